Background: an optimization exercise with open tools, aiming at small area. Do not read the settings as production practice.
RTL that was checked went through simulation tests only; none was proved equivalent to the original.
The runs stand in the order in which they began. Some may have run side by side, so a run need not build on the results above it, and the first need not be the original design.
The series may have gaps, and a smaller design here may also do less where the tests do not look.
For run 19, only the layout was checked, not whether the RTL still works.
No driver is modelled on the clock port, so clocking that relies on it looks cheaper here than on a real chip.

[flow/design.v]
package isa_pkg;
    localparam int WORD_W   = 16;
    localparam int REG_AW   = 4;
    localparam int MEM_AW   = 8;
    localparam int IMM_W    = 8;
    localparam int NUM_REGS = 16;
    localparam int OPC_LSB = 12;
    localparam int RD_LSB  = 8;
    localparam int RP_LSB  = 4;
    localparam int RQ_LSB  = 0;
    typedef logic [WORD_W-1:0] word_t;      
    typedef logic [REG_AW-1:0] reg_addr_t;
    typedef logic [MEM_AW-1:0] mem_addr_t;  
    typedef logic [IMM_W-1:0]  imm_t;
    typedef enum logic [3:0] {
        ADD = 4'd0,  SUB = 4'd1,  AND = 4'd2,  OR  = 4'd3,
        XOR = 4'd4,  NOT = 4'd5,  SLA = 4'd6,  SRA = 4'd7,
        LI  = 4'd8,  LW  = 4'd9,  SW  = 4'd10, BIZ = 4'd11,
        BNZ = 4'd12, JAL = 4'd13, JMP = 4'd14, JR  = 4'd15
    } opcode_e;
    typedef enum logic [2:0] {
        ALU_ADD = 3'd0,
        ALU_SUB = 3'd1,
        ALU_AND = 3'd2,
        ALU_OR  = 3'd3,
        ALU_XOR = 3'd4,
        ALU_NOT = 3'd5,
        ALU_SLA = 3'd6,
        ALU_SRA = 3'd7
    } alu_op_e;
endpackage
package ctrl_pkg;
    typedef enum logic [1:0] {
        S_FETCH   = 2'd0,
        S_DECODE  = 2'd1,
        S_EXECUTE = 2'd2
    } state_e;
    typedef enum logic [1:0] {
        PC_HOLD = 2'd0,
        PC_INC  = 2'd1,
        PC_REL  = 2'd2,  
        PC_ABS  = 2'd3   
    } pc_op_e;
    typedef enum logic [1:0] {
        WB_ALU  = 2'd0,
        WB_MEM  = 2'd1,
        WB_IMM  = 2'd2,
        WB_LINK = 2'd3
    } wb_sel_e;
endpackage
module alu
(
    input  logic [3:0] op_i,
    input  logic       a_i,      
    input  logic       b_i,      
    input  logic       a_next_i, 
    input  logic       cin_i,
    input  logic       imm_bit_i,
    input  logic       mem_bit_i,
    input  logic       last_i,   
    input  logic       high_i,   
    output logic       y_o,
    output logic       cout_o
);
    logic sub;
    logic b;
    logic bx;
    logic sum;
    assign sub    = (op_i == isa_pkg::SUB);
    assign b      = (op_i == isa_pkg::SLA) ? a_i : ((op_i == isa_pkg::JAL) ? 1'b0 : b_i);
    assign bx     = b ^ sub;
    assign sum    = a_i ^ bx ^ cin_i;
    assign cout_o = (a_i & bx) | (a_i & cin_i) | (bx & cin_i);
    always_comb begin
        case (op_i)
            isa_pkg::ADD, isa_pkg::SUB, isa_pkg::SLA: y_o = sum;
            isa_pkg::AND: y_o = a_i & b;
            isa_pkg::OR:  y_o = a_i | b;
            isa_pkg::XOR: y_o = a_i ^ b;
            isa_pkg::NOT: y_o = ~a_i;
            isa_pkg::SRA: y_o = last_i ? 1'b0 : a_next_i;
            isa_pkg::LI:  y_o = imm_bit_i;
            isa_pkg::LW:  y_o = mem_bit_i;
            isa_pkg::JAL: y_o = high_i ? 1'b0 : sum;
            default:      y_o = 1'b0;
        endcase
    end
endmodule
module reg_file
(
    input  logic        clk,
    input  logic [15:0] we_i,     
    input  logic        wbit_i,
    input  logic [3:0]  p_addr_i,
    input  logic [3:0]  q_addr_i,
    output logic        p_bit_o,  
    output logic        q_bit_o   
);
    logic [15:0] tap1;
    logic [15:0] tap0;
    for (genvar k = 0; k < 16; k++) begin : g_reg
        logic [15:0] bits_q;
        always_ff @(posedge clk) begin
            bits_q <= {we_i[k] ? wbit_i : bits_q[0], bits_q[15:1]};
        end
        assign tap1[k] = bits_q[1];
        assign tap0[k] = bits_q[0];
    end
    assign p_bit_o = tap1[p_addr_i];
    assign q_bit_o = tap0[q_addr_i];
endmodule
module risc16_top
(
    input  logic      clk,
    input  logic      rst,
    input  logic [15:0] mem_rdata_i,
    output logic [7:0]  mem_addr_o,
    output logic [15:0] mem_wdata_o,
    output logic      mem_wr_o
);
    logic [3:0]  ph_q;
    logic        clr_q;
    logic [7:0]  pc_q;
    logic [15:0] ir_q;
    logic [15:0] t_q;      
    logic        pd_q;     
    logic        c_q;
    logic        s15_q;
    logic ph15;
    logic ph14;
    assign ph15 = (ph_q == 4'd15);
    assign ph14 = (ph_q == 4'd14);
    always_ff @(posedge clk or posedge rst) begin
        if (rst) begin
            ph_q  <= 4'd0;
            clr_q <= 1'b1;
        end else begin
            ph_q <= ph_q + 4'd1;
            if (ph15) clr_q <= 1'b0;
        end
    end
    always_ff @(posedge clk) begin
        if (ph15) ir_q <= mem_rdata_i;
    end
    logic [3:0] op;
    logic [3:0] rd;
    logic [3:0] rq;
    logic [7:0] imm;
    assign op  = ir_q[15:12];
    assign rd  = ir_q[11:8];
    assign rq  = ir_q[3:0];
    assign imm = ir_q[7:0];
    logic [11:0] src;
    logic [3:0]  src_op;
    logic [3:0]  p_addr;
    assign src    = ph15 ? mem_rdata_i[15:4] : ir_q[15:4];
    assign src_op = src[11:8];
    assign p_addr = (src_op == isa_pkg::SW || src_op == isa_pkg::BIZ || src_op == isa_pkg::BNZ)
                    ? src[7:4] : src[3:0];
    logic        p_bit;
    logic        q_bit;
    logic [15:0] we;
    logic        wbit;
    logic        y;
    logic        wen;
    reg_file u_reg_file (
        .clk      (clk),
        .we_i     (we),
        .wbit_i   (wbit),
        .p_addr_i (p_addr),
        .q_addr_i (rq),
        .p_bit_o  (p_bit),
        .q_bit_o  (q_bit)
    );
    always_ff @(posedge clk) begin
        pd_q  <= p_bit;
        t_q   <= {p_bit, t_q[15:1]};
        s15_q <= mem_rdata_i[15];
    end
    logic a;
    logic pc_bit;
    logic imm_bit;
    logic mem_bit;
    logic cin;
    logic cout;
    logic is_jal;
    assign is_jal  = (op == isa_pkg::JAL);
    assign pc_bit  = pc_q[ph_q[2:0]];
    assign a       = is_jal ? pc_bit : pd_q;
    assign imm_bit = ph_q[3] ? imm[7] : imm[ph_q[2:0]];
    assign mem_bit = ph15 ? s15_q : mem_rdata_i[ph_q];
    assign cin     = (ph_q == 4'd0) ? (op == isa_pkg::SUB || is_jal) : c_q;
    alu u_alu (
        .op_i      (op),
        .a_i       (a),
        .b_i       (q_bit),
        .a_next_i  (p_bit),
        .cin_i     (cin),
        .imm_bit_i (imm_bit),
        .mem_bit_i (mem_bit),
        .last_i    (ph15),
        .high_i    (ph_q[3]),
        .y_o       (y),
        .cout_o    (cout)
    );
    always_ff @(posedge clk) begin
        c_q <= cout;
    end
    assign wen  = (op <= isa_pkg::LW) || is_jal;
    assign wbit = y & ~clr_q;
    always_comb begin
        for (int k = 0; k < 16; k++) begin
            we[k] = clr_q || (wen && rd == 4'(k));
        end
    end
    logic       zero;
    logic       taken;
    logic       is_jr;
    logic [7:0] npc;
    assign zero  = (t_q == 16'h0000);
    assign taken = ~clr_q && ((op == isa_pkg::JMP) || is_jal ||
                              (op == isa_pkg::BIZ && zero) || (op == isa_pkg::BNZ && !zero));
    assign is_jr = ~clr_q && (op == isa_pkg::JR);
    assign npc   = is_jr ? t_q[7:0] : pc_q + (taken ? imm : 8'd1);
    always_ff @(posedge clk or posedge rst) begin
        if (rst) begin
            pc_q <= 8'hFF;
        end else if (ph15) begin
            pc_q <= npc;
        end
    end
    assign mem_addr_o  = ph15 ? npc : imm;
    assign mem_wdata_o = {p_bit, t_q[15:1]};
    assign mem_wr_o    = ph14 && (op == isa_pkg::SW) && ~clr_q;
endmodule
[flow/run.sh]
#!/bin/bash
# synth_recipe.tcl (not shown) runs the flow's synth.tcl, then flattens the netlist and writes it again
# the make line also repeats each setting of config.mk as NAME=value (left out here)
make -C /OpenROAD-flow-scripts/flow DESIGN_CONFIG=/design/flow/config.mk WORK_HOME=/design/flow/orfs CLKGATE_MAP_FILE= SYNTH_SCRIPT=/design/flow/synth_recipe.tcl finish
[flow/config.mk]
export PLATFORM = sky130hd
export DESIGN_NAME = risc16_top
export DESIGN_NICKNAME = risc16_top
export VERILOG_FILES = /design/flow/design.v
export SDC_FILE = /design/flow/constraint.sdc
export NUM_CORES = 4
export LEC_CHECK = 0
export CAP_MARGIN = 20
export CORE_MARGIN = 2
export CORE_UTILIZATION = 40
export SLEW_MARGIN = 20
[flow/constraint.sdc]
create_clock -name core_clock -period 8.0 [get_ports {clk}]
set_input_delay 1.6000 -clock core_clock [delete_from_list [all_inputs] [get_ports {clk}]]
set_output_delay 1.6000 -clock core_clock [all_outputs]
set_load 0.01 [all_outputs]
==> results of run 1 <==
final cells by class:
class	count	area (sq um)
repair buffers	43	427.9
inverters	17	63.81
well taps	275	344.1
clock inverters	15	122.6
flip-flops and latches	303	6302
clock buffers	35	747.0
fillers	1815	11010
multi-input cells	239	2002
worst max-delay path, delay by kind of cell, from the launching register on:
family,cells,cell delay (ns)
AOI/OAI and AO/OA,8,1.98
and+or+nand+nor,4,1.21
buffers and inverters,2,0.57
DFF,1,0.32
adders and majority gates,1,0.22
xor gates and xnor gates,1,0.19
synth_stat cells (8+ instances only):
| cell | number |
|---|---|
| nor2_1 | 18 |
| nand2_1 | 24 |
| o21ai_0 | 8 |
| ha_1 | 12 |
| dfxtp_1 | 274 |
| inv_1 | 15 |
| mux4_2 | 15 |
| nor2b_1 | 10 |
| o21a_1 | 10 |
| edfxtp_1 | 16 |
| o211ai_1 | 17 |
| o21ai_1 | 8 |
| buf_4 | 17 |
| dfstp_2 | 9 |
| clkbuf_1 | 10 |
| o21ai_2 | 10 |
| mux2i_1 | 18 |
| a21oi_1 | 16 |
placed cells by master, fill, tap and decap left out, drive strengths merged, types with 15 or more instances in the layout:
cell type,synthesis,layout
clkdlybuf4s50,0,42
nand2,24,24
mux4,15,15
o211ai,17,17
clkbuf,10,35
o21ai,26,26
dfxtp,274,274
nor2,18,18
edfxtp,16,16
a21oi,16,16
inv,16,17
mux2i,19,19
path summary, 6_finish.rpt:
kind                            slack (ns)                         endpoint                      startpoint
worst max-delay path                  1.37                    mem_addr_o[7]                         t_q[10]
worst min-delay path                  0.31   u_reg_file.g_reg[10].bits_q[3]  u_reg_file.g_reg[10].bits_q[4]
worst max register to register        3.64  u_reg_file.g_reg[12].bits_q[15]                         ph_q[0]
worst min register to register        0.31   u_reg_file.g_reg[10].bits_q[3]  u_reg_file.g_reg[10].bits_q[4]
max in group asynchronous             6.16                          ph_q[1]                             rst
min in group asynchronous             1.46                          ph_q[0]                             rst
metrics by stage:
stage,utilization,worst slack [ns],instances,hold slack [ns],area [sq um]
6_report,0.4762,1.370,927,0.3107,10010
5_1_grt,0.4762,0.9897,927,0.3230,10010
4_1_cts,0.4762,1.285,927,0.3123,10010
3_5_place_dp,0.4348,1.887,877,0.3121,9140
3_3_place_gp,0.4348,1.950,877,0.3100,9140
2_1_floorplan,-,3.129,591,0.3096,8576
state kept, by name, indices dropped and copies added, names as in the netlist:
register             cells
pc_q                     8
u_reg_file.g.bits_q    256
ir_q                    16
t_q                     16
s15_q                    1
c_q                      1
clr_q                    1
ph_q                     4
routing by layer:
layer  global-route usage  routed length, um
met4              0.05189                452
met1               0.1794               6886
met2               0.2168               6734
met3              0.03152                818
met5                    0                  0
cells by family (layout without fill, tap and decap cells):
group	after synthesis	after routing	synth area share
AO/OA/AOI/OAI	93	93	0.07850
adder cells (fa/ha/maj)	14	14	0.02218
XOR/XNOR	8	8	0.009775
AND/OR/NAND/NOR	87	87	0.05603
flip-flops	303	303	0.7349
multiplexers	37	37	0.06697
buffers and inverters	49	110	0.03166
==> results.py, run 1 <==
metrics = {
    "detailed_routing": {
        "remaining_drc_errors": 0,
        "wire_per_inst_um": 16.06,
        "drtAntennaViolNets": 0,
        "viasPerCell": 4.691,
        "dr.pass1.iters": 4,
        "routed_wl_um": 14890,
        "via_count": 4349,
        "drt-initial-drc-count": 194,
    },
    "synth": {
        "ys.flop_type": "dfxtp_1",
        "synth_edf_count": 16,
        "synth.ff_latch_count": 303,
        "syn-mean-instance-area_sq_um": 14.51,
        "synth_warnings": 3,
        "synth_area_leaders": "dfxtp_1 64%, edfxtp_1 5.6%, mux4_2 3.9%",
        "syn_inst": 591,
        "syn-num-nets": 623,
        "synth_cell_types": 59,
        "synthArstFlopShare": 0.04290,
        "ys_seq_area_frac": 0.7349,
        "synth_top_area_cell": "dfxtp_1",
        "syn_area_sq_um": 8576,
        "synth_top_cell_area_share": 0.6396,
    },
    "setup_path": {
        "reg2reg_depth": 11,
        "timing.critical_path.fanout_max": 8,
        "crit_required_ns": 6.40,
        "cpMaxStageDelayCell": "a311oi_1",
        "cp_cell_sequence": "nor4_1 > nand4_1 > or3b_1 > a311oi_1 > nand2_1 > inv_1 > ha_1 > a21o_1 > a21oi_1 > o21bai_1 > a21oi_1 > o21ai_0 > xnor3_1 > o21a_1 > a21o_1 > clkdlybuf4s50_1",
        "cp_data_arrival_time_ns": 5.03,
        "start_kind": "register",
        "critPathCaptureType": "primary output",
        "max_stage_delay_ns": 0.78,
        "path_class": "register to primary output",
    },
    "cts": {
        "hold_buffers": 0,
        "cts_resized": 0,
        "cts_max_path_buffers": 3,
        "postCtsSetupRepairBufs": 0,
        "cts_buffers": 27,
        "cts_sinks": 303,
        "cts.clk_slew.worst_paths_ns": 0.07,
        "ctsHtreeMaxLevel": 1,
        "cts_root_buf": "clkbuf_16",
        "cts_tree": "done",
        "clkLatencyLatePin_ns": 0.54,
    },
    "grt": {
        "antenna_found_initial": 0,
        "track_usage": 0.1356,
        "grt_max_degree": 32,
        "grt_pass1_wl_um": 23650,
        "grt-ovfl-total": 0,
        "grt_pass1_vias": 4377,
    },
    "floorplanning": {
        "die_area_sq_um": 22630,
        "rows": 53,
        "top_level_ports": 43,
        "core_sq_um": 21020,
        "start_util": 0.4080,
        "die_h_um": 150.4,
        "die_w_um": 150.4,
    },
    "flow_run": {
        "cap_violations": 0,
    },
    "placed_design": {
        "place_congestion": 0.8721,
        "portBuffers": 42,
        "dp_hpwl_um": 10070,
    },
    "sta": {
        "worst_slew_pin_slew_ns": 0.9915,
        "fin_worst_skew_ns": 0.01838,
        "relSlewSlack": 0.3345,
        "rsz0062_at_grt": "no",
        "fmax_mhz": 150.8,
        "period_share": 0.8288,
        "setup_violations": 0,
        "slew_viol_final": 0,
        "min_period_ns": 6.630,
        "finalHoldViolations": 0,
        "tns_ns": 0,
    },
    "worst_hold_path": {
        "whs_path_depth": 0,
        "hold_path.class": "register to register",
    },
    "final_layout": {
        "diodes": 0,
        "finalNetCount": 663,
        "area_growth_syn_to_layout_pct": 16.72,
        "layout-drive-gt1-share": 0.1365,
    },
    "outcome": {
        "outcome": "finished clean",
    },
}
Power of run 1 is not shown: the default activity estimate is doubtful for this run.
==> run 2, diff against run 1 <==
--- a/flow/config.mk
+++ b/flow/config.mk
@@ -8,4 +8,6 @@
 export CAP_MARGIN = 20
 export CORE_MARGIN = 2
 export CORE_UTILIZATION = 40
+export CTS_BUF_LIST = sky130_fd_sc_hd__clkbuf_8
+export CTS_CLUSTER_SIZE = 30
 export SLEW_MARGIN = 20
==> run 2 against run 1 <==
Design area is 0.34% higher. Routed wire length grew 1.7%. Register-to-register slack worse by 0.03 ns. Non-clock buffer count did not move. Critical path type unchanged. Critical endpoint unchanged. Global-route usage up 0.45 points.
==> results.py, run 2 <==
metrics = {
    "grt": {
        "track_usage": 0.1401,
        "grt_max_degree": 32,
        "grt_pass1_vias": 4604,
        "grt-ovfl-total": 0,
        "grt_pass1_wl_um": 24270,
        "antenna_found_initial": 0,
    },
    "cts": {
        "cts_root_buf": "clkbuf_8",
        "postCtsSetupRepairBufs": 0,
        "cts_max_path_buffers": 3,
        "ctsHtreeMaxLevel": 2,
        "cts_tree": "done",
        "hold_buffers": 0,
        "cts_buffers": 44,
        "cts.clk_slew.worst_paths_ns": 0.06,
        "clkLatencyLatePin_ns": 0.56,
        "cts_resized": 0,
        "cts_sinks": 303,
    },
    "floorplanning": {
        "rows": 53,
        "die_h_um": 150.4,
        "core_sq_um": 21020,
        "top_level_ports": 43,
        "die_w_um": 150.4,
        "die_area_sq_um": 22630,
        "start_util": 0.4080,
    },
    "synth": {
        "synth_warnings": 3,
        "synth_edf_count": 16,
        "synth_area_leaders": "dfxtp_1 64%, edfxtp_1 5.6%, mux4_2 3.9%",
        "synth.ff_latch_count": 303,
        "synthArstFlopShare": 0.04290,
        "synth_commonest_cells": "274 x dfxtp_1, 24 x nand2_1, 18 x mux2i_1, 18 x nor2_1",
        "synth_top_cell_area_share": 0.6396,
        "yosysMostFrequentCell": "dfxtp_1",
        "syn_inst": 591,
        "synth_top_area_cell": "dfxtp_1",
        "syn_area_sq_um": 8576,
        "synth_cell_types": 59,
        "ys_seq_area_frac": 0.7349,
        "syn-num-nets": 623,
        "ys.flop_type": "dfxtp_1",
        "syn-mean-instance-area_sq_um": 14.51,
    },
    "setup_path": {
        "cpMaxStageDelayCell": "a311oi_1",
        "max_stage_delay_ns": 0.77,
        "start_kind": "register",
        "cp_data_arrival_time_ns": 5.03,
        "path_class": "register to primary output",
        "critPathCaptureType": "primary output",
        "crit_required_ns": 6.40,
        "timing.critical_path.fanout_max": 8,
        "cp_cell_sequence": "nor4_1 > nand4_1 > or3b_1 > a311oi_1 > nand2_1 > inv_1 > ha_1 > a21o_1 > a21oi_1 > o21bai_1 > a21oi_1 > o21ai_0 > xnor3_1 > o21a_1 > a21o_1 > clkdlybuf4s50_1",
    },
    "detailed_routing": {
        "drtAntennaViolNets": 0,
        "routed_wl_um": 15140,
        "met2_length_um": 6962,
        "dr.pass1.iters": 4,
        "drt-initial-drc-count": 204,
        "met3_length_um": 844,
        "via_count": 4465,
        "viasPerCell": 4.675,
        "met1_length_um": 6963,
        "wire_per_inst_um": 15.85,
        "remaining_drc_errors": 0,
        "topRoutingLayerUsed": "met4",
    },
    "sta": {
        "period_share": 0.8288,
        "fmax_mhz": 150.8,
        "postLayoutSetupSlackWorst_ns": 1.370,
        "tns_ns": 0,
        "relSlewSlack": 0.3474,
        "slew_viol_final": 0,
        "worst_slew_pin_slew_ns": 0.9723,
        "rsz0062_at_grt": "no",
        "min_period_ns": 6.630,
        "fin_worst_skew_ns": 0.03265,
        "setup_violations": 0,
        "finalHoldViolations": 0,
    },
    "placed_design": {
        "pre_cts_ws_ns": 1.887,
        "dp_hpwl_um": 10070,
        "place_area_sq_um": 9140,
        "portBuffers": 42,
        "place_congestion": 0.8721,
    },
    "final_layout": {
        "layout_commonest_cell": "dfxtp_1",
        "diodes": 0,
        "layout-drive-gt1-share": 0.1544,
        "largest_register_ffs": 256,
        "final_cell_mix": "274 x dfxtp_1, 53 x clkbuf_8, 42 x clkdlybuf4s50_1",
        "fillers": 1823,
        "finalNetCount": 680,
        "reg_top3": "u_reg_file.g.bits_q: 256 flops, ir_q: 16 flops, t_q: 16 flops",
        "largest_register": "u_reg_file.g.bits_q",
        "area_growth_syn_to_layout_pct": 17.11,
        "final_area_sq_um": 10040,
    },
    "outcome": {
        "outcome": "finished clean",
    },
    "worst_hold_path": {
        "hold_path.class": "register to register",
    },
    "flow_run": {
        "cap_violations": 0,
    },
}
-- run 2: changes by cell type in the layout (fill, tap and decap cells not counted), sizes merged --
cell	delta
bufinv	+1
clkinv	-4
inv	+15
clkbuf	+18
clkinvlp	-2
-- run 2: layout make-up --
cell class              instances  area, sq um  share of cell area
clock buffers                  53        729.5             0.07263
clock inverters                25        173.9             0.01732
inverters                      17        63.81            0.006354
multi-input cells             239         2002              0.1993
flip-flops and latches        303         6302              0.6275
well taps                     275        344.1             0.03426
repair buffers                 43        427.9             0.04261
-- run 2: metal layers --
layer,global-route usage,up-vias
li1,-,2151
met1,0.1799,2156
met2,0.2205,121
met3,0.03848,37
met4,0.06509,0
met5,0,-
-- run 2: worst paths after layout --
check / cells past startpoint / slack, ns / end / from
max reg2reg: 11 / 3.61 / u_reg_file.g_reg[12].bits_q[15] / ph_q[0]
max: 16 / 1.37 / mem_addr_o[7] / t_q[10]
max in group asynchronous: 2 / 6.15 / pc_q[3] / rst
min: 0 / 0.30 / u_reg_file.g_reg[6].bits_q[1] / u_reg_file.g_reg[6].bits_q[2]
min reg2reg: 0 / 0.30 / u_reg_file.g_reg[6].bits_q[1] / u_reg_file.g_reg[6].bits_q[2]
min in group asynchronous: 2 / 1.45 / ph_q[0] / rst
-- run 2: per-stage QoR --
step | util | std cells | hold slack (ns)
detailed placement | 0.4348 | 877 | 0.3121
global placement | 0.4348 | 877 | 0.3100
finish | 0.4778 | 955 | 0.3004
global route | 0.4778 | 955 | 0.3183
CTS | 0.4778 | 955 | 0.3016
floorplan | - | 591 | 0.3096
-- run 2: worst max-delay path: cells and delay by family (launching register included) --
kind	cells	cell delay [ns]
AND/OR/NAND/NOR	4	1.20
flip-flops	1	0.32
XOR/XNOR	1	0.19
buffers and inverters	2	0.57
adder cells (fa/ha/maj)	1	0.22
AO/OA/AOI/OAI	8	1.97
-- run 2: logic make-up after synthesis --
logic type	share of synthesized area
DFF	0.7349
AOI/OAI and AO/OA	0.07850
and+or+nand+nor	0.05603
buffers and inverters	0.03166
muxes	0.06697
adders and majority gates	0.02218
xor gates and xnor gates	0.009775
Power of run 2 is not shown: the default activity estimate is doubtful for this run.
==> run 3, diff against run 2 <==
--- a/flow/config.mk
+++ b/flow/config.mk
@@ -7,7 +7,7 @@
 export LEC_CHECK = 0
 export CAP_MARGIN = 20
 export CORE_MARGIN = 2
-export CORE_UTILIZATION = 40
-export CTS_BUF_LIST = sky130_fd_sc_hd__clkbuf_8
-export CTS_CLUSTER_SIZE = 30
+export CORE_UTILIZATION = 60
+export CTS_BUF_LIST = sky130_fd_sc_hd__clkbuf_4
+export CTS_CLUSTER_SIZE = 20
 export SLEW_MARGIN = 20
==> run 3 against run 2 <==
Routed wire length down 1.1%. Non-clock buffer count up 1. Critical endpoint unchanged. Critical path depth unchanged. Via count up 2.7%. Worst hold slack better by 0.014 ns. Still clean. Clock-buffer cell count up 58.
==> results.py, run 3 <==
metrics = {
    "outcome": {
        "outcome": "finished clean",
    },
    "synth": {
        "synth.mux.area_fraction": 0.06697,
        "synth_commonest_cells": "274 x dfxtp_1, 24 x nand2_1, 18 x mux2i_1, 18 x nor2_1",
        "synth_top_cell_area_share": 0.6396,
        "synth_cell_types": 59,
        "synth_compound_area_frac": 0.07849,
        "yosysMostFrequentCell": "dfxtp_1",
        "syn-num-nets": 623,
        "syn_area_sq_um": 8576,
        "yosys.area_share.simple": 0.05603,
        "synth_adder_area_share": 0.02218,
        "synth.ff_latch_count": 303,
        "synth_warnings": 3,
        "synth-xor-area-share": 0.009775,
        "synth_area_leaders": "dfxtp_1 64%, edfxtp_1 5.6%, mux4_2 3.9%",
        "synth_edf_count": 16,
        "ys.flop_type": "dfxtp_1",
        "synth_comb_area_leader": "compound AO/OA/AOI/OAI gates",
        "syn-mean-instance-area_sq_um": 14.51,
        "syn_inst": 591,
        "ys_seq_area_frac": 0.7349,
        "synth_top_area_cell": "dfxtp_1",
        "synthArstFlopShare": 0.04290,
    },
    "floorplanning": {
        "die_h_um": 123.6,
        "start_util": 0.6154,
        "die_w_um": 123.6,
        "die_area_sq_um": 15260,
        "core_sq_um": 13930,
        "rows": 43,
        "top_level_ports": 43,
    },
    "flow_run": {
        "cap_violations": 0,
    },
    "setup_path": {
        "start_kind": "register",
        "crit_required_ns": 6.40,
        "cpMaxStageDelayCell": "edfxtp_1",
        "path_delay_family": "compound AO/OA/AOI/OAI gates",
        "reg2reg_depth": 11,
        "reg2reg_to": "u_reg_file.g_reg[12].bits_q[15]",
        "critPathCaptureType": "primary output",
        "setup.worst_path.start": "ir_q[13]",
        "r2r-start": "ir_q[0]",
        "timing.critical_path.fanout_max": 15,
        "cp_cell_sequence": "nor2b_4 > or3b_1 > a311oi_1 > buf_4 > nand2_1 > inv_1 > ha_1 > a21o_1 > a21oi_1 > o21bai_1 > a21oi_1 > o21ai_0 > xnor3_1 > o21a_1 > a21o_1 > clkdlybuf4s50_1",
        "critPathBufInv": 3,
        "max_stage_delay_ns": 0.64,
        "path_class": "register to primary output",
        "cp_data_arrival_time_ns": 4.64,
        "r2r_slack_ns": 3.74,
    },
    "cts": {
        "cts_resized": 0,
        "cts_buffers": 71,
        "cts_tree": "done",
        "ctsHtreeMaxLevel": 3,
        "hold_buffers": 0,
        "cts_max_path_buffers": 3,
        "postCtsSetupRepairBufs": 0,
        "cts.clk_slew.worst_paths_ns": 0.08,
        "cts_root_buf": "clkbuf_4",
        "cts_sinks": 303,
        "clkLatencyLatePin_ns": 0.65,
    },
    "sta": {
        "worst_slew_pin_slew_ns": 0.9017,
        "relSlewSlack": 0.3967,
        "rsz0062_at_grt": "no",
        "finalHoldViolations": 0,
        "fin_worst_skew_ns": 0.03743,
        "setup_violations": 0,
        "slew_viol_final": 0,
        "min_period_ns": 6.243,
        "period_share": 0.7804,
        "tns_ns": 0,
        "postLayoutSetupSlackWorst_ns": 1.757,
        "fmax_mhz": 160.2,
    },
    "worst_hold_path": {
        "hold_path_end": "u_reg_file.g_reg[1].bits_q[13]",
        "hold_path.startpoint": "u_reg_file.g_reg[1].bits_q[14]",
        "whs_path_depth": 0,
        "hold_path.class": "register to register",
    },
    "grt": {
        "antenna_found_initial": 1,
        "grt_max_degree": 27,
        "grt-ovfl-total": 0,
        "grt_pass1_wl_um": 23630,
        "grt_pass1_vias": 4649,
        "track_usage": 0.2116,
    },
    "final_layout": {
        "area_growth_syn_to_layout_pct": 16.94,
        "seq_area_sq_um": 6302,
        "multi_input_area_sq_um": 2002,
        "final_core_util": 0.7197,
        "reg_top3": "u_reg_file.g.bits_q: 256 flops, ir_q: 16 flops, t_q: 16 flops",
        "largest_register_ffs": 256,
        "layout-drive-gt1-share": 0.2256,
        "layout_commonest_cell": "dfxtp_1",
        "final_cell_mix": "274 x dfxtp_1, 111 x clkbuf_4, 42 x clkdlybuf4s50_1",
        "largest_register": "u_reg_file.g.bits_q",
        "fillers": 934,
        "finalNetCount": 708,
    },
    "placed_design": {
        "pre_cts_ws_ns": 1.978,
        "portBuffers": 42,
        "place_congestion": 0.8361,
        "dp_hpwl_um": 9779,
    },
    "detailed_routing": {
        "routed_wl_um": 14970,
        "dr.pass1.iters": 4,
        "drt-initial-drc-count": 229,
        "drtAntennaViolNets": 0,
        "wire_per_inst_um": 16.49,
        "via_count": 4584,
        "viasPerCell": 5.048,
        "remaining_drc_errors": 0,
    },
}
-- run 3: cell counts after synthesis --
Identical to the previous run, type by type.
-- run 3: per-layer routing --
metal / share of wire / routed length [um] / global-route usage / up-vias
met2: 0.49 / 7304 / 0.3372 / 134
met4: 0.023 / 346 / 0.09801 / 0
met3: 0.061 / 911 / 0.06827 / 30
li1: - / - / - / 2244
met5: 0 / 0 / 0 / -
met1: 0.43 / 6411 / 0.2628 / 2176
-- run 3: area by class of cell --
cell class	instances	area share
diodes	1	0.0002495
clock buffers	111	0.08309
clock inverters	13	0.01634
inverters	17	0.006363
multi-input cells	239	0.1996
flip-flops and latches	303	0.6284
well taps	180	0.02246
repair buffers	44	0.04342
-- run 3: worst max path at each step --
stage	to	slack, ns	depth (start not counted)
detailed placement	mem_wdata_o[15]	1.98	8
global route	mem_addr_o[7]	1.34	17
floorplan	mem_addr_o[7]	3.13	15
CTS	mem_addr_o[7]	1.67	17
global placement	mem_wdata_o[15]	2.05	8
finish	mem_addr_o[7]	1.76	16
-- run 3: logic make-up after synthesis --
| kind of cell | count (synthesis) |
|---|---|
| compound gates | 93 |
| xor+xnor | 8 |
| fa+ha+maj | 14 |
| flops | 303 |
| simple gates | 87 |
| mux | 37 |
| buf+inv | 49 |
-- run 3: stage by stage --
step	cells	instance area [sq um]	hold slack (ns)
finish	908	10030	0.3148
CTS	907	10030	0.3119
floorplan	591	8576	0.3096
global route	908	10030	0.3145
detailed placement	783	9029	0.3121
global placement	783	9029	0.3097
Power of run 3 is not shown: the default activity estimate is doubtful for this run.
==> run 4, diff against run 3 <==
--- a/flow/config.mk
+++ b/flow/config.mk
@@ -7,7 +7,7 @@
 export LEC_CHECK = 0
 export CAP_MARGIN = 20
 export CORE_MARGIN = 2
-export CORE_UTILIZATION = 60
-export CTS_BUF_LIST = sky130_fd_sc_hd__clkbuf_4
-export CTS_CLUSTER_SIZE = 20
+export CORE_UTILIZATION = 40
+export CTS_CLUSTER_DIAMETER = 150
+export CTS_CLUSTER_SIZE = 24
 export SLEW_MARGIN = 20
==> run 4 against run 3 <==
Still clean. Worst hold slack better by 0.0018 ns. Critical path depth unchanged. Global-route usage down 7.8 points. Largest cell class unchanged.
==> results.py, run 4 <==
metrics = {
    "synth": {
        "yosysMostFrequentCell": "dfxtp_1",
        "synthArstFlopShare": 0.04290,
        "ys_seq_area_frac": 0.7349,
        "synth_top_area_cell": "dfxtp_1",
        "synth_edf_count": 16,
        "synth_comb_area_leader": "compound AO/OA/AOI/OAI gates",
        "synth_warnings": 3,
        "syn_inst": 591,
        "ys.flop_type": "dfxtp_1",
        "synth_area_leaders": "dfxtp_1 64%, edfxtp_1 5.6%, mux4_2 3.9%",
        "synth.mux.area_fraction": 0.06697,
        "syn-mean-instance-area_sq_um": 14.51,
        "synth_commonest_cells": "274 x dfxtp_1, 24 x nand2_1, 18 x mux2i_1, 18 x nor2_1",
        "syn-num-nets": 623,
        "syn_area_sq_um": 8576,
        "synth_adder_area_share": 0.02218,
        "synth_top_cell_area_share": 0.6396,
        "synth_cell_types": 59,
        "synth_compound_area_frac": 0.07849,
        "synth.ff_latch_count": 303,
        "yosys.area_share.simple": 0.05603,
        "synth-xor-area-share": 0.009775,
    },
    "final_layout": {
        "finalNetCount": 652,
        "reg_top3": "u_reg_file.g.bits_q: 256 flops, ir_q: 16 flops, t_q: 16 flops",
        "layout-drive-gt1-share": 0.09936,
        "fillers": 1857,
        "final_cell_mix": "274 x dfxtp_1, 42 x clkdlybuf4s50_1, 24 x nand2_1",
        "largest_register": "u_reg_file.g.bits_q",
        "multi_input_area_sq_um": 2002,
        "layout_commonest_cell": "dfxtp_1",
        "area_growth_syn_to_layout_pct": 11.74,
        "largest_register_ffs": 256,
        "diodes": 0,
        "seq_area_sq_um": 6302,
    },
    "detailed_routing": {
        "viasPerCell": 4.741,
        "wire_per_inst_um": 16.32,
        "remaining_drc_errors": 0,
        "dr.pass1.iters": 4,
        "drt-initial-drc-count": 197,
        "drtAntennaViolNets": 0,
        "via_count": 4262,
        "routed_wl_um": 14670,
    },
    "grt": {
        "grt-ovfl-total": 0,
        "grt_pass1_vias": 4294,
        "grt_pass1_wl_um": 23290,
        "track_usage": 0.1332,
        "grt_max_degree": 32,
        "antenna_found_initial": 0,
    },
    "sta": {
        "tns_ns": 0,
        "period_share": 0.8229,
        "slew_viol_final": 0,
        "fin_worst_skew_ns": 0.01429,
        "min_period_ns": 6.583,
        "rsz0062_at_grt": "no",
        "worst_slew_pin_slew_ns": 0.9649,
        "finalHoldViolations": 0,
        "relSlewSlack": 0.3523,
        "fmax_mhz": 151.9,
        "setup_violations": 0,
    },
    "floorplanning": {
        "core_sq_um": 21020,
        "rows": 53,
        "top_level_ports": 43,
        "die_w_um": 150.4,
        "die_area_sq_um": 22630,
        "start_util": 0.4080,
        "die_h_um": 150.4,
    },
    "setup_path": {
        "critPathCaptureType": "primary output",
        "path_class": "register to primary output",
        "crit_required_ns": 6.40,
        "timing.critical_path.fanout_max": 8,
        "cp_data_arrival_time_ns": 4.98,
        "start_kind": "register",
    },
    "cts": {
        "cts_resized": 0,
        "cts_buffers": 16,
        "postCtsSetupRepairBufs": 0,
        "cts.clk_slew.worst_paths_ns": 0.10,
        "cts_max_path_buffers": 3,
        "cts_sinks": 303,
        "cts_tree": "done",
        "hold_buffers": 0,
        "cts_root_buf": "clkbuf_16",
        "clkLatencyLatePin_ns": 0.50,
        "ctsHtreeMaxLevel": 1,
    },
    "worst_hold_path": {
        "hold_path.class": "register to register",
    },
    "flow_run": {
        "cap_violations": 0,
    },
    "placed_design": {
        "dp_hpwl_um": 10070,
        "place_congestion": 0.8721,
        "portBuffers": 42,
    },
    "outcome": {
        "outcome": "finished clean",
    },
}
## run 4: worst paths after layout
kind | slack (ns) | cells past startpoint | start | end
setup / recovery | 1.42 | 16 | t_q[10] | mem_addr_o[7]
hold / removal | 0.32 | 0 | u_reg_file.g_reg[13].bits_q[2] | u_reg_file.g_reg[13].bits_q[1]
setup reg to reg | 3.63 | 11 | ph_q[0] | u_reg_file.g_reg[12].bits_q[15]
hold reg to reg | 0.32 | 0 | u_reg_file.g_reg[13].bits_q[2] | u_reg_file.g_reg[13].bits_q[1]
max in group asynchronous | 6.12 | 2 | rst | pc_q[3]
min in group asynchronous | 1.50 | 2 | rst | ph_q[2]
## run 4: per-layer routing
metal | track usage | wire (um) | vias up
met5 | 0 | 0 | -
met4 | 0.03915 | 375 | 0
met3 | 0.02394 | 646 | 26
met2 | 0.2220 | 6680 | 102
met1 | 0.1778 | 6966 | 2061
li1 | - | - | 2073
## run 4: kinds of logic (layout without fill, tap and decap cells)
logic type	count (synthesis)	in the layout
buffers and inverters	49	82
and+or+nand+nor	87	87
muxes	37	37
AOI/OAI and AO/OA	93	93
xor gates and xnor gates	8	8
adders and majority gates	14	14
DFF	303	303
## run 4: metrics by stage
stage,area [sq um],utilization,std cells,hold slack [ns],worst slack (ns)
6_report,9583,0.4559,899,0.3165,1.417
5_1_grt,9583,0.4559,899,0.3316,1.010
4_1_cts,9583,0.4559,899,0.3254,1.320
3_5_place_dp,9140,0.4348,877,0.3121,1.887
3_3_place_gp,9140,0.4348,877,0.3100,1.950
2_1_floorplan,8576,-,591,0.3096,3.129
## run 4: final cells by class
class,count,area share
Sequential cell,303,0.6577
Multi-Input combinational cell,239,0.2089
Timing Repair Buffer,43,0.04465
Clock buffer,20,0.04335
Tap cell,275,0.03591
Inverter,17,0.006659
Clock inverter,2,0.002872
## run 4: worst max-delay path, cell delays in order, from the launching register on
cell and delay [ns]:
dfxtp_1 0.34, nor4_1 0.37, nand4_1 0.22, or3b_1 0.39, a311oi_1 0.76, nand2_1 0.22, inv_1 0.10, ha_1 0.22
a21o_1 0.18, a21oi_1 0.22, o21bai_1 0.10, a21oi_1 0.22, o21ai_0 0.13, xnor3_1 0.19, o21a_1 0.19, a21o_1 0.16
clkdlybuf4s50_1 0.47
Power of run 4 is not shown: the default activity estimate is doubtful for this run.
==> run 5, diff against run 4 <==
--- a/flow/config.mk
+++ b/flow/config.mk
@@ -7,7 +7,7 @@
 export LEC_CHECK = 0
 export CAP_MARGIN = 20
 export CORE_MARGIN = 2
-export CORE_UTILIZATION = 40
+export CORE_UTILIZATION = 65
 export CTS_CLUSTER_DIAMETER = 150
-export CTS_CLUSTER_SIZE = 24
+export CTS_CLUSTER_SIZE = 28
 export SLEW_MARGIN = 20
==> run 5 against run 4 <==
Still clean. Clock-buffer cell count down 1. Worst setup slack better by 0.31 ns. Clock skew up 0.0045 ns. Synthesized cell count unchanged. Non-clock buffer count unchanged. Worst hold slack better by 0.0031 ns. Core utilization up 28 points. Critical path depth unchanged. Flip-flop and latch count unchanged. Sequential share of layout area up 1.2 points. Highest routed layer unchanged.
==> results.py, run 5 <==
metrics = {
    "placed_design": {
        "place_congestion": 0.8295,
        "dp_hpwl_um": 9841,
        "portBuffers": 42,
    },
    "floorplanning": {
        "top_level_ports": 43,
        "rows": 41,
        "core_sq_um": 12770,
        "start_util": 0.6714,
        "die_w_um": 118.9,
        "die_area_sq_um": 14130,
        "die_h_um": 118.9,
    },
    "cts": {
        "clkLatencyLatePin_ns": 0.48,
        "cts_root_buf": "clkbuf_16",
        "cts_sinks": 303,
        "cts_max_path_buffers": 3,
        "ctsHtreeMaxLevel": 1,
        "cts_buffers": 14,
        "cts_tree": "done",
        "hold_buffers": 0,
        "cts_resized": 0,
        "postCtsSetupRepairBufs": 0,
        "cts.clk_slew.worst_paths_ns": 0.11,
    },
    "synth": {
        "synth_commonest_cells": "274 x dfxtp_1, 24 x nand2_1, 18 x mux2i_1, 18 x nor2_1",
        "synth.ff_latch_count": 303,
        "syn-mean-instance-area_sq_um": 14.51,
        "ys_seq_area_frac": 0.7349,
        "syn_area_sq_um": 8576,
        "synthArstFlopShare": 0.04290,
        "synth_area_leaders": "dfxtp_1 64%, edfxtp_1 5.6%, mux4_2 3.9%",
        "syn-num-nets": 623,
        "syn_inst": 591,
        "synth_cell_types": 59,
        "synth_top_area_cell": "dfxtp_1",
        "synth_edf_count": 16,
        "yosysMostFrequentCell": "dfxtp_1",
        "ys.flop_type": "dfxtp_1",
        "synth_warnings": 3,
        "synth_top_cell_area_share": 0.6396,
    },
    "final_layout": {
        "layout-drive-gt1-share": 0.09807,
        "area_growth_syn_to_layout_pct": 9.790,
        "fillers": 755,
        "largest_register": "u_reg_file.g.bits_q",
        "finalNetCount": 650,
        "layout_commonest_cell": "dfxtp_1",
        "diodes": 0,
        "largest_register_ffs": 256,
        "final_cell_mix": "274 x dfxtp_1, 42 x clkdlybuf4s50_1, 24 x nand2_1",
        "reg_top3": "u_reg_file.g.bits_q: 256 flops, ir_q: 16 flops, t_q: 16 flops",
    },
    "sta": {
        "tns_ns": 0,
        "fmax_mhz": 159.4,
        "min_period_ns": 6.274,
        "rsz0062_at_grt": "no",
        "finalHoldViolations": 0,
        "relSlewSlack": 0.4406,
        "worst_slew_pin_slew_ns": 0.8360,
        "period_share": 0.7842,
        "setup_violations": 0,
        "fin_worst_skew_ns": 0.01883,
        "slew_viol_final": 0,
    },
    "grt": {
        "grt_pass1_vias": 4306,
        "grt_pass1_wl_um": 23630,
        "antenna_found_initial": 0,
        "grt_max_degree": 38,
        "grt-ovfl-total": 0,
        "track_usage": 0.2157,
    },
    "detailed_routing": {
        "via_count": 4294,
        "viasPerCell": 5.408,
        "routed_wl_um": 14890,
        "dr.pass1.iters": 4,
        "remaining_drc_errors": 0,
        "drtAntennaViolNets": 0,
        "wire_per_inst_um": 18.75,
        "drt-initial-drc-count": 282,
    },
    "setup_path": {
        "timing.critical_path.fanout_max": 8,
        "setup.worst_path.start": "t_q[10]",
        "endpoint": "mem_addr_o[7]",
        "path_class": "register to primary output",
        "reg2reg_depth": 11,
        "critPathCaptureType": "primary output",
        "crit_required_ns": 6.40,
        "r2r_slack_ns": 3.80,
        "cp_data_arrival_time_ns": 4.67,
        "r2r-start": "ph_q[0]",
        "reg2reg_to": "u_reg_file.g_reg[12].bits_q[15]",
        "start_kind": "register",
    },
    "flow_run": {
        "cap_violations": 0,
    },
    "worst_hold_path": {
        "hold_path.class": "register to register",
    },
    "outcome": {
        "outcome": "finished clean",
    },
}
==> run 5: cell counts after synthesis <==
Identical to the previous run, type by type.
==> run 5: logic make-up after synthesis <==
family / synth area share
AO/OA/AOI/OAI: 0.07850
flip-flops: 0.7349
buffers and inverters: 0.03166
multiplexers: 0.06697
XOR/XNOR: 0.009775
AND/OR/NAND/NOR: 0.05603
adder cells (fa/ha/maj): 0.02218
==> run 5: how the worst min path moves through the flow <==
stage,startpoint,to,depth (start not counted)
2_1_floorplan,u_reg_file.g_reg[0].bits_q[11],u_reg_file.g_reg[0].bits_q[10],0
3_3_place_gp,u_reg_file.g_reg[2].bits_q[6],u_reg_file.g_reg[2].bits_q[5],0
3_5_place_dp,u_reg_file.g_reg[11].bits_q[3],u_reg_file.g_reg[11].bits_q[2],0
4_1_cts,u_reg_file.g_reg[0].bits_q[10],u_reg_file.g_reg[0].bits_q[9],0
5_1_grt,u_reg_file.g_reg[0].bits_q[10],u_reg_file.g_reg[0].bits_q[9],0
6_report,u_reg_file.g_reg[0].bits_q[10],u_reg_file.g_reg[0].bits_q[9],0
==> run 5: routing by layer <==
metal / track usage / wire, um
met5: 0 / 0
met4: 0.04315 / 213
met3: 0.03209 / 605
met2: 0.3703 / 7337
met1: 0.2951 / 6735
==> run 5: cell type report <==
class / instances / area (sq um) / area share
flip-flops and latches: 303 / 6302 / 0.6694
well taps: 172 / 215.2 / 0.02286
inverters: 17 / 63.81 / 0.006777
multi-input cells: 239 / 2008 / 0.2133
clock inverters: 1 / 7.507 / 0.0007973
repair buffers: 43 / 427.9 / 0.04545
clock buffers: 19 / 390.4 / 0.04146
==> run 5: through the flow <==
step	hold WS, ns	cells	area [sq um]	utilization	worst slack, ns
after floorplan	0.3096	591	8576	-	3.129
after global placement	0.3097	774	9011	0.7055	1.947
after detailed placement	0.3121	774	9011	0.7055	1.902
after CTS	0.3211	794	9409	0.7366	1.350
after global routing	0.3232	794	9415	0.7371	1.379
final	0.3197	794	9415	0.7371	1.726
==> run 5: worst max-delay path, cell delays in order (launching register included) <==
cell and delay [ns]:
dfxtp_1 0.34, nor4_1 0.33, nand4_1 0.20, or3b_1 0.40, a311oi_2 0.56, nand2_1 0.20
inv_1 0.09, ha_1 0.22, a21o_1 0.18, a21oi_1 0.23, o21bai_1 0.09, a21oi_1 0.22
o21ai_0 0.14, xnor3_1 0.19, o21a_1 0.19, a21o_1 0.16, clkdlybuf4s50_1 0.47
Power of run 5 is not shown: the default activity estimate is doubtful for this run.
==> run 6, diff against run 5 <==
==> flow/flow/run.sh (new file) <==
#!/bin/bash
# Standard ORFS layout with two changes: ports are buffered with the smallest
# buffer, and clock tree synthesis uses larger sink clusters without dummy loads.
set -euo pipefail
bash standard.sh \
  "BUFFER_PORTS_ARGS=-buffer_cell sky130_fd_sc_hd__buf_1" \
  "CTS_ARGS=-sink_clustering_enable -repair_clock_nets -dont_use_dummy_load -sink_clustering_size 28 -sink_clustering_max_diameter 150" \
  finish > orfs_make.log 2>&1
==> flow/standard.sh (new file) <==
#!/bin/bash
# synth_recipe.tcl (not shown) runs the flow's synth.tcl, then flattens the netlist and writes it again
# the make line also repeats each setting of config.mk as NAME=value (left out here)
make -C /OpenROAD-flow-scripts/flow DESIGN_CONFIG=/design/flow/config.mk WORK_HOME=/design/flow/orfs CLKGATE_MAP_FILE= SYNTH_SCRIPT=/design/flow/synth_recipe.tcl "${@:-finish}"
--- a/flow/config.mk
+++ b/flow/config.mk
@@ -8,6 +8,4 @@
 export CAP_MARGIN = 20
 export CORE_MARGIN = 2
 export CORE_UTILIZATION = 65
-export CTS_CLUSTER_DIAMETER = 150
-export CTS_CLUSTER_SIZE = 28
 export SLEW_MARGIN = 20
removed: flow/run.sh
==> run 6 against run 5 <==
Via count decreased by 0.12%. Still clean. Non-clock buffer count unchanged. Critical endpoint unchanged. Critical path depth unchanged. Sequential share of layout area increased by 2.3 points.
==> results.py, run 6 <==
metrics = {
    "synth": {
        "synth_warnings": 3,
        "synth_commonest_cells": "274 x dfxtp_1, 24 x nand2_1, 18 x mux2i_1, 18 x nor2_1",
        "yosysMostFrequentCell": "dfxtp_1",
        "ys.flop_type": "dfxtp_1",
        "synth_edf_count": 16,
        "synthArstFlopShare": 0.04290,
        "syn_inst": 591,
        "synth_top_cell_area_share": 0.6396,
        "ys_seq_area_frac": 0.7349,
        "syn-num-nets": 623,
        "synth.ff_latch_count": 303,
        "syn-mean-instance-area_sq_um": 14.51,
        "synth_top_area_cell": "dfxtp_1",
        "synth_area_leaders": "dfxtp_1 64%, edfxtp_1 5.6%, mux4_2 3.9%",
        "synth_cell_types": 59,
        "syn_area_sq_um": 8576,
    },
    "floorplanning": {
        "die_area_sq_um": 14130,
        "die_h_um": 118.9,
        "start_util": 0.6714,
        "top_level_ports": 43,
        "core_sq_um": 12770,
        "rows": 41,
        "die_w_um": 118.9,
    },
    "final_layout": {
        "largest_register_ffs": 256,
        "largest_register": "u_reg_file.g.bits_q",
        "diodes": 0,
        "area_growth_syn_to_layout_pct": 6.172,
        "reg_top3": "u_reg_file.g.bits_q: 256 flops, ir_q: 16 flops, t_q: 16 flops",
        "final_cell_mix": "274 x dfxtp_1, 42 x buf_1, 24 x nand2_1",
        "layout-drive-gt1-share": 0.09578,
        "finalNetCount": 650,
        "layout_commonest_cell": "dfxtp_1",
    },
    "setup_path": {
        "path_delay_family": "compound AO/OA/AOI/OAI gates",
        "start_kind": "register",
        "critPathCaptureType": "primary output",
        "r2r-start": "ph_q[0]",
        "cp_cell_sequence": "nor4_1 > nand4_1 > or3b_1 > a311oi_2 > nand2_1 > inv_1 > ha_1 > a21o_1 > a21oi_1 > o21bai_1 > a21oi_1 > o21ai_0 > xnor3_1 > o21a_1 > a21o_1 > buf_1",
        "critPathBufInv": 2,
        "timing.critical_path.fanout_max": 8,
        "r2r_slack_ns": 3.76,
        "path_class": "register to primary output",
        "reg2reg_to": "u_reg_file.g_reg[12].bits_q[15]",
        "reg2reg_depth": 11,
        "crit_required_ns": 6.40,
        "max_stage_delay_ns": 0.60,
        "cpMaxStageDelayCell": "a311oi_2",
        "cp_data_arrival_time_ns": 4.48,
    },
    "sta": {
        "rsz0062_at_grt": "no",
        "worst_slew_pin_slew_ns": 0.8312,
        "fin_worst_skew_ns": 0.03265,
        "min_period_ns": 6.076,
        "relSlewSlack": 0.4438,
        "tns_ns": 0,
        "slew_viol_final": 0,
        "period_share": 0.7594,
        "finalHoldViolations": 0,
        "fmax_mhz": 164.6,
        "setup_violations": 0,
    },
    "worst_hold_path": {
        "hold_path.class": "register to register",
        "hold_path_end": "u_reg_file.g_reg[9].bits_q[1]",
        "hold_path.startpoint": "u_reg_file.g_reg[9].bits_q[2]",
        "whs_path_depth": 0,
    },
    "cts": {
        "ctsHtreeMaxLevel": 1,
        "cts.clk_slew.worst_paths_ns": 0.10,
        "cts_max_path_buffers": 3,
        "cts_sinks": 303,
        "cts_buffers": 14,
        "cts_root_buf": "clkbuf_16",
        "hold_buffers": 0,
        "cts_tree": "done",
        "postCtsSetupRepairBufs": 0,
        "cts_resized": 0,
        "clkLatencyLatePin_ns": 0.48,
    },
    "grt": {
        "track_usage": 0.2094,
        "grt_pass1_wl_um": 23150,
        "grt-ovfl-total": 0,
        "grt_max_degree": 33,
        "grt_pass1_vias": 4295,
        "antenna_found_initial": 0,
    },
    "detailed_routing": {
        "routed_wl_um": 14360,
        "viasPerCell": 5.443,
        "dr.pass1.iters": 5,
        "drtAntennaViolNets": 0,
        "wire_per_inst_um": 18.22,
        "drt-initial-drc-count": 346,
        "via_count": 4289,
        "remaining_drc_errors": 0,
    },
    "placed_design": {
        "dp_hpwl_um": 9741,
        "place_congestion": 0.8305,
        "portBuffers": 42,
    },
    "outcome": {
        "outcome": "finished clean",
    },
    "flow_run": {
        "cap_violations": 0,
    },
}
run 6: cell counts after synthesis:
Identical to the previous run, type by type.
run 6: layout make-up:
| cell class | instances | area, sq um |
|---|---|---|
| Sequential cell | 303 | 6302 |
| Fill cell | 842 | 3669 |
| Multi-Input combinational cell | 239 | 2008 |
| Clock buffer | 14 | 350.3 |
| Tap cell | 172 | 215.2 |
| Timing Repair Buffer | 43 | 165.2 |
| Inverter | 17 | 63.81 |
run 6: metal layers:
metal	global-route usage	vias up	wire length, um
li1	-	2063	-
met1	0.2858	2101	6188
met2	0.3599	113	7299
met3	0.03113	12	724
met4	0.04241	0	149
met5	0	-	0
run 6: worst max path at each step:
stage | slack [ns] | end | depth (start not counted) | start
5_1_grt | 1.66 | mem_addr_o[7] | 16 | t_q[1]
3_5_place_dp | 2.14 | mem_addr_o[7] | 16 | t_q[1]
6_report | 1.92 | mem_addr_o[7] | 16 | t_q[1]
3_3_place_gp | 2.29 | mem_addr_o[7] | 16 | t_q[1]
2_1_floorplan | 3.13 | mem_addr_o[7] | 15 | t_q[3]
4_1_cts | 1.62 | mem_addr_o[7] | 16 | t_q[1]
run 6: stage by stage:
step	cells	util	instance area, sq um	setup slack [ns]	hold WS [ns]
2_1_floorplan	591	-	8576	3.129	0.3096
3_3_place_gp	774	0.6849	8748	2.285	0.3103
3_5_place_dp	774	0.6849	8748	2.143	0.3121
4_1_cts	788	0.7123	9099	1.624	0.3237
5_1_grt	788	0.7128	9105	1.655	0.3262
6_report	788	0.7128	9105	1.924	0.3213
run 6: kinds of logic (layout without fill, tap and decap cells):
logic type / count (synthesis) / after routing / synth area share
adders and majority gates: 14 / 14 / 0.02218
DFF: 303 / 303 / 0.7349
muxes: 37 / 37 / 0.06697
buffers and inverters: 49 / 74 / 0.03166
AOI/OAI and AO/OA: 93 / 93 / 0.07850
xor gates and xnor gates: 8 / 8 / 0.009775
and+or+nand+nor: 87 / 87 / 0.05603
run 6: worst reg2reg max path, stage by stage, from the launching register on:
cell,delay (ns)
dfrtp_1,0.82
ha_1,0.37
nand3_4,0.22
inv_1,0.26
buf_4,0.41
a2111o_1,0.19
nand4_4,0.23
mux2i_1,0.22
mux4_2,0.51
mux2i_4,0.25
a31oi_4,0.32
o41ai_2,0.36
Power of run 6 is not shown: the default activity estimate is doubtful for this run.
==> run 7, diff against run 6 <==
--- a/flow/design.v
+++ b/flow/design.v
@@ -51,38 +51,50 @@
 module alu
 (
     input  logic [3:0] op_i,
-    input  logic       a_i,      
-    input  logic       b_i,      
-    input  logic       a_next_i, 
-    input  logic       cin_i,
+    input  logic       a_i,       
+    input  logic       b_i,       
+    input  logic       a_next_i,  
+    input  logic       c_i,       
+    input  logic       first_i,   
     input  logic       imm_bit_i,
     input  logic       mem_bit_i,
-    input  logic       last_i,   
-    input  logic       high_i,   
+    input  logic       last_i,    
+    input  logic       high_i,    
     output logic       y_o,
     output logic       cout_o
 );
-    logic sub;
+    logic arith;
     logic b;
-    logic bx;
+    logic cin;
     logic sum;
-    assign sub    = (op_i == isa_pkg::SUB);
-    assign b      = (op_i == isa_pkg::SLA) ? a_i : ((op_i == isa_pkg::JAL) ? 1'b0 : b_i);
-    assign bx     = b ^ sub;
-    assign sum    = a_i ^ bx ^ cin_i;
-    assign cout_o = (a_i & bx) | (a_i & cin_i) | (bx & cin_i);
+    assign arith = (op_i == isa_pkg::ADD) || (op_i == isa_pkg::SUB) ||
+                   (op_i == isa_pkg::SLA) || (op_i == isa_pkg::JAL);
     always_comb begin
         case (op_i)
-            isa_pkg::ADD, isa_pkg::SUB, isa_pkg::SLA: y_o = sum;
-            isa_pkg::AND: y_o = a_i & b;
-            isa_pkg::OR:  y_o = a_i | b;
-            isa_pkg::XOR: y_o = a_i ^ b;
-            isa_pkg::NOT: y_o = ~a_i;
+            isa_pkg::SUB: b = ~b_i;
+            isa_pkg::SLA: b = a_i;
+            isa_pkg::NOT: b = 1'b1;
+            isa_pkg::JAL: b = 1'b0;
+            default:      b = b_i;
+        endcase
+    end
+    always_comb begin
+        if (arith && !first_i) begin
+            cin = c_i;
+        end else begin
+            cin = (op_i == isa_pkg::SUB) || (op_i == isa_pkg::JAL) || (op_i == isa_pkg::OR);
+        end
+    end
+    assign sum    = a_i ^ b ^ cin;
+    assign cout_o = (a_i & b) | (a_i & cin) | (b & cin);
+    always_comb begin
+        case (op_i)
+            isa_pkg::AND, isa_pkg::OR: y_o = cout_o;
             isa_pkg::SRA: y_o = last_i ? 1'b0 : a_next_i;
             isa_pkg::LI:  y_o = imm_bit_i;
             isa_pkg::LW:  y_o = mem_bit_i;
             isa_pkg::JAL: y_o = high_i ? 1'b0 : sum;
-            default:      y_o = 1'b0;
+            default:      y_o = sum;  
         endcase
     end
 endmodule
@@ -181,21 +193,20 @@
     logic pc_bit;
     logic imm_bit;
     logic mem_bit;
-    logic cin;
     logic cout;
     logic is_jal;
     assign is_jal  = (op == isa_pkg::JAL);
-    assign pc_bit  = pc_q[ph_q[2:0]];
+    assign pc_bit  = pc_q[0];
     assign a       = is_jal ? pc_bit : pd_q;
     assign imm_bit = ph_q[3] ? imm[7] : imm[ph_q[2:0]];
     assign mem_bit = ph15 ? s15_q : mem_rdata_i[ph_q];
-    assign cin     = (ph_q == 4'd0) ? (op == isa_pkg::SUB || is_jal) : c_q;
     alu u_alu (
         .op_i      (op),
         .a_i       (a),
         .b_i       (q_bit),
         .a_next_i  (p_bit),
-        .cin_i     (cin),
+        .c_i       (c_q),
+        .first_i   (ph_q == 4'd0),
         .imm_bit_i (imm_bit),
         .mem_bit_i (mem_bit),
         .last_i    (ph15),
@@ -221,12 +232,16 @@
     assign taken = ~clr_q && ((op == isa_pkg::JMP) || is_jal ||
                               (op == isa_pkg::BIZ && zero) || (op == isa_pkg::BNZ && !zero));
     assign is_jr = ~clr_q && (op == isa_pkg::JR);
-    assign npc   = is_jr ? t_q[7:0] : pc_q + (taken ? imm : 8'd1);
+    logic [7:0] pc;
+    assign pc    = {pc_q[0], pc_q[7:1]};
+    assign npc   = is_jr ? t_q[7:0] : pc + (taken ? imm : {7'd0, ~clr_q});
     always_ff @(posedge clk or posedge rst) begin
         if (rst) begin
-            pc_q <= 8'hFF;
+            pc_q <= 8'h00;
         end else if (ph15) begin
             pc_q <= npc;
+        end else begin
+            pc_q <= {pc_q[0], pc_q[7:1]};
         end
     end
     assign mem_addr_o  = ph15 ? npc : imm;
==> flow/flow/run.sh (replaced) <==
#!/bin/bash
# Standard ORFS layout with two changes: ports are buffered with the smallest
# buffer, and clock tree synthesis uses larger sink clusters without dummy loads.
set -euo pipefail
bash standard.sh \
  "BUFFER_PORTS_ARGS=-buffer_cell sky130_fd_sc_hd__buf_1" \
  "CTS_ARGS=-sink_clustering_enable -repair_clock_nets -dont_use_dummy_load -sink_clustering_size 32 -sink_clustering_max_diameter 150" \
  finish > orfs_make.log 2>&1
==> run 7 against run 6 <==
Critical endpoint unchanged. Highest routed layer unchanged. Synthesized cell count increased by 1.9%. Sequential share of layout area grew 0.10 points. Via count down 1.6%. Still clean.
==> results.py, run 7 <==
metrics = {
    "detailed_routing": {
        "drt-initial-drc-count": 309,
        "dr.pass1.iters": 7,
        "routed_wl_um": 13730,
        "via_count": 4221,
        "viasPerCell": 5.289,
        "wire_per_inst_um": 17.20,
        "drtAntennaViolNets": 0,
        "remaining_drc_errors": 0,
    },
    "sta": {
        "finalHoldViolations": 0,
        "period_share": 0.7412,
        "min_period_ns": 5.930,
        "worst_slew_pin_slew_ns": 0.6963,
        "relSlewSlack": 0.5349,
        "slew_viol_final": 0,
        "fmax_mhz": 168.6,
        "rsz0062_at_grt": "no",
        "fin_worst_skew_ns": 0.06262,
        "setup_violations": 0,
        "tns_ns": 0,
    },
    "grt": {
        "grt_pass1_vias": 4360,
        "grt_pass1_wl_um": 22920,
        "grt_max_degree": 44,
        "antenna_found_initial": 0,
        "track_usage": 0.2044,
        "grt-ovfl-total": 0,
    },
    "setup_path": {
        "start_kind": "register",
        "crit_required_ns": 6.40,
        "critPathCaptureType": "primary output",
        "timing.critical_path.fanout_max": 18,
        "cp_data_arrival_time_ns": 4.33,
        "path_class": "register to primary output",
    },
    "synth": {
        "synth_warnings": 3,
        "syn_inst": 602,
        "ys_seq_area_frac": 0.7306,
        "synth_edf_count": 16,
        "syn_area_sq_um": 8612,
        "synth_cell_types": 62,
        "syn-mean-instance-area_sq_um": 14.31,
        "synth_area_leaders": "dfxtp_1 64%, edfxtp_1 5.6%, dfrtp_1 3.5%",
        "synth.ff_latch_count": 303,
        "synth_commonest_cells": "274 x dfxtp_1, 34 x nand2_1, 18 x mux2i_1, 18 x nand3b_1, 17 x buf_4",
        "yosysMostFrequentCell": "dfxtp_1",
        "syn-num-nets": 632,
        "synth_top_area_cell": "dfxtp_1",
        "synthArstFlopShare": 0.04290,
        "synth_top_cell_area_share": 0.6369,
        "ys.flop_type": "dfxtp_1",
    },
    "floorplanning": {
        "core_sq_um": 13090,
        "die_area_sq_um": 14190,
        "rows": 42,
        "die_w_um": 119.1,
        "start_util": 0.6582,
        "die_h_um": 119.1,
        "top_level_ports": 43,
    },
    "final_layout": {
        "diodes": 0,
        "layout-drive-gt1-share": 0.07395,
        "final_cell_mix": "274 x dfxtp_1, 42 x buf_1, 34 x nand2_1",
        "finalNetCount": 654,
        "fillers": 913,
        "largest_register": "u_reg_file.g.bits_q",
        "reg_top3": "u_reg_file.g.bits_q: 256 flops, ir_q: 16 flops, t_q: 16 flops",
        "largest_register_ffs": 256,
        "layout_commonest_cell": "dfxtp_1",
        "area_growth_syn_to_layout_pct": 5.405,
    },
    "outcome": {
        "outcome": "finished clean",
    },
    "cts": {
        "cts_max_path_buffers": 3,
        "cts_sinks": 303,
        "cts.clk_slew.worst_paths_ns": 0.11,
        "cts_buffers": 13,
        "clkLatencyLatePin_ns": 0.48,
        "cts_tree": "done",
        "cts_root_buf": "clkbuf_16",
        "ctsHtreeMaxLevel": 1,
        "postCtsSetupRepairBufs": 0,
        "hold_buffers": 0,
        "cts_resized": 0,
    },
    "flow_run": {
        "cap_violations": 0,
    },
    "worst_hold_path": {
        "hold_path.class": "register to register",
    },
    "placed_design": {
        "portBuffers": 42,
        "dp_hpwl_um": 9368,
        "place_congestion": 0.8869,
    },
}
-- run 7: changes by cell type in the layout (fill, tap and decap cells not counted), sizes merged, moves of 5 or more --
cell | previous run | this run
dfrtp | 4 | 12
dfstp | 9 | 1
nand2 | 24 | 34
nand2b | 3 | 8
nand3b | 0 | 18
nor2b | 11 | 6
o211ai | 17 | 2
o21ai | 26 | 11
o31ai | 0 | 16
-- run 7: worst paths after layout --
path                                                startpoint                              end  slack (ns)  cells past startpoint
worst max-delay path                                  ir_q[14]                    mem_addr_o[7]        2.07                     15
worst min register to register  u_reg_file.g_reg[15].bits_q[3]   u_reg_file.g_reg[15].bits_q[2]        0.30                      0
worst min-delay path            u_reg_file.g_reg[15].bits_q[3]   u_reg_file.g_reg[15].bits_q[2]        0.30                      0
min in group asynchronous                                  rst                          pc_q[7]        1.13                      2
worst max register to register                         ir_q[0]  u_reg_file.g_reg[15].bits_q[15]        3.66                     15
max in group asynchronous                                  rst                            clr_q        6.48                      2
-- run 7: per-layer routing --
| metal | wire length, um | GRT usage | share of wire | vias up |
|---|---|---|---|---|
| met1 | 6689 | 0.2931 | 0.49 | 2041 |
| li1 | - | - | - | 2089 |
| met4 | 190 | 0.04167 | 0.014 | 0 |
| met3 | 535 | 0.03065 | 0.039 | 19 |
| met2 | 6311 | 0.3355 | 0.46 | 72 |
| met5 | 0 | 0 | 0 | - |
-- run 7: final cells by class --
| type | count | area [sq um] | area share |
|---|---|---|---|
| inverter | 14 | 55.05 | 0.006065 |
| tap | 176 | 220.2 | 0.02426 |
| timing repair buffer | 42 | 157.7 | 0.01737 |
| sequential | 303 | 6292 | 0.6932 |
| multi-input combinational | 250 | 2027 | 0.2233 |
| clock buffer | 13 | 325.3 | 0.03584 |
-- run 7: cell families after synthesis --
kind of cell / after synthesis / synth area share
xor gates and xnor gates: 8 / 0.009734
buffers and inverters: 49 / 0.03400
DFF: 303 / 0.7306
adders and majority gates: 12 / 0.01918
AOI/OAI and AO/OA: 80 / 0.07468
muxes: 33 / 0.05622
and+or+nand+nor: 117 / 0.07555
-- run 7: stage by stage --
| step | worst slack (ns) | cells | util | instance area [sq um] | hold WS [ns] |
|---|---|---|---|---|---|
| 3_5_place_dp | 2.601 | 785 | 0.6689 | 8752 | 0.3121 |
| 3_3_place_gp | 2.676 | 785 | 0.6689 | 8752 | 0.3106 |
| 2_1_floorplan | 3.114 | 602 | - | 8612 | 0.3096 |
| 5_1_grt | 1.758 | 798 | 0.6937 | 9077 | 0.2914 |
| 6_report | 2.070 | 798 | 0.6937 | 9077 | 0.2965 |
| 4_1_cts | 2.061 | 798 | 0.6937 | 9077 | 0.2954 |
-- run 7: worst max-delay path, stage by stage (launching register included) --
cell	delay, ns
edfxtp_1	0.71
nand2b_1	0.27
o211a_1	0.23
a2111oi_2	0.68
nand2_1	0.21
inv_1	0.09
ha_1	0.22
a21o_1	0.17
a21oi_1	0.22
o21bai_1	0.09
a21oi_1	0.21
o21ai_0	0.13
xnor3_1	0.20
o21ai_0	0.21
nand2_1	0.09
buf_1	0.14
Power of run 7 is not shown: the default activity estimate is doubtful for this run.
==> run 8, diff against run 7 <==
==> flow/flow/run.sh (replaced) <==
#!/bin/bash
# Standard ORFS layout with two changes: ports are buffered with the smallest
# buffer, and clock tree synthesis uses larger sink clusters without dummy loads.
set -euo pipefail
bash standard.sh \
  "BUFFER_PORTS_ARGS=-buffer_cell sky130_fd_sc_hd__buf_1" \
  "CTS_ARGS=-sink_clustering_enable -repair_clock_nets -dont_use_dummy_load -sink_clustering_size 28 -sink_clustering_max_diameter 150 -root_buf sky130_fd_sc_hd__clkbuf_8 -tree_buf sky130_fd_sc_hd__clkbuf_8" \
  finish > orfs_make.log 2>&1
==> run 8 against run 7 <==
First-iteration DRC count is 11% higher. Global-route usage is essentially flat. Still clean. Critical path depth did not move. Worst setup slack lost 0.024 ns. Die area is the same. Worst hold slack better by 0.015 ns. Sequential share of layout area rose by 0.067 points. Core utilization shrank 0.067 points.
==> results.py, run 8 <==
metrics = {
    "sta": {
        "tns_ns": 0,
        "fin_hold_ws_ns": 0.3112,
        "fin_worst_skew_ns": 0.03833,
        "rsz0062_at_grt": "no",
        "postLayoutSetupSlackWorst_ns": 2.046,
        "fmax_mhz": 168.0,
        "period_share": 0.7442,
        "setup_violations": 0,
        "relSlewSlack": 0.5387,
        "slew_viol_final": 0,
        "min_period_ns": 5.954,
        "finalHoldViolations": 0,
        "worst_slew_pin_slew_ns": 0.6905,
    },
    "synth": {
        "synthArstFlopShare": 0.04290,
        "yosysMostFrequentCell": "dfxtp_1",
        "synth_warnings": 3,
        "syn-num-nets": 632,
        "ys.flop_type": "dfxtp_1",
        "syn-mean-instance-area_sq_um": 14.31,
        "synth_edf_count": 16,
        "synth_area_leaders": "dfxtp_1 64%, edfxtp_1 5.6%, dfrtp_1 3.5%",
        "synth_cell_types": 62,
        "syn_inst": 602,
        "synth_top_cell_area_share": 0.6369,
        "synth_top_area_cell": "dfxtp_1",
        "synth_commonest_cells": "274 x dfxtp_1, 34 x nand2_1, 18 x mux2i_1, 18 x nand3b_1, 17 x buf_4",
        "syn_area_sq_um": 8612,
        "ys_seq_area_frac": 0.7306,
        "synth.ff_latch_count": 303,
    },
    "floorplanning": {
        "start_util": 0.6582,
        "rows": 42,
        "die_area_sq_um": 14190,
        "core_sq_um": 13090,
        "die_w_um": 119.1,
        "die_h_um": 119.1,
        "top_level_ports": 43,
    },
    "setup_path": {
        "cp_cell_sequence": "nand2b_1 > o211a_1 > a2111oi_2 > nand2_1 > inv_1 > ha_1 > a21o_1 > a21oi_1 > o21bai_1 > a21oi_1 > o21ai_0 > xnor3_1 > o21ai_0 > nand2_1 > buf_1",
        "timing.critical_path.fanout_max": 18,
        "critPathBufInv": 2,
        "path_delay_family": "compound AO/OA/AOI/OAI gates",
        "max_stage_delay_ns": 0.71,
        "path_class": "register to primary output",
        "cpMaxStageDelayCell": "edfxtp_1",
        "setup.worst_path.start": "ir_q[14]",
        "r2r-start": "ir_q[0]",
        "start_kind": "register",
        "critPathCaptureType": "primary output",
        "crit_required_ns": 6.40,
        "cp_data_arrival_time_ns": 4.35,
    },
    "grt": {
        "track_usage": 0.2046,
        "antenna_found_initial": 0,
        "grt_pass1_vias": 4354,
        "grt_max_degree": 44,
        "grt-ovfl-total": 0,
        "grt_pass1_wl_um": 22980,
    },
    "worst_hold_path": {
        "hold_path.startpoint": "u_reg_file.g_reg[15].bits_q[4]",
        "hold_path.class": "register to register",
    },
    "cts": {
        "hold_buffers": 0,
        "cts_sinks": 303,
        "clkLatencyLatePin_ns": 0.52,
        "ctsHtreeMaxLevel": 1,
        "cts_buffers": 14,
        "cts_root_buf": "clkbuf_8",
        "cts_resized": 0,
        "postCtsSetupRepairBufs": 0,
        "cts.clk_slew.worst_paths_ns": 0.11,
        "cts_max_path_buffers": 3,
        "cts_tree": "done",
    },
    "detailed_routing": {
        "drt-initial-drc-count": 343,
        "via_count": 4272,
        "drtAntennaViolNets": 0,
        "dr.pass1.iters": 5,
        "routed_wl_um": 13800,
        "viasPerCell": 5.347,
        "remaining_drc_errors": 0,
        "wire_per_inst_um": 17.27,
    },
    "flow_run": {
        "cap_violations": 0,
    },
    "final_layout": {
        "layout-drive-gt1-share": 0.07544,
        "final_cell_mix": "274 x dfxtp_1, 42 x buf_1, 34 x nand2_1",
        "fillers": 909,
        "diodes": 0,
        "largest_register_ffs": 256,
        "reg_top3": "u_reg_file.g.bits_q: 256 flops, ir_q: 16 flops, t_q: 16 flops",
        "area_growth_syn_to_layout_pct": 5.303,
        "largest_register": "u_reg_file.g.bits_q",
        "finalNetCount": 655,
        "layout_commonest_cell": "dfxtp_1",
    },
    "placed_design": {
        "dp_hpwl_um": 9368,
        "portBuffers": 42,
        "pre_cts_ws_ns": 2.601,
        "place_congestion": 0.8869,
    },
    "outcome": {
        "outcome": "finished clean",
    },
}
## run 8: metrics by stage
step | cells | util | area [sq um]
after floorplan | 602 | - | 8612
after global placement | 785 | 0.6689 | 8752
after detailed placement | 785 | 0.6689 | 8752
after CTS | 799 | 0.6931 | 9069
after global routing | 799 | 0.6931 | 9069
final | 799 | 0.6931 | 9069
## run 8: path summary, 6_finish.rpt
check / endpoint / depth (start not counted) / slack, ns
worst max-delay path: mem_addr_o[7] / 15 / 2.05
worst min-delay path: u_reg_file.g_reg[15].bits_q[3] / 0 / 0.31
worst max register to register: u_reg_file.g_reg[15].bits_q[15] / 15 / 3.65
worst min register to register: u_reg_file.g_reg[15].bits_q[3] / 0 / 0.31
max in group asynchronous: clr_q / 2 / 6.52
min in group asynchronous: ph_q[2] / 2 / 1.10
## run 8: kinds of logic (layout without fill, tap and decap cells)
logic type	Yosys count	after routing	synth area share
xor gates and xnor gates	8	8	0.009734
AOI/OAI and AO/OA	80	80	0.07468
DFF	303	303	0.7306
muxes	33	33	0.05622
adders and majority gates	12	12	0.01918
buffers and inverters	49	70	0.03400
and+or+nand+nor	117	117	0.07555
## run 8: final cells by class
class / count / area (sq um) / share of cell area
Multi-Input combinational cell: 250 / 2027 / 0.2235
Timing Repair Buffer: 42 / 157.7 / 0.01738
Clock buffer: 14 / 316.6 / 0.03491
Tap cell: 176 / 220.2 / 0.02428
Sequential cell: 303 / 6292 / 0.6938
Inverter: 14 / 55.05 / 0.006071
## run 8: layer usage
| layer | part of all wire | up-vias | track usage | routed length (um) |
|---|---|---|---|---|
| met5 | 0 | - | 0 | 0 |
| met4 | 0.018 | 0 | 0.04539 | 247 |
| met3 | 0.039 | 25 | 0.02778 | 538 |
| met2 | 0.46 | 103 | 0.3308 | 6319 |
| met1 | 0.49 | 2053 | 0.2982 | 6694 |
| li1 | - | 2091 | - | - |
Power of run 8 is not shown: the default activity estimate is doubtful for this run.
==> run 9, diff against run 8 <==
--- a/flow/config.mk
+++ b/flow/config.mk
@@ -5,6 +5,7 @@
 export SDC_FILE = /design/flow/constraint.sdc
 export NUM_CORES = 4
 export LEC_CHECK = 0
+export ABC_AREA = 1
 export CAP_MARGIN = 20
 export CORE_MARGIN = 2
 export CORE_UTILIZATION = 65
==> run 9 against run 8 <==
Area after synthesis grew 0.96%. Fmax increased by 12%. Clock skew fell by 0.014 ns. Clock-buffer cell count is the same. Register-to-register slack gained 0.87 ns. Flip-flop and latch count stayed put. Final cell count grew 21%. Critical path depth rose by 1. Worst hold slack got worse by 0.0014 ns. Non-clock buffer count increased by 1. First-iteration DRC count increased by 24%. Critical path type unchanged. Critical endpoint is now mem_addr_o[6].
==> results.py, run 9 <==
metrics = {
    "outcome": {
        "outcome": "finished clean",
    },
    "final_layout": {
        "finalNetCount": 820,
        "diodes": 0,
        "layout_commonest_cell": "dfxtp_1",
        "largest_register_ffs": 256,
        "largest_register": "u_reg_file.g.bits_q",
        "final_cells": 964,
        "area_growth_syn_to_layout_pct": 5.756,
        "layout-drive-gt1-share": 0.06345,
        "reg_top3": "u_reg_file.g.bits_q: 256 flops, ir_q: 16 flops, t_q: 16 flops",
        "final_cell_mix": "274 x dfxtp_1, 99 x nand2_1, 83 x nor2_1",
        "fillers": 939,
    },
    "setup_path": {
        "cpMaxStageDelayCell": "edfxtp_1",
        "critPathCaptureType": "primary output",
        "cpMostUsedCell": "nor2_1",
        "timing.critical_path.fanout_max": 7,
        "crit_required_ns": 6.40,
        "cp_data_arrival_time_ns": 3.73,
        "start_kind": "register",
        "path_class": "register to primary output",
        "max_stage_delay_ns": 0.49,
        "cp_cell_sequence": "nor2_1 > inv_2 > nor2_1 > nand3_1 > nand3b_1 > nand2_1 > nor2_1 > inv_1 > fa_1 > o21ai_0 > a21oi_1 > o21ai_0 > xor2_1 > o21bai_1 > nand2_1 > buf_1",
    },
    "cts": {
        "cts_buffers": 14,
        "hold_buffers": 0,
        "cts_root_buf": "clkbuf_8",
        "cts_resized": 0,
        "clkLatencyLatePin_ns": 0.51,
        "ctsHtreeMaxLevel": 1,
        "cts_tree": "done",
        "postCtsSetupRepairBufs": 0,
        "cts.clk_slew.worst_paths_ns": 0.11,
        "cts_sinks": 303,
        "cts_max_path_buffers": 3,
    },
    "synth": {
        "synth_area_leaders": "dfxtp_1 63%, edfxtp_1 5.5%, nand2_1 4.3%",
        "syn_inst": 760,
        "synth.ff_latch_count": 303,
        "synth_top_area_cell": "dfxtp_1",
        "yosys.area_share.simple": 0.1482,
        "synth-xor-area-share": 0.006044,
        "synth_comb_area_leader": "simple AND/OR/NAND/NOR gates",
        "synth_commonest_cells": "274 x dfxtp_1, 99 x nand2_1, 83 x nor2_1, 51 x inv_1, 50 x nand3_1",
        "synth.mux.area_fraction": 0,
        "syn_area_sq_um": 8695,
        "synth_adder_area_share": 0.01900,
        "yosysMostFrequentCell": "dfxtp_1",
        "synth_edf_count": 16,
        "synthArstFlopShare": 0.04290,
        "synth_top_cell_area_share": 0.6309,
        "syn-mean-instance-area_sq_um": 11.44,
        "ys.flop_type": "dfxtp_1",
        "syn-num-nets": 790,
        "ys_seq_area_frac": 0.7237,
        "synth_compound_area_frac": 0.05483,
        "synth_warnings": 3,
        "synth_cell_types": 39,
    },
    "placed_design": {
        "placed_cells": 950,
        "dp_hpwl_um": 10450,
        "place_congestion": 0.8935,
        "portBuffers": 42,
    },
    "grt": {
        "grt_pass1_wl_um": 24850,
        "grt-ovfl-total": 0,
        "antenna_found_initial": 0,
        "grt_pass1_vias": 4910,
        "track_usage": 0.2211,
        "grt_max_degree": 35,
    },
    "detailed_routing": {
        "wire_per_inst_um": 15.99,
        "via_count": 4973,
        "routed_wl_um": 15420,
        "viasPerCell": 5.159,
        "drt-initial-drc-count": 427,
        "remaining_drc_errors": 0,
        "dr.pass1.iters": 5,
        "drtAntennaViolNets": 0,
    },
    "floorplanning": {
        "die_w_um": 119.7,
        "die_area_sq_um": 14320,
        "die_h_um": 119.7,
        "start_util": 0.6618,
        "rows": 42,
        "core_sq_um": 13140,
        "top_level_ports": 43,
    },
    "worst_hold_path": {
        "hold_path.class": "register to register",
    },
    "sta": {
        "rsz0062_at_grt": "no",
        "period_share": 0.6658,
        "worst_slew_pin_slew_ns": 0.6052,
        "min_period_ns": 5.326,
        "fmax_mhz": 187.8,
        "finalHoldViolations": 0,
        "tns_ns": 0,
        "relSlewSlack": 0.5923,
        "setup_violations": 0,
        "fin_worst_skew_ns": 0.02426,
        "slew_viol_final": 0,
    },
    "flow_run": {
        "cap_violations": 0,
    },
}
==> run 9: cell types whose count changed in the layout (fill, tap and decap cells not counted), sizes merged, moves of 8 or more <==
cell and change:
nand2b -8, o21ai +35, nor2 +69, mux2i -18, nand3b -17, nand3 +56, o21a -8, mux4 -12
o31ai -16, inv +43, nand2 +74
==> run 9: worst paths after layout <==
check | startpoint | endpoint | slack (ns) | depth (start not counted)
setup / recovery | ir_q[14] | mem_addr_o[6] | 2.67 | 16
hold / removal | u_reg_file.g_reg[13].bits_q[3] | u_reg_file.g_reg[13].bits_q[2] | 0.31 | 0
setup reg to reg | ir_q[0] | u_reg_file.g_reg[13].bits_q[15] | 4.52 | 14
hold reg to reg | u_reg_file.g_reg[13].bits_q[3] | u_reg_file.g_reg[13].bits_q[2] | 0.31 | 0
max in group asynchronous | rst | ph_q[1] | 6.47 | 2
min in group asynchronous | rst | pc_q[3] | 1.11 | 2
==> run 9: logic make-up after synthesis <==
logic type / Yosys count
compound gates: 82
xor+xnor: 6
fa+ha+maj: 12
buf+inv: 87
flops: 303
simple gates: 270
==> run 9: through the flow <==
step	worst slack, ns	hold WS (ns)	area [sq um]	util
global route	2.304	0.3120	9195	0.6999
floorplan	3.739	0.3096	8695	-
finish	2.674	0.3098	9195	0.6999
global placement	3.384	0.3096	8879	0.6758
detailed placement	3.259	0.3121	8879	0.6758
CTS	2.666	0.3147	9195	0.6999
==> run 9: layout make-up <==
class / count / area [sq um] / area share
sequential: 303 / 6292 / 0.6843
multi-input combinational: 370 / 1983 / 0.2157
clock buffer: 14 / 316.6 / 0.03443
tap: 176 / 220.2 / 0.02395
inverter: 58 / 217.7 / 0.02368
timing repair buffer: 43 / 165.2 / 0.01796
==> run 9: critical path, delay by kind of cell (launching register included) <==
family / cells / cell delay [ns]
compound gates: 4 / 0.75
xor+xnor: 1 / 0.17
buf+inv: 3 / 0.30
flops: 1 / 0.49
fa+ha+maj: 1 / 0.44
simple gates: 7 / 1.04
==> run 9: routing by layer <==
layer  GRT usage  routed length (um)
met1      0.3064                7120
met5           0                   0
met4     0.06691                 468
met3     0.03327                 725
met2      0.3636                7101
Power of run 9 is not shown: the default activity estimate is doubtful for this run.
==> run 10, diff against run 9 <==
==> flow/flow/run.sh (replaced) <==
#!/bin/bash
# Standard ORFS layout with three changes: ports are buffered with the smallest
# buffer, clock tree synthesis uses larger sink clusters without dummy loads,
# and after CTS cells with spare slack are downsized.
set -euo pipefail
bash standard.sh \
  "BUFFER_PORTS_ARGS=-buffer_cell sky130_fd_sc_hd__buf_1" \
  "CTS_ARGS=-sink_clustering_enable -repair_clock_nets -dont_use_dummy_load -sink_clustering_size 28 -sink_clustering_max_diameter 150 -root_buf sky130_fd_sc_hd__clkbuf_8 -tree_buf sky130_fd_sc_hd__clkbuf_8" \
  "POST_CTS_TCL=$PWD/flow/post_cts.tcl" \
  finish > orfs_make.log 2>&1
==> flow/flow/post_cts.tcl (new file) <==
# Downsize cells that have timing slack to spare, then legalize again.
repair_timing -recover_power 100 -setup_margin 0.3 -verbose
detailed_placement
check_placement -verbose
--- a/flow/config.mk
+++ b/flow/config.mk
@@ -5,7 +5,6 @@
 export SDC_FILE = /design/flow/constraint.sdc
 export NUM_CORES = 4
 export LEC_CHECK = 0
-export ABC_AREA = 1
 export CAP_MARGIN = 20
 export CORE_MARGIN = 2
 export CORE_UTILIZATION = 65
==> run 10 against run 9 <==
Synthesized cell count fell by 21%. Non-clock buffer count did not move. Register-to-register slack got worse by 1.1 ns. Clock skew rose by 0.016 ns. Die area fell by 0.92%. Routed wire length fell by 11%. Flip-flop and latch count did not move. Critical path type unchanged.
==> results.py, run 10 <==
metrics = {
    "synth": {
        "synth_commonest_cells": "274 x dfxtp_1, 34 x nand2_1, 18 x mux2i_1, 18 x nand3b_1, 17 x buf_4",
        "syn_area_sq_um": 8612,
        "syn-mean-instance-area_sq_um": 14.31,
        "ys.flop_type": "dfxtp_1",
        "synth_area_leaders": "dfxtp_1 64%, edfxtp_1 5.6%, dfrtp_1 3.5%",
        "synth_top_area_cell": "dfxtp_1",
        "synth_edf_count": 16,
        "synthArstFlopShare": 0.04290,
        "yosysMostFrequentCell": "dfxtp_1",
        "synth_cell_types": 62,
        "syn_inst": 602,
        "synth.ff_latch_count": 303,
        "syn-num-nets": 632,
        "synth_warnings": 3,
        "ys_seq_area_frac": 0.7306,
        "synth_top_cell_area_share": 0.6369,
    },
    "sta": {
        "worst_slew_pin_slew_ns": 0.7007,
        "setup_violations": 0,
        "postLayoutSetupSlackWorst_ns": 2.085,
        "finalHoldViolations": 0,
        "tns_ns": 0,
        "relSlewSlack": 0.5329,
        "min_period_ns": 5.915,
        "fin_worst_skew_ns": 0.04066,
        "rsz0062_at_grt": "no",
        "slew_viol_final": 0,
        "fmax_mhz": 169.1,
        "period_share": 0.7393,
    },
    "setup_path": {
        "crit_required_ns": 6.40,
        "timing.critical_path.fanout_max": 7,
        "path_class": "register to primary output",
        "cpMaxStageDelayCell": "a2111oi_2",
        "cp_cell_sequence": "nor4_1 > nand4_1 > o211a_1 > a2111oi_2 > nand2_1 > inv_1 > ha_1 > a21o_1 > a21oi_1 > o21bai_1 > a21oi_1 > o21ai_0 > xnor3_1 > o21ai_0 > nand2_1 > buf_1",
        "start_kind": "register",
        "critPathCaptureType": "primary output",
        "r2r-start": "ph_q[0]",
        "max_stage_delay_ns": 0.66,
        "setup.worst_path.start": "t_q[10]",
        "cp_data_arrival_time_ns": 4.31,
    },
    "cts": {
        "clkLatencyLatePin_ns": 0.52,
        "cts_tree": "done",
        "cts.clk_slew.worst_paths_ns": 0.11,
        "cts_sinks": 303,
    },
    "final_layout": {
        "fillers": 913,
        "diodes": 0,
        "layout_commonest_cell": "dfxtp_1",
        "reg_top3": "u_reg_file.g.bits_q: 256 flops, ir_q: 16 flops, t_q: 16 flops",
        "largest_register": "u_reg_file.g.bits_q",
        "final_cell_mix": "274 x dfxtp_1, 41 x buf_1, 34 x nand2_1",
        "finalNetCount": 656,
        "area_growth_syn_to_layout_pct": 4.882,
        "layout-drive-gt1-share": 0.07051,
        "largest_register_ffs": 256,
    },
    "grt": {
        "grt-ovfl-total": 0,
        "antenna_found_initial": 0,
        "grt_pass1_wl_um": 22980,
        "grt_max_degree": 44,
        "grt_pass1_vias": 4355,
        "track_usage": 0.2046,
    },
    "floorplanning": {
        "core_sq_um": 13090,
        "die_w_um": 119.1,
        "rows": 42,
        "die_area_sq_um": 14190,
        "top_level_ports": 43,
        "start_util": 0.6582,
        "die_h_um": 119.1,
    },
    "detailed_routing": {
        "via_count": 4233,
        "drt-initial-drc-count": 315,
        "viasPerCell": 5.291,
        "drtAntennaViolNets": 0,
        "remaining_drc_errors": 0,
        "dr.pass1.iters": 5,
        "wire_per_inst_um": 17.18,
        "routed_wl_um": 13740,
    },
    "placed_design": {
        "pre_cts_ws_ns": 2.601,
        "portBuffers": 42,
        "dp_hpwl_um": 9368,
        "place_congestion": 0.8869,
    },
    "worst_hold_path": {
        "hold_path.startpoint": "u_reg_file.g_reg[15].bits_q[4]",
        "hold_path.class": "register to register",
    },
    "flow_run": {
        "cap_violations": 0,
    },
    "outcome": {
        "outcome": "finished clean",
    },
}
==> run 10: changes by cell type after synthesis, moves of 12 or more <==
cell | before | now
nor2_1 | 83 | 15
nand2_1 | 99 | 34
nand3_1 | 50 | 9
inv_1 | 51 | 13
mux2i_1 | 0 | 18
o21ai_0 | 40 | 11
nand3b_1 | 1 | 18
nand3_2 | 13 | 0
mux4_2 | 0 | 12
==> run 10: cell type report <==
| cell class | instances | area [sq um] | share of cell area |
|---|---|---|---|
| Clock buffer | 14 | 316.6 | 0.03505 |
| Inverter | 14 | 55.05 | 0.006095 |
| Multi-Input combinational cell | 250 | 1979 | 0.2191 |
| Sequential cell | 303 | 6292 | 0.6966 |
| Tap cell | 176 | 220.2 | 0.02438 |
| Timing Repair Buffer | 43 | 168.9 | 0.01870 |
==> run 10: through the flow <==
stage	hold WS, ns	utilization	std cells	instance area, sq um
finish	0.3121	0.6903	800	9032
global route	0.3221	0.6903	800	9032
detailed placement	0.3121	0.6689	785	8752
global placement	0.3106	0.6689	785	8752
floorplan	0.3096	-	602	8612
==> run 10: cells by family after synthesis <==
group	after synthesis	share of synthesized area
AO/OA/AOI/OAI	80	0.07468
multiplexers	33	0.05622
buffers and inverters	49	0.03400
flip-flops	303	0.7306
XOR/XNOR	8	0.009734
AND/OR/NAND/NOR	117	0.07555
adder cells (fa/ha/maj)	12	0.01918
==> run 10: final timing paths <==
kind / to / slack (ns) / cells past startpoint
setup / recovery: mem_addr_o[7] / 2.09 / 16
hold / removal: u_reg_file.g_reg[15].bits_q[3] / 0.31 / 0
setup reg to reg: u_reg_file.g_reg[10].bits_q[15] / 3.40 / 11
hold reg to reg: u_reg_file.g_reg[15].bits_q[3] / 0.31 / 0
max in group asynchronous: clr_q / 6.52 / 2
min in group asynchronous: ph_q[2] / 1.10 / 2
==> run 10: routing by layer <==
layer / track usage / part of all wire / vias up
li1: - / - / 2098
met1: 0.2986 / 0.49 / 2038
met2: 0.3283 / 0.46 / 76
met3: 0.02921 / 0.036 / 21
met4: 0.04762 / 0.017 / 0
met5: 0 / 0 / -
==> run 10: critical path, delay by kind of cell (launching register included) <==
family,cells,cell delay (ns)
AOI/OAI and AO/OA,8,1.99
xor gates and xnor gates,1,0.20
adders and majority gates,1,0.22
and+or+nand+nor,4,0.87
DFF,1,0.33
buffers and inverters,2,0.22
Power of run 10 is not shown: the default activity estimate is doubtful for this run.
==> run 11, diff against run 10 <==
==> flow/design.v (replaced) <==
package isa_pkg;
    localparam int WORD_W   = 16;
    localparam int REG_AW   = 4;
    localparam int MEM_AW   = 8;
    localparam int IMM_W    = 8;
    localparam int NUM_REGS = 16;
    localparam int OPC_LSB = 12;
    localparam int RD_LSB  = 8;
    localparam int RP_LSB  = 4;
    localparam int RQ_LSB  = 0;
    typedef logic [WORD_W-1:0] word_t;      
    typedef logic [REG_AW-1:0] reg_addr_t;
    typedef logic [MEM_AW-1:0] mem_addr_t;  
    typedef logic [IMM_W-1:0]  imm_t;
    typedef enum logic [3:0] {
        ADD = 4'd0,  SUB = 4'd1,  AND = 4'd2,  OR  = 4'd3,
        XOR = 4'd4,  NOT = 4'd5,  SLA = 4'd6,  SRA = 4'd7,
        LI  = 4'd8,  LW  = 4'd9,  SW  = 4'd10, BIZ = 4'd11,
        BNZ = 4'd12, JAL = 4'd13, JMP = 4'd14, JR  = 4'd15
    } opcode_e;
    typedef enum logic [2:0] {
        ALU_ADD = 3'd0,
        ALU_SUB = 3'd1,
        ALU_AND = 3'd2,
        ALU_OR  = 3'd3,
        ALU_XOR = 3'd4,
        ALU_NOT = 3'd5,
        ALU_SLA = 3'd6,
        ALU_SRA = 3'd7
    } alu_op_e;
endpackage
package ctrl_pkg;
    typedef enum logic [1:0] {
        S_FETCH   = 2'd0,
        S_DECODE  = 2'd1,
        S_EXECUTE = 2'd2
    } state_e;
    typedef enum logic [1:0] {
        PC_HOLD = 2'd0,
        PC_INC  = 2'd1,
        PC_REL  = 2'd2,  
        PC_ABS  = 2'd3   
    } pc_op_e;
    typedef enum logic [1:0] {
        WB_ALU  = 2'd0,
        WB_MEM  = 2'd1,
        WB_IMM  = 2'd2,
        WB_LINK = 2'd3
    } wb_sel_e;
endpackage
module alu
(
    input  logic [3:0] op_i,
    input  logic       pd_i,      
    input  logic       b_i,       
    input  logic       a_next_i,  
    input  logic       pc_bit_i,  
    input  logic       inc_bit_i, 
    input  logic       c_i,       
    input  logic       first_i,   
    input  logic       imm_bit_i,
    input  logic       mem_bit_i,
    input  logic       last_i,    
    input  logic       high_i,    
    output logic       y_o,
    output logic       sum_o,
    output logic       cout_o
);
    logic br;
    logic arith;
    logic a;
    logic b;
    logic cin;
    assign br    = (op_i == isa_pkg::BIZ) || (op_i == isa_pkg::BNZ) ||
                   (op_i == isa_pkg::JAL) || (op_i == isa_pkg::JMP);
    assign arith = (op_i == isa_pkg::ADD) || (op_i == isa_pkg::SUB) ||
                   (op_i == isa_pkg::SLA) || br;
    assign a     = br ? pc_bit_i : pd_i;
    always_comb begin
        if (br) begin
            b = imm_bit_i;
        end else begin
            case (op_i)
                isa_pkg::SUB: b = ~b_i;
                isa_pkg::SLA: b = pd_i;
                isa_pkg::NOT: b = 1'b1;
                default:      b = b_i;
            endcase
        end
    end
    always_comb begin
        if (arith && !first_i) begin
            cin = c_i;
        end else begin
            cin = (op_i == isa_pkg::SUB) || (op_i == isa_pkg::OR);
        end
    end
    assign sum_o  = a ^ b ^ cin;
    assign cout_o = (a & b) | (a & cin) | (b & cin);
    always_comb begin
        case (op_i)
            isa_pkg::AND, isa_pkg::OR: y_o = cout_o;
            isa_pkg::SRA: y_o = last_i ? 1'b0 : a_next_i;
            isa_pkg::LI:  y_o = imm_bit_i;
            isa_pkg::LW:  y_o = mem_bit_i;
            isa_pkg::JAL: y_o = high_i ? 1'b0 : inc_bit_i;
            default:      y_o = sum_o;  
        endcase
    end
endmodule
module reg_file
(
    input  logic        clk,
    input  logic [15:0] we_i,     
    input  logic        wbit_i,
    input  logic [3:0]  p_addr_i,
    input  logic [3:0]  q_addr_i,
    output logic        p_bit_o,  
    output logic        q_bit_o   
);
    logic [15:0] tap1;
    logic [15:0] tap0;
    for (genvar k = 0; k < 16; k++) begin : g_reg
        logic [15:0] bits_q;
        always_ff @(posedge clk) begin
            bits_q <= {we_i[k] ? wbit_i : bits_q[0], bits_q[15:1]};
        end
        assign tap1[k] = bits_q[1];
        assign tap0[k] = bits_q[0];
    end
    assign p_bit_o = tap1[p_addr_i];
    assign q_bit_o = tap0[q_addr_i];
endmodule
module program_counter
(
    input  logic        clk,
    input  logic        rst,
    input  logic [3:0]  ph_i,
    input  logic        clr_i,
    input  logic [3:0]  op_i,
    input  logic [7:0]  imm_i,
    input  logic [7:0]  target_i,  
    input  logic        nz_i,      
    input  logic        pd_i,      
    output logic        pc_bit_o,
    output logic        inc_bit_o,
    output logic [7:0]  mem_addr_o
);
    logic [7:0] pc_q;
    logic       ic_q;
    logic       ph15;
    logic       first;
    logic       cin;
    logic       is_jr;
    logic       taken;
    logic       d7;
    logic [7:0] seq;
    logic [7:0] npc;
    assign ph15  = (ph_i == 4'd15);
    assign first = (ph_i == 4'd0);
    assign cin       = first ? ~clr_i : ic_q;
    assign inc_bit_o = pc_q[0] ^ cin;
    assign pc_bit_o  = pc_q[0];
    assign is_jr = ~clr_i && (op_i == isa_pkg::JR);
    assign taken = ~clr_i && ((op_i == isa_pkg::JMP) || (op_i == isa_pkg::JAL) ||
                              (op_i == isa_pkg::BIZ && !nz_i) || (op_i == isa_pkg::BNZ && nz_i));
    assign d7    = ph_i[3] ? pc_q[0] : (is_jr ? pd_i : inc_bit_o);
    always_ff @(posedge clk or posedge rst) begin
        if (rst) begin
            pc_q <= 8'h00;
        end else if (ph15 && taken) begin
            pc_q <= target_i;
        end else begin
            pc_q <= {d7, pc_q[7:1]};
        end
    end
    always_ff @(posedge clk) begin
        ic_q <= pc_q[0] & cin;
    end
    assign seq        = {pc_q[0], pc_q[7:1]};
    assign npc        = taken ? target_i : seq;
    assign mem_addr_o = ph15 ? npc : imm_i;
endmodule
module core_control
(
    input  logic        clk,
    input  logic        rst,
    input  logic [15:0] mem_rdata_i,
    output logic [3:0]  ph_o,
    output logic        clr_o,
    output logic [15:0] ir_o,
    output logic [3:0]  p_addr_o   
);
    logic [3:0]  ph_q;
    logic        clr_q;
    logic [15:0] ir_q;
    logic        ph15;
    assign ph15 = (ph_q == 4'd15);
    always_ff @(posedge clk or posedge rst) begin
        if (rst) begin
            ph_q  <= 4'd0;
            clr_q <= 1'b1;
        end else begin
            ph_q <= ph_q + 4'd1;
            if (ph15) clr_q <= 1'b0;
        end
    end
    always_ff @(posedge clk) begin
        if (ph15) ir_q <= mem_rdata_i;
    end
    logic [11:0] src;
    logic [3:0]  src_op;
    assign src    = ph15 ? mem_rdata_i[15:4] : ir_q[15:4];
    assign src_op = src[11:8];
    assign p_addr_o = (src_op == isa_pkg::SW || src_op == isa_pkg::BIZ || src_op == isa_pkg::BNZ)
                      ? src[7:4] : src[3:0];
    assign ph_o  = ph_q;
    assign clr_o = clr_q;
    assign ir_o  = ir_q;
endmodule
module datapath
(
    input  logic        clk,
    input  logic [3:0]  ph_i,
    input  logic        clr_i,
    input  logic [15:0] ir_i,
    input  logic        p_bit_i,
    input  logic        q_bit_i,
    input  logic        pc_bit_i,
    input  logic        inc_bit_i,
    input  logic [15:0] mem_rdata_i,
    output logic [15:0] t_o,
    output logic        nz_o,
    output logic        pd_o,
    output logic [15:0] we_o,
    output logic        wbit_o,
    output logic [15:0] mem_wdata_o,
    output logic        mem_wr_o
);
    logic [15:0] t_q;      
    logic        pd;       
    logic        z_q;      
    logic        sum;
    logic        br;
    logic        c_q;
    logic        s15_q;
    logic [3:0] op;
    logic [3:0] rd;
    logic [7:0] imm;
    logic       ph15;
    assign op   = ir_i[15:12];
    assign rd   = ir_i[11:8];
    assign imm  = ir_i[7:0];
    assign ph15 = (ph_i == 4'd15);
    assign br = (op == isa_pkg::BIZ) || (op == isa_pkg::BNZ) ||
                (op == isa_pkg::JAL) || (op == isa_pkg::JMP);
    assign pd = t_q[15];
    always_ff @(posedge clk) begin
        t_q   <= {(br && !ph_i[3]) ? sum : p_bit_i, t_q[15:1]};
        z_q   <= (z_q & ~ph15) | p_bit_i;
        s15_q <= mem_rdata_i[15];
    end
    logic imm_bit;
    logic mem_bit;
    logic cout;
    logic y;
    logic wen;
    assign imm_bit = ph_i[3] ? imm[7] : imm[ph_i[2:0]];
    assign mem_bit = ph15 ? s15_q : mem_rdata_i[ph_i];
    alu u_alu (
        .op_i      (op),
        .pd_i      (pd),
        .b_i       (q_bit_i),
        .a_next_i  (p_bit_i),
        .pc_bit_i  (pc_bit_i),
        .inc_bit_i (inc_bit_i),
        .c_i       (c_q),
        .first_i   (ph_i == 4'd0),
        .imm_bit_i (imm_bit),
        .mem_bit_i (mem_bit),
        .last_i    (ph15),
        .high_i    (ph_i[3]),
        .y_o       (y),
        .sum_o     (sum),
        .cout_o    (cout)
    );
    always_ff @(posedge clk) begin
        c_q <= cout;
    end
    assign wen    = (op <= isa_pkg::LW) || (op == isa_pkg::JAL);
    assign wbit_o = y & ~clr_i;
    always_comb begin
        for (int k = 0; k < 16; k++) begin
            we_o[k] = clr_i || (wen && rd == 4'(k));
        end
    end
    assign t_o         = t_q;
    assign nz_o        = z_q;
    assign pd_o        = pd;
    assign mem_wdata_o = {p_bit_i, t_q[15:1]};
    assign mem_wr_o    = (ph_i == 4'd14) && (op == isa_pkg::SW) && ~clr_i;
endmodule
module risc16_top
(
    input  logic        clk,
    input  logic        rst,
    input  logic [15:0] mem_rdata_i,
    output logic [7:0]  mem_addr_o,
    output logic [15:0] mem_wdata_o,
    output logic        mem_wr_o
);
    logic [3:0]  ph;
    logic        clr;
    logic [15:0] ir;
    logic [3:0]  p_addr;
    logic        p_bit;
    logic        q_bit;
    logic        pc_bit;
    logic        inc_bit;
    logic        nz;
    logic        pd;
    logic [15:0] t;
    logic [15:0] we;
    logic        wbit;
    core_control u_core_control (
        .clk         (clk),
        .rst         (rst),
        .mem_rdata_i (mem_rdata_i),
        .ph_o        (ph),
        .clr_o       (clr),
        .ir_o        (ir),
        .p_addr_o    (p_addr)
    );
    reg_file u_reg_file (
        .clk      (clk),
        .we_i     (we),
        .wbit_i   (wbit),
        .p_addr_i (p_addr),
        .q_addr_i (ir[3:0]),
        .p_bit_o  (p_bit),
        .q_bit_o  (q_bit)
    );
    datapath u_datapath (
        .clk         (clk),
        .ph_i        (ph),
        .clr_i       (clr),
        .ir_i        (ir),
        .p_bit_i     (p_bit),
        .q_bit_i     (q_bit),
        .pc_bit_i    (pc_bit),
        .inc_bit_i   (inc_bit),
        .mem_rdata_i (mem_rdata_i),
        .t_o         (t),
        .nz_o        (nz),
        .pd_o        (pd),
        .we_o        (we),
        .wbit_o      (wbit),
        .mem_wdata_o (mem_wdata_o),
        .mem_wr_o    (mem_wr_o)
    );
    program_counter u_program_counter (
        .clk        (clk),
        .rst        (rst),
        .ph_i       (ph),
        .clr_i      (clr),
        .op_i       (ir[15:12]),
        .imm_i      (ir[7:0]),
        .target_i   (t[8:1]),
        .nz_i       (nz),
        .pd_i       (pd),
        .pc_bit_o   (pc_bit),
        .inc_bit_o  (inc_bit),
        .mem_addr_o (mem_addr_o)
    );
endmodule
--- a/flow/flow/run.sh
+++ b/flow/flow/run.sh
@@ -1,7 +1,7 @@
 #!/bin/bash
 # Standard ORFS layout with three changes: ports are buffered with the smallest
 # buffer, clock tree synthesis uses larger sink clusters without dummy loads,
-# and after CTS cells with spare slack are downsized.
+# and after CTS logic cells with spare slack are downsized.
 set -euo pipefail
 bash standard.sh \
   "BUFFER_PORTS_ARGS=-buffer_cell sky130_fd_sc_hd__buf_1" \
==> flow/flow/downsize.tcl (new file) <==
# Try each logic cell at the smallest drive strength of its family that keeps
# setup slack above a margin and adds no max-slew or max-capacitance violation.
proc my_area { m } { return [expr {[$m getWidth] * [$m getHeight]}] }
proc my_downsize { margin } {
  set db [ord::get_db]
  array set fam {}
  set dont_use {}
  if {[info exists ::env(DONT_USE_CELLS)]} { set dont_use $::env(DONT_USE_CELLS) }
  foreach lib [$db getLibs] {
    foreach m [$lib getMasters] {
      set n [$m getName]
      if {[lsearch -exact $dont_use $n] >= 0} continue
      if {[regexp {^(sky130_fd_sc_hd__[a-z0-9]+)_([0-9]+)$} $n -> base drv]} {
        lappend fam($base) [list $n [my_area $m]]
      }
    }
  }
  estimate_parasitics -placement
  set slew0 [sta::max_slew_violation_count]
  set cap0 [sta::max_capacitance_violation_count]
  set n_changed 0
  set saved 0
  foreach inst [[ord::get_db_block] getInsts] {
    set m [$inst getMaster]
    set n [$m getName]
    if {![regexp {^(sky130_fd_sc_hd__[a-z0-9]+)_([0-9]+)$} $n -> base drv]} continue
    if {[regexp {clkbuf|clkinv|clkdly|df|dl|tap|fill|decap|conb|probe} $base]} continue
    if {![info exists fam($base)]} continue
    set a0 [my_area $m]
    set cands [lsort -real -index 1 $fam($base)]
    foreach c $cands {
      lassign $c cn ca
      if {$ca >= $a0} break
      replace_cell [$inst getName] $cn
      estimate_parasitics -placement
      set ws [sta::time_sta_ui [sta::worst_slack_cmd max]]
      set wh [sta::time_sta_ui [sta::worst_slack_cmd min]]
      if {$ws >= $margin && $wh >= 0 && [sta::max_slew_violation_count] <= $slew0 && [sta::max_capacitance_violation_count] <= $cap0} {
        incr n_changed
        set saved [expr {$saved + $a0 - $ca}]
        break
      }
      replace_cell [$inst getName] $n
    }
  }
  estimate_parasitics -placement
  puts "my_downsize: $n_changed cells downsized, [expr {$saved / 1e6}] um2 saved"
}
==> flow/flow/post_cts.tcl (replaced) <==
# After CTS: downsize logic cells that have timing slack to spare, then
# legalize the placement again.
source [file join [file dirname [info script]] downsize.tcl]
my_downsize 0.3
detailed_placement
check_placement -verbose
==> run 11 against run 10 <==
Register-to-register slack got worse by 0.75 ns. Critical path depth is 7 lower. Clock-buffer cell count unchanged. Synthesized cell count is 9.5% lower. Global-route usage grew 0.85 points. Area after synthesis down 5.0%. Flip-flop and latch count rose by 1. Critical endpoint is now mem_wdata_o[15]. Highest routed layer unchanged.
==> results.py, run 11 <==
metrics = {
    "outcome": {
        "outcome": "finished clean",
    },
    "synth": {
        "synth_edf_count": 16,
        "synth_adder_area_share": 0.008567,
        "synth_compound_area_frac": 0.04849,
        "synth_area_leaders": "dfxtp_1 67%, edfxtp_1 5.9%, dfrtp_1 3.7%",
        "synth_comb_area_leader": "multiplexers",
        "synth.mux.area_fraction": 0.08750,
        "syn-mean-instance-area_sq_um": 15.01,
        "yosysMostFrequentCell": "dfxtp_1",
        "syn-num-nets": 568,
        "synth_commonest_cells": "275 x dfxtp_1, 34 x nand2_1, 29 x mux2i_1, 29 x o21ai_0, 16 x edfxtp_1",
        "synth_warnings": 5,
        "synth_cell_types": 57,
        "synth_top_area_cell": "dfxtp_1",
        "ys.flop_type": "dfxtp_1",
        "synth-xor-area-share": 0.005354,
        "syn_area_sq_um": 8179,
        "syn_inst": 545,
        "yosys.area_share.simple": 0.06196,
        "synth.ff_latch_count": 304,
        "synth_top_cell_area_share": 0.6731,
        "synthArstFlopShare": 0.04276,
        "ys_seq_area_frac": 0.7718,
    },
    "final_layout": {
        "final_cells": 749,
        "largest_register": "u_reg_file.g.bits_q",
        "final_cell_mix": "275 x dfxtp_1, 42 x buf_1, 37 x o21ai_0",
        "area_growth_syn_to_layout_pct": 6.272,
        "largest_register_ffs": 256,
        "layout-drive-gt1-share": 0.07229,
        "layout_commonest_cell": "dfxtp_1",
        "finalNetCount": 606,
        "fillers": 814,
        "diodes": 0,
        "reg_top3": "u_reg_file.g.bits_q: 256 flops, u_core_control.ir_q: 16 flops, u_datapath.t_q: 15 flops",
    },
    "grt": {
        "grt_max_degree": 29,
        "grt_pass1_vias": 3938,
        "track_usage": 0.2130,
        "grt_pass1_wl_um": 21710,
        "antenna_found_initial": 0,
        "grt-ovfl-total": 0,
    },
    "setup_path": {
        "crit_required_ns": 6.40,
        "max_stage_delay_ns": 0.89,
        "cpMostUsedCell": "mux2i_1",
        "cp_data_arrival_time_ns": 4.85,
        "path_class": "register to primary output",
        "start_kind": "register",
        "cpMaxStageDelayCell": "inv_1",
        "critPathCaptureType": "primary output",
        "critPathBufInv": 2,
        "setup.worst_path.start": "u_core_control.ph_q[0]",
        "path_delay_family": "buffers and inverters",
        "r2r-start": "u_core_control.ph_q[0]",
        "timing.critical_path.fanout_max": 26,
        "cp_cell_sequence": "ha_1 > nand3_1 > inv_1 > nand4_1 > o2111ai_1 > mux2i_1 > mux2i_1 > mux4_2 > buf_1",
    },
    "sta": {
        "fin_hold_ws_ns": 0.2896,
        "tns_ns": 0,
        "relSlewSlack": 0.3119,
        "fin_worst_skew_ns": 0.05845,
        "period_share": 0.8065,
        "slew_viol_final": 0,
        "fmax_mhz": 155.0,
        "worst_slew_pin_slew_ns": 1.031,
        "finalHoldViolations": 0,
        "rsz0062_at_grt": "no",
        "setup_violations": 0,
        "min_period_ns": 6.452,
    },
    "flow_run": {
        "cap_violations": 0,
    },
    "floorplanning": {
        "die_h_um": 116.2,
        "start_util": 0.6725,
        "core_sq_um": 12160,
        "die_area_sq_um": 13500,
        "top_level_ports": 43,
        "rows": 40,
        "die_w_um": 116.2,
    },
    "placed_design": {
        "place_congestion": 0.8821,
        "placed_cells": 735,
        "portBuffers": 42,
        "dp_hpwl_um": 8815,
    },
    "cts": {
        "clkLatencyLatePin_ns": 0.53,
        "cts_sinks": 304,
        "cts_tree": "done",
        "cts.clk_slew.worst_paths_ns": 0.10,
    },
    "detailed_routing": {
        "remaining_drc_errors": 0,
        "via_count": 3983,
        "drtAntennaViolNets": 0,
        "dr.pass1.iters": 4,
        "viasPerCell": 5.318,
        "wire_per_inst_um": 18.28,
        "drt-initial-drc-count": 429,
        "routed_wl_um": 13690,
    },
    "worst_hold_path": {
        "hold_path.startpoint": "u_reg_file.g_reg[10].bits_q[4]",
        "hold_path.class": "register to register",
    },
}
-- run 11: changes by cell type after synthesis, sizes merged, moves of 6 or more --
| cell | previous run | this run |
|---|---|---|
| inv | 14 | 7 |
| o31ai | 16 | 1 |
| a21oi | 15 | 4 |
| o21a | 8 | 0 |
| nor2 | 15 | 8 |
| mux2 | 3 | 11 |
| o21ai | 11 | 37 |
| mux2i | 18 | 31 |
| buf | 26 | 8 |
| ha | 10 | 4 |
-- run 11: final timing paths --
kind | to | slack, ns | depth (start not counted)
min in group asynchronous | u_program_counter.pc_q[2] | 1.05 | 2
max in group asynchronous | u_program_counter.pc_q[1] | 6.58 | 2
worst max register to register | u_reg_file.g_reg[11].bits_q[15] | 2.65 | 10
worst min-delay path | u_reg_file.g_reg[10].bits_q[3] | 0.29 | 0
worst max-delay path | mem_wdata_o[15] | 1.55 | 9
worst min register to register | u_reg_file.g_reg[10].bits_q[3] | 0.29 | 0
-- run 11: kinds of logic (layout without fill, tap and decap cells) --
kind of cell,after synthesis,count (layout)
flip-flops,304,304
buffers and inverters,27,63
XOR/XNOR,5,5
adder cells (fa/ha/maj),5,5
multiplexers,54,54
AND/OR/NAND/NOR,93,93
AO/OA/AOI/OAI,57,57
-- run 11: worst reg2reg max path, cell delays in order (launching register included) --
cell and delay, ns:
dfrtp_1 0.64, ha_1 0.29, nand3_1 0.66, inv_1 0.89, nand4_1 0.18, o2111ai_1 0.50
mux2i_1 0.31, mux2i_1 0.14, mux4_2 0.56, a21oi_2 0.64, o21ai_0 0.36
-- run 11: layer usage --
layer / part of all wire / track usage
met3: 0.048 / 0.03166
met2: 0.44 / 0.3205
met5: 0 / 0
met4: 0.032 / 0.07063
met1: 0.48 / 0.3229
-- run 11: cell type report --
type | instances | area, sq um | area share
Timing Repair Buffer | 42 | 157.7 | 0.01814
Tap cell | 168 | 210.2 | 0.02418
Multi-Input combinational cell | 214 | 1669 | 0.1920
Clock buffer | 14 | 316.6 | 0.03642
Inverter | 7 | 26.28 | 0.003023
Sequential cell | 304 | 6312 | 0.7262
-- run 11: through the flow --
step                utilization  cell area, sq um  setup slack, ns
global placement         0.6945              8447            2.920
global route             0.7147              8692            1.179
finish                   0.7147              8692            1.548
floorplan                     -              8179            3.159
detailed placement       0.6945              8447            2.659
Power of run 11 is not shown: the default activity estimate is doubtful for this run.
==> run 12, diff against run 11 <==
--- a/flow/design.v
+++ b/flow/design.v
@@ -66,46 +66,39 @@
     output logic       sum_o,
     output logic       cout_o
 );
-    logic br;
-    logic arith;
     logic a;
     logic b;
     logic cin;
-    assign br    = (op_i == isa_pkg::BIZ) || (op_i == isa_pkg::BNZ) ||
-                   (op_i == isa_pkg::JAL) || (op_i == isa_pkg::JMP);
-    assign arith = (op_i == isa_pkg::ADD) || (op_i == isa_pkg::SUB) ||
-                   (op_i == isa_pkg::SLA) || br;
-    assign a     = br ? pc_bit_i : pd_i;
+    logic chain;
+    assign a = op_i[3] ? pc_bit_i : pd_i;
     always_comb begin
-        if (br) begin
+        if (op_i[3]) begin
             b = imm_bit_i;
         end else begin
-            case (op_i)
-                isa_pkg::SUB: b = ~b_i;
-                isa_pkg::SLA: b = pd_i;
-                isa_pkg::NOT: b = 1'b1;
-                default:      b = b_i;
+            case (op_i[2:0])
+                3'd1:    b = ~b_i;    
+                3'd5:    b = 1'b1;    
+                3'd6:    b = pd_i;    
+                default: b = b_i;
             endcase
         end
     end
-    always_comb begin
-        if (arith && !first_i) begin
-            cin = c_i;
-        end else begin
-            cin = (op_i == isa_pkg::SUB) || (op_i == isa_pkg::OR);
-        end
-    end
+    assign chain = op_i[3] | ~(op_i[2] ^ op_i[1]);
+    assign cin   = (chain & ~first_i) ? c_i : (~op_i[3] & ~op_i[2] & op_i[0]);
     assign sum_o  = a ^ b ^ cin;
     assign cout_o = (a & b) | (a & cin) | (b & cin);
     always_comb begin
-        case (op_i)
-            isa_pkg::AND, isa_pkg::OR: y_o = cout_o;
-            isa_pkg::SRA: y_o = last_i ? 1'b0 : a_next_i;
-            isa_pkg::LI:  y_o = imm_bit_i;
-            isa_pkg::LW:  y_o = mem_bit_i;
-            isa_pkg::JAL: y_o = high_i ? 1'b0 : inc_bit_i;
-            default:      y_o = sum_o;  
-        endcase
+        if (op_i[3]) begin
+            if (op_i[2])      y_o = inc_bit_i & ~high_i;
+            else if (op_i[0]) y_o = mem_bit_i;
+            else              y_o = imm_bit_i;
+        end else if (op_i[2:1] == 2'b01) begin
+            y_o = cout_o;                        
+        end else if (op_i[2:0] == 3'b111) begin
+            y_o = a_next_i & ~last_i;            
+        end else begin
+            y_o = sum_o;                         
+        end
     end
 endmodule
 module reg_file
@@ -134,7 +127,6 @@
 module program_counter
 (
     input  logic        clk,
-    input  logic        rst,
     input  logic [3:0]  ph_i,
     input  logic        clr_i,
     input  logic [3:0]  op_i,
@@ -164,11 +156,9 @@
     assign is_jr = ~clr_i && (op_i == isa_pkg::JR);
     assign taken = ~clr_i && ((op_i == isa_pkg::JMP) || (op_i == isa_pkg::JAL) ||
                               (op_i == isa_pkg::BIZ && !nz_i) || (op_i == isa_pkg::BNZ && nz_i));
-    assign d7    = ph_i[3] ? pc_q[0] : (is_jr ? pd_i : inc_bit_o);
-    always_ff @(posedge clk or posedge rst) begin
-        if (rst) begin
-            pc_q <= 8'h00;
-        end else if (ph15 && taken) begin
+    assign d7    = ph_i[3] ? pc_q[0] : (is_jr ? pd_i : (inc_bit_o & ~clr_i));
+    always_ff @(posedge clk) begin
+        if (ph15 && taken) begin
             pc_q <= target_i;
         end else begin
             pc_q <= {d7, pc_q[7:1]};
@@ -252,8 +242,7 @@
     assign rd   = ir_i[11:8];
     assign imm  = ir_i[7:0];
     assign ph15 = (ph_i == 4'd15);
-    assign br = (op == isa_pkg::BIZ) || (op == isa_pkg::BNZ) ||
-                (op == isa_pkg::JAL) || (op == isa_pkg::JMP);
+    assign br = op[3] && (op[2:0] != 3'b010) && (op[2:0] != 3'b111);
     assign pd = t_q[15];
     always_ff @(posedge clk) begin
         t_q   <= {(br && !ph_i[3]) ? sum : p_bit_i, t_q[15:1]};
@@ -360,7 +349,6 @@
     );
     program_counter u_program_counter (
         .clk        (clk),
-        .rst        (rst),
         .ph_i       (ph),
         .clr_i      (clr),
         .op_i       (ir[15:12]),
--- a/flow/config.mk
+++ b/flow/config.mk
@@ -9,3 +9,5 @@
 export CORE_MARGIN = 2
 export CORE_UTILIZATION = 65
 export SLEW_MARGIN = 20
+export SYNTH_HIERARCHICAL = 1
+export SYNTH_MINIMUM_KEEP_SIZE = 0
==> run 12 against run 11 <==
Worst hold slack improved by 0.021 ns. Register-to-register slack improved by 0.38 ns. Flip-flop and latch count did not move. Fmax rose by 13%. Clock skew fell by 0.026 ns. Via count fell by 3.5%. Area after synthesis rose by 0.98%. Core utilization fell by 2.6 points. Global-route usage fell by 2.0 points. Critical endpoint unchanged. Highest routed layer unchanged.
==> results.py, run 12 <==
metrics = {
    "grt": {
        "grt_max_degree": 29,
        "grt_use_met1": 0.2781,
        "antenna_found_initial": 0,
        "grt_pass1_vias": 3744,
        "busiest_layer": "met2",
        "grt_pass1_wl_um": 20130,
        "grt-ovfl-total": 0,
        "grt_util_met2": 0.3091,
        "track_usage": 0.1935,
        "grt_util_met3": 0.02647,
    },
    "floorplanning": {
        "rows": 41,
        "core_sq_um": 12520,
        "die_area_sq_um": 13620,
        "top_level_ports": 43,
        "die_w_um": 116.7,
        "die_h_um": 116.7,
        "start_util": 0.6598,
    },
    "placed_design": {
        "dp_hpwl_um": 8505,
        "portBuffers": 42,
        "place_congestion": 0.8580,
        "pre_cts_ws_ns": 2.551,
    },
    "cts": {
        "cts_tree": "done",
        "clkLatencyLatePin_ns": 0.52,
        "cts.clk_slew.worst_paths_ns": 0.10,
        "cts_sinks": 304,
    },
    "setup_path": {
        "critPathCaptureType": "primary output",
        "cp_data_arrival_time_ns": 4.12,
        "crit_required_ns": 6.40,
        "max_stage_delay_ns": 0.75,
        "cpMostUsedCell": "mux2i_1",
        "path_class": "register to primary output",
        "timing.critical_path.fanout_max": 24,
        "cpMaxStageDelayCell": "dfrtp_1",
        "reg2reg_depth": 12,
        "start_kind": "register",
        "cp_cell_sequence": "ha_1 > nand3_1 > inv_2 > nand2_1 > o2111ai_1 > mux4_2 > mux2i_1 > mux2i_1 > buf_1",
    },
    "sta": {
        "min_period_ns": 5.724,
        "worst_slew_pin_slew_ns": 0.9264,
        "tns_ns": 0,
        "slew_viol_final": 0,
        "fin_hold_ws_ns": 0.3102,
        "rsz0062_at_grt": "no",
        "fmax_mhz": 174.7,
        "relSlewSlack": 0.3811,
        "setup_violations": 0,
        "fin_worst_skew_ns": 0.03203,
        "postLayoutSetupSlackWorst_ns": 2.276,
        "finalHoldViolations": 0,
        "period_share": 0.7155,
    },
    "detailed_routing": {
        "wire_per_inst_um": 17.91,
        "remaining_drc_errors": 0,
        "drtAntennaViolNets": 0,
        "drt-initial-drc-count": 302,
        "via_count": 3842,
        "routed_wl_um": 12950,
        "viasPerCell": 5.314,
        "dr.pass1.iters": 4,
    },
    "synth": {
        "syn_inst": 516,
        "syn-mean-instance-area_sq_um": 16.01,
        "synth_warnings": 11,
        "syn-num-nets": 538,
        "syn_area_sq_um": 8259,
    },
    "worst_hold_path": {
        "whs_path_depth": 0,
        "hold_path.class": "register to register",
    },
    "flow_run": {
        "cap_violations": 0,
    },
    "final_layout": {
        "diodes": 0,
        "layout-drive-gt1-share": 0.1053,
        "largest_register": "u_reg_file.g.bits_q",
        "largest_register_ffs": 256,
        "final_cell_mix": "283 x dfxtp_1, 42 x buf_1, 26 x mux2_2",
        "area_growth_syn_to_layout_pct": 4.439,
        "fillers": 892,
        "layout_commonest_cell": "dfxtp_1",
        "finalNetCount": 575,
        "reg_top3": "u_reg_file.g.bits_q: 256 flops, u_core_control.ir_q: 16 flops, u_datapath.t_q: 15 flops",
    },
    "outcome": {
        "outcome": "finished clean",
    },
}
## run 12: final cells by class
class / instances / area (sq um) / area share
clock buffers: 14 / 316.6 / 0.03670
multi-input cells: 179 / 1619 / 0.1877
inverters: 12 / 45.04 / 0.005222
flip-flops and latches: 304 / 6272 / 0.7272
repair buffers: 42 / 157.7 / 0.01828
well taps: 172 / 215.2 / 0.02495
## run 12: final timing paths
| kind | startpoint | to | slack (ns) |
|---|---|---|---|
| max in group asynchronous | rst | u_core_control.clr_q | 6.81 |
| worst min-delay path | u_reg_file.g_reg[15].bits_q[15] | u_reg_file.g_reg[15].bits_q[14] | 0.31 |
| worst min register to register | u_reg_file.g_reg[15].bits_q[15] | u_reg_file.g_reg[15].bits_q[14] | 0.31 |
| worst max-delay path | u_core_control.ph_q[0] | mem_wdata_o[15] | 2.28 |
| min in group asynchronous | rst | u_core_control.ph_q[1] | 0.95 |
| worst max register to register | u_core_control.ph_q[0] | u_reg_file.g_reg[2].bits_q[15] | 3.03 |
## run 12: worst max-delay path, delay by kind of cell (launching register included)
kind	cells	cell delay [ns]
AND/OR/NAND/NOR	2	0.45
AO/OA/AOI/OAI	1	0.58
flip-flops	1	0.75
adder cells (fa/ha/maj)	1	0.30
multiplexers	3	0.88
buffers and inverters	2	0.67
## run 12: metrics by stage
stage / cells / util / area, sq um
3_5_place_dp: 709 / 0.6774 / 8479
6_report: 723 / 0.6891 / 8626
2_1_floorplan: 516 / - / 8259
3_3_place_gp: 709 / 0.6774 / 8479
5_1_grt: 723 / 0.6891 / 8626
## run 12: metal layers
layer | routed length (um) | vias up
met5 | 0 | -
met4 | 408 | 0
met3 | 489 | 27
met2 | 5800 | 85
met1 | 6255 | 1856
li1 | - | 1874
Power of run 12 is not shown: the default activity estimate is doubtful for this run.
==> run 13, diff against run 12 <==
--- a/flow/design.v
+++ b/flow/design.v
@@ -104,7 +104,8 @@
 module reg_file
 (
     input  logic        clk,
-    input  logic [15:0] we_i,     
+    input  logic [3:0]  hi_n_i,
+    input  logic [3:0]  lo_n_i,
     input  logic        wbit_i,
     input  logic [3:0]  p_addr_i,
     input  logic [3:0]  q_addr_i,
@@ -114,15 +115,55 @@
     logic [15:0] tap1;
     logic [15:0] tap0;
     for (genvar k = 0; k < 16; k++) begin : g_reg
-        logic [15:0] bits_q;
-        always_ff @(posedge clk) begin
-            bits_q <= {we_i[k] ? wbit_i : bits_q[0], bits_q[15:1]};
-        end
-        assign tap1[k] = bits_q[1];
-        assign tap0[k] = bits_q[0];
+        rf_reg u_reg (
+            .clk    (clk),
+            .hi_n_i (hi_n_i[k / 4]),
+            .lo_n_i (lo_n_i[k % 4]),
+            .wbit_i (wbit_i),
+            .tap0_o (tap0[k]),
+            .tap1_o (tap1[k])
+        );
+    end
+    mux16 u_p_mux (.d_i(tap1), .s_i(p_addr_i), .y_o(p_bit_o));
+    mux16 u_q_mux (.d_i(tap0), .s_i(q_addr_i), .y_o(q_bit_o));
+endmodule
+module rf_reg
+(
+    input  logic clk,
+    input  logic hi_n_i,
+    input  logic lo_n_i,
+    input  logic wbit_i,
+    output logic tap0_o,
+    output logic tap1_o
+);
+    logic [15:0] bits_q;
+    logic        we;
+    assign we = ~(hi_n_i | lo_n_i);
+    always_ff @(posedge clk) begin
+        bits_q <= {we ? wbit_i : bits_q[0], bits_q[15:1]};
+    end
+    assign tap0_o = bits_q[0];
+    assign tap1_o = bits_q[1];
+endmodule
+module mux16
+(
+    input  logic [15:0] d_i,
+    input  logic [3:0]  s_i,
+    output logic        y_o
+);
+    logic [3:0] m;
+    for (genvar g = 0; g < 4; g++) begin : g_lo
+        mux4 u_lo (.d_i(d_i[4*g +: 4]), .s_i(s_i[1:0]), .y_o(m[g]));
     end
-    assign p_bit_o = tap1[p_addr_i];
-    assign q_bit_o = tap0[q_addr_i];
+    mux4 u_hi (.d_i(m), .s_i(s_i[3:2]), .y_o(y_o));
+endmodule
+module mux4
+(
+    input  logic [3:0] d_i,
+    input  logic [1:0] s_i,
+    output logic       y_o
+);
+    assign y_o = d_i[s_i];
 endmodule
 module program_counter
 (
@@ -146,8 +187,6 @@
     logic       is_jr;
     logic       taken;
     logic       d7;
-    logic [7:0] seq;
-    logic [7:0] npc;
     assign ph15  = (ph_i == 4'd15);
     assign first = (ph_i == 4'd0);
     assign cin       = first ? ~clr_i : ic_q;
@@ -157,19 +196,34 @@
     assign taken = ~clr_i && ((op_i == isa_pkg::JMP) || (op_i == isa_pkg::JAL) ||
                               (op_i == isa_pkg::BIZ && !nz_i) || (op_i == isa_pkg::BNZ && nz_i));
     assign d7    = ph_i[3] ? pc_q[0] : (is_jr ? pd_i : (inc_bit_o & ~clr_i));
-    always_ff @(posedge clk) begin
-        if (ph15 && taken) begin
-            pc_q <= target_i;
-        end else begin
-            pc_q <= {d7, pc_q[7:1]};
-        end
+    logic [7:0] nxt;
+    for (genvar i = 0; i < 8; i++) begin : g_nxt
+        mux2 u_nxt (
+            .a_i (i == 7 ? d7 : pc_q[(i + 1) % 8]),
+            .b_i (target_i[i]),
+            .s_i (ph15 && taken),
+            .y_o (nxt[i])
+        );
+        mux2 u_addr (
+            .a_i (imm_i[i]),
+            .b_i (nxt[i]),
+            .s_i (ph15),
+            .y_o (mem_addr_o[i])
+        );
     end
     always_ff @(posedge clk) begin
+        pc_q <= nxt;
         ic_q <= pc_q[0] & cin;
     end
-    assign seq        = {pc_q[0], pc_q[7:1]};
-    assign npc        = taken ? target_i : seq;
-    assign mem_addr_o = ph15 ? npc : imm_i;
+endmodule
+module mux2
+(
+    input  logic a_i,
+    input  logic b_i,
+    input  logic s_i,
+    output logic y_o
+);
+    assign y_o = s_i ? b_i : a_i;
 endmodule
 module core_control
 (
@@ -198,12 +252,21 @@
     always_ff @(posedge clk) begin
         if (ph15) ir_q <= mem_rdata_i;
     end
-    logic [11:0] src;
-    logic [3:0]  src_op;
-    assign src    = ph15 ? mem_rdata_i[15:4] : ir_q[15:4];
-    assign src_op = src[11:8];
-    assign p_addr_o = (src_op == isa_pkg::SW || src_op == isa_pkg::BIZ || src_op == isa_pkg::BNZ)
-                      ? src[7:4] : src[3:0];
+    logic ur_ir;
+    logic ur_mem;
+    logic ur;
+    assign ur_ir  = (ir_q[15:12] == isa_pkg::SW) || (ir_q[15:12] == isa_pkg::BIZ) ||
+                    (ir_q[15:12] == isa_pkg::BNZ);
+    assign ur_mem = (mem_rdata_i[15:12] == isa_pkg::SW) || (mem_rdata_i[15:12] == isa_pkg::BIZ) ||
+                    (mem_rdata_i[15:12] == isa_pkg::BNZ);
+    assign ur     = ph15 ? ur_mem : ur_ir;
+    for (genvar i = 0; i < 4; i++) begin : g_p_addr
+        mux4 u_sel (
+            .d_i ({mem_rdata_i[8+i], mem_rdata_i[4+i], ir_q[8+i], ir_q[4+i]}),
+            .s_i ({ph15, ur}),
+            .y_o (p_addr_o[i])
+        );
+    end
     assign ph_o  = ph_q;
     assign clr_o = clr_q;
     assign ir_o  = ir_q;
@@ -222,7 +285,8 @@
     output logic [15:0] t_o,
     output logic        nz_o,
     output logic        pd_o,
-    output logic [15:0] we_o,
+    output logic [3:0]  hi_n_o,
+    output logic [3:0]  lo_n_o,
     output logic        wbit_o,
     output logic [15:0] mem_wdata_o,
     output logic        mem_wr_o
@@ -255,7 +319,7 @@
     logic y;
     logic wen;
     assign imm_bit = ph_i[3] ? imm[7] : imm[ph_i[2:0]];
-    assign mem_bit = ph15 ? s15_q : mem_rdata_i[ph_i];
+    mux16 u_mem_mux (.d_i({s15_q, mem_rdata_i[14:0]}), .s_i(ph_i), .y_o(mem_bit));
     alu u_alu (
         .op_i      (op),
         .pd_i      (pd),
@@ -279,8 +343,9 @@
     assign wen    = (op <= isa_pkg::LW) || (op == isa_pkg::JAL);
     assign wbit_o = y & ~clr_i;
     always_comb begin
-        for (int k = 0; k < 16; k++) begin
-            we_o[k] = clr_i || (wen && rd == 4'(k));
+        for (int j = 0; j < 4; j++) begin
+            hi_n_o[j] = ~(clr_i || (wen && rd[3:2] == 2'(j)));
+            lo_n_o[j] = ~(clr_i || rd[1:0] == 2'(j));
         end
     end
     assign t_o         = t_q;
@@ -309,7 +374,8 @@
     logic        nz;
     logic        pd;
     logic [15:0] t;
-    logic [15:0] we;
+    logic [3:0]  hi_n;
+    logic [3:0]  lo_n;
     logic        wbit;
     core_control u_core_control (
         .clk         (clk),
@@ -322,7 +388,8 @@
     );
     reg_file u_reg_file (
         .clk      (clk),
-        .we_i     (we),
+        .hi_n_i   (hi_n),
+        .lo_n_i   (lo_n),
         .wbit_i   (wbit),
         .p_addr_i (p_addr),
         .q_addr_i (ir[3:0]),
@@ -342,7 +409,8 @@
         .t_o         (t),
         .nz_o        (nz),
         .pd_o        (pd),
-        .we_o        (we),
+        .hi_n_o      (hi_n),
+        .lo_n_o      (lo_n),
         .wbit_o      (wbit),
         .mem_wdata_o (mem_wdata_o),
         .mem_wr_o    (mem_wr_o)
==> run 13 against run 12 <==
Still clean. Global-route usage decreased by 0.78 points. Non-clock buffer count did not move. First-iteration DRC count decreased by 38%. Fmax is 4.0% lower. Routed wire length is 9.2% lower. Flip-flop and latch count is the same. Area after synthesis shrank 4.1%. Worst hold slack better by 0.0094 ns. Clock-buffer cell count did not move. Critical path type is now input port to primary output. Highest routed layer unchanged.
==> results.py, run 13 <==
metrics = {
    "detailed_routing": {
        "drtAntennaViolNets": 0,
        "remaining_drc_errors": 0,
        "via_count": 3445,
        "viasPerCell": 5.157,
        "wire_per_inst_um": 17.60,
        "dr.pass1.iters": 4,
        "drt-initial-drc-count": 187,
        "routed_wl_um": 11760,
    },
    "placed_design": {
        "place_congestion": 0.8372,
        "placed_cells": 654,
        "portBuffers": 42,
        "dp_hpwl_um": 7747,
    },
    "final_layout": {
        "largest_register_ffs": 256,
        "multi_input_area_sq_um": 1426,
        "seq_area_sq_um": 6272,
        "finalNetCount": 545,
        "fillers": 801,
        "layout_commonest_cell": "dfxtp_1",
        "area_growth_syn_to_layout_pct": 6.032,
        "diodes": 0,
        "final_cell_mix": "283 x dfxtp_1, 42 x buf_1, 32 x mux2_1",
        "largest_register": "u_reg_file.g.u_reg.bits_q",
        "final_core_util": 0.7024,
        "final_cells": 668,
        "reg_top3": "u_reg_file.g.u_reg.bits_q: 256 flops, u_core_control.ir_q: 16 flops, u_datapath.t_q: 15 flops",
        "layout-drive-gt1-share": 0.07294,
    },
    "sta": {
        "min_period_ns": 5.962,
        "fin_worst_skew_ns": 0.02021,
        "rsz0062_at_grt": "no",
        "period_share": 0.7452,
        "worst_slew_pin_slew_ns": 1.050,
        "tns_ns": 0,
        "finalHoldViolations": 0,
        "relSlewSlack": 0.2985,
        "setup_violations": 0,
        "fmax_mhz": 167.7,
        "fin_hold_ws_ns": 0.3196,
        "slew_viol_final": 0,
    },
    "setup_path": {
        "start_kind": "input port",
        "path_class": "input port to primary output",
        "critPathCaptureType": "primary output",
        "r2r_slack_ns": 3.09,
        "cp_data_arrival_time_ns": 4.36,
        "timing.critical_path.fanout_max": 4,
        "crit_required_ns": 6.40,
    },
    "grt": {
        "track_usage": 0.1857,
        "grt-ovfl-total": 0,
        "grt_max_degree": 29,
        "grt_pass1_wl_um": 18550,
        "antenna_found_initial": 0,
        "grt_pass1_vias": 3376,
    },
    "cts": {
        "clkLatencyLatePin_ns": 0.50,
        "cts.clk_slew.worst_paths_ns": 0.09,
        "cts_sinks": 304,
        "cts_tree": "done",
    },
    "synth": {
        "synth_warnings": 11,
        "syn_area_sq_um": 7924,
        "syn_inst": 478,
        "syn-mean-instance-area_sq_um": 16.58,
        "syn-num-nets": 500,
    },
    "floorplanning": {
        "top_level_ports": 43,
        "core_sq_um": 11960,
        "die_w_um": 114.4,
        "rows": 40,
        "start_util": 0.6624,
        "die_area_sq_um": 13090,
        "die_h_um": 114.4,
    },
    "worst_hold_path": {
        "hold_path.class": "register to register",
    },
    "outcome": {
        "outcome": "finished clean",
    },
    "flow_run": {
        "cap_violations": 0,
    },
}
[run 13: path summary, 6_finish.rpt]
| path | from | endpoint | depth (start not counted) |
|---|---|---|---|
| max in group asynchronous | rst | u_core_control.clr_q | 2 |
| hold / removal | u_reg_file.g_reg[8].u_reg.bits_q[7] | u_reg_file.g_reg[8].u_reg.bits_q[6] | 0 |
| setup / recovery | mem_rdata_i[14] | mem_wdata_o[15] | 8 |
| setup reg to reg | u_core_control.ph_q[0] | u_reg_file.g_reg[4].u_reg.bits_q[15] | 10 |
| hold reg to reg | u_reg_file.g_reg[8].u_reg.bits_q[7] | u_reg_file.g_reg[8].u_reg.bits_q[6] | 0 |
| min in group asynchronous | rst | u_core_control.ph_q[1] | 2 |
[run 13: area by class of cell]
class                   instances  area share
flip-flops and latches        304      0.7465
multi-input cells             149      0.1698
clock buffers                  14     0.03768
well taps                     147     0.02189
repair buffers                 42     0.01876
inverters                      12    0.005361
[run 13: worst max-delay path: stages]
cell and delay (ns):
buf_1 0.13, nor3b_1 0.19, o21ai_1 0.09, o22ai_1 0.50, mux4_2 0.67, mux4_2 0.46, mux4_2 0.55, buf_1 0.16
[run 13: per-layer routing]
layer | GRT usage | vias to the layer above | routed length, um
li1 | - | 1693 | -
met1 | 0.2728 | 1669 | 5774
met2 | 0.2943 | 66 | 5396
met3 | 0.02647 | 17 | 361
met4 | 0.04959 | 0 | 223
met5 | 0 | - | 0
[run 13: per-stage QoR]
step	setup WS, ns	cell area, sq um
global placement	2.172	8164
floorplan	2.433	7924
global route	1.865	8402
finish	2.038	8402
detailed placement	2.051	8164
Power of run 13 is not shown: the default activity estimate is doubtful for this run.
==> run 14, diff against run 13 <==
--- a/flow/design.v
+++ b/flow/design.v
@@ -249,23 +249,19 @@
             if (ph15) clr_q <= 1'b0;
         end
     end
+    logic [15:4] ir_eff;
+    for (genvar i = 4; i < 16; i++) begin : g_ir
+        mux2 u_ld (.a_i(ir_q[i]), .b_i(mem_rdata_i[i]), .s_i(ph15), .y_o(ir_eff[i]));
+    end
     always_ff @(posedge clk) begin
-        if (ph15) ir_q <= mem_rdata_i;
+        ir_q[15:4] <= ir_eff;
+        if (ph15) ir_q[3:0] <= mem_rdata_i[3:0];
     end
-    logic ur_ir;
-    logic ur_mem;
     logic ur;
-    assign ur_ir  = (ir_q[15:12] == isa_pkg::SW) || (ir_q[15:12] == isa_pkg::BIZ) ||
-                    (ir_q[15:12] == isa_pkg::BNZ);
-    assign ur_mem = (mem_rdata_i[15:12] == isa_pkg::SW) || (mem_rdata_i[15:12] == isa_pkg::BIZ) ||
-                    (mem_rdata_i[15:12] == isa_pkg::BNZ);
-    assign ur     = ph15 ? ur_mem : ur_ir;
+    assign ur = (ir_eff[15:12] == isa_pkg::SW) || (ir_eff[15:12] == isa_pkg::BIZ) ||
+                (ir_eff[15:12] == isa_pkg::BNZ);
     for (genvar i = 0; i < 4; i++) begin : g_p_addr
-        mux4 u_sel (
-            .d_i ({mem_rdata_i[8+i], mem_rdata_i[4+i], ir_q[8+i], ir_q[4+i]}),
-            .s_i ({ph15, ur}),
-            .y_o (p_addr_o[i])
-        );
+        mux2 u_sel (.a_i(ir_eff[4+i]), .b_i(ir_eff[8+i]), .s_i(ur), .y_o(p_addr_o[i]));
     end
     assign ph_o  = ph_q;
     assign clr_o = clr_q;
==> run 14 against run 13 <==
Core utilization is 0.43 points lower. Routed wire length is 2.1% lower. Final cell count is 1.0% higher. Die area is 0.17% higher. Worst hold slack better by 0.0019 ns. Global-route usage is 0.27 points lower. Register-to-register slack worse by 0.29 ns. Sequential share of layout area is 0.98 points lower. Via count is 0.20% higher. Area after synthesis is 0.17% higher.
==> results.py, run 14 <==
metrics = {
    "outcome": {
        "outcome": "finished clean",
    },
    "worst_hold_path": {
        "hold_path.startpoint": "u_reg_file.g_reg[6].u_reg.bits_q[9]",
        "hold_path_end": "u_reg_file.g_reg[6].u_reg.bits_q[8]",
        "whs_path_depth": 0,
        "hold_path.class": "register to register",
    },
    "setup_path": {
        "cpMaxStageDelayCell": "dfrtp_1",
        "cp_cell_sequence": "ha_1 > and3_1 > mux2_1 > nor3b_1 > o21a_1 > mux2_1 > mux4_2 > mux4_2 > buf_1",
        "path_delay_family": "multiplexers",
        "reg2reg_to": "u_reg_file.g_reg[15].u_reg.bits_q[15]",
        "start_kind": "register",
        "critPathCaptureType": "primary output",
        "cp_data_arrival_time_ns": 4.72,
        "critPathBufInv": 1,
        "max_stage_delay_ns": 0.81,
        "path_class": "register to primary output",
        "r2r-start": "u_core_control.ph_q[0]",
        "timing.critical_path.fanout_max": 17,
        "r2r_slack_ns": 2.80,
        "reg2reg_depth": 12,
        "crit_required_ns": 6.40,
    },
    "synth": {
        "syn-mean-instance-area_sq_um": 16.37,
        "syn-num-nets": 507,
        "synth_warnings": 11,
        "syn_inst": 485,
        "syn_area_sq_um": 7938,
    },
    "sta": {
        "fmax_mhz": 158.3,
        "setup_violations": 0,
        "relSlewSlack": 0.4873,
        "postLayoutSetupSlackWorst_ns": 1.683,
        "finalHoldViolations": 0,
        "fin_worst_skew_ns": 0.01738,
        "min_period_ns": 6.317,
        "period_share": 0.7896,
        "slew_viol_final": 0,
        "tns_ns": 0,
        "worst_slew_pin_slew_ns": 0.7690,
        "rsz0062_at_grt": "no",
    },
    "cts": {
        "clkLatencyLatePin_ns": 0.51,
        "cts.clk_slew.worst_paths_ns": 0.10,
        "cts_tree": "done",
        "cts_sinks": 304,
    },
    "floorplanning": {
        "die_w_um": 114.5,
        "start_util": 0.6636,
        "top_level_ports": 43,
        "rows": 40,
        "die_h_um": 114.5,
        "die_area_sq_um": 13110,
        "core_sq_um": 11960,
    },
    "grt": {
        "grt_pass1_wl_um": 18560,
        "grt_pass1_vias": 3503,
        "track_usage": 0.1830,
        "grt_max_degree": 29,
        "antenna_found_initial": 0,
        "grt-ovfl-total": 0,
    },
    "final_layout": {
        "final_core_util": 0.6981,
        "largest_register_ffs": 256,
        "layout_commonest_cell": "dfxtp_1",
        "final_cell_mix": "295 x dfxtp_1, 48 x mux2_1, 42 x buf_1",
        "largest_register": "u_reg_file.g.u_reg.bits_q",
        "layout-drive-gt1-share": 0.06629,
        "finalNetCount": 552,
        "reg_top3": "u_reg_file.g.u_reg.bits_q: 256 flops, u_core_control.ir_q: 16 flops, u_datapath.t_q: 15 flops",
        "area_growth_syn_to_layout_pct": 5.202,
        "diodes": 0,
        "final_area_sq_um": 8351,
    },
    "detailed_routing": {
        "drtAntennaViolNets": 0,
        "remaining_drc_errors": 0,
        "routed_wl_um": 11510,
        "via_count": 3452,
        "drt-initial-drc-count": 210,
        "dr.pass1.iters": 4,
        "viasPerCell": 5.114,
        "wire_per_inst_um": 17.05,
    },
    "flow_run": {
        "cap_violations": 0,
    },
    "placed_design": {
        "pre_cts_ws_ns": 2.496,
        "portBuffers": 42,
        "place_area_sq_um": 8178,
        "place_congestion": 0.8038,
        "dp_hpwl_um": 7779,
    },
}
run 14: cell types whose count changed in the layout (fill, tap and decap cells not counted), sizes merged, moves of 4 or more:
cell,previous run,this run
edfxtp,16,4
mux2,33,49
dfxtp,283,295
mux4,20,16
run 14: final cells by class:
class	instances	area, sq um
Tap cell	147	183.9
Clock buffer	14	316.6
Timing Repair Buffer	42	157.7
Multi-Input combinational cell	157	1499
Inverter	11	41.29
Fill cell	832	3611
Sequential cell	304	6152
run 14: per-layer routing:
metal  track usage  up-vias  routed length, um
li1              -     1712                  -
met1        0.2703     1665               5669
met2        0.2895       60               5243
met3       0.02859       15                433
met4       0.03984        0                163
met5             0        -                  0
run 14: how the worst max path moves through the flow:
stage | endpoint | start | cells after the start | slack (ns)
5_1_grt | mem_wdata_o[15] | u_core_control.ph_q[0] | 9 | 1.40
3_5_place_dp | mem_wdata_o[15] | mem_rdata_i[12] | 8 | 2.50
2_1_floorplan | mem_wdata_o[15] | mem_rdata_i[12] | 7 | 2.71
6_report | mem_wdata_o[15] | u_core_control.ph_q[0] | 9 | 1.68
3_3_place_gp | mem_wdata_o[15] | mem_rdata_i[12] | 8 | 2.53
run 14: metrics by stage:
| step | hold slack, ns | std cells |
|---|---|---|
| after global routing | 0.3199 | 675 |
| after detailed placement | 0.3121 | 661 |
| after floorplan | 0.3096 | 485 |
| after global placement | 0.3107 | 661 |
| final | 0.3215 | 675 |
run 14: worst reg2reg max path: stages, from the launching register on:
cell	delay, ns
dfrtp_1	0.81
ha_1	0.29
and3_1	0.66
mux2_1	0.43
nor3b_1	0.18
o21a_1	0.25
mux2_1	0.45
mux4_2	0.36
mux4_2	0.29
or4b_1	0.44
a31oi_1	0.14
nor2b_2	0.58
mux2_1	0.26
Power of run 14 is not shown: the default activity estimate is doubtful for this run.
==> run 15, diff against run 14 <==
==> flow/flow/run.sh (replaced) <==
#!/bin/bash
# Standard ORFS layout with three changes: ports are buffered with the smallest
# buffer, clock tree synthesis uses larger sink clusters without dummy loads,
# and after CTS logic cells with spare slack are downsized.
set -euo pipefail
bash standard.sh \
  "BUFFER_PORTS_ARGS=-buffer_cell sky130_fd_sc_hd__buf_1" \
  "CTS_ARGS=-sink_clustering_enable -repair_clock_nets -dont_use_dummy_load -sink_clustering_size 32 -sink_clustering_max_diameter 150 -root_buf sky130_fd_sc_hd__clkbuf_4 -tree_buf sky130_fd_sc_hd__clkbuf_4" \
  "POST_CTS_TCL=$PWD/flow/post_cts.tcl" \
  finish > orfs_make.log 2>&1
--- a/flow/config.mk
+++ b/flow/config.mk
@@ -7,7 +7,7 @@
 export LEC_CHECK = 0
 export CAP_MARGIN = 20
 export CORE_MARGIN = 2
-export CORE_UTILIZATION = 65
+export CORE_UTILIZATION = 75
 export SLEW_MARGIN = 20
 export SYNTH_HIERARCHICAL = 1
 export SYNTH_MINIMUM_KEEP_SIZE = 0
==> run 15 against run 14 <==
Core utilization increased by 11 points. First-iteration DRC count increased by 39%. Sequential share of layout area grew 0.51 points. Design area decreased by 0.69%. Global-route usage increased by 8.0 points. Still clean on timing, DRC and antenna. Largest cell class unchanged. Worst setup slack worse by 0.29 ns. Synthesized cell count unchanged. Area after synthesis unchanged.
==> results.py, run 15 <==
metrics = {
    "sta": {
        "tns_ns": 0,
        "worst_slew_pin_slew_ns": 0.8071,
        "slew_viol_final": 0,
        "min_period_ns": 6.603,
        "fmax_mhz": 151.4,
        "period_share": 0.8254,
        "fin_worst_skew_ns": 0.06316,
        "setup_violations": 0,
        "finalHoldViolations": 0,
        "relSlewSlack": 0.4620,
        "rsz0062_at_grt": "no",
    },
    "setup_path": {
        "critPathCaptureType": "primary output",
        "reg2reg_depth": 12,
        "cpMaxStageDelayCell": "dfrtp_1",
        "r2r_slack_ns": 2.54,
        "crit_required_ns": 6.40,
        "path_delay_family": "multiplexers",
        "r2r-start": "u_core_control.ph_q[0]",
        "cp_cell_sequence": "ha_1 > and3_1 > mux2_1 > nor3b_1 > o21a_1 > mux2_1 > mux4_2 > mux4_2 > buf_1",
        "path_class": "register to primary output",
        "reg2reg_to": "u_reg_file.g_reg[13].u_reg.bits_q[15]",
        "start_kind": "register",
        "cp_data_arrival_time_ns": 5.00,
        "critPathBufInv": 1,
        "max_stage_delay_ns": 0.81,
        "timing.critical_path.fanout_max": 17,
    },
    "floorplanning": {
        "start_util": 0.7723,
        "die_h_um": 106.9,
        "core_sq_um": 10280,
        "die_area_sq_um": 11420,
        "rows": 37,
        "top_level_ports": 43,
        "die_w_um": 106.9,
    },
    "final_layout": {
        "largest_register_ffs": 256,
        "diodes": 0,
        "largest_register": "u_reg_file.g.u_reg.bits_q",
        "final_cell_mix": "295 x dfxtp_1, 48 x mux2_1, 42 x buf_1",
        "layout-drive-gt1-share": 0.06452,
        "area_growth_syn_to_layout_pct": 4.477,
        "fillers": 523,
        "reg_top3": "u_reg_file.g.u_reg.bits_q: 256 flops, u_core_control.ir_q: 16 flops, u_datapath.t_q: 15 flops",
        "finalNetCount": 551,
        "layout_commonest_cell": "dfxtp_1",
    },
    "detailed_routing": {
        "remaining_drc_errors": 0,
        "drtAntennaViolNets": 0,
        "met3_length_um": 904,
        "drt-initial-drc-count": 291,
        "topRoutingLayerUsed": "met5",
        "met1_length_um": 6023,
        "dr.pass1.iters": 7,
        "routed_wl_um": 14340,
        "wire_per_inst_um": 21.63,
        "viasPerCell": 5.656,
        "met2_length_um": 6976,
        "via_count": 3750,
    },
    "grt": {
        "grt_pass1_vias": 3789,
        "antenna_found_initial": 1,
        "grt_pass1_wl_um": 22060,
        "grt-ovfl-total": 0,
        "track_usage": 0.2629,
        "grt_max_degree": 33,
    },
    "synth": {
        "synth_warnings": 11,
        "syn-mean-instance-area_sq_um": 16.37,
        "syn_area_sq_um": 7938,
        "syn_inst": 485,
        "syn-num-nets": 507,
    },
    "worst_hold_path": {
        "hold_path.class": "register to register",
        "hold_path.startpoint": "u_reg_file.g_reg[3].u_reg.bits_q[11]",
        "hold_path_end": "u_reg_file.g_reg[3].u_reg.bits_q[10]",
        "whs_path_depth": 0,
    },
    "cts": {
        "cts_tree": "done",
        "clkLatencyLatePin_ns": 0.64,
        "cts.clk_slew.worst_paths_ns": 0.11,
        "cts_sinks": 304,
    },
    "outcome": {
        "outcome": "finished clean",
    },
    "placed_design": {
        "place_congestion": 0.8798,
        "dp_hpwl_um": 8681,
        "portBuffers": 42,
    },
    "flow_run": {
        "cap_violations": 0,
    },
}
[run 15: layer usage]
metal	track usage	up-vias
met5	0	-
met4	0.08349	2
met3	0.05046	40
met2	0.4318	162
met1	0.3585	1840
li1	-	1706
[run 15: worst max-delay path by stage]
stage          depth (start not counted)                   start               to
2_1_floorplan                          7         mem_rdata_i[12]  mem_wdata_o[15]
3_3_place_gp                           8         mem_rdata_i[12]  mem_wdata_o[15]
3_5_place_dp                           8         mem_rdata_i[12]  mem_wdata_o[15]
5_1_grt                                9  u_core_control.ph_q[0]  mem_wdata_o[15]
6_report                               9  u_core_control.ph_q[0]  mem_wdata_o[15]
[run 15: cell type report]
type / count / area [sq um] / area share
Timing Repair Buffer: 42 / 157.7 / 0.01901
Multi-Input combinational cell: 157 / 1499 / 0.1807
Clock buffer: 13 / 272.8 / 0.03289
Tap cell: 136 / 170.2 / 0.02052
Inverter: 11 / 41.29 / 0.004979
Sequential cell: 304 / 6152 / 0.7419
[run 15: stage by stage]
step,setup slack [ns],instance area [sq um],cells,hold slack (ns),util
2_1_floorplan,2.708,7938,485,0.3096,-
3_3_place_gp,2.526,8164,650,0.3105,0.7944
3_5_place_dp,2.436,8164,650,0.3121,0.7944
5_1_grt,1.132,8293,663,0.2854,0.8069
6_report,1.397,8293,663,0.2824,0.8069
Power of run 15 is not shown: the default activity estimate is doubtful for this run.
==> run 16, diff against run 15 <==
==> flow/flow/run.sh (replaced) <==
#!/bin/bash
# Standard ORFS layout with three changes: ports are buffered with the smallest
# buffer, clock tree synthesis uses larger sink clusters without dummy loads,
# and after CTS logic cells with spare slack are downsized.
set -euo pipefail
bash standard.sh \
  "BUFFER_PORTS_ARGS=-buffer_cell sky130_fd_sc_hd__buf_1" \
  "CTS_ARGS=-sink_clustering_enable -repair_clock_nets -dont_use_dummy_load -sink_clustering_size 36 -sink_clustering_max_diameter 150 -root_buf sky130_fd_sc_hd__clkbuf_4 -tree_buf sky130_fd_sc_hd__clkbuf_4" \
  "POST_CTS_TCL=$PWD/flow/post_cts.tcl" \
  finish > orfs_make.log 2>&1
--- a/flow/config.mk
+++ b/flow/config.mk
@@ -7,7 +7,8 @@
 export LEC_CHECK = 0
 export CAP_MARGIN = 20
 export CORE_MARGIN = 2
-export CORE_UTILIZATION = 75
+export CORE_UTILIZATION = 80
+export PLACE_DENSITY = 0.85
 export SLEW_MARGIN = 20
 export SYNTH_HIERARCHICAL = 1
 export SYNTH_MINIMUM_KEEP_SIZE = 0
==> run 16 against run 15 <==
Via count rose by 5.1%. Worst setup slack got worse by 0.24 ns. Design area fell by 0.29%. Clock skew fell by 0.012 ns. Die area fell by 6.0%. Core utilization rose by 4.7 points. Critical path type unchanged. Largest cell class unchanged.
==> results.py, run 16 <==
metrics = {
    "synth": {
        "synth_warnings": 11,
        "syn_inst": 485,
        "syn_area_sq_um": 7938,
        "syn-num-nets": 507,
        "syn-mean-instance-area_sq_um": 16.37,
    },
    "sta": {
        "period_share": 0.8553,
        "min_period_ns": 6.842,
        "setup_violations": 0,
        "fin_worst_skew_ns": 0.05072,
        "fmax_mhz": 146.1,
        "slew_viol_final": 0,
        "fin_hold_ws_ns": 0.2753,
        "rsz0062_at_grt": "no",
        "relSlewSlack": 0.3648,
        "tns_ns": 0,
        "worst_slew_pin_slew_ns": 0.9529,
        "finalHoldViolations": 0,
        "postLayoutSetupSlackWorst_ns": 1.158,
    },
    "grt": {
        "grt-ovfl-total": 0,
        "grt_pass1_wl_um": 25030,
        "grt_pass1_vias": 4062,
        "track_usage": 0.3121,
        "antenna_found_initial": 2,
        "grt_max_degree": 37,
    },
    "placed_design": {
        "place_congestion": 0.8782,
        "portBuffers": 42,
        "pre_cts_ws_ns": 2.409,
        "dp_hpwl_um": 9580,
        "place_area_sq_um": 8160,
    },
    "cts": {
        "cts.clk_slew.worst_paths_ns": 0.12,
        "clkLatencyLatePin_ns": 0.62,
        "cts_sinks": 304,
        "cts_tree": "done",
    },
    "final_layout": {
        "largest_register": "u_reg_file.g.u_reg.bits_q",
        "layout_commonest_cell": "dfxtp_1",
        "finalNetCount": 550,
        "area_growth_syn_to_layout_pct": 4.177,
        "reg_top3": "u_reg_file.g.u_reg.bits_q: 256 flops, u_core_control.ir_q: 16 flops, u_datapath.t_q: 15 flops",
        "largest_register_ffs": 256,
        "final_cell_mix": "295 x dfxtp_1, 48 x mux2_1, 42 x buf_1",
        "layout-drive-gt1-share": 0.06274,
        "final_area_sq_um": 8269,
    },
    "floorplanning": {
        "top_level_ports": 43,
        "start_util": 0.8196,
        "rows": 36,
        "die_w_um": 103.6,
        "core_sq_um": 9684,
        "die_h_um": 103.6,
        "die_area_sq_um": 10740,
    },
    "detailed_routing": {
        "via_count": 3942,
        "viasPerCell": 5.964,
        "drtAntennaViolNets": 0,
        "met3_length_um": 1137,
        "topRoutingLayerUsed": "met4",
        "drt-initial-drc-count": 372,
        "wire_per_inst_um": 24.40,
        "remaining_drc_errors": 0,
        "dr.pass1.iters": 7,
        "met2_length_um": 8092,
        "routed_wl_um": 16130,
        "met1_length_um": 6088,
    },
    "setup_path": {
        "crit_required_ns": 6.40,
        "timing.critical_path.fanout_max": 17,
        "critPathCaptureType": "primary output",
        "cp_cell_sequence": "ha_1 > and3_1 > mux2_1 > nor3b_1 > o21a_1 > mux2_1 > mux4_2 > mux4_2 > buf_1",
        "path_class": "register to primary output",
        "cpMaxStageDelayCell": "dfrtp_1",
        "cp_data_arrival_time_ns": 5.24,
        "start_kind": "register",
        "max_stage_delay_ns": 0.86,
    },
    "flow_run": {
        "cap_violations": 0,
    },
    "outcome": {
        "outcome": "finished clean",
    },
    "worst_hold_path": {
        "hold_path.class": "register to register",
    },
}
==> run 16: cell types whose count changed in the layout (fill, tap and decap cells not counted), sizes merged <==
cell	change
clkbuf	-1
diode	+2
==> run 16: area by class of cell <==
cell class	count	area [sq um]
inverter	11	41.29
antenna	2	5.005
clock buffer	12	247.7
tap	133	166.4
multi-input combinational	157	1499
timing repair buffer	42	157.7
sequential	304	6152
fill	387	1415
==> run 16: layer usage <==
metal / up-vias / track usage
met5: - / 0
met4: 0 / 0.1313
met3: 71 / 0.05538
met2: 272 / 0.5307
met1: 1898 / 0.3997
li1: 1701 / -
==> run 16: critical path: cells and delay by family, from the launching register on <==
| kind | cells | cell delay (ns) |
|---|---|---|
| DFF | 1 | 0.86 |
| buffers and inverters | 1 | 0.17 |
| muxes | 4 | 1.97 |
| adders and majority gates | 1 | 0.30 |
| AOI/OAI and AO/OA | 1 | 0.29 |
| and+or+nand+nor | 2 | 1.03 |
==> run 16: worst paths after layout <==
check / start / end / slack, ns / cells past startpoint
worst max-delay path: u_core_control.ph_q[0] / mem_wdata_o[15] / 1.16 / 9
worst min-delay path: u_reg_file.g_reg[9].u_reg.bits_q[9] / u_reg_file.g_reg[9].u_reg.bits_q[8] / 0.28 / 0
worst max register to register: u_core_control.ph_q[0] / u_reg_file.g_reg[12].u_reg.bits_q[15] / 2.14 / 12
worst min register to register: u_reg_file.g_reg[9].u_reg.bits_q[9] / u_reg_file.g_reg[9].u_reg.bits_q[8] / 0.28 / 0
max in group asynchronous: rst / u_core_control.clr_q / 6.89 / 2
min in group asynchronous: rst / u_core_control.ph_q[1] / 0.85 / 2
==> run 16: through the flow <==
stage                     cells  utilization
final                       661       0.8539
after global routing        661       0.8539
after detailed placement    647       0.8426
after global placement      647       0.8426
after floorplan             485            -
Power of run 16 is not shown: the default activity estimate is doubtful for this run.
==> run 17, diff against run 16 <==
==> flow/flow/run.sh (replaced) <==
#!/bin/bash
# Standard ORFS layout with three changes: ports are buffered with the smallest
# buffer, clock tree synthesis uses larger sink clusters without dummy loads,
# and after CTS logic cells with spare slack are downsized.
set -euo pipefail
bash standard.sh \
  "BUFFER_PORTS_ARGS=-buffer_cell sky130_fd_sc_hd__buf_1" \
  "CTS_ARGS=-sink_clustering_enable -repair_clock_nets -dont_use_dummy_load -sink_clustering_size 34 -sink_clustering_max_diameter 150 -root_buf sky130_fd_sc_hd__clkbuf_4 -tree_buf sky130_fd_sc_hd__clkbuf_4" \
  "POST_CTS_TCL=$PWD/flow/post_cts.tcl" \
  finish > orfs_make.log 2>&1
==> run 17 against run 16 <==
The run now fails in clock tree synthesis. Synthesized cell count stayed put. Area after synthesis stayed put.
==> results.py, run 17 <==
metrics = {
    "outcome": {
        "outcome": "did not finish",
        "failing_step": "clock tree synthesis",
        "stop_error": "[ERROR DPL-0033] detailed placement checks failed during check placement.",
    },
    "synth": {
        "syn_area_sq_um": 7938,
        "synth_warnings": 11,
        "syn-mean-instance-area_sq_um": 16.37,
        "syn-num-nets": 507,
        "syn_inst": 485,
    },
    "placed_design": {
        "place_congestion": 0.8782,
        "dp_hpwl_um": 9580,
        "portBuffers": 42,
    },
    "floorplanning": {
        "rows": 36,
        "start_util": 0.8196,
        "top_level_ports": 43,
        "die_h_um": 103.6,
        "die_w_um": 103.6,
    },
}
[run 17: how the worst min path moves through the flow]
stage | from | endpoint | slack (ns)
global placement | u_reg_file.g_reg[6].u_reg.bits_q[5] | u_reg_file.g_reg[6].u_reg.bits_q[4] | 0.31
floorplan | u_reg_file.g_reg[0].u_reg.bits_q[11] | u_reg_file.g_reg[0].u_reg.bits_q[10] | 0.31
detailed placement | u_reg_file.g_reg[1].u_reg.bits_q[5] | u_reg_file.g_reg[1].u_reg.bits_q[4] | 0.31
[run 17: stage by stage]
stage	hold WS, ns	util	setup slack (ns)	instances	area [sq um]
after floorplan	0.3096	-	2.708	485	7938
after global placement	0.3111	0.8426	2.535	647	8160
after detailed placement	0.3121	0.8426	2.409	647	8160
==> run 18, diff against run 17 <==
==> flow/flow/run.sh (replaced) <==
#!/bin/bash
# Standard ORFS layout with three changes: ports are buffered with the smallest
# buffer, clock tree synthesis uses larger sink clusters without dummy loads,
# and after CTS logic cells with spare slack are downsized.
set -euo pipefail
bash standard.sh \
  "BUFFER_PORTS_ARGS=-buffer_cell sky130_fd_sc_hd__buf_1" \
  "CTS_ARGS=-sink_clustering_enable -repair_clock_nets -dont_use_dummy_load -sink_clustering_size 36 -sink_clustering_max_diameter 60 -root_buf sky130_fd_sc_hd__clkbuf_4 -tree_buf sky130_fd_sc_hd__clkbuf_4" \
  "POST_CTS_TCL=$PWD/flow/post_cts.tcl" \
  finish > orfs_make.log 2>&1
--- a/flow/config.mk
+++ b/flow/config.mk
@@ -7,8 +7,7 @@
 export LEC_CHECK = 0
 export CAP_MARGIN = 20
 export CORE_MARGIN = 2
-export CORE_UTILIZATION = 80
-export PLACE_DENSITY = 0.85
+export CORE_UTILIZATION = 75
 export SLEW_MARGIN = 20
 export SYNTH_HIERARCHICAL = 1
 export SYNTH_MINIMUM_KEEP_SIZE = 0
==> run 18 against run 17 <==
Synthesized cell count unchanged. The run now finishes clean. Area after synthesis unchanged.
==> results.py, run 18 <==
metrics = {
    "final_layout": {
        "largest_register": "u_reg_file.g.u_reg.bits_q",
        "area_growth_syn_to_layout_pct": 4.823,
        "layout-drive-gt1-share": 0.06629,
        "layout_commonest_cell": "dfxtp_1",
        "final_core_util": 0.8096,
        "final_cell_mix": "295 x dfxtp_1, 48 x mux2_1, 42 x buf_1",
        "largest_register_ffs": 256,
        "fillers": 503,
        "reg_top3": "u_reg_file.g.u_reg.bits_q: 256 flops, u_core_control.ir_q: 16 flops, u_datapath.t_q: 15 flops",
        "finalNetCount": 552,
    },
    "floorplanning": {
        "top_level_ports": 43,
        "die_w_um": 106.9,
        "die_area_sq_um": 11420,
        "start_util": 0.7723,
        "die_h_um": 106.9,
        "rows": 37,
        "core_sq_um": 10280,
    },
    "setup_path": {
        "reg2reg_depth": 12,
        "endpoint": "mem_wdata_o[15]",
        "cp_data_arrival_time_ns": 5.21,
        "crit_required_ns": 6.40,
        "r2r_slack_ns": 2.23,
        "reg2reg_to": "u_reg_file.g_reg[10].u_reg.bits_q[15]",
        "timing.critical_path.fanout_max": 17,
        "start_kind": "register",
        "path_class": "register to primary output",
        "r2r-start": "u_core_control.ph_q[0]",
        "setup.worst_path.start": "u_core_control.ph_q[0]",
        "critPathCaptureType": "primary output",
    },
    "cts": {
        "cts_tree": "done",
        "cts.clk_slew.worst_paths_ns": 0.13,
        "clkLatencyLatePin_ns": 0.65,
        "cts_sinks": 304,
    },
    "worst_hold_path": {
        "hold_path.class": "register to register",
    },
    "grt": {
        "track_usage": 0.2948,
        "grt_pass1_vias": 4098,
        "grt-ovfl-total": 0,
        "grt_max_degree": 37,
        "grt_pass1_wl_um": 24450,
        "antenna_found_initial": 1,
    },
    "sta": {
        "finalHoldViolations": 0,
        "worst_slew_pin_slew_ns": 0.8958,
        "min_period_ns": 6.811,
        "postLayoutSetupSlackWorst_ns": 1.189,
        "period_share": 0.8513,
        "fin_hold_ws_ns": 0.2554,
        "fin_worst_skew_ns": 0.07382,
        "slew_viol_final": 0,
        "fmax_mhz": 146.8,
        "rsz0062_at_grt": "no",
        "relSlewSlack": 0.4028,
        "setup_violations": 0,
        "tns_ns": 0,
    },
    "placed_design": {
        "place_congestion": 0.8798,
        "portBuffers": 42,
        "dp_hpwl_um": 8681,
        "pre_cts_ws_ns": 2.436,
    },
    "synth": {
        "syn_inst": 485,
        "synth_warnings": 11,
        "syn-mean-instance-area_sq_um": 16.37,
        "syn-num-nets": 507,
        "syn_area_sq_um": 7938,
    },
    "flow_run": {
        "cap_violations": 0,
    },
    "outcome": {
        "outcome": "finished clean",
    },
    "detailed_routing": {
        "viasPerCell": 5.817,
        "dr.pass1.iters": 5,
        "drtAntennaViolNets": 0,
        "via_count": 3868,
        "routed_wl_um": 16080,
        "wire_per_inst_um": 24.18,
        "drt-initial-drc-count": 349,
        "remaining_drc_errors": 0,
    },
}
## run 18: worst min path at each step
stage / start / endpoint / depth (start not counted)
final: u_reg_file.g_reg[9].u_reg.bits_q[12] / u_reg_file.g_reg[9].u_reg.bits_q[11] / 0
after global routing: u_reg_file.g_reg[9].u_reg.bits_q[12] / u_reg_file.g_reg[9].u_reg.bits_q[11] / 0
after detailed placement: u_reg_file.g_reg[0].u_reg.bits_q[3] / u_reg_file.g_reg[0].u_reg.bits_q[2] / 0
after global placement: u_reg_file.g_reg[9].u_reg.bits_q[2] / u_reg_file.g_reg[9].u_reg.bits_q[1] / 0
after floorplan: u_reg_file.g_reg[0].u_reg.bits_q[11] / u_reg_file.g_reg[0].u_reg.bits_q[10] / 0
## run 18: area by class of cell
cell class | count | area (sq um) | area share
clock buffers | 14 | 297.8 | 0.03579
inverters | 11 | 41.29 | 0.004962
diodes | 1 | 2.502 | 0.0003008
multi-input cells | 157 | 1499 | 0.1802
flip-flops and latches | 304 | 6152 | 0.7394
well taps | 136 | 170.2 | 0.02045
repair buffers | 42 | 157.7 | 0.01895
## run 18: worst max-delay path, cell delays in order (launching register included)
cell and delay [ns]:
dfrtp_1 0.84, ha_1 0.31, and3_1 0.76, mux2_1 0.43
nor3b_1 0.29, o21a_1 0.30, mux2_1 0.46, mux4_2 0.48
mux4_2 0.53, buf_1 0.17
## run 18: routing by layer
metal  global-route usage  routed length, um  vias to the layer above
li1                     -                  -                     1704
met1               0.3628               6250                     1890
met2               0.5205               8095                      205
met3              0.05046                955                       69
met4               0.1150                777                        0
met5                    0                  0                        -
## run 18: through the flow
stage / instances / instance area (sq um)
floorplan: 485 / 7938
global placement: 650 / 8164
detailed placement: 650 / 8164
global route: 664 / 8318
finish: 665 / 8320
Power of run 18 is not shown: the default activity estimate is doubtful for this run.
==> run 19, diff against run 18 <==
--- a/flow/design.v
+++ b/flow/design.v
@@ -48,59 +48,6 @@
         WB_LINK = 2'd3
     } wb_sel_e;
 endpackage
-module alu
-(
-    input  logic [3:0] op_i,
-    input  logic       pd_i,      
-    input  logic       b_i,       
-    input  logic       a_next_i,  
-    input  logic       pc_bit_i,  
-    input  logic       inc_bit_i, 
-    input  logic       c_i,       
-    input  logic       first_i,   
-    input  logic       imm_bit_i,
-    input  logic       mem_bit_i,
-    input  logic       last_i,    
-    input  logic       high_i,    
-    output logic       y_o,
-    output logic       sum_o,
-    output logic       cout_o
-);
-    logic a;
-    logic b;
-    logic cin;
-    logic chain;
-    assign a = op_i[3] ? pc_bit_i : pd_i;
-    always_comb begin
-        if (op_i[3]) begin
-            b = imm_bit_i;
-        end else begin
-            case (op_i[2:0])
-                3'd1:    b = ~b_i;    
-                3'd5:    b = 1'b1;    
-                3'd6:    b = pd_i;    
-                default: b = b_i;
-            endcase
-        end
-    end
-    assign chain = op_i[3] | ~(op_i[2] ^ op_i[1]);
-    assign cin   = (chain & ~first_i) ? c_i : (~op_i[3] & ~op_i[2] & op_i[0]);
-    assign sum_o  = a ^ b ^ cin;
-    assign cout_o = (a & b) | (a & cin) | (b & cin);
-    always_comb begin
-        if (op_i[3]) begin
-            if (op_i[2])      y_o = inc_bit_i & ~high_i;
-            else if (op_i[0]) y_o = mem_bit_i;
-            else              y_o = imm_bit_i;
-        end else if (op_i[2:1] == 2'b01) begin
-            y_o = cout_o;                        
-        end else if (op_i[2:0] == 3'b111) begin
-            y_o = a_next_i & ~last_i;            
-        end else begin
-            y_o = sum_o;                         
-        end
-    end
-endmodule
 module reg_file
 (
     input  logic        clk,
@@ -316,23 +263,42 @@
     logic wen;
     assign imm_bit = ph_i[3] ? imm[7] : imm[ph_i[2:0]];
     mux16 u_mem_mux (.d_i({s15_q, mem_rdata_i[14:0]}), .s_i(ph_i), .y_o(mem_bit));
-    alu u_alu (
-        .op_i      (op),
-        .pd_i      (pd),
-        .b_i       (q_bit_i),
-        .a_next_i  (p_bit_i),
-        .pc_bit_i  (pc_bit_i),
-        .inc_bit_i (inc_bit_i),
-        .c_i       (c_q),
-        .first_i   (ph_i == 4'd0),
-        .imm_bit_i (imm_bit),
-        .mem_bit_i (mem_bit),
-        .last_i    (ph15),
-        .high_i    (ph_i[3]),
-        .y_o       (y),
-        .sum_o     (sum),
-        .cout_o    (cout)
-    );
+    logic ph0;
+    assign ph0 = (ph_i == 4'd0);
+    logic a;
+    logic b;
+    logic cin;
+    logic chain;
+    assign a = op[3] ? pc_bit_i : pd;
+    always_comb begin
+        if (op[3]) begin
+            b = imm_bit;
+        end else begin
+            case (op[2:0])
+                3'd1:    b = ~q_bit_i;    
+                3'd5:    b = 1'b1;    
+                3'd6:    b = pd;    
+                default: b = q_bit_i;
+            endcase
+        end
+    end
+    assign chain = op[3] | ~(op[2] ^ op[1]);
+    assign cin   = (chain & ~ph0) ? c_q : (~op[3] & ~op[2] & op[0]);
+    assign sum  = a ^ b ^ cin;
+    assign cout = (a & b) | (a & cin) | (b & cin);
+    always_comb begin
+        if (op[3]) begin
+            if (op[2])      y = inc_bit_i & ~ph_i[3];
+            else if (op[0]) y = mem_bit;
+            else              y = imm_bit;
+        end else if (op[2:1] == 2'b01) begin
+            y = cout;                        
+        end else if (op[2:0] == 3'b111) begin
+            y = p_bit_i & ~ph15;            
+        end else begin
+            y = sum;                         
+        end
+    end
     always_ff @(posedge clk) begin
         c_q <= cout;
     end
==> flow/flow/run.sh (replaced) <==
#!/bin/bash
# Standard ORFS layout with three changes: ports are buffered with the smallest
# buffer, clock tree synthesis uses larger sink clusters without dummy loads,
# and after CTS logic cells with spare slack are downsized.
set -euo pipefail
bash standard.sh \
  "BUFFER_PORTS_ARGS=-buffer_cell sky130_fd_sc_hd__buf_1" \
  "CTS_ARGS=-sink_clustering_enable -repair_clock_nets -dont_use_dummy_load -sink_clustering_size 32 -sink_clustering_max_diameter 150 -root_buf sky130_fd_sc_hd__clkbuf_4 -tree_buf sky130_fd_sc_hd__clkbuf_4" \
  "POST_CTS_TCL=$PWD/flow/post_cts.tcl" \
  finish > orfs_make.log 2>&1
==> run 19 against run 18 <==
Global-route usage decreased by 4.4 points. Worst hold slack better by 0.038 ns. Design area decreased by 0.29%. Via count is 5.1% lower. Synthesized cell count up 0.21%. Final cell count decreased by 0.30%. Fmax grew 3.1%. Non-clock buffer count unchanged. Die area barely moved. Core utilization shrank 0.23 points. Clock-buffer cell count is 1 lower. Critical endpoint unchanged.
==> results.py, run 19 <==
metrics = {
    "setup_path": {
        "timing.critical_path.fanout_max": 17,
        "r2r_slack_ns": 2.51,
        "r2r-start": "u_core_control.ph_q[0]",
        "path_class": "register to primary output",
        "crit_required_ns": 6.40,
        "critPathCaptureType": "primary output",
        "reg2reg_to": "u_reg_file.g_reg[2].u_reg.bits_q[15]",
        "reg2reg_depth": 12,
        "start_kind": "register",
        "cp_data_arrival_time_ns": 5.00,
    },
    "detailed_routing": {
        "topRoutingLayerUsed": "met4",
        "dr.pass1.iters": 6,
        "remaining_drc_errors": 0,
        "met2_length_um": 6661,
        "drt-initial-drc-count": 267,
        "routed_wl_um": 13700,
        "drtAntennaViolNets": 0,
        "via_count": 3671,
        "met1_length_um": 5807,
        "met3_length_um": 714,
        "viasPerCell": 5.537,
        "wire_per_inst_um": 20.67,
    },
    "sta": {
        "fin_hold_ws_ns": 0.2934,
        "setup_violations": 0,
        "fin_worst_skew_ns": 0.06871,
        "finalHoldViolations": 0,
        "fmax_mhz": 151.4,
        "worst_slew_pin_slew_ns": 0.8025,
        "min_period_ns": 6.604,
        "rsz0062_at_grt": "no",
        "relSlewSlack": 0.4650,
        "period_share": 0.8255,
        "slew_viol_final": 0,
        "tns_ns": 0,
    },
    "synth": {
        "syn_inst": 486,
        "syn-num-nets": 508,
        "syn_area_sq_um": 7934,
        "syn-mean-instance-area_sq_um": 16.32,
        "synth_warnings": 10,
    },
    "final_layout": {
        "fillers": 525,
        "layout-drive-gt1-share": 0.05894,
        "final_area_sq_um": 8297,
        "layout_commonest_cell": "dfxtp_1",
        "seq_area_sq_um": 6152,
        "finalNetCount": 550,
        "largest_register_ffs": 256,
        "multi_input_area_sq_um": 1515,
        "reg_top3": "u_reg_file.g.u_reg.bits_q: 256 flops, u_core_control.ir_q: 16 flops, u_datapath.t_q: 15 flops",
        "largest_register": "u_reg_file.g.u_reg.bits_q",
        "area_growth_syn_to_layout_pct": 4.573,
        "final_core_util": 0.8073,
        "final_cell_mix": "295 x dfxtp_1, 48 x mux2_1, 42 x buf_1",
    },
    "grt": {
        "grt_pass1_vias": 3795,
        "grt-ovfl-total": 0,
        "grt_max_degree": 33,
        "antenna_found_initial": 1,
        "track_usage": 0.2506,
        "grt_pass1_wl_um": 21480,
    },
    "floorplanning": {
        "start_util": 0.7720,
        "die_h_um": 106.9,
        "core_sq_um": 10280,
        "top_level_ports": 43,
        "rows": 37,
        "die_area_sq_um": 11420,
        "die_w_um": 106.9,
    },
    "outcome": {
        "outcome": "finished clean",
    },
    "worst_hold_path": {
        "hold_path_end": "u_reg_file.g_reg[13].u_reg.bits_q[6]",
        "whs_path_depth": 0,
        "hold_path.class": "register to register",
        "hold_path.startpoint": "u_reg_file.g_reg[13].u_reg.bits_q[7]",
    },
    "cts": {
        "cts_sinks": 304,
        "cts_tree": "done",
        "cts.clk_slew.worst_paths_ns": 0.12,
        "clkLatencyLatePin_ns": 0.64,
    },
    "placed_design": {
        "place_congestion": 0.8652,
        "place_area_sq_um": 8159,
        "dp_hpwl_um": 8341,
        "portBuffers": 42,
    },
    "flow_run": {
        "cap_violations": 0,
    },
}
[run 19: layout make-up]
cell class / instances / share of cell area
flip-flops and latches: 304 / 0.7415
repair buffers: 42 / 0.01900
clock buffers: 13 / 0.03288
diodes: 1 / 0.0003016
well taps: 136 / 0.02051
multi-input cells: 160 / 0.1826
inverters: 7 / 0.003167
[run 19: worst max path at each step]
| stage | slack (ns) | cells after the start | to | start |
|---|---|---|---|---|
| 2_1_floorplan | 2.69 | 7 | mem_wdata_o[15] | mem_rdata_i[12] |
| 3_3_place_gp | 2.53 | 8 | mem_wdata_o[15] | mem_rdata_i[12] |
| 3_5_place_dp | 2.45 | 8 | mem_wdata_o[15] | mem_rdata_i[12] |
| 5_1_grt | 1.21 | 9 | mem_wdata_o[15] | u_core_control.ph_q[0] |
| 6_report | 1.40 | 9 | mem_wdata_o[15] | u_core_control.ph_q[0] |
[run 19: critical path, cell delays in order, from the launching register on]
cell     delay, ns
dfrtp_1       0.72
ha_1          0.27
and3_1        0.69
mux2_1        0.43
nor3b_1       0.30
o21a_1        0.30
mux2_1        0.46
mux4_2        0.47
mux4_2        0.53
buf_1         0.18
[run 19: routing by layer]
metal / vias to the layer above / GRT usage
li1: 1704 / -
met1: 1778 / 0.3352
met2: 141 / 0.4240
met3: 48 / 0.03647
met4: 0 / 0.08720
met5: - / 0
[run 19: stage by stage]
step | worst slack (ns) | std cells
finish | 1.396 | 663
global route | 1.209 | 663
detailed placement | 2.449 | 649
global placement | 2.530 | 649
floorplan | 2.694 | 486
Power of run 19 is not shown: the default activity estimate is doubtful for this run.
==> run 20, diff against run 19 <==
==> flow/design.v: back to that of run 14 <==
==> flow/flow/run.sh (replaced) <==
#!/bin/bash
# Standard ORFS layout with three changes: ports are buffered with the smallest
# buffer, clock tree synthesis uses larger sink clusters without dummy loads,
# and after CTS logic cells with spare slack are downsized.
set -euo pipefail
bash standard.sh \
  "BUFFER_PORTS_ARGS=-buffer_cell sky130_fd_sc_hd__buf_1" \
  "CTS_ARGS=-sink_clustering_enable -repair_clock_nets -dont_use_dummy_load -sink_clustering_size 34 -sink_clustering_max_diameter 100 -root_buf sky130_fd_sc_hd__clkbuf_4 -tree_buf sky130_fd_sc_hd__clkbuf_4" \
  "POST_CTS_TCL=$PWD/flow/post_cts.tcl" \
  finish > orfs_make.log 2>&1
==> run 20 against run 19 <==
Still clean. Flip-flop and latch count is the same. Via count rose by 1.9%. First-iteration DRC count down 10%. Non-clock buffer count unchanged. Core utilization down 0.28 points. Area after synthesis hardly changed. Critical path type unchanged. Critical endpoint unchanged.
==> results.py, run 20 <==
metrics = {
    "final_layout": {
        "final_cell_mix": "295 x dfxtp_1, 48 x mux2_1, 42 x buf_1",
        "diodes": 0,
        "finalNetCount": 550,
        "layout_commonest_cell": "dfxtp_1",
        "layout-drive-gt1-share": 0.06274,
        "final_area_sq_um": 8268,
        "largest_register_ffs": 256,
        "largest_register": "u_reg_file.g.u_reg.bits_q",
        "reg_top3": "u_reg_file.g.u_reg.bits_q: 256 flops, u_core_control.ir_q: 16 flops, u_datapath.t_q: 15 flops",
        "area_growth_syn_to_layout_pct": 4.161,
    },
    "synth": {
        "syn_area_sq_um": 7938,
        "syn-num-nets": 507,
        "synth_warnings": 11,
        "syn-mean-instance-area_sq_um": 16.37,
        "syn_inst": 485,
    },
    "detailed_routing": {
        "routed_wl_um": 14240,
        "viasPerCell": 5.651,
        "via_count": 3741,
        "drtAntennaViolNets": 0,
        "remaining_drc_errors": 0,
        "wire_per_inst_um": 21.51,
        "drt-initial-drc-count": 240,
        "dr.pass1.iters": 4,
    },
    "cts": {
        "cts_sinks": 304,
        "cts.clk_slew.worst_paths_ns": 0.12,
        "cts_tree": "done",
        "clkLatencyLatePin_ns": 0.65,
    },
    "setup_path": {
        "start_kind": "register",
        "max_stage_delay_ns": 0.82,
        "critPathBufInv": 1,
        "cp_cell_sequence": "ha_1 > and3_1 > mux2_1 > nor3b_1 > o21a_1 > mux2_1 > mux4_2 > mux4_2 > buf_1",
        "crit_required_ns": 6.40,
        "timing.critical_path.fanout_max": 17,
        "cpMaxStageDelayCell": "dfrtp_1",
        "cp_data_arrival_time_ns": 4.89,
        "r2r-start": "u_core_control.ph_q[0]",
        "path_class": "register to primary output",
        "setup.worst_path.start": "u_core_control.ph_q[0]",
        "critPathCaptureType": "primary output",
        "path_delay_family": "multiplexers",
    },
    "floorplanning": {
        "core_sq_um": 10280,
        "top_level_ports": 43,
        "rows": 37,
        "start_util": 0.7723,
        "die_area_sq_um": 11420,
        "die_h_um": 106.9,
        "die_w_um": 106.9,
    },
    "sta": {
        "postLayoutSetupSlackWorst_ns": 1.513,
        "period_share": 0.8109,
        "min_period_ns": 6.487,
        "slew_viol_final": 0,
        "fin_worst_skew_ns": 0.1079,
        "fmax_mhz": 154.2,
        "finalHoldViolations": 0,
        "setup_violations": 0,
        "relSlewSlack": 0.4354,
        "tns_ns": 0,
        "rsz0062_at_grt": "no",
        "worst_slew_pin_slew_ns": 0.8431,
        "fin_hold_ws_ns": 0.2404,
    },
    "grt": {
        "grt_pass1_vias": 3856,
        "grt_pass1_wl_um": 22070,
        "grt-ovfl-total": 0,
        "grt_max_degree": 35,
        "track_usage": 0.2609,
        "antenna_found_initial": 1,
    },
    "outcome": {
        "outcome": "finished clean",
    },
    "placed_design": {
        "place_congestion": 0.8798,
        "portBuffers": 42,
        "pre_cts_ws_ns": 2.436,
        "dp_hpwl_um": 8681,
        "place_area_sq_um": 8164,
    },
    "worst_hold_path": {
        "hold_path.startpoint": "u_reg_file.g_reg[10].u_reg.bits_q[3]",
        "hold_path.class": "register to register",
    },
    "flow_run": {
        "cap_violations": 0,
    },
}
[run 20: path summary, 6_finish.rpt]
| check | endpoint | slack [ns] | cells past startpoint |
|---|---|---|---|
| min in group asynchronous | u_core_control.ph_q[3] | 0.88 | 2 |
| worst min-delay path | u_reg_file.g_reg[10].u_reg.bits_q[2] | 0.24 | 0 |
| worst max register to register | u_reg_file.g_reg[10].u_reg.bits_q[15] | 2.53 | 12 |
| worst max-delay path | mem_wdata_o[15] | 1.51 | 9 |
| max in group asynchronous | u_core_control.clr_q | 6.87 | 2 |
| worst min register to register | u_reg_file.g_reg[10].u_reg.bits_q[2] | 0.24 | 0 |
[run 20: final cells by class]
type	instances	area, sq um
sequential	304	6152
inverter	11	41.29
tap	136	170.2
timing repair buffer	42	157.7
fill	542	2009
clock buffer	12	247.7
multi-input combinational	157	1499
[run 20: per-stage QoR]
step | instances | utilization
after detailed placement | 650 | 0.7944
after global routing | 662 | 0.8045
after global placement | 650 | 0.7944
after floorplan | 485 | -
final | 662 | 0.8045
[run 20: routing by layer]
metal | vias to the layer above | global-route usage | part of all wire
li1 | 1707 | - | -
met1 | 1855 | 0.3468 | 0.41
met2 | 143 | 0.4422 | 0.50
met3 | 36 | 0.04195 | 0.059
met4 | 0 | 0.08720 | 0.032
met5 | - | 0 | 0
[run 20: worst register-to-register path: stages (launching register included)]
cell and delay (ns):
dfrtp_1 0.82, ha_1 0.30, and3_1 0.66, mux2_1 0.45, nor3b_1 0.23, o21a_1 0.28
mux2_1 0.45, mux4_2 0.37, mux4_2 0.28, or4b_1 0.44, a31oi_1 0.13, nor2b_2 0.71
mux2_1 0.32
Power of run 20 is not shown: the default activity estimate is doubtful for this run.
==> run 21, diff against run 20 <==
==> flow/flow/run.sh (replaced) <==
#!/bin/bash
# Standard ORFS layout with three changes: ports are buffered with the smallest
# buffer, clock tree synthesis uses larger sink clusters without dummy loads,
# and after CTS logic cells with spare slack are downsized.
set -euo pipefail
bash standard.sh \
  "BUFFER_PORTS_ARGS=-buffer_cell sky130_fd_sc_hd__buf_1" \
  "CTS_ARGS=-sink_clustering_enable -repair_clock_nets -dont_use_dummy_load -sink_clustering_size 34 -sink_clustering_max_diameter 150 -root_buf sky130_fd_sc_hd__clkbuf_4 -tree_buf sky130_fd_sc_hd__clkbuf_4" \
  "POST_CTS_TCL=$PWD/flow/post_cts.tcl" \
  finish > orfs_make.log 2>&1
==> run 21 against run 20 <==
First-iteration DRC count unchanged. Global-route usage unchanged. Clock skew stayed put. Critical path depth unchanged. Non-clock buffer count did not move. Worst setup slack stayed put. Flip-flop and latch count stayed put. Sequential share of layout area unchanged. Fmax stayed put. Core utilization unchanged.
==> results.py, run 21 <==
metrics = {
    "outcome": {
        "outcome": "finished clean",
    },
    "grt": {
        "grt_pass1_wl_um": 22070,
        "grt-ovfl-total": 0,
        "grt_pass1_vias": 3856,
        "track_usage": 0.2609,
        "grt_max_degree": 35,
        "antenna_found_initial": 1,
    },
    "final_layout": {
        "final_cell_mix": "295 x dfxtp_1, 48 x mux2_1, 42 x buf_1",
        "largest_register_ffs": 256,
        "reg_top3": "u_reg_file.g.u_reg.bits_q: 256 flops, u_core_control.ir_q: 16 flops, u_datapath.t_q: 15 flops",
        "fillers": 542,
        "largest_register": "u_reg_file.g.u_reg.bits_q",
        "finalNetCount": 550,
        "layout_commonest_cell": "dfxtp_1",
        "layout-drive-gt1-share": 0.06274,
        "area_growth_syn_to_layout_pct": 4.161,
        "diodes": 0,
    },
    "placed_design": {
        "portBuffers": 42,
        "place_congestion": 0.8798,
        "dp_hpwl_um": 8681,
        "pre_cts_ws_ns": 2.436,
    },
    "sta": {
        "fmax_mhz": 154.2,
        "postLayoutSetupSlackWorst_ns": 1.513,
        "worst_slew_pin_slew_ns": 0.8431,
        "setup_violations": 0,
        "finalHoldViolations": 0,
        "tns_ns": 0,
        "period_share": 0.8109,
        "min_period_ns": 6.487,
        "relSlewSlack": 0.4354,
        "slew_viol_final": 0,
        "rsz0062_at_grt": "no",
        "fin_worst_skew_ns": 0.1079,
    },
    "synth": {
        "syn_area_sq_um": 7938,
        "synth_warnings": 11,
        "syn-num-nets": 507,
        "syn_inst": 485,
        "syn-mean-instance-area_sq_um": 16.37,
    },
    "setup_path": {
        "timing.critical_path.fanout_max": 17,
        "r2r_slack_ns": 2.53,
        "path_delay_family": "multiplexers",
        "critPathBufInv": 1,
        "max_stage_delay_ns": 0.82,
        "start_kind": "register",
        "cp_cell_sequence": "ha_1 > and3_1 > mux2_1 > nor3b_1 > o21a_1 > mux2_1 > mux4_2 > mux4_2 > buf_1",
        "cpMaxStageDelayCell": "dfrtp_1",
        "crit_required_ns": 6.40,
        "cp_data_arrival_time_ns": 4.89,
        "critPathCaptureType": "primary output",
        "path_class": "register to primary output",
    },
    "floorplanning": {
        "core_sq_um": 10280,
        "die_area_sq_um": 11420,
        "start_util": 0.7723,
        "rows": 37,
        "die_w_um": 106.9,
        "die_h_um": 106.9,
        "top_level_ports": 43,
    },
    "detailed_routing": {
        "remaining_drc_errors": 0,
        "topRoutingLayerUsed": "met4",
        "met2_length_um": 7088,
        "met3_length_um": 840,
        "routed_wl_um": 14240,
        "viasPerCell": 5.651,
        "via_count": 3741,
        "dr.pass1.iters": 4,
        "drtAntennaViolNets": 0,
        "met1_length_um": 5855,
        "drt-initial-drc-count": 240,
        "wire_per_inst_um": 21.51,
    },
    "flow_run": {
        "cap_violations": 0,
    },
    "cts": {
        "clkLatencyLatePin_ns": 0.65,
        "cts_tree": "done",
        "cts_sinks": 304,
        "cts.clk_slew.worst_paths_ns": 0.12,
    },
    "worst_hold_path": {
        "hold_path.class": "register to register",
    },
}
run 21: final cells by class:
cell class	instances	area, sq um	share of cell area
tap	136	170.2	0.02058
inverter	11	41.29	0.004994
clock buffer	12	247.7	0.02996
timing repair buffer	42	157.7	0.01907
sequential	304	6152	0.7441
multi-input combinational	157	1499	0.1813
run 21: routing by layer:
layer / GRT usage / vias to the layer above
li1: - / 1707
met1: 0.3468 / 1855
met2: 0.4422 / 143
met3: 0.04195 / 36
met4: 0.08720 / 0
met5: 0 / -
run 21: final timing paths:
kind	endpoint	startpoint	cells after the start
hold / removal	u_reg_file.g_reg[10].u_reg.bits_q[2]	u_reg_file.g_reg[10].u_reg.bits_q[3]	0
hold reg to reg	u_reg_file.g_reg[10].u_reg.bits_q[2]	u_reg_file.g_reg[10].u_reg.bits_q[3]	0
setup / recovery	mem_wdata_o[15]	u_core_control.ph_q[0]	9
max in group asynchronous	u_core_control.clr_q	rst	2
setup reg to reg	u_reg_file.g_reg[10].u_reg.bits_q[15]	u_core_control.ph_q[0]	12
min in group asynchronous	u_core_control.ph_q[3]	rst	2
run 21: metrics by stage:
step,cell area [sq um],util,cells,hold slack [ns]
2_1_floorplan,7938,-,485,0.3096
3_3_place_gp,8164,0.7944,650,0.3105
3_5_place_dp,8164,0.7944,650,0.3121
5_1_grt,8268,0.8045,662,0.2455
6_report,8268,0.8045,662,0.2404
Power of run 21 is not shown: the default activity estimate is doubtful for this run.
==> run 22, diff against run 21 <==
--- a/flow/config.mk
+++ b/flow/config.mk
@@ -7,7 +7,8 @@
 export LEC_CHECK = 0
 export CAP_MARGIN = 20
 export CORE_MARGIN = 2
-export CORE_UTILIZATION = 75
+export CORE_UTILIZATION = 70
+export PLACE_DENSITY = 0.75
 export SLEW_MARGIN = 20
 export SYNTH_HIERARCHICAL = 1
 export SYNTH_MINIMUM_KEEP_SIZE = 0
==> run 22 against run 21 <==
Register-to-register slack improved by 0.07 ns. Area after synthesis unchanged. Sequential share of layout area about the same. Worst setup slack got worse by 0.039 ns. First-iteration DRC count increased by 20%.
==> results.py, run 22 <==
metrics = {
    "sta": {
        "fin_hold_ws_ns": 0.3118,
        "rsz0062_at_grt": "no",
        "setup_violations": 0,
        "fin_worst_skew_ns": 0.03306,
        "finalHoldViolations": 0,
        "worst_slew_pin_slew_ns": 0.7977,
        "min_period_ns": 6.527,
        "period_share": 0.8158,
        "slew_viol_final": 0,
        "fmax_mhz": 153.2,
        "relSlewSlack": 0.4682,
        "tns_ns": 0,
        "postLayoutSetupSlackWorst_ns": 1.473,
    },
    "grt": {
        "antenna_found_initial": 0,
        "track_usage": 0.2106,
        "grt_pass1_wl_um": 20310,
        "grt-ovfl-total": 0,
        "grt_pass1_vias": 3716,
        "grt_max_degree": 35,
    },
    "setup_path": {
        "reg2reg_depth": 12,
        "reg2reg_to": "u_reg_file.g_reg[8].u_reg.bits_q[15]",
        "r2r-start": "u_core_control.ph_q[0]",
        "path_class": "register to primary output",
        "critPathCaptureType": "primary output",
        "setup.worst_path.start": "u_core_control.ph_q[0]",
        "r2r_slack_ns": 2.60,
        "crit_required_ns": 6.40,
        "timing.critical_path.fanout_max": 17,
        "endpoint": "mem_wdata_o[15]",
        "cp_data_arrival_time_ns": 4.93,
        "start_kind": "register",
    },
    "final_layout": {
        "final_cell_mix": "295 x dfxtp_1, 48 x mux2_1, 42 x buf_1",
        "largest_register": "u_reg_file.g.u_reg.bits_q",
        "final_core_util": 0.7565,
        "finalNetCount": 550,
        "largest_register_ffs": 256,
        "layout-drive-gt1-share": 0.06274,
        "area_growth_syn_to_layout_pct": 4.224,
        "reg_top3": "u_reg_file.g.u_reg.bits_q: 256 flops, u_core_control.ir_q: 16 flops, u_datapath.t_q: 15 flops",
        "layout_commonest_cell": "dfxtp_1",
        "diodes": 0,
    },
    "detailed_routing": {
        "via_count": 3549,
        "wire_per_inst_um": 18.70,
        "viasPerCell": 5.329,
        "drt-initial-drc-count": 287,
        "remaining_drc_errors": 0,
        "drtAntennaViolNets": 0,
        "routed_wl_um": 12450,
        "dr.pass1.iters": 4,
    },
    "floorplanning": {
        "top_level_ports": 43,
        "core_sq_um": 10940,
        "start_util": 0.7259,
        "die_area_sq_um": 12210,
        "rows": 38,
        "die_h_um": 110.5,
        "die_w_um": 110.5,
    },
    "synth": {
        "synth_warnings": 11,
        "syn-num-nets": 507,
        "syn-mean-instance-area_sq_um": 16.37,
        "syn_inst": 485,
        "syn_area_sq_um": 7938,
    },
    "worst_hold_path": {
        "whs_path_depth": 0,
        "hold_path.class": "register to register",
    },
    "placed_design": {
        "portBuffers": 42,
        "dp_hpwl_um": 7979,
        "place_congestion": 0.8549,
        "pre_cts_ws_ns": 2.489,
    },
    "cts": {
        "clkLatencyLatePin_ns": 0.60,
        "cts_sinks": 304,
        "cts.clk_slew.worst_paths_ns": 0.11,
        "cts_tree": "done",
    },
    "outcome": {
        "outcome": "finished clean",
    },
    "flow_run": {
        "cap_violations": 0,
    },
}
-- run 22: worst min path at each step --
stage / to / from / slack, ns
finish: u_reg_file.g_reg[3].u_reg.bits_q[7] / u_reg_file.g_reg[3].u_reg.bits_q[8] / 0.31
global placement: u_reg_file.g_reg[7].u_reg.bits_q[1] / u_reg_file.g_reg[7].u_reg.bits_q[2] / 0.31
global route: u_reg_file.g_reg[12].u_reg.bits_q[14] / u_reg_file.g_reg[12].u_reg.bits_q[15] / 0.31
floorplan: u_reg_file.g_reg[0].u_reg.bits_q[10] / u_reg_file.g_reg[0].u_reg.bits_q[11] / 0.31
detailed placement: u_reg_file.g_reg[2].u_reg.bits_q[13] / u_reg_file.g_reg[2].u_reg.bits_q[14] / 0.31
-- run 22: critical path, stage by stage, from the launching register on --
cell and delay (ns):
dfrtp_1 0.82, ha_1 0.29, and3_1 0.68, mux2_1 0.42, nor3b_1 0.22, o21a_1 0.26, mux2_1 0.46, mux4_2 0.48
mux4_2 0.53, buf_1 0.16
-- run 22: through the flow --
step	std cells	instance area, sq um
after floorplan	485	7938
after global placement	654	8169
after detailed placement	654	8169
after global routing	666	8273
final	666	8273
-- run 22: cell type report --
type                    instances  area (sq um)
repair buffers                 42         157.7
flip-flops and latches        304          6152
well taps                     140         175.2
inverters                      11         41.29
clock buffers                  12         247.7
fillers                       637          2663
multi-input cells             157          1499
-- run 22: per-layer routing --
layer | GRT usage | routed length, um
met5 | 0 | 0
met3 | 0.02634 | 438
met4 | 0.05583 | 374
met2 | 0.3526 | 6080
met1 | 0.2951 | 5560
Power of run 22 is not shown: the default activity estimate is doubtful for this run.

==> what the ideal ports hide <==
The flow's constraints put no driver on any port. The routed layouts listed below were extracted and timed again, unchanged, in two steps.
Step 1, drivers: a clkbuf_16 drives clk and a buf_2 each remaining input, both assumed.
Step 2 moves the port delays by t, midway between the first and last clock arrival at a register: inputs arrive t later, outputs are due t later. That takes back most of the time a late clock gives input paths.
Three values: no drivers, after step 1, after step 2; two values: the first two.
run | shift t [ns] | setup WS [ns] | worst setup path after step 2 | cell pins on the clock port's net
run 1 | 0.577 | 1.370 / 1.326 / 1.879 | input to output | 1
run 2 | 0.577 | 1.370 / 1.332 / 1.860 | input to output | 1
run 3 | 0.669 | 1.757 / 1.720 / 1.939 | input to output | 1
run 4 | 0.529 | 1.417 / 1.375 / 1.862 | input to output | 1
run 5 | 0.514 | 1.726 / 1.687 / 1.893 | input to output | 1
run 6 | 0.504 | 1.924 / 1.883 / 2.388 | register to output | 1
run 7 | 0.495 | 2.070 / 2.029 / 2.524 | register to output | 1
run 8 | 0.534 | 2.046 / 2.009 / 2.543 | register to output | 1
run 9 | 0.536 | 2.674 / 2.638 / 3.174 | register to output | 1
run 10 | 0.536 | 2.085 / 2.047 / 2.528 | input to output | 1
run 11 | 0.540 | 1.548 / 1.511 / 2.051 | register to output | 1
run 12 | 0.538 | 2.276 / 2.238 / 2.473 | input to output | 1
run 13 | 0.530 | 2.038 / 2.013 / 2.013 | input to output | 1
run 14 | 0.530 | 1.683 / 1.649 / 2.179 | register to output | 1
run 15 | 0.650 | 1.397 / 1.360 / 2.010 | register to output | 1
run 16 | 0.634 | 1.158 / 1.118 / 1.752 | register to output | 1
run 18 | 0.649 | 1.189 / 1.155 / 1.805 | register to output | 1
run 19 | 0.640 | 1.396 / 1.363 / 2.003 | register to output | 1
run 20 | 0.629 | 1.513 / 1.479 / 2.107 | register to output | 1
run 21 | 0.629 | 1.513 / 1.479 / 2.107 | register to output | 1
run 22 | 0.613 | 1.473 / 1.442 / 2.055 | register to output | 1
After both steps setup and hold are still met in every run listed. For run 13, which loses most, drivers alone change the setup slack by -0.025 ns; drivers and shift together by -0.025 ns.
